Source: an optimization exercise on an open RTL-to-GDS flow (aim: small area, a short achievable clock period and few clock cycles per item). Production flows keep margins and buffers that such runs may drop. Only simulation tests tie the RTL to the original design; equivalence was not proved. The runs stand in the order in which they began. Some may have run side by side, so a run need not build on the results above it, and the first need not be the original design. The series may have gaps, and a smaller design here may also do less where the tests do not look. No activity file was given, so power comes from the tool's default toggle rates.

==> flow/design.v <==
`timescale 1ns / 1ps
`default_nettype none
package sse_pkg;
    localparam int DATA_W = 32;
    typedef struct packed {
        logic signed [DATA_W-1:0] value;
        logic                     is_last;
    } sse_in_t;
    typedef struct packed {
        logic signed [DATA_W-1:0] sorted_value;
        logic                     last_out;
        logic                     overflowed;
    } sse_out_t;
    typedef enum logic [1:0] {
        ST_LOAD,
        ST_SCAN,
        ST_DRAIN,
        ST_EMIT
    } sse_state_t;
    typedef struct packed {
        logic load;
        logic issue_rd;
        logic emit;
    } sse_cmd_t;
    typedef struct packed {
        logic scan_at_end;
        logic pass_last;
        logic out_free;
    } sse_status_t;
endpackage
`default_nettype wire
`timescale 1ns / 1ps
`default_nettype none
module sse_ctrl (
    input  wire logic                aclk,
    input  wire logic                aresetn,
    input  wire logic                s_valid,
    input  wire logic                s_is_last,
    output logic                     s_ready,
    input  wire sse_pkg::sse_status_t status,
    output sse_pkg::sse_cmd_t        cmd
);
    sse_pkg::sse_state_t state_reg;
    sse_pkg::sse_state_t state_next;
    always_ff @(posedge aclk) begin
        if (!aresetn) begin
            state_reg <= sse_pkg::ST_LOAD;
        end else begin
            state_reg <= state_next;
        end
    end
    always_comb begin
        state_next   = state_reg;
        cmd          = '0;
        s_ready      = 1'b0;
        case (state_reg)
            sse_pkg::ST_LOAD: begin
                s_ready  = 1'b1;
                cmd.load = s_valid;
                if (s_valid && s_is_last) begin
                    state_next = sse_pkg::ST_SCAN;
                end
            end
            sse_pkg::ST_SCAN: begin
                cmd.issue_rd = 1'b1;
                if (status.scan_at_end) begin
                    state_next = sse_pkg::ST_DRAIN;
                end
            end
            sse_pkg::ST_DRAIN: begin
                state_next = sse_pkg::ST_EMIT;
            end
            sse_pkg::ST_EMIT: begin
                if (status.out_free) begin
                    cmd.emit = 1'b1;
                    if (status.pass_last) begin
                        state_next = sse_pkg::ST_LOAD;
                    end else begin
                        state_next = sse_pkg::ST_SCAN;
                    end
                end
            end
            default: begin
                state_next = sse_pkg::ST_LOAD;
            end
        endcase
    end
endmodule
`default_nettype wire
`timescale 1ns / 1ps
`default_nettype none
module sse_datapath #(
    parameter int DEPTH = 32
) (
    input  wire logic                 aclk,
    input  wire logic                 aresetn,
    input  wire sse_pkg::sse_in_t     s_data,
    input  wire sse_pkg::sse_cmd_t    cmd,
    output sse_pkg::sse_status_t      status,
    output logic                      m_valid,
    input  wire logic                 m_ready,
    output sse_pkg::sse_out_t         m_data
);
    localparam int IDX_W = $clog2(DEPTH);
    localparam int CNT_W = $clog2(DEPTH + 1);
    logic [sse_pkg::DATA_W-1:0] mem [DEPTH];
    logic [CNT_W-1:0] count_reg, count_next;
    logic             ovf_reg, ovf_next;
    logic [IDX_W-1:0] pass_reg, pass_next;
    logic [IDX_W-1:0] scan_reg, scan_next;
    logic [IDX_W-1:0] last_idx;
    logic                              rd_vld_reg;
    logic [IDX_W-1:0]                  rd_tag_reg;
    logic signed [sse_pkg::DATA_W-1:0] rd_data_reg;
    logic signed [sse_pkg::DATA_W-1:0] min_val_reg;
    logic [IDX_W-1:0]                  min_idx_reg;
    logic [sse_pkg::DATA_W-1:0]        first_val_reg;
    logic                 m_valid_reg, m_valid_next;
    sse_pkg::sse_out_t    m_word_reg;
    logic                       wr_en;
    logic [IDX_W-1:0]           wr_addr;
    logic [sse_pkg::DATA_W-1:0] wr_data;
    logic                       room;
    assign room     = (count_reg < CNT_W'(DEPTH));
    assign last_idx = IDX_W'(count_reg - CNT_W'(1));
    assign status.scan_at_end = (scan_reg == last_idx);
    assign status.pass_last   = (pass_reg == last_idx);
    assign status.out_free    = !m_valid_reg || m_ready;
    always_comb begin
        wr_en   = 1'b0;
        wr_addr = count_reg[IDX_W-1:0];
        wr_data = s_data.value;
        if (cmd.load && room) begin
            wr_en = 1'b1;
        end else if (cmd.emit) begin
            wr_en   = 1'b1;
            wr_addr = min_idx_reg;
            wr_data = first_val_reg;
        end
    end
    always_ff @(posedge aclk) begin
        if (wr_en) begin
            mem[wr_addr] <= wr_data;
        end
        rd_data_reg <= mem[scan_reg];
        rd_tag_reg  <= scan_reg;
    end
    always_comb begin
        count_next = count_reg;
        ovf_next   = ovf_reg;
        pass_next  = pass_reg;
        scan_next  = scan_reg;
        if (cmd.load) begin
            if (room) begin
                count_next = count_reg + CNT_W'(1);
            end else begin
                ovf_next = 1'b1;
            end
        end
        if (cmd.issue_rd && !status.scan_at_end) begin
            scan_next = scan_reg + IDX_W'(1);
        end
        if (cmd.emit) begin
            if (status.pass_last) begin
                count_next = '0;
                ovf_next   = 1'b0;
                pass_next  = '0;
                scan_next  = '0;
            end else begin
                pass_next = pass_reg + IDX_W'(1);
                scan_next = pass_reg + IDX_W'(1);
            end
        end
    end
    always_comb begin
        m_valid_next = m_valid_reg;
        if (cmd.emit) begin
            m_valid_next = 1'b1;
        end else if (m_ready) begin
            m_valid_next = 1'b0;
        end
    end
    always_ff @(posedge aclk) begin
        if (!aresetn) begin
            count_reg   <= '0;
            ovf_reg     <= 1'b0;
            pass_reg    <= '0;
            scan_reg    <= '0;
            rd_vld_reg  <= 1'b0;
            m_valid_reg <= 1'b0;
        end else begin
            count_reg   <= count_next;
            ovf_reg     <= ovf_next;
            pass_reg    <= pass_next;
            scan_reg    <= scan_next;
            rd_vld_reg  <= cmd.issue_rd;
            m_valid_reg <= m_valid_next;
        end
    end
    always_ff @(posedge aclk) begin
        if (rd_vld_reg) begin
            if (rd_tag_reg == pass_reg) begin
                min_val_reg   <= rd_data_reg;
                min_idx_reg   <= rd_tag_reg;
                first_val_reg <= rd_data_reg;
            end else if (min_val_reg > rd_data_reg) begin
                min_val_reg <= rd_data_reg;
                min_idx_reg <= rd_tag_reg;
            end
        end
    end
    always_ff @(posedge aclk) begin
        if (cmd.emit) begin
            m_word_reg.sorted_value <= min_val_reg;
            m_word_reg.last_out     <= status.pass_last;
            m_word_reg.overflowed   <= ovf_reg;
        end
    end
    assign m_valid = m_valid_reg;
    assign m_data  = m_word_reg;
endmodule
`default_nettype wire
`timescale 1ns / 1ps
`default_nettype none
module selection_sort_engine_core #(
    parameter int DEPTH = 32
) (
    input  wire logic              aclk,
    input  wire logic              aresetn,
    input  wire logic              s_valid,
    output logic                   s_ready,
    input  wire sse_pkg::sse_in_t  s_data,
    output logic                   m_valid,
    input  wire logic              m_ready,
    output sse_pkg::sse_out_t      m_data
);
    sse_pkg::sse_cmd_t    cmd;
    sse_pkg::sse_status_t status;
    sse_ctrl u_ctrl (
        .aclk      (aclk),
        .aresetn   (aresetn),
        .s_valid   (s_valid),
        .s_is_last (s_data.is_last),
        .s_ready   (s_ready),
        .status    (status),
        .cmd       (cmd)
    );
    sse_datapath #(
        .DEPTH (DEPTH)
    ) u_datapath (
        .aclk    (aclk),
        .aresetn (aresetn),
        .s_data  (s_data),
        .cmd     (cmd),
        .status  (status),
        .m_valid (m_valid),
        .m_ready (m_ready),
        .m_data  (m_data)
    );
endmodule
`default_nettype wire
==> flow/run.sh <==
#!/bin/bash
# synth_recipe.tcl (not shown) runs the flow's synth.tcl, then flattens the netlist and writes it again
# the make line also repeats each setting of config.mk as NAME=value (left out here)
make -C /OpenROAD-flow-scripts/flow DESIGN_CONFIG=/design/flow/config.mk WORK_HOME=/design/flow/orfs CLKGATE_MAP_FILE= SYNTH_SCRIPT=/design/flow/synth_recipe.tcl finish
==> flow/config.mk <==
export PLATFORM = sky130hd
export DESIGN_NAME = selection_sort_engine_core
export DESIGN_NICKNAME = selection_sort_engine_core
export VERILOG_FILES = /design/flow/design.v
export SDC_FILE = /design/flow/constraint.sdc
export NUM_CORES = 4
export LEC_CHECK = 0
export CAP_MARGIN = 20
export CORE_MARGIN = 2
export CORE_UTILIZATION = 40
export SLEW_MARGIN = 20
==> flow/constraint.sdc <==
create_clock -name core_clock -period 4.5 [get_ports {aclk}]
set_input_delay 0.9000 -clock core_clock [delete_from_list [all_inputs] [get_ports {aclk}]]
set_output_delay 0.9000 -clock core_clock [all_outputs]
set_load 0.01 [all_outputs]
==> qor.log, run 1 <==
INFO  sta            max_slew.worst_pin.slew=1.00ns
INFO  clock_network  tritoncts_clock_tree=built
INFO  sta            finalCriticalPeriod=3.30ns
INFO  power_and_ir_drop power-per-cell-area=547mW/mm^2
INFO  grt            track_usage=18.4%
INFO  die            core=0.112sqmm
INFO  grt            grt_pass1_wl=154000um
INFO  setup_path     start_kind=register
INFO  final_layout   largest_register_ff_count=1024
INFO  sta            worst_clock_skew=0.0219ns
INFO  grt            grt_remaining_overflow=0
INFO  sta            timing.hold.ws=0.456ns
INFO  place          number_of_input_and_output_port_buffers_inserted=72
INFO  sta            setup-tns-final=0ns
INFO  synthesis      synthesis.area=0.0453sqmm
INFO  place          post-dp-hpwl=60500um
INFO  detailed_routing detail_route.iter0.violations=2279
INFO  setup_path     critPathCaptureType=register
INFO  synthesis      synth.distinct_cells=51
INFO  job            timing.max_cap.violations=0
INFO  worst_hold_path hp-start=u_datapath.min_val_reg[17]
INFO  clock_network  cts_max_level=3
INFO  die            io_pins=73
INFO  final_layout   areaGrowthSynthToFinish=16.3%
INFO  setup_path     reg2reg_slack=1.20ns
INFO  detailed_routing pre_antenna_drt_iters=5
INFO  synthesis      synth.ff_latch_count=1185
INFO  clock_network  post-cts-setup-buffers=0
INFO  grt            grt_start_max_net_pins=69
INFO  sta            rsz0062_at_grt=no
INFO  sta            hold_violations=0
INFO  clock_network  worst_skew_pair.late_latency=0.69ns
INFO  clock_network  ctsRootBufferMaster=sky130_fd_sc_hd__clkbuf_16
INFO  clock_network  clock_tree_buf_depth=3
INFO  synthesis      postSynthAreaPerCell=23.1squm
INFO  setup_path     path_max_fanout=25
INFO  synthesis      async_flop_share=0%
INFO  final_layout   drive_above_1_share=30.6%
INFO  power_and_ir_drop power_leakage=16.3nW
INFO  setup_path     cp_data_arrival_time=3.62ns
INFO  sta            timing.final.setup_violations=0
INFO  synthesis      synth_ff_type=sky130_fd_sc_hd__edfxtp_1
INFO  clock_network  cts-resized-gates=0
INFO  detailed_routing vias=20900
INFO  die            die_area=0.116sqmm
INFO  die            die-height=341um
INFO  clock_network  clkTransAtPathRegs=0.06ns
INFO  final_layout   layout_common_cells=1127 x sky130_fd_sc_hd__edfxtp_1, 320 x sky130_fd_sc_hd__mux4_2, 120 x sky130_fd_sc_hd__clkbuf_16
INFO  outcome        run_status=timing/DRC/antenna clean
INFO  setup_path     timing.critical_path.from=u_datapath.rd_data_reg[28]
INFO  power_and_ir_drop peakVddDrop=0.000318V
INFO  grt            first_global_vias=21500
INFO  sta            final_max_slew_viol_count=0
INFO  clock_network  clkSinkCount=1185
INFO  synthesis      yosysWarnings=2
INFO  clock_network  tritoncts.num_buffers=117
INFO  setup_path     r2r_end=u_datapath.min_val_reg[27]
INFO  sta            worst_slack=1.20ns
INFO  detailed_routing antenna_viol_nets_final=0
INFO  setup_path     r2r.worst_path.cells=9
INFO  synthesis      synth_sequential_area_ratio=77.2%
INFO  worst_hold_path hold_path.class=register to register
INFO  die            initial_core_util=40.3%
INFO  sta            timing.slew.headroom=33.0%
INFO  place          preCtsSetupSlack=0.687ns
INFO  setup_path     r2r_start=u_datapath.rd_data_reg[28]
INFO  synthesis      synthCells=1961
INFO  setup_path     required_arrival_time_at_the_worst_endpoint=4.82ns
INFO  clock_network  cts.hold.buffers_added=0
INFO  sta            post-route-period-util=73.3%
INFO  final_layout   final.fill_count=8993
INFO  sta            max_freq=303MHz
INFO  detailed_routing routed_wire_length_per_instance=28.4um
INFO  setup_path     worstSetupPathType=register to register
INFO  detailed_routing drt-vias-per-instance=5.57
INFO  die            fp.dieW=341um
INFO  final_layout   layout_commonest_cell=sky130_fd_sc_hd__edfxtp_1
INFO  final_layout   antennaDiodeCount=0
INFO  detailed_routing wl=106000um
INFO  setup_path     timing.critical_path.to=u_datapath.min_val_reg[27]
INFO  synthesis      synth-edff-count=1127
INFO  place          place_congestion=0.780
INFO  detailed_routing drc=0
INFO  final_layout   final_stage_net_count=2224
INFO  grt            grt_antenna_before_repair=6
INFO  synthesis      synth.net_count=2038
INFO  die            num_rows=123
per-stage QoR:
| stage | power [mW] | util, % | cells | cell area [sq um] |
|---|---|---|---|---|
| after global routing | 29.9 | 46.9 | 3742 | 52800 |
| final | 28.8 | 46.9 | 3742 | 52800 |
| after detailed placement | 19.2 | 43.4 | 3528 | 48800 |
| after global placement | 19.1 | 43.4 | 3528 | 48800 |
| after CTS | 29.1 | 46.9 | 3742 | 52800 |
| after floorplan | 17.1 | - | 1961 | 45400 |
kinds of logic (layout without fill, tap and decap cells):
family | after synthesis | in the layout | synth area share (%)
DFF | 1185 | 1185 | 77.2
xor gates and xnor gates | 28 | 28 | 0.635
muxes | 388 | 388 | 17.6
and+or+nand+nor | 125 | 125 | 1.34
AOI/OAI and AO/OA | 60 | 60 | 0.858
adders and majority gates | 40 | 40 | 1.10
buffers and inverters | 135 | 416 | 1.29
report_power, final:
part / switching (mW) / internal, mW
Combinational: 2.83 / 2.51
Sequential: 0.568 / 13.0
Clock: 4.06 / 5.93
Total: 7.46 / 21.4
cell usage after synthesis, drive strengths merged (3+ instances only):
master / n / area share, %
nor3b: 4 / 0.066
nand3: 10 / 0.11
edfxtp: 1127 / 75
o211ai: 4 / 0.066
a31oi: 9 / 0.12
ha: 40 / 1.1
nand2: 23 / 0.19
a21oi: 22 / 0.24
nand4: 10 / 0.14
o21ai: 6 / 0.066
inv: 43 / 0.36
clkbuf: 41 / 0.34
a211oi: 3 / 0.050
mux2i: 3 / 0.066
nor2: 29 / 0.25
mux4: 320 / 16
nor3: 37 / 0.42
xnor2: 16 / 0.31
buf: 51 / 0.60
xor2: 9 / 0.17
dfxtp: 58 / 2.6
mux2: 65 / 1.6
per-layer routing:
metal,global-route usage (%),vias to the layer above,share of wire (%)
met3,3.86,147,7.3
met1,26.5,11300,43
met5,0,-,0.012
met2,29.1,736,48
met4,4.19,2,1.9
li1,-,8670,-
worst min-delay path by stage:
| stage | cells after the start | endpoint |
|---|---|---|
| floorplan | 0 | u_datapath.rd_tag_reg[2] |
| global placement | 0 | u_datapath.min_val_reg[21] |
| detailed placement | 0 | u_datapath.min_idx_reg[0] |
| CTS | 0 | u_datapath.m_word_reg[19] |
| global route | 0 | u_datapath.m_word_reg[19] |
| finish | 0 | u_datapath.m_word_reg[19] |
critical path, stage by stage (launching register included):
cell                       delay [ns]
sky130_fd_sc_hd__dfxtp_1         0.61
sky130_fd_sc_hd__inv_1           0.10
sky130_fd_sc_hd__ha_1            0.28
sky130_fd_sc_hd__nand4_1         0.23
sky130_fd_sc_hd__nor3_1          0.10
sky130_fd_sc_hd__a22oi_1         0.30
sky130_fd_sc_hd__o211ai_1        0.26
sky130_fd_sc_hd__or3b_2          0.54
sky130_fd_sc_hd__nand3_2         0.08
sky130_fd_sc_hd__buf_4           0.39
area by class of cell:
class,instances,area [sq um],share of cell area [%]
repair buffers,159,1710,3.24
clock inverters,59,747,1.42
multi-input cells,641,10100,19.1
well taps,1500,1880,3.56
clock buffers,155,3180,6.04
flip-flops and latches,1185,35000,66.4
inverters,43,161,0.306
Testbench counts, summed over its fixed seeds: cycles 54,132, items 3,794.
==> run 2: changes to the inputs <==
==> flow/design.v (replaced) <==
`timescale 1ns / 1ps
`default_nettype none
package sse_pkg;
    localparam int DATA_W = 32;
    typedef struct packed {
        logic signed [DATA_W-1:0] value;
        logic                     is_last;
    } sse_in_t;
    typedef struct packed {
        logic signed [DATA_W-1:0] sorted_value;
        logic                     last_out;
        logic                     overflowed;
    } sse_out_t;
    typedef struct packed {
        logic insert;      
        logic drop;        
        logic close;       
        logic close_ovf;   
    } sse_cmd_t;
    typedef struct packed {
        logic full;           
        logic set_full;       
        logic pop;            
        logic full_next;
        logic set_full_next;
    } sse_status_t;
endpackage
`default_nettype wire
`timescale 1ns / 1ps
`default_nettype none
module sse_ctrl (
    input  wire logic                 aclk,
    input  wire logic                 aresetn,
    input  wire logic                 s_valid,
    input  wire sse_pkg::sse_in_t     s_data,
    output logic                      s_ready,
    input  wire sse_pkg::sse_status_t status,
    output sse_pkg::sse_cmd_t         cmd,
    output logic [sse_pkg::DATA_W-1:0] in_value
);
    logic in_vld_reg, in_last_reg;
    logic [sse_pkg::DATA_W-1:0] in_value_reg;
    logic ovf_reg;         
    logic ready_reg;
    logic take, in_done, in_vld_next;
    assign cmd.drop   = in_vld_reg && status.set_full;
    assign cmd.insert = in_vld_reg && !status.set_full && (!status.full || status.pop);
    assign cmd.close  = in_vld_reg && in_last_reg && (cmd.drop || cmd.insert);
    assign cmd.close_ovf = ovf_reg || cmd.drop;
    assign in_done    = cmd.drop || cmd.insert;
    assign in_value   = in_value_reg;
    assign take        = s_valid && ready_reg;
    assign in_vld_next = take || (in_vld_reg && !in_done);
    assign s_ready     = ready_reg;
    always_ff @(posedge aclk) begin
        if (take) begin
            in_value_reg <= s_data.value;
            in_last_reg  <= s_data.is_last;
        end
    end
    always_ff @(posedge aclk) begin
        if (!aresetn) begin
            in_vld_reg <= 1'b0;
            ovf_reg    <= 1'b0;
            ready_reg  <= 1'b1;
        end else begin
            in_vld_reg <= in_vld_next;
            if (cmd.close) begin
                ovf_reg <= 1'b0;
            end else if (cmd.drop) begin
                ovf_reg <= 1'b1;
            end
            ready_reg <= !in_vld_next || !status.full_next || status.set_full_next;
        end
    end
endmodule
`default_nettype wire
`timescale 1ns / 1ps
`default_nettype none
module sse_datapath #(
    parameter int DEPTH = 32
) (
    input  wire logic                      aclk,
    input  wire logic                      aresetn,
    input  wire sse_pkg::sse_cmd_t         cmd,
    input  wire logic signed [sse_pkg::DATA_W-1:0] in_value,
    output sse_pkg::sse_status_t           status,
    output logic                           m_valid,
    input  wire logic                      m_ready,
    output sse_pkg::sse_out_t              m_data
);
    localparam int W = sse_pkg::DATA_W;
    logic signed [W-1:0] val_reg [DEPTH];
    logic [DEPTH-1:0] vld_reg, cur_reg, tag_reg;
    logic [W-1:0] val_next [DEPTH];
    logic [DEPTH-1:0] vld_next, cur_next, tag_next;
    logic tag_in_reg;      
    logic ovf_out_reg;     
    logic m_valid_reg;
    logic pop, last_out;
    logic [DEPTH+1:0] c;
    assign c[0]       = 1'b0;
    assign c[DEPTH+1] = 1'b1;
    for (genvar i = 0; i < DEPTH; i++) begin : g_cmp
        assign c[i+1] = !vld_reg[i] ||
                        (cur_reg[i] && (val_reg[i] > in_value));
    end
    assign pop      = m_valid_reg && m_ready;
    assign last_out = !vld_reg[1] || (tag_reg[1] != tag_reg[0]);
    for (genvar i = 0; i < DEPTH; i++) begin : g_cell
        always_comb begin
            val_next[i] = val_reg[i];
            vld_next[i] = vld_reg[i];
            cur_next[i] = cur_reg[i];
            tag_next[i] = tag_reg[i];
            if (pop) begin
                if (cmd.insert && c[i+2] && !c[i+1]) begin
                    val_next[i] = in_value;
                    vld_next[i] = 1'b1;
                    cur_next[i] = 1'b1;
                    tag_next[i] = tag_in_reg;
                end else if (!(cmd.insert && c[i+1])) begin
                    if (i + 1 < DEPTH) begin
                        val_next[i] = val_reg[(i+1)%DEPTH];
                        vld_next[i] = vld_reg[(i+1)%DEPTH];
                        cur_next[i] = cur_reg[(i+1)%DEPTH];
                        tag_next[i] = tag_reg[(i+1)%DEPTH];
                    end else begin
                        vld_next[i] = 1'b0;
                        cur_next[i] = 1'b0;
                    end
                end
            end else if (cmd.insert && c[i+1]) begin
                if (c[i]) begin
                    val_next[i] = val_reg[(i+DEPTH-1)%DEPTH];
                    vld_next[i] = vld_reg[(i+DEPTH-1)%DEPTH];
                    cur_next[i] = cur_reg[(i+DEPTH-1)%DEPTH];
                    tag_next[i] = tag_reg[(i+DEPTH-1)%DEPTH];
                end else begin
                    val_next[i] = in_value;
                    vld_next[i] = 1'b1;
                    cur_next[i] = 1'b1;
                    tag_next[i] = tag_in_reg;
                end
            end
            if (cmd.close) begin
                cur_next[i] = 1'b0;
            end
        end
    end
    always_ff @(posedge aclk) begin
        for (int i = 0; i < DEPTH; i++) begin
            val_reg[i] <= val_next[i];
        end
        tag_reg <= tag_next;
    end
    always_ff @(posedge aclk) begin
        if (!aresetn) begin
            vld_reg     <= '0;
            cur_reg     <= '0;
            tag_in_reg  <= 1'b0;
            ovf_out_reg <= 1'b0;
            m_valid_reg <= 1'b0;
        end else begin
            vld_reg     <= vld_next;
            cur_reg     <= cur_next;
            if (cmd.close) begin
                tag_in_reg <= !tag_in_reg;
            end
            if (cmd.close && cmd.close_ovf) begin
                ovf_out_reg <= 1'b1;
            end else if (pop && last_out) begin
                ovf_out_reg <= 1'b0;
            end
            m_valid_reg <= vld_next[0] && !cur_next[0];
        end
    end
    assign status.full          = vld_reg[DEPTH-1];
    assign status.set_full      = cur_reg[0] && vld_reg[DEPTH-1];
    assign status.pop           = pop;
    assign status.full_next     = vld_next[DEPTH-1];
    assign status.set_full_next = cur_next[0] && vld_next[DEPTH-1];
    assign m_valid              = m_valid_reg;
    assign m_data.sorted_value  = val_reg[0];
    assign m_data.last_out      = last_out;
    assign m_data.overflowed    = ovf_out_reg;
endmodule
`default_nettype wire
`timescale 1ns / 1ps
`default_nettype none
module selection_sort_engine_core #(
    parameter int DEPTH = 32
) (
    input  wire logic              aclk,
    input  wire logic              aresetn,
    input  wire logic              s_valid,
    output logic                   s_ready,
    input  wire sse_pkg::sse_in_t  s_data,
    output logic                   m_valid,
    input  wire logic              m_ready,
    output sse_pkg::sse_out_t      m_data
);
    sse_pkg::sse_cmd_t    cmd;
    sse_pkg::sse_status_t status;
    logic [sse_pkg::DATA_W-1:0] in_value;
    sse_ctrl u_ctrl (
        .aclk     (aclk),
        .aresetn  (aresetn),
        .s_valid  (s_valid),
        .s_data   (s_data),
        .s_ready  (s_ready),
        .status   (status),
        .cmd      (cmd),
        .in_value (in_value)
    );
    sse_datapath #(
        .DEPTH (DEPTH)
    ) u_datapath (
        .aclk     (aclk),
        .aresetn  (aresetn),
        .cmd      (cmd),
        .in_value (in_value),
        .status   (status),
        .m_valid  (m_valid),
        .m_ready  (m_ready),
        .m_data   (m_data)
    );
endmodule
`default_nettype wire
==> qor.log, run 2 <==
INFO  sta            max_freq=233MHz
INFO  sta            rsz0062_at_grt=no
INFO  setup_path     cp_data_arrival_time=4.96ns
INFO  sta            timing.final.setup_violations=0
INFO  setup_path     crit_path_cell_trace=inv_2 -> buf_4 -> ha_1 -> nand4_1 -> nor4_1 -> buf_4 -> a21boi_0 -> a2111oi_0 -> buf_4 -> o21a_1 -> o31ai_1 -> buf_4 -> or4_1 -> o21ai_2 -> buf_4 -> a21o_1
INFO  power_and_ir_drop power-per-cell-area=419mW/mm^2
INFO  final_layout   areaGrowthSynthToFinish=14.1%
INFO  place          preCtsSetupSlack=0.0132ns
INFO  grt            grt_pass1_wl=441000um
INFO  synthesis      postSynthAreaPerCell=10.7squm
INFO  sta            post-route-period-util=95.5%
INFO  sta            max_slew.worst_pin.slew=1.05ns
INFO  place          place_congestion=0.935
INFO  setup_path     path_max_fanout=33
INFO  place          number_of_input_and_output_port_buffers_inserted=72
INFO  setup_path     cp_common_cell=sky130_fd_sc_hd__buf_4
INFO  synthesis      async_flop_share=0%
INFO  final_layout   final.fill_count=18100
INFO  worst_hold_path cell_depth_of_the_worst_min_delay_path=2
INFO  die            io_pins=73
INFO  setup_path     start_kind=register
INFO  setup_path     required_arrival_time_at_the_worst_endpoint=5.17ns
INFO  setup_path     r2r.worst_path.cells=16
INFO  detailed_routing antenna_viol_nets_final=0
INFO  clock_network  cts_max_level=4
INFO  synthesis      yosysWarnings=4
INFO  final_layout   final_stage_net_count=8592
INFO  setup_path     cp_top_family=buffers and inverters
INFO  setup_path     r2r_end=u_datapath.val_reg[5][19]
INFO  detailed_routing vias=68300
INFO  synthesis      synth_ff_type=sky130_fd_sc_hd__edfxtp_1
INFO  synthesis      synth_largest_type_area_fraction=41.0%
INFO  setup_path     critical_path_depth=16
INFO  detailed_routing routed_wire_length_per_instance=29.5um
INFO  grt            grt_start_max_net_pins=137
INFO  detailed_routing drt-vias-per-instance=6.64
INFO  grt            grt_remaining_overflow=0
INFO  detailed_routing detail_route.iter0.violations=8216
INFO  power_and_ir_drop power_leakage=34.4nW
INFO  clock_network  worst_skew_pair.late_latency=0.82ns
INFO  die            die-height=451um
INFO  outcome        run_status=timing/DRC/antenna clean
INFO  synthesis      synth-edff-count=1089
INFO  die            die_area=0.203sqmm
INFO  power_and_ir_drop clkPwrFrac=29.5%
INFO  synthesis      synth_sequential_area_ratio=42.7%
INFO  synthesis      synth.ff_latch_count=1159
INFO  final_layout   layout_common_cells=1089 x sky130_fd_sc_hd__edfxtp_1, 1024 x sky130_fd_sc_hd__ha_1, 677 x sky130_fd_sc_hd__a21oi_1
INFO  synthesis      synth.distinct_cells=104
INFO  power_and_ir_drop power.share.switching=33.7%
INFO  setup_path     worst_path_max_delay_cell=sky130_fd_sc_hd__a2111oi_0
INFO  synthesis      synth.net_count=8522
INFO  power_and_ir_drop power.net_switching=12.8mW
INFO  setup_path     crit_buf_inv=6
INFO  clock_network  cts.hold.buffers_added=0
INFO  grt            grt_antenna_before_repair=3
INFO  grt            track_usage=28.8%
INFO  sta            final_max_slew_viol_count=0
INFO  final_layout   seqCellArea=0.0341sqmm
INFO  final_layout   multi_input_area=0.0436sqmm
INFO  synthesis      synthesis.area=0.0798sqmm
INFO  synthesis      synthCells=7461
INFO  power_and_ir_drop peakVddDrop=0.000300V
INFO  worst_hold_path hp-start=u_ctrl.ovf_reg
INFO  die            initial_core_util=40.3%
INFO  synthesis      yosys-top-cells-area=sky130_fd_sc_hd__edfxtp_1 41%, sky130_fd_sc_hd__ha_1 16%, sky130_fd_sc_hd__a21oi_1 4.3%, sky130_fd_sc_hd__o221a_2 2.8%, sky130_fd_sc_hd__o21a_1 2.6%
INFO  place          post-dp-hpwl=223000um
INFO  synthesis      synth_commonest_cells=1089 x sky130_fd_sc_hd__edfxtp_1, 1024 x sky130_fd_sc_hd__ha_1, 684 x sky130_fd_sc_hd__a21oi_1
INFO  power_and_ir_drop power.sequential.fraction=42.1%
INFO  worst_hold_path hold_path.class=register to register
INFO  power_and_ir_drop power_internal=25.3mW
INFO  detailed_routing drc=0
INFO  grt            first_global_vias=64600
INFO  die            core=0.198sqmm
INFO  die            num_rows=163
INFO  final_layout   drive_above_1_share=13.9%
INFO  job            timing.max_cap.violations=0
INFO  die            fp.dieW=451um
INFO  clock_network  tritoncts.num_buffers=141
INFO  worst_hold_path hold_end=u_ctrl.ovf_reg
INFO  detailed_routing pre_antenna_drt_iters=6
INFO  sta            finalCriticalPeriod=4.30ns
INFO  sta            worst_clock_skew=0.0393ns
INFO  clock_network  clock_tree_buf_depth=3
INFO  sta            worst_slack=0.202ns
INFO  setup_path     critPathCaptureType=register
INFO  final_layout   layout_commonest_cell=sky130_fd_sc_hd__edfxtp_1
INFO  sta            setup-tns-final=0ns
INFO  synthesis      synth.most_common_cell=sky130_fd_sc_hd__edfxtp_1
INFO  clock_network  ctsRootBufferMaster=sky130_fd_sc_hd__clkbuf_16
INFO  setup_path     reg2reg_slack=0.20ns
INFO  power_and_ir_drop power=38.1mW
INFO  sta            timing.slew.headroom=30.0%
INFO  detailed_routing wl=304000um
INFO  clock_network  post-cts-setup-buffers=0
INFO  final_layout   largest_register_ff_count=1024
INFO  synthesis      synth_area_leader_cell=sky130_fd_sc_hd__edfxtp_1
INFO  sta            hold_violations=0
INFO  setup_path     worstSetupPathType=register to register
INFO  clock_network  tritoncts_clock_tree=built
INFO  clock_network  clkSinkCount=1159
INFO  clock_network  clkTransAtPathRegs=0.06ns
INFO  setup_path     cp_slowest_stage_delay=0.54ns
INFO  setup_path     r2r_start=u_ctrl.in_value_reg[8]
INFO  power_and_ir_drop p_comb_share=28.4%
[run 2: changes by cell type after synthesis, moves of 197 or more]
cell	delta
sky130_fd_sc_hd__mux4_2	-320
sky130_fd_sc_hd__clkbuf_1	+298
sky130_fd_sc_hd__nand4_1	+205
sky130_fd_sc_hd__o21a_1	+273
sky130_fd_sc_hd__nor2_1	+378
sky130_fd_sc_hd__o22ai_1	+270
sky130_fd_sc_hd__a21oi_1	+662
sky130_fd_sc_hd__ha_1	+984
sky130_fd_sc_hd__o221a_2	+197
sky130_fd_sc_hd__nand2_1	+369
sky130_fd_sc_hd__o21ai_0	+253
[run 2: repair_timing]
action | in CTS | in global routing
endpoints found under the setup margin | 21 | 60
gates resized for setup | 1 | 3
cloned | 0 | 0
[run 2: per-stage QoR]
step | area, sq um | hold slack, ns | util, % | cells
2_1_floorplan | 80200 | 0.436 | - | 7461
3_3_place_gp | 86500 | 0.449 | 43.7 | 10000
3_5_place_dp | 86500 | 0.457 | 43.7 | 10000
4_1_cts | 90900 | 0.471 | 45.9 | 10300
5_1_grt | 91000 | 0.495 | 46.0 | 10300
6_report | 91000 | 0.467 | 46.0 | 10300
[run 2: area by class of cell]
| cell class | instances | share of cell area (%) |
|---|---|---|
| timing repair buffer | 477 | 5.61 |
| sequential | 1159 | 37.5 |
| multi-input combinational | 5629 | 47.9 |
| antenna | 3 | 0.00825 |
| clock inverter | 60 | 0.511 |
| inverter | 123 | 0.507 |
| tap | 2640 | 3.63 |
| clock buffer | 195 | 4.33 |
[run 2: per-layer routing]
layer	vias up	wire [um]	global-route usage, %
met5	-	0	0
met3	580	27400	4.42
met4	0	16700	14.5
met2	3608	129000	42.6
li1	30200	-	-
met1	33900	131000	40.9
[run 2: how the worst max path moves through the flow]
stage | startpoint | endpoint
6_report | u_ctrl.in_value_reg[8] | u_datapath.val_reg[5][19]
2_1_floorplan | u_ctrl.in_value_reg[31] | u_datapath.tag_reg[0]
4_1_cts | u_ctrl.in_value_reg[8] | u_datapath.val_reg[4][8]
3_3_place_gp | u_ctrl.in_value_reg[8] | u_datapath.val_reg[3][11]
5_1_grt | u_ctrl.in_value_reg[8] | u_datapath.val_reg[21][20]
3_5_place_dp | u_ctrl.in_value_reg[8] | u_datapath.val_reg[4][8]
[run 2: power groups by stage]
stage / logic (mW) / clock network (mW) / registers (mW)
2_1_floorplan: 7.44 / 0 / 15.1
3_3_place_gp: 10.2 / 0 / 16.1
6_report: 10.8 / 11.2 / 16.1
5_1_grt: 11.9 / 11.7 / 16.1
3_5_place_dp: 10.6 / 0 / 16.2
4_1_cts: 10.6 / 11.4 / 15.9
[run 2: cells by family (layout without fill, tap and decap cells)]
kind of cell             count (synthesis)  count (layout)  share of synthesized area (%)
AO/OA/AOI/OAI                         2726            2726                           24.6
AND/OR/NAND/NOR                       1702            1702                           10.8
flip-flops                            1159            1159                           42.7
adder cells (fa/ha/maj)               1024            1024                           16.1
buffers and inverters                  673             855                           3.57
multiplexers                           142             142                           1.84
XOR/XNOR                                35              35                          0.384
other                                    0               3                              0
[run 2: worst register-to-register path, cell delays in order (launching register included)]
cell                        delay, ns
sky130_fd_sc_hd__edfxtp_1        0.39
sky130_fd_sc_hd__inv_2           0.37
sky130_fd_sc_hd__buf_4           0.35
sky130_fd_sc_hd__ha_1            0.28
sky130_fd_sc_hd__nand4_1         0.14
sky130_fd_sc_hd__nor4_1          0.07
sky130_fd_sc_hd__buf_4           0.15
sky130_fd_sc_hd__a21boi_0        0.12
sky130_fd_sc_hd__a2111oi_0       0.54
sky130_fd_sc_hd__buf_4           0.22
sky130_fd_sc_hd__o21a_1          0.12
sky130_fd_sc_hd__o31ai_1         0.07
sky130_fd_sc_hd__buf_4           0.20
sky130_fd_sc_hd__or4_1           0.52
sky130_fd_sc_hd__o21ai_2         0.08
sky130_fd_sc_hd__buf_4           0.35
sky130_fd_sc_hd__a21o_1          0.20
Testbench counts for the RTL of run 2, summed over its fixed seeds: cycles 4,055, items 3,794.
==> run 3: changes to the inputs <==
==> flow/design.v (replaced) <==
`timescale 1ns / 1ps
`default_nettype none
package sse_pkg;
    localparam int DATA_W = 32;
    typedef struct packed {
        logic signed [DATA_W-1:0] value;
        logic                     is_last;
    } sse_in_t;
    typedef struct packed {
        logic signed [DATA_W-1:0] sorted_value;
        logic                     last_out;
        logic                     overflowed;
    } sse_out_t;
    typedef struct packed {
        logic insert;      
        logic close;       
        logic close_ovf;   
        logic advance;     
    } sse_cmd_t;
    typedef struct packed {
        logic full;            
        logic set_full;        
        logic full_next;
        logic set_full_next;
    } sse_status_t;
endpackage
`default_nettype wire
`timescale 1ns / 1ps
`default_nettype none
module sse_ctrl (
    input  wire logic                 aclk,
    input  wire logic                 aresetn,
    input  wire logic                 s_valid,
    input  wire sse_pkg::sse_in_t     s_data,
    output logic                      s_ready,
    input  wire sse_pkg::sse_status_t status,
    output sse_pkg::sse_cmd_t         cmd,
    output logic signed [sse_pkg::DATA_W-1:0] x_value,   
    output logic signed [sse_pkg::DATA_W-1:0] y_value    
);
    logic y_vld_reg, y_last_reg;
    logic x_vld_reg, x_last_reg;
    logic signed [sse_pkg::DATA_W-1:0] y_value_reg, x_value_reg;
    logic ovf_reg;         
    logic ready_reg;
    logic take, drop, x_leaves, x_vld_next, y_vld_next;
    assign drop         = x_vld_reg && status.set_full;
    assign cmd.insert   = x_vld_reg && !status.set_full && !status.full;
    assign x_leaves     = drop || cmd.insert;
    assign cmd.close    = x_leaves && x_last_reg;
    assign cmd.close_ovf = ovf_reg || drop;
    assign cmd.advance  = y_vld_reg && (!x_vld_reg || x_leaves);
    assign x_value      = x_value_reg;
    assign y_value      = y_value_reg;
    assign take       = s_valid && ready_reg;
    assign x_vld_next = cmd.advance || (x_vld_reg && !x_leaves);
    assign y_vld_next = take || (y_vld_reg && !cmd.advance);
    assign s_ready    = ready_reg;
    always_ff @(posedge aclk) begin
        if (take) begin
            y_value_reg <= s_data.value;
            y_last_reg  <= s_data.is_last;
        end
        if (cmd.advance) begin
            x_value_reg <= y_value_reg;
            x_last_reg  <= y_last_reg;
        end
    end
    always_ff @(posedge aclk) begin
        if (!aresetn) begin
            y_vld_reg <= 1'b0;
            x_vld_reg <= 1'b0;
            ovf_reg   <= 1'b0;
            ready_reg <= 1'b1;
        end else begin
            y_vld_reg <= y_vld_next;
            x_vld_reg <= x_vld_next;
            if (cmd.close) begin
                ovf_reg <= 1'b0;
            end else if (drop) begin
                ovf_reg <= 1'b1;
            end
            ready_reg <= !y_vld_next || !x_vld_next || status.set_full_next ||
                         !status.full_next;
        end
    end
endmodule
`default_nettype wire
`timescale 1ns / 1ps
`default_nettype none
module sse_datapath #(
    parameter int DEPTH = 32
) (
    input  wire logic                      aclk,
    input  wire logic                      aresetn,
    input  wire sse_pkg::sse_cmd_t         cmd,
    input  wire logic signed [sse_pkg::DATA_W-1:0] x_value,
    input  wire logic signed [sse_pkg::DATA_W-1:0] y_value,
    output sse_pkg::sse_status_t           status,
    output logic                           m_valid,
    input  wire logic                      m_ready,
    output sse_pkg::sse_out_t              m_data
);
    localparam int W  = sse_pkg::DATA_W;
    localparam int NC = DEPTH;
    logic signed [W-1:0] val_reg [NC];
    logic [NC-1:0] vld_reg, cur_reg, tag_reg, gt_reg;
    logic [W-1:0]  val_next [NC];
    logic [NC-1:0] vld_next, cur_next, tag_next, gt_next;
    logic [NC-1:0] gt_src;    
    logic tag_in_reg;      
    logic ovf_vld_reg;     
    logic ovf_tag_reg;     
    logic m_valid_reg;
    logic pop, ins, last_out;
    logic x_gt_y;          
    function automatic logic gt_s(input logic [W-1:0] a, input logic [W-1:0] b);
        logic [W-1:0] au, bu;
        logic [31:0] g0, p0;
        logic [15:0] g1, p1;
        logic [7:0]  g2, p2;
        logic [3:0]  g3, p3;
        logic [1:0]  g4, p4;
        au = {~a[W-1], a[W-2:0]};
        bu = {~b[W-1], b[W-2:0]};
        for (int k = 0; k < 32; k++) begin
            g0[k] = au[k] & ~bu[k];
            p0[k] = au[k] | ~bu[k];
        end
        for (int k = 0; k < 16; k++) begin
            g1[k] = g0[2*k+1] | (p0[2*k+1] & g0[2*k]);
            p1[k] = p0[2*k+1] & p0[2*k];
        end
        for (int k = 0; k < 8; k++) begin
            g2[k] = g1[2*k+1] | (p1[2*k+1] & g1[2*k]);
            p2[k] = p1[2*k+1] & p1[2*k];
        end
        for (int k = 0; k < 4; k++) begin
            g3[k] = g2[2*k+1] | (p2[2*k+1] & g2[2*k]);
            p3[k] = p2[2*k+1] & p2[2*k];
        end
        for (int k = 0; k < 2; k++) begin
            g4[k] = g3[2*k+1] | (p3[2*k+1] & g3[2*k]);
            p4[k] = p3[2*k+1] & p3[2*k];
        end
        gt_s = g4[1] | (p4[1] & g4[0]);
    endfunction
    logic [NC+1:0] c;
    logic [NC-1:0] s_l, s_h, s_r, s_x;
    assign c[0]    = 1'b0;
    assign c[NC+1] = 1'b1;
    for (genvar i = 0; i < NC; i++) begin : g_cmp
        assign c[i+1]    = !vld_reg[i] || (cur_reg[i] && gt_reg[i]);
        assign gt_src[i] = cmd.advance ? gt_s(val_reg[i], y_value) : gt_reg[i];
    end
    assign x_gt_y   = gt_s(x_value, y_value);
    assign pop      = m_valid_reg && m_ready;
    assign ins      = cmd.insert;
    assign last_out = !vld_reg[1] || (tag_reg[1] != tag_reg[0]);
    for (genvar i = 0; i < NC; i++) begin : g_cell
        assign s_l[i] = !pop && ins && c[i+1] && c[i];
        assign s_x[i] = ins && (pop ? (c[i+2] && !c[i+1]) : (c[i+1] && !c[i]));
        assign s_r[i] = pop && !(ins && c[i+2]);
        assign s_h[i] = ins ? (pop ? c[i+1] : !c[i+1]) : !pop;
        logic [W-1:0] v_l, v_r;
        logic         e_l, e_r;    
        logic         u_l, u_r, t_l, t_r, g_l, g_r;
        if (i > 0) begin : g_left
            assign v_l = val_reg[i-1];
            assign e_l = vld_reg[i-1];
            assign u_l = cur_reg[i-1];
            assign t_l = tag_reg[i-1];
            assign g_l = gt_src[i-1];
        end else begin : g_left0
            assign v_l = '0;
            assign e_l = 1'b0;
            assign u_l = 1'b0;
            assign t_l = 1'b0;
            assign g_l = 1'b0;
        end
        if (i < NC - 1) begin : g_right
            assign v_r = val_reg[i+1];
            assign e_r = vld_reg[i+1];
            assign u_r = cur_reg[i+1];
            assign t_r = tag_reg[i+1];
            assign g_r = gt_src[i+1];
        end else begin : g_rightn
            assign v_r = '0;
            assign e_r = 1'b0;
            assign u_r = 1'b0;
            assign t_r = 1'b0;
            assign g_r = 1'b0;
        end
        assign val_next[i] = ({W{s_l[i]}} & v_l) | ({W{s_h[i]}} & val_reg[i]) |
                             ({W{s_r[i]}} & v_r) | ({W{s_x[i]}} & x_value);
        assign vld_next[i] = (s_l[i] & e_l) | (s_h[i] & vld_reg[i]) | (s_r[i] & e_r) | s_x[i];
        assign cur_next[i] = !cmd.close &&
                             ((s_l[i] & u_l) | (s_h[i] & cur_reg[i]) | (s_r[i] & u_r) | s_x[i]);
        assign tag_next[i] = (s_l[i] & t_l) | (s_h[i] & tag_reg[i]) | (s_r[i] & t_r) |
                             (s_x[i] & tag_in_reg);
        assign gt_next[i]  = (s_l[i] & g_l) | (s_h[i] & gt_src[i]) | (s_r[i] & g_r) |
                             (s_x[i] & x_gt_y);
    end
    always_ff @(posedge aclk) begin
        for (int i = 0; i < NC; i++) begin
            val_reg[i] <= val_next[i];
        end
        tag_reg <= tag_next;
        gt_reg  <= gt_next;
    end
    always_ff @(posedge aclk) begin
        if (!aresetn) begin
            vld_reg     <= '0;
            cur_reg     <= '0;
            tag_in_reg  <= 1'b0;
            ovf_vld_reg <= 1'b0;
            ovf_tag_reg <= 1'b0;
            m_valid_reg <= 1'b0;
        end else begin
            vld_reg <= vld_next;
            cur_reg <= cur_next;
            if (cmd.close) begin
                tag_in_reg <= !tag_in_reg;
            end
            if (cmd.close && cmd.close_ovf) begin
                ovf_vld_reg <= 1'b1;
                ovf_tag_reg <= tag_in_reg;
            end else if (pop && last_out && (tag_reg[0] == ovf_tag_reg)) begin
                ovf_vld_reg <= 1'b0;
            end
            m_valid_reg <= vld_next[0] && !cur_next[0];
        end
    end
    assign status.full          = vld_reg[NC-1];
    assign status.set_full      = cur_reg[0] && vld_reg[DEPTH-1];
    assign status.full_next     = vld_next[NC-1];
    assign status.set_full_next = cur_next[0] && vld_next[DEPTH-1];
    assign m_valid              = m_valid_reg;
    assign m_data.sorted_value  = val_reg[0];
    assign m_data.last_out      = last_out;
    assign m_data.overflowed    = ovf_vld_reg && (tag_reg[0] == ovf_tag_reg);
endmodule
`default_nettype wire
`timescale 1ns / 1ps
`default_nettype none
module selection_sort_engine_core #(
    parameter int DEPTH = 32
) (
    input  wire logic              aclk,
    input  wire logic              aresetn,
    input  wire logic              s_valid,
    output logic                   s_ready,
    input  wire sse_pkg::sse_in_t  s_data,
    output logic                   m_valid,
    input  wire logic              m_ready,
    output sse_pkg::sse_out_t      m_data
);
    sse_pkg::sse_cmd_t    cmd;
    sse_pkg::sse_status_t status;
    logic signed [sse_pkg::DATA_W-1:0] x_value, y_value;
    sse_ctrl u_ctrl (
        .aclk    (aclk),
        .aresetn (aresetn),
        .s_valid (s_valid),
        .s_data  (s_data),
        .s_ready (s_ready),
        .status  (status),
        .cmd     (cmd),
        .x_value (x_value),
        .y_value (y_value)
    );
    sse_datapath #(
        .DEPTH (DEPTH)
    ) u_datapath (
        .aclk    (aclk),
        .aresetn (aresetn),
        .cmd     (cmd),
        .x_value (x_value),
        .y_value (y_value),
        .status  (status),
        .m_valid (m_valid),
        .m_ready (m_ready),
        .m_data  (m_data)
    );
endmodule
`default_nettype wire
==> qor.log, run 3 <==
INFO  synthesis      synth_area_leader_cell=sky130_fd_sc_hd__dfxtp_1
INFO  setup_path     crit_buf_inv=1
INFO  worst_hold_path hold_path.class=register to register
INFO  sta            rsz0062_at_grt=no
INFO  synthesis      postSynthAreaPerCell=8.26squm
INFO  synthesis      synthCells=7883
INFO  sta            hold_violations=0
INFO  die            io_pins=73
INFO  final_layout   layout_commonest_cell=sky130_fd_sc_hd__nand2_1
INFO  detailed_routing routed_wire_length_per_instance=34.2um
INFO  clock_network  cts_max_level=4
INFO  synthesis      synth.distinct_cells=92
INFO  sta            post-route-period-util=82.6%
INFO  setup_path     crit_path_cell_trace=buf_4 -> a222oi_1 -> or4b_2 -> a211oi_1 -> a21o_1 -> o21ai_0 -> nand3_1 -> o211ai_1 -> nand4b_1
INFO  clock_network  worst_skew_pair.late_latency=0.81ns
INFO  final_layout   largest_register_ff_count=1024
INFO  power_and_ir_drop peakVddDrop=0.000411V
INFO  die            num_rows=148
INFO  place          place_congestion=0.995
INFO  detailed_routing antenna_viol_nets_final=0
INFO  clock_network  tritoncts.num_buffers=144
INFO  sta            worst_slack=0.785ns
INFO  grt            first_global_vias=68200
INFO  synthesis      synth.ff_latch_count=1226
INFO  setup_path     cp_slowest_stage_delay=0.85ns
INFO  synthesis      synth-edff-count=66
INFO  place          number_of_input_and_output_port_buffers_inserted=72
INFO  sta            timing.final.setup_violations=0
INFO  final_layout   layout_common_cells=1230 x sky130_fd_sc_hd__nand2_1, 1168 x sky130_fd_sc_hd__a222oi_1, 1159 x sky130_fd_sc_hd__dfxtp_1
INFO  sta            finalCriticalPeriod=3.72ns
INFO  setup_path     worstSetupPathType=register to register
INFO  synthesis      synthesis.area=0.0651sqmm
INFO  setup_path     critPathCaptureType=register
INFO  grt            grt_antenna_before_repair=20
INFO  clock_network  tritoncts_clock_tree=built
INFO  die            die-height=407um
INFO  power_and_ir_drop power-per-cell-area=548mW/mm^2
INFO  sta            max_slew.worst_pin.slew=1.25ns
INFO  synthesis      synth.most_common_cell=sky130_fd_sc_hd__nand2_1
INFO  detailed_routing drt-vias-per-instance=7.38
INFO  synthesis      synth_commonest_cells=1231 x sky130_fd_sc_hd__nand2_1, 1168 x sky130_fd_sc_hd__a222oi_1, 1160 x sky130_fd_sc_hd__dfxtp_1
INFO  setup_path     cp_top_family=compound AO/OA/AOI/OAI gates
INFO  setup_path     worst_path_max_delay_cell=sky130_fd_sc_hd__edfxtp_1
INFO  final_layout   finish.utilization=45.5%
INFO  place          post-dp-hpwl=239000um
INFO  detailed_routing drc=0
INFO  synthesis      synth_ff_type=sky130_fd_sc_hd__dfxtp_1
INFO  detailed_routing pre_antenna_drt_iters=15
INFO  place          preCtsSetupSlack=0.536ns
INFO  die            initial_core_util=40.1%
INFO  grt            track_usage=38.8%
INFO  grt            grt_pass1_wl=481000um
INFO  sta            worst_clock_skew=0.0406ns
INFO  clock_network  clkTransAtPathRegs=0.06ns
INFO  synthesis      synth_sequential_area_ratio=38.7%
INFO  setup_path     required_arrival_time_at_the_worst_endpoint=5.22ns
INFO  sta            final_max_slew_viol_count=0
INFO  sta            timing.slew.headroom=16.7%
INFO  grt            grt_start_max_net_pins=49
INFO  outcome        run_status=timing/DRC/antenna clean
INFO  synthesis      async_flop_share=0%
INFO  clock_network  post-cts-setup-buffers=0
INFO  clock_network  ctsRootBufferMaster=sky130_fd_sc_hd__clkbuf_16
INFO  synthesis      yosys-top-cells-area=sky130_fd_sc_hd__dfxtp_1 36%, sky130_fd_sc_hd__a222oi_1 18%, sky130_fd_sc_hd__nand2_1 7.1%, sky130_fd_sc_hd__o21ai_0 6.1%, sky130_fd_sc_hd__a21oi_1 3.7%
INFO  die            die_area=0.166sqmm
INFO  place          placedCellCount=9743
INFO  grt            grt_remaining_overflow=0
INFO  final_layout   drive_above_1_share=10.4%
INFO  setup_path     start_kind=register
INFO  power_and_ir_drop power_leakage=26.6nW
INFO  sta            max_freq=269MHz
INFO  setup_path     cp_data_arrival_time=4.43ns
INFO  synthesis      synth_largest_type_area_fraction=35.7%
INFO  setup_path     path_max_fanout=9
INFO  setup_path     reg2reg_slack=0.78ns
INFO  sta            setup-tns-final=0ns
INFO  synthesis      synth.net_count=7920
INFO  final_layout   areaGrowthSynthToFinish=13.4%
INFO  detailed_routing wl=343000um
INFO  final_layout   fin_cells=10000
INFO  detailed_routing vias=73900
INFO  final_layout   final_stage_net_count=7751
INFO  clock_network  clkSinkCount=1226
INFO  clock_network  clock_tree_buf_depth=3
INFO  job            timing.max_cap.violations=0
INFO  clock_network  cts.hold.buffers_added=0
INFO  die            core=0.162sqmm
INFO  clock_network  cts-resized-gates=0
INFO  die            fp.dieW=407um
INFO  detailed_routing detail_route.iter0.violations=17700
INFO  sta            timing.hold.ws=0.421ns
INFO  synthesis      yosysWarnings=4
[run 3: area by class of cell]
cell class	count	area, sq um
Sequential cell	1226	25200
Clock inverter	40	402
Tap cell	2175	2720
Clock buffer	227	4380
Inverter	416	1560
Timing Repair Buffer	454	3870
Multi-Input combinational cell	5472	35700
Fill cell	15900	88400
Antenna cell	12	30.0
[run 3: path summary, 6_finish.rpt]
path / startpoint / to / cells past startpoint
max: u_ctrl.y_value_reg[14] / u_datapath.gt_reg[2] / 9
min: u_ctrl.y_last_reg / u_ctrl.x_last_reg / 0
max reg2reg: u_ctrl.y_value_reg[14] / u_datapath.gt_reg[2] / 9
min reg2reg: u_ctrl.y_last_reg / u_ctrl.x_last_reg / 0
[run 3: logic make-up after synthesis]
kind of cell / synth area share, %
buf+inv: 7.15
fa+ha+maj: 1.86
flops: 38.7
xor+xnor: 0.0538
compound gates: 38.9
simple gates: 13.2
mux: 0.0308
[run 3: per-layer routing]
metal / vias up / routed length (um) / global-route usage (%)
li1: 30900 / - / -
met3: 1344 / 44900 / 12.4
met2: 5921 / 149000 / 59.2
met5: - / 46 / 0.0287
met1: 35700 / 123000 / 46.3
met4: 8 / 25800 / 26.6
[run 3: through the flow]
stage	instance area (sq um)	total power, mW
after detailed placement	69000	27.8
after floorplan	65100	23.3
after global placement	69000	27.5
after global routing	73800	41.7
after CTS	73800	39.7
final	73800	40.4
[run 3: power breakdown]
| group | internal (mW) | switching (mW) | total, mW |
|---|---|---|---|
| logic | 4.42 | 4.85 | 9.28 |
| clock network | 6.94 | 5.17 | 12.1 |
| registers | 13.8 | 5.22 | 19.0 |
| total | 25.2 | 15.2 | 40.4 |
[run 3: worst register-to-register path: cells and delay by family, from the launching register on]
kind,cells,cell delay (ns)
AOI/OAI and AO/OA,5,1.30
and+or+nand+nor,3,1.05
DFF,1,0.85
buffers and inverters,1,0.43
Testbench counts for the RTL of run 3, summed over its fixed seeds: cycles 4,063, items 3,794.
==> run 4: changes to the inputs <==
--- a/flow/config.mk
+++ b/flow/config.mk
@@ -9,3 +9,5 @@
 export CORE_MARGIN = 2
-export CORE_UTILIZATION = 40
+export CORE_UTILIZATION = 30
+export PLACE_DENSITY = 0.45
+export SETUP_SLACK_MARGIN = 1.5
 export SLEW_MARGIN = 20
==> qor.log, run 4 <==
INFO  detailed_routing wl=377000um
INFO  synthesis      synth.ff_latch_count=1226
INFO  synthesis      dominant_combinational_cell_family_by_area_after_synthesis=compound AO/OA/AOI/OAI gates
INFO  sta            worst_clock_skew=0.0356ns
INFO  synthesis      synth.mux.area_fraction=0.0308%
INFO  setup_path     reg2reg_slack=1.45ns
INFO  worst_hold_path hold_path.class=register to register
INFO  grt            grt_remaining_overflow=0
INFO  sta            final_max_slew_viol_count=0
INFO  worst_hold_path cell_depth_of_the_worst_min_delay_path=0
INFO  setup_path     r2r_end=u_datapath.gt_reg[23]
INFO  die            io_pins=73
INFO  place          number_of_input_and_output_port_buffers_inserted=72
INFO  clock_network  clock_tree_buf_depth=3
INFO  sta            finalCriticalPeriod=3.05ns
INFO  final_layout   layout_common_cells=1227 x sky130_fd_sc_hd__nand2_1, 1168 x sky130_fd_sc_hd__a222oi_1, 1150 x sky130_fd_sc_hd__dfxtp_1
INFO  detailed_routing detail_route.iter0.violations=15700
INFO  detailed_routing vias=73800
INFO  synthesis      synthCells=7883
INFO  synthesis      synth_largest_type_area_fraction=35.7%
INFO  clock_network  cts_max_level=4
INFO  final_layout   largest_register_ff_count=1024
INFO  grt            first_global_vias=68700
INFO  setup_path     path_max_fanout=16
INFO  detailed_routing routed_wire_length_per_instance=34.6um
INFO  grt            grt_start_max_net_pins=66
INFO  synthesis      synth_sequential_area_ratio=38.7%
INFO  sta            hold_violations=0
INFO  clock_network  worst_skew_pair.late_latency=0.83ns
INFO  synthesis      synth_commonest_cells=1231 x sky130_fd_sc_hd__nand2_1, 1168 x sky130_fd_sc_hd__a222oi_1, 1160 x sky130_fd_sc_hd__dfxtp_1
INFO  die            core=0.215sqmm
INFO  setup_path     r2r_start=u_ctrl.y_value_reg[19]
INFO  sta            post-route-period-util=67.8%
INFO  synthesis      synth_ff_type=sky130_fd_sc_hd__dfxtp_1
INFO  power_and_ir_drop power-per-cell-area=534mW/mm^2
INFO  synthesis      compound_cell_area_share_of_the_yosys_netlist=38.9%
INFO  synthesis      synth-edff-count=66
INFO  sta            max_freq=328MHz
INFO  place          placedCellCount=10400
INFO  final_layout   final_stage_net_count=7937
INFO  grt            track_usage=31.6%
INFO  sta            timing.final.setup_violations=0
INFO  clock_network  clkTransAtPathRegs=0.06ns
INFO  final_layout   fin_cells=10900
INFO  setup_path     worstSetupPathType=register to register
INFO  sta            setup-tns-final=0ns
INFO  die            num_rows=170
INFO  final_layout   drive_above_1_share=14.6%
INFO  synthesis      synth_area_leader_cell=sky130_fd_sc_hd__dfxtp_1
INFO  job            timing.max_cap.violations=0
INFO  synthesis      synth_fa_ha_area_share=1.86%
INFO  clock_network  clkSinkCount=1226
INFO  clock_network  tritoncts_clock_tree=built
INFO  setup_path     critPathCaptureType=register
INFO  setup_path     r2r.worst_path.cells=12
INFO  detailed_routing drt-vias-per-instance=6.79
INFO  die            die-height=470um
INFO  grt            grt_antenna_before_repair=37
INFO  synthesis      synthSimpleGateAreaFrac=13.2%
INFO  power_and_ir_drop power_leakage=28.2nW
INFO  grt            grt_pass1_wl=513000um
INFO  setup_path     cp_data_arrival_time=3.75ns
INFO  clock_network  tritoncts.num_buffers=149
INFO  setup_path     start_kind=register
INFO  outcome        run_status=timing/DRC/antenna clean
INFO  sta            max_slew.worst_pin.slew=0.941ns
INFO  synthesis      async_flop_share=0%
INFO  synthesis      post_synth_xor_area_fraction=0.0538%
INFO  place          place_congestion=0.944
INFO  worst_hold_path hp-start=u_ctrl.y_last_reg
INFO  synthesis      yosys-top-cells-area=sky130_fd_sc_hd__dfxtp_1 36%, sky130_fd_sc_hd__a222oi_1 18%, sky130_fd_sc_hd__nand2_1 7.1%, sky130_fd_sc_hd__o21ai_0 6.1%, sky130_fd_sc_hd__a21oi_1 3.7%
INFO  place          post-dp-hpwl=259000um
INFO  synthesis      synthesis.area=0.0651sqmm
INFO  detailed_routing pre_antenna_drt_iters=15
INFO  synthesis      postSynthAreaPerCell=8.26squm
INFO  final_layout   areaGrowthSynthToFinish=20.5%
INFO  synthesis      synth.distinct_cells=92
INFO  sta            rsz0062_at_grt=yes
INFO  die            fp.dieW=470um
INFO  die            initial_core_util=30.2%
INFO  synthesis      synth.net_count=7920
INFO  synthesis      synth.most_common_cell=sky130_fd_sc_hd__nand2_1
INFO  worst_hold_path hold_end=u_ctrl.x_last_reg
INFO  synthesis      yosysWarnings=4
INFO  detailed_routing drc=0
INFO  sta            timing.slew.headroom=37.2%
INFO  die            die_area=0.221sqmm
INFO  power_and_ir_drop peakVddDrop=0.000328V
INFO  detailed_routing antenna_viol_nets_final=0
INFO  final_layout   final.fill_count=22200
INFO  setup_path     required_arrival_time_at_the_worst_endpoint=5.20ns
INFO  final_layout   layout_commonest_cell=sky130_fd_sc_hd__nand2_1
INFO  clock_network  cts.hold.buffers_added=0
INFO  clock_network  ctsRootBufferMaster=sky130_fd_sc_hd__clkbuf_16
-- run 4: cell counts after synthesis --
No cell type changed its count.
-- run 4: how the worst max path moves through the flow --
stage | start | end | slack (ns) | cells after the start
after floorplan | m_ready | u_datapath.val_reg[22][24] | 1.65 | 9
after CTS | u_ctrl.y_value_reg[27] | u_datapath.gt_reg[19] | 1.31 | 11
after detailed placement | m_ready | u_datapath.val_reg[3][5] | 0.26 | 7
after global placement | u_ctrl.y_value_reg[6] | u_datapath.gt_reg[13] | 0.27 | 11
after global routing | u_ctrl.y_value_reg[18] | u_datapath.gt_reg[8] | 1.40 | 14
final | u_ctrl.y_value_reg[19] | u_datapath.gt_reg[23] | 1.45 | 12
-- run 4: worst max-delay path, cell delays in order, from the launching register on --
cell and delay [ns]:
sky130_fd_sc_hd__edfxtp_1 0.42, sky130_fd_sc_hd__buf_6 0.15, sky130_fd_sc_hd__buf_12 0.10, sky130_fd_sc_hd__inv_6 0.06
sky130_fd_sc_hd__buf_4 0.20, sky130_fd_sc_hd__o21ai_0 0.23, sky130_fd_sc_hd__a31oi_1 0.12, sky130_fd_sc_hd__o21ai_0 0.28
sky130_fd_sc_hd__a21oi_1 0.20, sky130_fd_sc_hd__a211o_4 0.35, sky130_fd_sc_hd__buf_12 0.19, sky130_fd_sc_hd__a222oi_1 0.43
sky130_fd_sc_hd__o21ai_1 0.12
-- run 4: area by class of cell --
type / instances / area, sq um / area share (%)
Antenna cell: 19 / 47.5 / 0.0606
Multi-Input combinational cell: 5475 / 36700 / 46.8
Tap cell: 2838 / 3550 / 4.53
Timing Repair inverter: 5 / 35.0 / 0.0447
Timing Repair Buffer: 627 / 6130 / 7.81
Clock inverter: 42 / 429 / 0.547
Clock buffer: 234 / 4600 / 5.87
Inverter: 416 / 1750 / 2.23
Sequential cell: 1226 / 25200 / 32.2
-- run 4: where the power goes --
part,internal (mW),switching (mW),total (mW)
registers,13.8,5.27,19.1
clock network,7.38,5.33,12.7
logic,4.79,5.29,10.1
total,26.0,15.9,41.9
-- run 4: stage by stage --
step	area [sq um]	power [mW]	utilization (%)	worst slack [ns]	hold slack [ns]
floorplan	65100	23.3	-	1.65	0.400
global placement	70100	27.9	32.6	0.270	0.404
detailed placement	70100	28.1	32.6	0.261	0.407
CTS	76600	41.0	35.6	1.31	0.420
global route	78400	43.4	36.4	1.40	0.438
finish	78400	41.9	36.4	1.45	0.416
-- run 4: routing by layer --
layer | up-vias | track usage, % | part of all wire [%]
met2 | 4909 | 50.1 | 45
li1 | 31400 | - | -
met1 | 36500 | 38.4 | 37
met4 | 16 | 18.4 | 6.5
met5 | - | 0 | 0.074
met3 | 1088 | 8.71 | 11
-- run 4: what timing repair did --
action / in CTS / in global routing
pin swaps: 29 / 85
resized for setup: 155 / 231
endpoints found under the setup margin: 764 / 497
cloned: 4 / 14
setup buffers: 88 / 61
-- run 4: cell families after synthesis --
| family | after synthesis |
|---|---|
| simple gates | 1983 |
| fa+ha+maj | 120 |
| compound gates | 3363 |
| mux | 2 |
| xor+xnor | 4 |
| buf+inv | 1185 |
| flops | 1226 |
==> run 5: changes to the inputs <==
--- a/flow/design.v
+++ b/flow/design.v
@@ -53,3 +53,3 @@
     assign x_value      = x_value_reg;
-    assign y_value      = y_value_reg;
+    assign y_value      = ~y_value_reg;
     assign take       = s_valid && ready_reg;
@@ -60,3 +60,3 @@
         if (take) begin
-            y_value_reg <= s_data.value;
+            y_value_reg <= ~s_data.value;
             y_last_reg  <= s_data.is_last;
@@ -64,3 +64,3 @@
         if (cmd.advance) begin
-            x_value_reg <= y_value_reg;
+            x_value_reg <= ~y_value_reg;
             x_last_reg  <= y_last_reg;
--- a/flow/config.mk
+++ b/flow/config.mk
@@ -9,5 +9,4 @@
 export CORE_MARGIN = 2
-export CORE_UTILIZATION = 30
-export PLACE_DENSITY = 0.45
-export SETUP_SLACK_MARGIN = 1.5
+export CORE_UTILIZATION = 50
+export SETUP_SLACK_MARGIN = 2.0
 export SLEW_MARGIN = 20
==> qor.log, run 5 <==
INFO  outcome        run_status=timing/DRC/antenna clean
INFO  setup_path     r2r.worst_path.cells=11
INFO  synthesis      synth_sequential_area_ratio=38.4%
INFO  sta            setup-tns-final=0ns
INFO  synthesis      synth.ff_latch_count=1226
INFO  sta            final_max_slew_viol_count=0
INFO  place          number_of_input_and_output_port_buffers_inserted=72
INFO  synthesis      yosysWarnings=4
INFO  synthesis      synth.most_common_cell=sky130_fd_sc_hd__nand2_1
INFO  detailed_routing drt-vias-per-instance=7.68
INFO  synthesis      synth-edff-count=66
INFO  die            core=0.130sqmm
INFO  power_and_ir_drop power=34.4mW
INFO  grt            grt_antenna_before_repair=20
INFO  clock_network  cts_max_level=4
INFO  synthesis      yosys-top-cells-area=sky130_fd_sc_hd__dfxtp_1 35%, sky130_fd_sc_hd__a222oi_1 16%, sky130_fd_sc_hd__nand2_1 13%, sky130_fd_sc_hd__a21oi_1 4.7%, sky130_fd_sc_hd__clkbuf_1 3.2%
INFO  detailed_routing wl=359000um
INFO  synthesis      synth_area_leader_cell=sky130_fd_sc_hd__dfxtp_1
INFO  detailed_routing pre_antenna_drt_iters=17
INFO  place          placedCellCount=9650
INFO  clock_network  tritoncts.num_buffers=144
INFO  die            die_area=0.134sqmm
INFO  die            die-height=366um
INFO  power_and_ir_drop power_leakage=31.0nW
INFO  grt            first_global_vias=69100
INFO  detailed_routing drc=0
INFO  setup_path     timing.critical_path.from=u_ctrl.y_value_reg[0]
INFO  final_layout   layout_common_cells=2199 x sky130_fd_sc_hd__nand2_1, 1124 x sky130_fd_sc_hd__dfxtp_1, 1060 x sky130_fd_sc_hd__a222oi_1
INFO  clock_network  clkSinkCount=1226
INFO  clock_network  tritoncts_clock_tree=built
INFO  sta            finalCriticalPeriod=2.93ns
INFO  sta            timing.hold.ws=0.485ns
INFO  sta            timing.slew.headroom=31.3%
INFO  detailed_routing antenna_viol_nets_final=0
INFO  setup_path     timing.critical_path.to=u_datapath.gt_reg[2]
INFO  synthesis      synth.distinct_cells=89
INFO  grt            grt_remaining_overflow=0
INFO  clock_network  worst_skew_pair.late_latency=0.82ns
INFO  final_layout   areaGrowthSynthToFinish=20.3%
INFO  sta            hold_violations=0
INFO  final_layout   fin_cells=10100
INFO  detailed_routing detail_route.iter0.violations=20600
INFO  sta            max_slew.worst_pin.slew=1.03ns
INFO  worst_hold_path hold_path.class=register to register
INFO  grt            grt_pass1_wl=504000um
INFO  clock_network  clock_tree_buf_depth=3
INFO  power_and_ir_drop peakVddDrop=0.000384V
INFO  setup_path     cp_data_arrival_time=3.62ns
INFO  setup_path     required_arrival_time_at_the_worst_endpoint=5.19ns
INFO  place          place_congestion=0.990
INFO  setup_path     critPathCaptureType=register
INFO  setup_path     path_max_fanout=13
INFO  power_and_ir_drop power-per-cell-area=436mW/mm^2
INFO  final_layout   largest_register_ff_count=1024
INFO  sta            rsz0062_at_grt=yes
INFO  die            initial_core_util=50.6%
INFO  final_layout   drive_above_1_share=15.0%
INFO  final_layout   final_design_area_no_fill=0.0789sqmm
INFO  grt            track_usage=50.4%
INFO  sta            timing.final.setup_violations=0
INFO  synthesis      synth_largest_type_area_fraction=35.4%
INFO  die            fp.dieW=366um
INFO  synthesis      async_flop_share=0%
INFO  final_layout   final_stage_net_count=8319
INFO  synthesis      synth_ff_type=sky130_fd_sc_hd__dfxtp_1
INFO  setup_path     start_kind=register
INFO  grt            grt_start_max_net_pins=75
INFO  setup_path     r2r_start=u_ctrl.y_value_reg[0]
INFO  die            io_pins=73
INFO  setup_path     worstSetupPathType=register to register
INFO  synthesis      synth.net_count=8381
INFO  place          detailed_place.area=0.0684sqmm
INFO  die            num_rows=132
INFO  sta            worst_clock_skew=0.0323ns
INFO  setup_path     reg2reg_slack=1.57ns
INFO  clock_network  ctsRootBufferMaster=sky130_fd_sc_hd__clkbuf_16
INFO  synthesis      synthesis.area=0.0656sqmm
INFO  final_layout   layout_commonest_cell=sky130_fd_sc_hd__nand2_1
INFO  detailed_routing vias=77900
INFO  synthesis      synthCells=8344
INFO  sta            post-route-period-util=65.1%
INFO  clock_network  clkTransAtPathRegs=0.06ns
INFO  detailed_routing routed_wire_length_per_instance=35.4um
INFO  place          post-dp-hpwl=225000um
INFO  setup_path     r2r_end=u_datapath.gt_reg[2]
INFO  job            timing.max_cap.violations=0
INFO  synthesis      postSynthAreaPerCell=7.87squm
INFO  sta            max_freq=341MHz
INFO  synthesis      synth_commonest_cells=2209 x sky130_fd_sc_hd__nand2_1, 1160 x sky130_fd_sc_hd__dfxtp_1, 1060 x sky130_fd_sc_hd__a222oi_1
INFO  final_layout   final.fill_count=11600
==> run 5: changes by cell type in the layout (fill, tap and decap cells not counted), sizes merged, moves of 133 or more <==
cell,delta
a21oi,+145
nor2,+222
o21ai,-505
nand2,+978
inv,-239
nand2b,-133
==> run 5: logic make-up after synthesis <==
family	share of synthesized area (%)
AND/OR/NAND/NOR	18.6
AO/OA/AOI/OAI	35.3
flip-flops	38.4
buffers and inverters	6.45
adder cells (fa/ha/maj)	1.20
XOR/XNOR	0.0400
multiplexers	0.0305
==> run 5: per-layer routing <==
layer	vias to the layer above	GRT usage, %	wire (um)
li1	32300	-	-
met1	36900	64.9	127000
met2	7268	67.5	138000
met3	1462	20.9	64000
met4	16	35.3	29800
met5	-	0	106
==> run 5: what timing repair did <==
item,in CTS,in global routing
hold buffers,0,0
setup endpoints to repair,671,693
pin swaps,109,74
setup buffers,145,38
cloned,40,5
gates resized for setup,533,216
==> run 5: final cells by class <==
cell class              count  area [sq um]  share of cell area [%]
clock buffers             220          4360                    5.53
repair buffers            622          7400                    9.37
multi-input cells        6132         38500                    48.8
diodes                      6          15.0                  0.0190
repair inverters            2          17.5                  0.0222
well taps                1742          2180                    2.76
inverters                 154           624                   0.791
clock inverters            41           497                   0.629
flip-flops and latches   1226         25300                    32.0
==> run 5: metrics by stage <==
stage	setup slack (ns)	utilization, %
global placement	0.918	52.7
detailed placement	0.903	52.7
finish	1.57	60.8
global route	1.50	60.8
CTS	1.73	59.7
floorplan	1.94	-
==> run 5: critical path: stages (launching register included) <==
cell                        delay, ns
sky130_fd_sc_hd__edfxtp_1        0.40
sky130_fd_sc_hd__buf_4           0.15
sky130_fd_sc_hd__buf_6           0.15
sky130_fd_sc_hd__buf_16          0.20
sky130_fd_sc_hd__a31oi_1         0.20
sky130_fd_sc_hd__a2111oi_1       0.08
sky130_fd_sc_hd__a211oi_1        0.42
sky130_fd_sc_hd__nor3_1          0.16
sky130_fd_sc_hd__a211oi_2        0.36
sky130_fd_sc_hd__a21oi_2         0.13
sky130_fd_sc_hd__or2_1           0.27
sky130_fd_sc_hd__a211o_1         0.29
==> run 5: power by group <==
group | internal [mW] | leakage [nW] | switching, mW
Clock | 7.15 | 2.40 | 5.15
Sequential | 12.4 | 10.1 | 2.97
Combinational | 2.85 | 18.5 | 3.84
==> run 5: how the worst min path moves through the flow <==
stage | startpoint | slack, ns | depth (start not counted) | end
2_1_floorplan | u_ctrl.y_last_reg | 0.40 | 0 | u_ctrl.x_last_reg
5_1_grt | u_ctrl.ovf_reg | 0.51 | 2 | u_ctrl.ovf_reg
6_report | u_ctrl.ovf_reg | 0.48 | 2 | u_ctrl.ovf_reg
3_5_place_dp | u_ctrl.ovf_reg | 0.46 | 2 | u_ctrl.ovf_reg
4_1_cts | u_ctrl.ovf_reg | 0.48 | 2 | u_ctrl.ovf_reg
3_3_place_gp | u_ctrl.ovf_reg | 0.45 | 2 | u_ctrl.ovf_reg
Testbench counts for the RTL of run 5, summed over its fixed seeds: cycles 4,063, items 3,794.
==> run 6: changes to the inputs <==
--- a/flow/config.mk
+++ b/flow/config.mk
@@ -10,2 +10,4 @@
 export CORE_UTILIZATION = 50
+export CTS_BUF_LIST = sky130_fd_sc_hd__clkbuf_8
+export CTS_CLUSTER_SIZE = 16
 export SETUP_SLACK_MARGIN = 2.0
==> qor.log, run 6 <==
INFO  outcome        run_status=timing/DRC/antenna clean
INFO  grt            grt_pass1_wl=497000um
INFO  detailed_routing drc=0
INFO  clock_network  clock_tree_buf_depth=3
INFO  sta            finalCriticalPeriod=2.89ns
INFO  final_layout   layout_common_cells=2199 x sky130_fd_sc_hd__nand2_1, 1121 x sky130_fd_sc_hd__dfxtp_1, 1060 x sky130_fd_sc_hd__a222oi_1
INFO  worst_hold_path hold_path.class=register to register
INFO  final_layout   final_stage_net_count=8424
INFO  synthesis      synth_commonest_cells=2209 x sky130_fd_sc_hd__nand2_1, 1160 x sky130_fd_sc_hd__dfxtp_1, 1060 x sky130_fd_sc_hd__a222oi_1
INFO  sta            timing.slew.headroom=34.0%
INFO  detailed_routing antenna_viol_nets_final=0
INFO  synthesis      synthCells=8344
INFO  final_layout   areaGrowthSynthToFinish=20.3%
INFO  setup_path     critPathCaptureType=register
INFO  synthesis      yosysWarnings=4
INFO  setup_path     path_max_fanout=13
INFO  sta            worst_slack=1.61ns
INFO  setup_path     cp_slowest_stage_delay=0.42ns
INFO  synthesis      synth_ff_type=sky130_fd_sc_hd__dfxtp_1
INFO  synthesis      synth.mux.area_fraction=0.0305%
INFO  synthesis      yosys-top-cells-area=sky130_fd_sc_hd__dfxtp_1 35%, sky130_fd_sc_hd__a222oi_1 16%, sky130_fd_sc_hd__nand2_1 13%, sky130_fd_sc_hd__a21oi_1 4.7%, sky130_fd_sc_hd__clkbuf_1 3.2%
INFO  die            die_area=0.134sqmm
INFO  synthesis      synth_fa_ha_area_share=1.20%
INFO  place          post-dp-hpwl=225000um
INFO  setup_path     worstSetupPathType=register to register
INFO  detailed_routing routed_wire_length_per_instance=35.3um
INFO  detailed_routing pre_antenna_drt_iters=17
INFO  die            initial_core_util=50.6%
INFO  place          number_of_input_and_output_port_buffers_inserted=72
INFO  final_layout   drive_above_1_share=16.7%
INFO  setup_path     worst_path_max_delay_cell=sky130_fd_sc_hd__edfxtp_1
INFO  synthesis      synthesis.area=0.0656sqmm
INFO  sta            max_freq=346MHz
INFO  detailed_routing wl=364000um
INFO  setup_path     start_kind=register
INFO  die            io_pins=73
INFO  power_and_ir_drop peakVddDrop=0.000327V
INFO  power_and_ir_drop power-per-cell-area=422mW/mm^2
INFO  sta            rsz0062_at_grt=yes
INFO  sta            max_slew.worst_pin.slew=0.987ns
INFO  grt            first_global_vias=69200
INFO  clock_network  worst_skew_pair.late_latency=0.96ns
INFO  job            timing.max_cap.violations=0
INFO  sta            setup-tns-final=0ns
INFO  sta            post-route-period-util=64.3%
INFO  synthesis      synth_largest_type_area_fraction=35.4%
INFO  place          detailed_place.area=0.0684sqmm
INFO  sta            timing.final.setup_violations=0
INFO  clock_network  ctsRootBufferMaster=sky130_fd_sc_hd__clkbuf_8
INFO  final_layout   largest_register_ff_count=1024
INFO  synthesis      postSynthAreaPerCell=7.87squm
INFO  setup_path     crit_path_cell_trace=buf_12 -> buf_16 -> o22a_1 -> o21ai_2 -> o22ai_2 -> maj3_2 -> a2111oi_4 -> o22ai_2 -> a21o_1 -> a22o_1 -> a211o_1
INFO  place          preCtsSetupSlack=0.903ns
INFO  detailed_routing vias=78800
INFO  synthesis      synth.net_count=8381
INFO  grt            grt_antenna_before_repair=21
INFO  grt            grt_start_max_net_pins=74
INFO  clock_network  clkTransAtPathRegs=0.06ns
INFO  die            num_rows=132
INFO  sta            worst_clock_skew=0.0394ns
INFO  setup_path     cp_common_cell=sky130_fd_sc_hd__o22ai_2
INFO  synthesis      synth.ff_latch_count=1226
INFO  synthesis      synth_area_leader_cell=sky130_fd_sc_hd__dfxtp_1
INFO  synthesis      synth.distinct_cells=89
INFO  final_layout   final_design_area_no_fill=0.0790sqmm
INFO  clock_network  cts_max_level=4
INFO  synthesis      synth-edff-count=66
INFO  final_layout   final.fill_count=11700
INFO  synthesis      post_synth_xor_area_fraction=0.0400%
INFO  grt            grt_remaining_overflow=0
INFO  synthesis      synthSimpleGateAreaFrac=18.6%
INFO  sta            final_max_slew_viol_count=0
INFO  die            die-height=366um
INFO  clock_network  tritoncts.num_buffers=216
INFO  die            fp.dieW=366um
INFO  sta            timing.hold.ws=0.483ns
INFO  detailed_routing drt-vias-per-instance=7.63
INFO  synthesis      synth_sequential_area_ratio=38.4%
INFO  synthesis      synth.most_common_cell=sky130_fd_sc_hd__nand2_1
INFO  clock_network  tritoncts_clock_tree=built
INFO  synthesis      dominant_combinational_cell_family_by_area_after_synthesis=compound AO/OA/AOI/OAI gates
INFO  clock_network  clkSinkCount=1226
INFO  die            core=0.130sqmm
INFO  setup_path     cp_data_arrival_time=3.74ns
INFO  grt            track_usage=49.6%
INFO  synthesis      compound_cell_area_share_of_the_yosys_netlist=35.3%
INFO  synthesis      async_flop_share=0%
INFO  sta            hold_violations=0
INFO  place          place_congestion=0.990
INFO  power_and_ir_drop power_leakage=31.4nW
INFO  detailed_routing detail_route.iter0.violations=20200
INFO  final_layout   layout_commonest_cell=sky130_fd_sc_hd__nand2_1
INFO  clock_network  cts.hold.buffers_added=0
INFO  setup_path     required_arrival_time_at_the_worst_endpoint=5.34ns
## run 6: cell count changes in the layout (fill, tap and decap cells not counted), moves of 11 or more
cell and change:
sky130_fd_sc_hd__buf_4 +51, sky130_fd_sc_hd__inv_1 +72, sky130_fd_sc_hd__dlygate4sd2_1 -12, sky130_fd_sc_hd__clkbuf_16 -134, sky130_fd_sc_hd__nor2_2 +11, sky130_fd_sc_hd__clkbuf_8 +248
sky130_fd_sc_hd__clkbuf_1 -32
## run 6: worst paths after layout
check | cells after the start | start | to | slack [ns]
max | 11 | u_ctrl.y_value_reg[7] | u_datapath.gt_reg[2] | 1.61
min | 2 | u_ctrl.ovf_reg | u_ctrl.ovf_reg | 0.48
max reg2reg | 11 | u_ctrl.y_value_reg[7] | u_datapath.gt_reg[2] | 1.61
min reg2reg | 2 | u_ctrl.ovf_reg | u_ctrl.ovf_reg | 0.48
## run 6: logic make-up (layout without fill, tap and decap cells)
family,Yosys count,count (layout)
xor gates and xnor gates,3,3
DFF,1226,1226
adders and majority gates,77,77
muxes,2,2
AOI/OAI and AO/OA,3008,3009
other,0,9
buffers and inverters,990,1214
and+or+nand+nor,3038,3040
## run 6: final cells by class
type	instances	area, sq um	area share, %
antenna	9	22.5	0.0285
clock buffer	288	3960	5.02
clock inverter	114	601	0.761
inverter	154	621	0.786
multi-input combinational	6131	38600	48.9
sequential	1226	25300	32.1
tap	1742	2180	2.76
timing repair buffer	656	7620	9.65
timing repair inverter	2	17.5	0.0222
## run 6: report_power, final
part / internal [mW] / switching (mW)
combinational: 2.92 / 3.97
sequential: 12.4 / 2.95
clock: 5.91 / 5.16
total: 21.3 / 12.1
## run 6: per-stage QoR
stage / power (mW) / instances / util [%]
2_1_floorplan: 17.8 / 8344 / -
5_1_grt: 34.0 / 10300 / 60.8
3_3_place_gp: 20.6 / 9650 / 52.7
6_report: 33.3 / 10300 / 60.8
3_5_place_dp: 20.7 / 9650 / 52.7
4_1_cts: 32.2 / 10200 / 58.9
## run 6: per-layer routing
metal	part of all wire (%)	up-vias	GRT usage [%]
met5	0.088	-	0
met4	8.4	20	33.7
met3	18	1557	20.3
met2	38	7404	66.9
met1	35	37300	63.9
li1	-	32500	-
## run 6: worst max-delay path: cells and delay by family, from the launching register on
family	cells	cell delay [ns]
adder cells (fa/ha/maj)	1	0.35
AO/OA/AOI/OAI	8	1.67
buffers and inverters	2	0.34
flip-flops	1	0.42
## run 6: timing repair
action	4_1_cts	5_1_grt
cloned	28	21
hold endpoints to repair	0	0
pin swaps	77	118
setup buffers	139	73
setup endpoints to repair	583	565
resized for setup	530	290
==> run 7: changes to the inputs <==
--- a/flow/config.mk
+++ b/flow/config.mk
@@ -7,2 +7,3 @@
 export LEC_CHECK = 0
+export ABC_AREA = 1
 export CAP_MARGIN = 20
==> qor.log, run 7 <==
INFO  setup_path     start_kind=register
INFO  sta            max_freq=383MHz
INFO  sta            max_slew.worst_pin.slew=1.20ns
INFO  synthesis      synth_ff_type=sky130_fd_sc_hd__dfxtp_1
INFO  place          place_congestion=1.02
INFO  detailed_routing wl=373000um
INFO  grt            grt_pass1_wl=528000um
INFO  final_layout   drive_above_1_share=10.0%
INFO  sta            post-route-period-util=58.0%
INFO  die            fp.dieW=382um
INFO  die            die_area=0.146sqmm
INFO  clock_network  ctsRootBufferMaster=sky130_fd_sc_hd__clkbuf_8
INFO  sta            final_max_slew_viol_count=0
INFO  clock_network  clkTransAtPathRegs=0.06ns
INFO  synthesis      synth.distinct_cells=55
INFO  sta            timing.hold.ws=0.405ns
INFO  sta            hold_violations=0
INFO  synthesis      synth_commonest_cells=3453 x sky130_fd_sc_hd__nand2_1, 1160 x sky130_fd_sc_hd__dfxtp_1, 897 x sky130_fd_sc_hd__inv_1
INFO  worst_hold_path hold_path.class=register to register
INFO  detailed_routing routed_wire_length_per_instance=29.0um
INFO  final_layout   layout_commonest_cell=sky130_fd_sc_hd__nand2_1
INFO  synthesis      yosysWarnings=4
INFO  sta            timing.slew.headroom=20.0%
INFO  clock_network  clock_tree_buf_depth=3
INFO  synthesis      synth_sequential_area_ratio=35.4%
INFO  final_layout   layout_common_cells=3439 x sky130_fd_sc_hd__nand2_1, 1127 x sky130_fd_sc_hd__dfxtp_1, 947 x sky130_fd_sc_hd__inv_1
INFO  detailed_routing drc=0
INFO  setup_path     worstSetupPathType=register to output pin
INFO  detailed_routing vias=84700
INFO  place          number_of_input_and_output_port_buffers_inserted=72
INFO  place          detailed_place.area=0.0736sqmm
INFO  synthesis      synth_area_leader_cell=sky130_fd_sc_hd__dfxtp_1
INFO  grt            global_route.usage.met2=73.1%
INFO  sta            setup-tns-final=0ns
INFO  setup_path     path_max_fanout=4
INFO  setup_path     cp_data_arrival_time=1.71ns
INFO  grt            grt_remaining_overflow=0
INFO  power_and_ir_drop power=42.7mW
INFO  final_layout   areaGrowthSynthToFinish=12.7%
INFO  die            initial_core_util=50.3%
INFO  synthesis      synth_largest_type_area_fraction=32.6%
INFO  final_layout   largest_register_ff_count=1024
INFO  place          preCtsSetupSlack=0.293ns
INFO  final_layout   final_stage_net_count=10800
INFO  synthesis      postSynthAreaPerCell=6.60squm
INFO  grt            grt_start_max_net_pins=68
INFO  detailed_routing pre_antenna_drt_iters=9
INFO  grt            grt_util_met1=57.2%
INFO  synthesis      yosys-top-cells-area=sky130_fd_sc_hd__dfxtp_1 33%, sky130_fd_sc_hd__nand2_1 18%, sky130_fd_sc_hd__o21ai_0 6.3%, sky130_fd_sc_hd__a22oi_1 5.9%, sky130_fd_sc_hd__inv_1 4.7%
INFO  sta            finalCriticalPeriod=2.61ns
INFO  clock_network  cts_max_level=4
INFO  clock_network  clkSinkCount=1226
INFO  setup_path     critPathCaptureType=output pin
INFO  setup_path     required_arrival_time_at_the_worst_endpoint=3.60ns
INFO  detailed_routing detail_route.iter0.violations=11900
INFO  sta            timing.final.setup_violations=0
INFO  die            core=0.142sqmm
INFO  setup_path     crit_path_cell_trace=inv_2 -> a21oi_2 -> o21ai_2 -> buf_2
INFO  synthesis      synth.most_common_cell=sky130_fd_sc_hd__nand2_1
INFO  synthesis      synth.net_count=10800
INFO  power_and_ir_drop power_leakage=31.6nW
INFO  detailed_routing drt-vias-per-instance=6.57
INFO  place          post-dp-hpwl=256000um
INFO  synthesis      synthCells=10800
INFO  synthesis      async_flop_share=0%
INFO  power_and_ir_drop power-per-cell-area=532mW/mm^2
INFO  grt            grt_antenna_before_repair=27
INFO  synthesis      synthesis.area=0.0713sqmm
INFO  sta            worst_clock_skew=0.0443ns
INFO  grt            first_global_vias=79000
INFO  power_and_ir_drop peakVddDrop=0.000317V
INFO  sta            rsz0062_at_grt=yes
INFO  grt            grt.met3_usage=16.2%
INFO  outcome        run_status=timing/DRC/antenna clean
INFO  job            timing.max_cap.violations=0
INFO  synthesis      synth.ff_latch_count=1226
INFO  setup_path     cp_slowest_stage_delay=0.34ns
INFO  detailed_routing antenna_viol_nets_final=0
INFO  die            die-height=382um
INFO  setup_path     worst_path_max_delay_cell=sky130_fd_sc_hd__dfxtp_2
INFO  final_layout   final_design_area_no_fill=0.0803sqmm
INFO  sta            worst_slack=1.89ns
INFO  die            num_rows=138
INFO  clock_network  worst_skew_pair.late_latency=0.99ns
INFO  grt            track_usage=49.0%
INFO  die            io_pins=73
INFO  clock_network  tritoncts.num_buffers=218
INFO  final_layout   final.fill_count=14000
INFO  grt            grt_most_used_layer=met2
INFO  clock_network  tritoncts_clock_tree=built
INFO  synthesis      synth-edff-count=66
[run 7: cell count changes after synthesis, moves of 198 or more]
cell,change
sky130_fd_sc_hd__nand2_1,+1244
sky130_fd_sc_hd__a222oi_1,-1060
sky130_fd_sc_hd__inv_1,+745
sky130_fd_sc_hd__o21ai_0,+622
sky130_fd_sc_hd__a22oi_1,+386
sky130_fd_sc_hd__nand3_1,+382
sky130_fd_sc_hd__nor2_1,+228
sky130_fd_sc_hd__o2111ai_1,+215
sky130_fd_sc_hd__o221ai_1,+204
sky130_fd_sc_hd__o211ai_1,+198
[run 7: worst max-delay path, delay by kind of cell, from the launching register on]
| kind | cells | cell delay [ns] |
|---|---|---|
| buffers and inverters | 2 | 0.20 |
| AO/OA/AOI/OAI | 2 | 0.22 |
| flip-flops | 1 | 0.34 |
[run 7: cell type report]
class	instances	area (sq um)	share of cell area, %
timing repair buffer	477	4570	5.69
tap	1890	2360	2.94
timing repair inverter	13	95.1	0.118
inverter	977	4000	4.97
clock inverter	132	588	0.732
clock buffer	265	3650	4.54
antenna	9	22.5	0.0280
multi-input combinational	7894	39800	49.5
sequential	1226	25300	31.5
[run 7: cell families (layout without fill, tap and decap cells)]
group | Yosys count | in the layout | share of synthesized area, %
and+or+nand+nor | 4858 | 4862 | 27.3
AOI/OAI and AO/OA | 3030 | 3031 | 27.9
buffers and inverters | 1686 | 1864 | 9.42
DFF | 1226 | 1226 | 35.4
xor gates and xnor gates | 1 | 1 | 0.0123
other | 0 | 9 | 0
[run 7: stage by stage]
step	instances	utilization [%]
3_5_place_dp	12300	52.0
3_3_place_gp	12300	52.0
6_report	12900	56.7
2_1_floorplan	10800	-
5_1_grt	12900	56.7
4_1_cts	12800	55.9
[run 7: path summary, 6_finish.rpt]
| kind | from | endpoint | slack (ns) | depth (start not counted) |
|---|---|---|---|---|
| max reg2reg | u_ctrl.y_value_reg[1] | u_datapath.gt_reg[12] | 1.93 | 14 |
| min reg2reg | u_ctrl.y_last_reg | u_ctrl.x_last_reg | 0.40 | 0 |
| min | u_ctrl.y_last_reg | u_ctrl.x_last_reg | 0.40 | 0 |
| max | u_datapath.tag_reg[1] | m_data[1] | 1.89 | 4 |
[run 7: what timing repair did]
action	in CTS	in global routing
setup buffers	65	64
endpoints found under the setup margin	1175	766
gates cloned	12	7
resized for setup	320	145
pin swaps	11	10
hold buffers	0	0
[run 7: metal layers]
metal | routed length (um) | vias up
li1 | - | 37000
met1 | 133000 | 39800
met2 | 156000 | 6193
met3 | 48800 | 1707
met4 | 35400 | 14
met5 | 90 | -
[run 7: power breakdown]
| part | internal (mW) | switching (mW) | total, mW |
|---|---|---|---|
| Sequential | 14.6 | 4.55 | 19.2 |
| Combinational | 4.83 | 8.26 | 13.1 |
| Clock | 5.29 | 5.21 | 10.5 |
| Total | 24.7 | 18.0 | 42.7 |
==> run 8: changes to the inputs <==
--- a/flow/design.v
+++ b/flow/design.v
@@ -114,2 +114,4 @@
     logic m_valid_reg;
+    logic last_out_reg, ovf_out_reg;    
+    logic ovf_vld_next, ovf_tag_next;
     logic pop, ins, last_out;
@@ -203,2 +205,16 @@
     end
+    always_comb begin
+        ovf_vld_next = ovf_vld_reg;
+        ovf_tag_next = ovf_tag_reg;
+        if (cmd.close && cmd.close_ovf) begin
+            ovf_vld_next = 1'b1;
+            ovf_tag_next = tag_in_reg;
+        end else if (pop && last_out && (tag_reg[0] == ovf_tag_reg)) begin
+            ovf_vld_next = 1'b0;
+        end
+    end
+    always_ff @(posedge aclk) begin
+        last_out_reg <= !vld_next[1] || (tag_next[1] != tag_next[0]);
+        ovf_out_reg  <= ovf_vld_next && (tag_next[0] == ovf_tag_next);
+    end
     always_ff @(posedge aclk) begin
@@ -224,8 +240,4 @@
             end
-            if (cmd.close && cmd.close_ovf) begin
-                ovf_vld_reg <= 1'b1;
-                ovf_tag_reg <= tag_in_reg;
-            end else if (pop && last_out && (tag_reg[0] == ovf_tag_reg)) begin
-                ovf_vld_reg <= 1'b0;
-            end
+            ovf_vld_reg <= ovf_vld_next;
+            ovf_tag_reg <= ovf_tag_next;
             m_valid_reg <= vld_next[0] && !cur_next[0];
@@ -239,4 +251,4 @@
     assign m_data.sorted_value  = val_reg[0];
-    assign m_data.last_out      = last_out;
-    assign m_data.overflowed    = ovf_vld_reg && (tag_reg[0] == ovf_tag_reg);
+    assign m_data.last_out      = last_out_reg;
+    assign m_data.overflowed    = ovf_out_reg;
 endmodule
==> qor.log, run 8 <==
INFO  power_and_ir_drop power_leakage=31.8nW
INFO  die            io_pins=73
INFO  final_layout   drive_above_1_share=10.5%
INFO  synthesis      postSynthAreaPerCell=6.66squm
INFO  sta            timing.hold.ws=0.448ns
INFO  sta            setup-tns-final=0ns
INFO  sta            max_freq=385MHz
INFO  detailed_routing detail_route.iter0.violations=18900
INFO  clock_network  worst_skew_pair.late_latency=1.00ns
INFO  final_layout   fin_cells=12900
INFO  synthesis      synth_area_leader_cell=sky130_fd_sc_hd__dfxtp_1
INFO  die            initial_core_util=50.5%
INFO  final_layout   areaGrowthSynthToFinish=13.4%
INFO  grt            grt_pass1_wl=586000um
INFO  synthesis      async_flop_share=0%
INFO  place          place_congestion=1.04
INFO  setup_path     required_arrival_time_at_the_worst_endpoint=5.41ns
INFO  grt            track_usage=56.1%
INFO  setup_path     cp_slowest_stage_delay=0.68ns
INFO  clock_network  ctsRootBufferMaster=sky130_fd_sc_hd__clkbuf_8
INFO  sta            worst_clock_skew=0.0458ns
INFO  place          post-dp-hpwl=279000um
INFO  final_layout   final.fill_count=13900
INFO  grt            grt_antenna_before_repair=40
INFO  place          number_of_input_and_output_port_buffers_inserted=72
INFO  synthesis      synth_commonest_cells=3352 x sky130_fd_sc_hd__nand2_1, 1162 x sky130_fd_sc_hd__dfxtp_1, 930 x sky130_fd_sc_hd__o21ai_0
INFO  setup_path     cp_data_arrival_time=3.51ns
INFO  power_and_ir_drop peakVddDrop=0.000321V
INFO  sta            timing.final.setup_violations=0
INFO  synthesis      synth.most_common_cell=sky130_fd_sc_hd__nand2_1
INFO  worst_hold_path hold_path.class=primary input to register
INFO  sta            max_slew.worst_pin.slew=1.36ns
INFO  clock_network  cts_max_level=4
INFO  synthesis      yosysWarnings=4
INFO  die            fp.dieW=382um
INFO  sta            final_max_slew_viol_count=0
INFO  final_layout   largest_register_ff_count=1024
INFO  clock_network  clkSinkCount=1228
INFO  final_layout   layout_common_cells=3342 x sky130_fd_sc_hd__nand2_1, 1132 x sky130_fd_sc_hd__dfxtp_1, 946 x sky130_fd_sc_hd__inv_1
INFO  final_layout   final_stage_net_count=10800
INFO  final_layout   seqCellArea=0.0253sqmm
INFO  job            timing.max_cap.violations=0
INFO  detailed_routing drt-vias-per-instance=7.04
INFO  detailed_routing pre_antenna_drt_iters=17
INFO  sta            worst_slack=1.90ns
INFO  sta            finalCriticalPeriod=2.60ns
INFO  detailed_routing antenna_viol_nets_final=0
INFO  clock_network  cts.hold.buffers_added=0
INFO  sta            post-route-period-util=57.7%
INFO  detailed_routing wl=439000um
INFO  synthesis      synth_largest_type_area_fraction=32.5%
INFO  clock_network  tritoncts_clock_tree=built
INFO  setup_path     worst_path_max_delay_cell=sky130_fd_sc_hd__edfxtp_1
INFO  grt            grt_start_max_net_pins=68
INFO  place          preCtsSetupSlack=0.525ns
INFO  final_layout   multi_input_area=0.0397sqmm
INFO  synthesis      synth.distinct_cells=58
INFO  sta            timing.slew.headroom=9.13%
INFO  outcome        run_status=timing/DRC/antenna clean
INFO  power_and_ir_drop power-per-cell-area=570mW/mm^2
INFO  detailed_routing vias=90900
INFO  synthesis      synth-edff-count=66
INFO  final_layout   layout_commonest_cell=sky130_fd_sc_hd__nand2_1
INFO  synthesis      synthCells=10700
INFO  synthesis      synthesis.area=0.0715sqmm
INFO  sta            hold_violations=0
INFO  grt            grt_remaining_overflow=0
INFO  synthesis      synth.net_count=10800
INFO  die            die_area=0.146sqmm
INFO  setup_path     critPathCaptureType=register
INFO  clock_network  clkTransAtPathRegs=0.06ns
INFO  place          placedCellCount=12300
INFO  worst_hold_path cell_depth_of_the_worst_min_delay_path=2
INFO  setup_path     crit_path_cell_trace=buf_6 -> nand2_1 -> nand2_1 -> nand4_1 -> nand2_1 -> nand2_1 -> nand2_1 -> nand2_1 -> nand2_1 -> nand2_1 -> nand2_1 -> nand3_1 -> nand4_1
INFO  die            num_rows=138
INFO  clock_network  tritoncts.num_buffers=218
INFO  setup_path     worstSetupPathType=register to register
INFO  grt            first_global_vias=77300
INFO  setup_path     start_kind=register
INFO  setup_path     path_max_fanout=19
INFO  clock_network  clock_tree_buf_depth=3
INFO  sta            rsz0062_at_grt=yes
INFO  detailed_routing drc=0
INFO  setup_path     cp_common_cell=sky130_fd_sc_hd__nand2_1
INFO  die            die-height=382um
INFO  synthesis      synth.ff_latch_count=1228
INFO  synthesis      synth_ff_type=sky130_fd_sc_hd__dfxtp_1
INFO  detailed_routing routed_wire_length_per_instance=34.0um
INFO  die            core=0.142sqmm
INFO  final_layout   final_design_area_no_fill=0.0811sqmm
INFO  setup_path     r2r.worst_path.cells=13
INFO  synthesis      yosys-top-cells-area=sky130_fd_sc_hd__dfxtp_1 33%, sky130_fd_sc_hd__nand2_1 18%, sky130_fd_sc_hd__o21ai_0 6.5%, sky130_fd_sc_hd__a22oi_1 5.6%, sky130_fd_sc_hd__inv_1 4.8%
INFO  place          detailed_place.area=0.0736sqmm
INFO  synthesis      synth_sequential_area_ratio=35.3%
==> run 8: logic make-up (layout without fill, tap and decap cells) <==
group | after synthesis | in the layout | share of synthesized area [%]
AO/OA/AOI/OAI | 3063 | 3065 | 28.4
XOR/XNOR | 2 | 2 | 0.0245
buffers and inverters | 1710 | 1904 | 9.68
flip-flops | 1228 | 1228 | 35.3
other | 0 | 82 | 0
AND/OR/NAND/NOR | 4732 | 4741 | 26.6
==> run 8: final timing paths <==
check | start | endpoint | slack (ns)
max | u_ctrl.y_value_reg[0] | u_datapath.gt_reg[13] | 1.90
min | s_data[23] | u_ctrl.y_value_reg[22] | 0.45
max reg2reg | u_ctrl.y_value_reg[0] | u_datapath.gt_reg[13] | 1.90
min reg2reg | u_ctrl.y_last_reg | u_ctrl.x_last_reg | 0.46
==> run 8: repair_timing <==
item / in CTS / in global routing
resized for setup: 341 / 182
setup buffers: 81 / 55
endpoints found under the hold margin: 0 / 0
pin swaps: 13 / 7
cloned: 22 / 14
setup endpoints to repair: 1176 / 773
==> run 8: cell type report <==
| class | instances | share of cell area [%] |
|---|---|---|
| diodes | 82 | 0.253 |
| inverters | 998 | 5.09 |
| repair inverters | 12 | 0.110 |
| clock inverters | 126 | 0.798 |
| repair buffers | 493 | 5.97 |
| well taps | 1890 | 2.92 |
| clock buffers | 275 | 4.67 |
| flip-flops and latches | 1228 | 31.2 |
| multi-input cells | 7808 | 49.0 |
==> run 8: metrics by stage <==
stage,util (%),total power [mW]
after floorplan,-,26.8
after global placement,51.9,32.9
after detailed placement,51.9,33.2
after CTS,56.1,44.0
after global routing,57.1,47.4
final,57.2,46.3
==> run 8: worst max-delay path: cells and delay by family (launching register included) <==
family        cells  cell delay (ns)
simple gates     12             1.30
flops             1             0.68
buf+inv           1             0.52
==> run 8: routing by layer <==
layer / track usage (%) / up-vias / wire length (um)
met4: 38.9 / 39 / 38100
li1: - / 37000 / -
met3: 31.8 / 2138 / 87800
met2: 68.9 / 9791 / 155000
met5: 1.72 / - / 704
met1: 72.0 / 41900 / 157000
==> run 8: report_power, final <==
group / internal (mW) / leakage (nW) / switching (mW)
Sequential: 14.8 / 10.2 / 5.85
Clock: 5.65 / 2.61 / 5.41
Combinational: 5.03 / 19.0 / 9.56
Total: 25.4 / 31.8 / 20.8
Testbench counts for the RTL of run 8, summed over its fixed seeds: cycles 4,063, items 3,794.
==> run 9: changes to the inputs <==
--- a/flow/design.v
+++ b/flow/design.v
@@ -17,3 +17,2 @@
         logic close_ovf;   
-        logic advance;     
     } sse_cmd_t;
@@ -21,4 +20,6 @@
         logic full;            
+        logic full_m1;         
         logic set_full;        
         logic full_next;
+        logic full_m1_next;
         logic set_full_next;
@@ -45,14 +46,15 @@
     logic ready_reg;
-    logic take, drop, x_leaves, x_vld_next, y_vld_next;
-    assign drop         = x_vld_reg && status.set_full;
-    assign cmd.insert   = x_vld_reg && !status.set_full && !status.full;
-    assign x_leaves     = drop || cmd.insert;
-    assign cmd.close    = x_leaves && x_last_reg;
+    logic take, drop, room, ydrop, advance, x_vld_next, y_vld_next;
+    assign drop          = x_vld_reg && status.set_full;
+    assign cmd.insert    = x_vld_reg && !status.set_full;
+    assign cmd.close     = x_vld_reg && x_last_reg;
     assign cmd.close_ovf = ovf_reg || drop;
-    assign cmd.advance  = y_vld_reg && (!x_vld_reg || x_leaves);
-    assign x_value      = x_value_reg;
-    assign y_value      = ~y_value_reg;
+    assign room          = !status.full && !(cmd.insert && status.full_m1);
+    assign ydrop         = status.set_full && !cmd.close;
+    assign advance       = y_vld_reg && (room || ydrop);
+    assign x_value       = x_value_reg;
+    assign y_value       = ~y_value_reg;
     assign take       = s_valid && ready_reg;
-    assign x_vld_next = cmd.advance || (x_vld_reg && !x_leaves);
-    assign y_vld_next = take || (y_vld_reg && !cmd.advance);
+    assign x_vld_next = advance;
+    assign y_vld_next = take || (y_vld_reg && !advance);
     assign s_ready    = ready_reg;
@@ -63,3 +65,3 @@
         end
-        if (cmd.advance) begin
+        if (advance) begin
             x_value_reg <= ~y_value_reg;
@@ -82,4 +84,6 @@
             end
-            ready_reg <= !y_vld_next || !x_vld_next || status.set_full_next ||
-                         !status.full_next;
+            ready_reg <= !y_vld_next ||
+                         (!status.full_next &&
+                          !(x_vld_next && !status.set_full_next && status.full_m1_next)) ||
+                         (status.set_full_next && !(advance && y_last_reg));
         end
@@ -91,3 +95,4 @@
 module sse_datapath #(
-    parameter int DEPTH = 32
+    parameter int DEPTH = 32,
+    parameter int EXTRA = 0
 ) (
@@ -104,3 +109,3 @@
     localparam int W  = sse_pkg::DATA_W;
-    localparam int NC = DEPTH;
+    localparam int NC = DEPTH + EXTRA;
     logic signed [W-1:0] val_reg [NC];
@@ -155,3 +160,3 @@
         assign c[i+1]    = !vld_reg[i] || (cur_reg[i] && gt_reg[i]);
-        assign gt_src[i] = cmd.advance ? gt_s(val_reg[i], y_value) : gt_reg[i];
+        assign gt_src[i] = gt_s(val_reg[i], y_value);
     end
@@ -246,5 +251,13 @@
     assign status.full          = vld_reg[NC-1];
-    assign status.set_full      = cur_reg[0] && vld_reg[DEPTH-1];
+    assign status.full_m1       = vld_reg[NC-2];
     assign status.full_next     = vld_next[NC-1];
-    assign status.set_full_next = cur_next[0] && vld_next[DEPTH-1];
+    assign status.full_m1_next  = vld_next[NC-2];
+    always_comb begin
+        status.set_full      = 1'b0;
+        status.set_full_next = 1'b0;
+        for (int j = 0; j + DEPTH - 1 < NC; j++) begin
+            status.set_full      = status.set_full || (cur_reg[j] && vld_reg[j+DEPTH-1]);
+            status.set_full_next = status.set_full_next || (cur_next[j] && vld_next[j+DEPTH-1]);
+        end
+    end
     assign m_valid              = m_valid_reg;
==> qor.log, run 9 <==
INFO  outcome        run_status=timing/DRC/antenna clean
INFO  die            num_rows=139
INFO  synthesis      synth_commonest_cells=3717 x sky130_fd_sc_hd__nand2_1, 1213 x sky130_fd_sc_hd__o21ai_0, 1212 x sky130_fd_sc_hd__inv_1
INFO  sta            timing.hold.ws=0.441ns
INFO  setup_path     critPathCaptureType=register
INFO  setup_path     crit_path_cell_trace=nand2_2 -> nand2_8 -> buf_12 -> inv_8 -> nand2_2 -> nor2_2 -> clkinvlp_4 -> o22ai_1 -> a21oi_1 -> a21oi_1
INFO  setup_path     required_arrival_time_at_the_worst_endpoint=5.41ns
INFO  die            die_area=0.147sqmm
INFO  synthesis      synth.distinct_cells=49
INFO  detailed_routing routed-wl-met3=69100um
INFO  sta            max_freq=395MHz
INFO  place          place_congestion=1.02
INFO  power_and_ir_drop power=46.6mW
INFO  synthesis      synth.net_count=11400
INFO  setup_path     start_kind=register
INFO  clock_network  cts.hold.buffers_added=0
INFO  final_layout   areaGrowthSynthToFinish=12.7%
INFO  synthesis      synth.ff_latch_count=1228
INFO  sta            worst_clock_skew=0.0339ns
INFO  clock_network  cts_max_level=4
INFO  synthesis      synth_area_leader_cell=sky130_fd_sc_hd__dfxtp_1
INFO  clock_network  worst_skew_pair.late_latency=1.01ns
INFO  power_and_ir_drop power_leakage=33.5nW
INFO  die            io_pins=73
INFO  setup_path     cp_data_arrival_time=3.45ns
INFO  grt            grt_antenna_before_repair=38
INFO  sta            timing.final.setup_violations=0
INFO  final_layout   largest_register_ff_count=1024
INFO  grt            grt_remaining_overflow=0
INFO  place          number_of_input_and_output_port_buffers_inserted=72
INFO  synthesis      synth-edff-count=66
INFO  sta            max_slew.worst_pin.slew=1.18ns
INFO  place          post-dp-hpwl=273000um
INFO  clock_network  clock_tree_buf_depth=3
INFO  detailed_routing vias=89000
INFO  synthesis      synth_largest_type_area_fraction=32.3%
INFO  clock_network  clkSinkCount=1228
INFO  final_layout   layout_common_cells=3700 x sky130_fd_sc_hd__nand2_1, 1234 x sky130_fd_sc_hd__inv_1, 1211 x sky130_fd_sc_hd__o21ai_0
INFO  synthesis      synthesis.area=0.0720sqmm
INFO  job            timing.max_cap.violations=0
INFO  setup_path     worstSetupPathType=register to register
INFO  sta            final_max_slew_viol_count=0
INFO  synthesis      synthCells=11400
INFO  die            core=0.143sqmm
INFO  detailed_routing route.layer.met1.wl=148000um
INFO  synthesis      yosysWarnings=4
INFO  place          preCtsSetupSlack=0.573ns
INFO  setup_path     path_max_fanout=21
INFO  power_and_ir_drop peakVddDrop=0.000369V
INFO  synthesis      synth.most_common_cell=sky130_fd_sc_hd__nand2_1
INFO  die            initial_core_util=50.2%
INFO  die            die-height=383um
INFO  detailed_routing drt-vias-per-instance=6.58
INFO  detailed_routing drc=0
INFO  clock_network  ctsRootBufferMaster=sky130_fd_sc_hd__clkbuf_8
INFO  sta            rsz0062_at_grt=yes
INFO  synthesis      async_flop_share=0%
INFO  grt            first_global_vias=78600
INFO  grt            track_usage=52.7%
INFO  final_layout   drive_above_1_share=9.53%
INFO  setup_path     worst_path_max_delay_cell=sky130_fd_sc_hd__clkinvlp_4
INFO  final_layout   final_stage_net_count=11400
INFO  setup_path     cp_slowest_stage_delay=0.37ns
INFO  detailed_routing routed_wire_length_per_instance=30.0um
INFO  power_and_ir_drop power-per-cell-area=574mW/mm^2
INFO  clock_network  tritoncts_clock_tree=built
INFO  grt            grt_start_max_net_pins=68
INFO  sta            setup-tns-final=0ns
INFO  worst_hold_path hold_path.class=primary input to register
INFO  grt            grt_pass1_wl=560000um
INFO  sta            timing.slew.headroom=21.3%
INFO  setup_path     reg2reg_slack=1.97ns
INFO  detailed_routing pre_antenna_drt_iters=10
INFO  sta            finalCriticalPeriod=2.53ns
INFO  clock_network  tritoncts.num_buffers=221
INFO  synthesis      postSynthAreaPerCell=6.33squm
INFO  sta            hold_violations=0
INFO  detailed_routing wl=406000um
INFO  final_layout   layout_commonest_cell=sky130_fd_sc_hd__nand2_1
INFO  sta            worst_slack=1.97ns
INFO  synthesis      synth_sequential_area_ratio=35.1%
INFO  synthesis      synth_ff_type=sky130_fd_sc_hd__dfxtp_1
INFO  detailed_routing topRoutingLayerUsed=met5
INFO  detailed_routing antenna_viol_nets_final=0
INFO  synthesis      yosys-top-cells-area=sky130_fd_sc_hd__dfxtp_1 32%, sky130_fd_sc_hd__nand2_1 19%, sky130_fd_sc_hd__o21ai_0 8.4%, sky130_fd_sc_hd__inv_1 6.3%, sky130_fd_sc_hd__a21oi_1 5.2%
INFO  clock_network  clkTransAtPathRegs=0.06ns
INFO  sta            post-route-period-util=56.3%
INFO  die            fp.dieW=383um
INFO  detailed_routing detail_route.iter0.violations=15700
INFO  detailed_routing detailroute.wirelength.met2=154000um
## run 9: critical path, delay by kind of cell, from the launching register on
family	cells	cell delay, ns
buf+inv	3	0.80
simple gates	4	0.80
flops	1	0.36
compound gates	3	0.45
## run 9: through the flow
stage | utilization (%) | instances | instance area [sq um]
after floorplan | - | 11400 | 72000
after global placement | 51.7 | 12900 | 74100
after detailed placement | 51.7 | 12900 | 74100
after CTS | 55.8 | 13400 | 79900
after global routing | 56.5 | 13500 | 81000
final | 56.6 | 13500 | 81100
## run 9: power breakdown
group	total, mW	switching, mW	internal [mW]
sequential	19.8	4.83	15.0
combinational	15.9	10.6	5.26
clock	10.9	5.33	5.54
total	46.6	20.7	25.8
## run 9: cells by family after synthesis
| group | synth area share (%) |
|---|---|
| buffers and inverters | 11.1 |
| AND/OR/NAND/NOR | 26.7 |
| flip-flops | 35.1 |
| AO/OA/AOI/OAI | 27.2 |
| XOR/XNOR | 0.0243 |
## run 9: timing repair
item / in CTS / in global routing
pin swaps: 9 / 6
setup endpoints to repair: 1210 / 741
gates cloned: 17 / 7
setup buffers: 100 / 49
resized for setup: 336 / 171
hold endpoints to repair: 0 / 0
## run 9: cell type report
type                            instances  area, sq um
Inverter                             1282         5150
Clock buffer                          276         3800
Multi-Input combinational cell       8154        39100
Fill cell                           14300        62200
Timing Repair inverter                 19          138
Sequential cell                      1228        25300
Clock inverter                        126          584
Antenna cell                           56          140
Tap cell                             1903         2380
Timing Repair Buffer                  494         4490
## run 9: worst paths after layout
path | cells after the start | start | to
setup / recovery | 10 | u_datapath.cur_reg[0] | u_datapath.vld_reg[23]
hold / removal | 2 | s_data[14] | u_ctrl.y_value_reg[13]
setup reg to reg | 10 | u_datapath.cur_reg[0] | u_datapath.vld_reg[23]
hold reg to reg | 2 | u_ctrl.ovf_reg | u_ctrl.ovf_reg
## run 9: layer usage
| metal | up-vias | GRT usage (%) |
|---|---|---|
| li1 | 38100 | - |
| met1 | 40900 | 66.6 |
| met2 | 8201 | 69.3 |
| met3 | 1769 | 23.6 |
| met4 | 26 | 39.9 |
| met5 | - | 0 |
Testbench counts for the RTL of run 9, summed over its fixed seeds: cycles 4,070, items 3,794.
==> run 10: changes to the inputs <==
--- a/flow/config.mk
+++ b/flow/config.mk
@@ -13,3 +13,3 @@
 export CTS_CLUSTER_SIZE = 16
-export SETUP_SLACK_MARGIN = 2.0
+export SETUP_SLACK_MARGIN = 2.1
 export SLEW_MARGIN = 20
==> qor.log, run 10 <==
INFO  grt            first_global_vias=78800
INFO  synthesis      postSynthAreaPerCell=6.33squm
INFO  clock_network  clock_tree_buf_depth=3
INFO  final_layout   finish.utilization=57.6%
INFO  synthesis      synth.most_common_cell=sky130_fd_sc_hd__nand2_1
INFO  sta            final_max_slew_viol_count=0
INFO  final_layout   largest_register_ff_count=1024
INFO  synthesis      synth_ff_type=sky130_fd_sc_hd__dfxtp_1
INFO  setup_path     cp_data_arrival_time=3.35ns
INFO  die            io_pins=73
INFO  place          number_of_input_and_output_port_buffers_inserted=72
INFO  power_and_ir_drop power.net_switching=21.0mW
INFO  setup_path     critPathCaptureType=register
INFO  die            initial_core_util=50.2%
INFO  power_and_ir_drop power=47.0mW
INFO  detailed_routing pre_antenna_drt_iters=10
INFO  clock_network  worst_skew_pair.late_latency=1.02ns
INFO  die            num_rows=139
INFO  grt            grt_remaining_overflow=0
INFO  clock_network  ctsRootBufferMaster=sky130_fd_sc_hd__clkbuf_8
INFO  synthesis      synth.ff_latch_count=1228
INFO  detailed_routing antenna_viol_nets_final=0
INFO  detailed_routing wl=416000um
INFO  clock_network  tritoncts.num_buffers=221
INFO  synthesis      yosysWarnings=4
INFO  sta            timing.slew.headroom=17.4%
INFO  power_and_ir_drop power_internal=26.1mW
INFO  sta            worst_slack=2.04ns
INFO  clock_network  tritoncts_clock_tree=built
INFO  die            core=0.143sqmm
INFO  place          post-dp-hpwl=273000um
INFO  detailed_routing vias=89700
INFO  final_layout   layout_commonest_cell=sky130_fd_sc_hd__nand2_1
INFO  job            timing.max_cap.violations=0
INFO  final_layout   final.fill_count=14200
INFO  setup_path     worstSetupPathType=register to register
INFO  synthesis      yosys-top-cells-area=sky130_fd_sc_hd__dfxtp_1 32%, sky130_fd_sc_hd__nand2_1 19%, sky130_fd_sc_hd__o21ai_0 8.4%, sky130_fd_sc_hd__inv_1 6.3%, sky130_fd_sc_hd__a21oi_1 5.2%
INFO  synthesis      synth_area_leader_cell=sky130_fd_sc_hd__dfxtp_1
INFO  setup_path     crit_path_cell_trace=inv_2 -> buf_8 -> nand2_1 -> nand2_1 -> o21ai_0 -> nand2_1 -> nand2_1 -> a21oi_1 -> nand2_1 -> nand2_1 -> nand2_1 -> inv_1 -> nand2_1
INFO  sta            finalCriticalPeriod=2.46ns
INFO  power_and_ir_drop power.sequential.fraction=42.2%
INFO  setup_path     cp_top_family=simple AND/OR/NAND/NOR gates
INFO  grt            track_usage=52.9%
INFO  power_and_ir_drop peakVddDrop=0.000369V
INFO  synthesis      synth.net_count=11400
INFO  synthesis      synthCells=11400
INFO  outcome        run_status=timing/DRC/antenna clean
INFO  synthesis      synth.distinct_cells=49
INFO  synthesis      synthesis.area=0.0720sqmm
INFO  grt            grt_antenna_before_repair=42
INFO  place          preCtsSetupSlack=0.573ns
INFO  detailed_routing routed_wire_length_per_instance=30.6um
INFO  sta            worst_clock_skew=0.0396ns
INFO  synthesis      synth-edff-count=66
INFO  die            fp.dieW=383um
INFO  detailed_routing drc=0
INFO  sta            rsz0062_at_grt=yes
INFO  synthesis      synth_sequential_area_ratio=35.1%
INFO  grt            grt_pass1_wl=562000um
INFO  detailed_routing detail_route.iter0.violations=16800
INFO  power_and_ir_drop power.share.switching=44.6%
INFO  setup_path     crit_buf_inv=3
INFO  place          detailed_place.area=0.0741sqmm
INFO  sta            max_slew.worst_pin.slew=1.24ns
INFO  sta            max_freq=407MHz
INFO  setup_path     start_kind=register
INFO  clock_network  clkSinkCount=1228
INFO  sta            post-route-period-util=54.6%
INFO  final_layout   areaGrowthSynthToFinish=14.6%
INFO  clock_network  cts_max_level=4
INFO  place          place_congestion=1.02
INFO  setup_path     r2r_start=u_ctrl.y_value_reg[17]
INFO  power_and_ir_drop power-per-cell-area=570mW/mm^2
INFO  final_layout   layout_common_cells=3694 x sky130_fd_sc_hd__nand2_1, 1231 x sky130_fd_sc_hd__inv_1, 1206 x sky130_fd_sc_hd__o21ai_0
INFO  synthesis      synth_commonest_cells=3717 x sky130_fd_sc_hd__nand2_1, 1213 x sky130_fd_sc_hd__o21ai_0, 1212 x sky130_fd_sc_hd__inv_1
INFO  die            die-height=383um
INFO  final_layout   final_design_area_no_fill=0.0825sqmm
INFO  power_and_ir_drop clkPwrFrac=23.1%
INFO  power_and_ir_drop p_comb_share=34.7%
INFO  setup_path     cp_slowest_stage_delay=0.47ns
INFO  final_layout   drive_above_1_share=10.3%
INFO  worst_hold_path hold_path.class=primary input to register
INFO  sta            timing.hold.ws=0.430ns
INFO  clock_network  clkTransAtPathRegs=0.06ns
INFO  final_layout   fin_cells=13600
INFO  setup_path     required_arrival_time_at_the_worst_endpoint=5.39ns
INFO  synthesis      synth_largest_type_area_fraction=32.3%
INFO  sta            setup-tns-final=0ns
INFO  sta            timing.final.setup_violations=0
INFO  grt            grt_start_max_net_pins=68
INFO  synthesis      async_flop_share=0%
INFO  final_layout   final_stage_net_count=11500
INFO  detailed_routing drt-vias-per-instance=6.60
INFO  die            die_area=0.147sqmm
INFO  place          placedCellCount=12900
INFO  sta            hold_violations=0
INFO  power_and_ir_drop power_leakage=34.1nW
INFO  setup_path     timing.critical_path.from=u_ctrl.y_value_reg[17]
INFO  setup_path     cp_common_cell=sky130_fd_sc_hd__nand2_1
INFO  setup_path     worst_path_max_delay_cell=sky130_fd_sc_hd__edfxtp_1
INFO  setup_path     path_max_fanout=37
INFO  worst_hold_path hp-start=s_data[13]
-- run 10: cell count changes in the layout (fill, tap and decap cells not counted), sizes merged --
cell,previous run,this run
clkdlybuf4s15,3,0
clkinvlp,66,69
clkbuf,279,290
clkinv,43,40
diode,56,48
bufinv,4,3
buf,452,515
-- run 10: worst register-to-register path, cell delays in order (launching register included) --
cell and delay [ns]:
sky130_fd_sc_hd__edfxtp_1 0.47, sky130_fd_sc_hd__inv_2 0.18, sky130_fd_sc_hd__buf_8 0.40, sky130_fd_sc_hd__nand2_1 0.18
sky130_fd_sc_hd__nand2_1 0.09, sky130_fd_sc_hd__o21ai_0 0.22, sky130_fd_sc_hd__nand2_1 0.13, sky130_fd_sc_hd__nand2_1 0.06
sky130_fd_sc_hd__a21oi_1 0.19, sky130_fd_sc_hd__nand2_1 0.15, sky130_fd_sc_hd__nand2_1 0.13, sky130_fd_sc_hd__nand2_1 0.07
sky130_fd_sc_hd__inv_1 0.05, sky130_fd_sc_hd__nand2_1 0.04
-- run 10: final cells by class --
cell class,instances,area [sq um],area share [%]
Sequential cell,1228,25300,30.7
Timing Repair inverter,18,133,0.161
Multi-Input combinational cell,8154,39200,47.5
Timing Repair Buffer,565,5740,6.96
Clock buffer,276,3800,4.60
Clock inverter,126,584,0.708
Inverter,1282,5210,6.31
Antenna cell,48,120,0.146
Tap cell,1903,2380,2.89
-- run 10: final timing paths --
path                             to  slack, ns  cells after the start
min          u_ctrl.y_value_reg[12]       0.43                      2
min reg2reg          u_ctrl.ovf_reg       0.47                      2
max reg2reg   u_datapath.gt_reg[10]       2.04                     13
max           u_datapath.gt_reg[10]       2.04                     13
-- run 10: timing repair --
action,4_1_cts,5_1_grt
setup buffers,138,72
cloned,20,13
hold buffers,0,0
endpoints found under the hold margin,0,0
endpoints found under the setup margin,1219,630
resized for setup,448,238
pin swaps,11,7
-- run 10: cells by family (layout without fill, tap and decap cells) --
kind of cell	after synthesis	after routing	synth area share (%)
other cells	0	48	0
flops	1228	1228	35.1
simple gates	4931	4931	26.7
buf+inv	1998	2267	11.1
xor+xnor	2	2	0.0243
compound gates	3218	3221	27.2
-- run 10: power by group through the flow --
stage	clock network, mW	logic [mW]	registers, mW
floorplan	0	10.1	17.7
global placement	0	14.3	19.5
detailed placement	0	14.6	19.6
CTS	10.7	15.1	19.3
global route	11.2	17.5	20.0
finish	10.9	16.3	19.9
-- run 10: layer usage --
layer / vias up / share of wire, % / global-route usage (%)
met1: 41400 / 36 / 66.6
met5: - / 0.050 / 0.390
li1: 38200 / - / -
met3: 1848 / 17 / 23.6
met4: 26 / 8.7 / 40.1
met2: 8260 / 38 / 69.8
==> run 11: changes to the inputs <==
==> flow/design.v: back to that of run 5 <==
==> qor.log, run 11 <==
INFO  grt            grt_start_max_net_pins=68
INFO  clock_network  clkSinkCount=1226
INFO  grt            grt_antenna_before_repair=34
INFO  die            fp.dieW=382um
INFO  final_layout   drive_above_1_share=10.7%
INFO  synthesis      synth_commonest_cells=3453 x sky130_fd_sc_hd__nand2_1, 1160 x sky130_fd_sc_hd__dfxtp_1, 897 x sky130_fd_sc_hd__inv_1
INFO  sta            timing.final.setup_violations=0
INFO  detailed_routing vias=85300
INFO  synthesis      yosys-top-cells-area=sky130_fd_sc_hd__dfxtp_1 33%, sky130_fd_sc_hd__nand2_1 18%, sky130_fd_sc_hd__o21ai_0 6.3%, sky130_fd_sc_hd__a22oi_1 5.9%, sky130_fd_sc_hd__inv_1 4.7%
INFO  setup_path     required_arrival_time_at_the_worst_endpoint=3.60ns
INFO  grt            grt_pass1_wl=530000um
INFO  synthesis      synthCells=10800
INFO  sta            worst_clock_skew=0.0470ns
INFO  setup_path     cp_data_arrival_time=1.76ns
INFO  sta            hold_violations=0
INFO  synthesis      synth-edff-count=66
INFO  grt            first_global_vias=79300
INFO  die            num_rows=138
INFO  detailed_routing antenna_viol_nets_final=0
INFO  detailed_routing drc=0
INFO  setup_path     worstSetupPathType=register to output pin
INFO  final_layout   layout_common_cells=3436 x sky130_fd_sc_hd__nand2_1, 1122 x sky130_fd_sc_hd__dfxtp_1, 941 x sky130_fd_sc_hd__inv_1
INFO  synthesis      synth.most_common_cell=sky130_fd_sc_hd__nand2_1
INFO  final_layout   final_stage_net_count=10900
INFO  final_layout   largest_register_ff_count=1024
INFO  synthesis      synth_largest_type_area_fraction=32.6%
INFO  sta            finalCriticalPeriod=2.66ns
INFO  setup_path     path_max_fanout=3
INFO  grt            track_usage=49.3%
INFO  setup_path     crit_path_cell_trace=inv_2 -> buf_6 -> o21ai_4 -> buf_6
INFO  final_layout   fin_cells=13000
INFO  sta            rsz0062_at_grt=yes
INFO  place          detailed_place.area=0.0736sqmm
INFO  clock_network  ctsRootBufferMaster=sky130_fd_sc_hd__clkbuf_8
INFO  place          post-dp-hpwl=256000um
INFO  die            initial_core_util=50.3%
INFO  setup_path     cp_common_cell=sky130_fd_sc_hd__buf_6
INFO  synthesis      synth.ff_latch_count=1226
INFO  outcome        run_status=timing/DRC/antenna clean
INFO  power_and_ir_drop power-per-cell-area=528mW/mm^2
INFO  power_and_ir_drop power_leakage=32.0nW
INFO  setup_path     worst_path_max_delay_cell=sky130_fd_sc_hd__dfxtp_2
INFO  power_and_ir_drop peakVddDrop=0.000317V
INFO  synthesis      synth.net_count=10800
INFO  die            die_area=0.146sqmm
INFO  final_layout   layout_commonest_cell=sky130_fd_sc_hd__nand2_1
INFO  synthesis      postSynthAreaPerCell=6.60squm
INFO  synthesis      synth_sequential_area_ratio=35.4%
INFO  synthesis      synth_area_leader_cell=sky130_fd_sc_hd__dfxtp_1
INFO  final_layout   final_design_area_no_fill=0.0813sqmm
INFO  setup_path     cp_slowest_stage_delay=0.34ns
INFO  sta            setup-tns-final=0ns
INFO  synthesis      async_flop_share=0%
INFO  clock_network  worst_skew_pair.late_latency=0.98ns
INFO  setup_path     reg2reg_slack=1.85ns
INFO  detailed_routing wl=380000um
INFO  grt            grt_remaining_overflow=0
INFO  clock_network  cts.hold.buffers_added=0
INFO  sta            timing.slew.headroom=35.2%
INFO  sta            max_freq=376MHz
INFO  clock_network  clkTransAtPathRegs=0.06ns
INFO  place          place_congestion=1.02
INFO  place          number_of_input_and_output_port_buffers_inserted=72
INFO  detailed_routing routed_wire_length_per_instance=29.3um
INFO  die            io_pins=73
INFO  job            timing.max_cap.violations=0
INFO  place          placedCellCount=12300
INFO  sta            max_slew.worst_pin.slew=0.971ns
INFO  clock_network  tritoncts.num_buffers=218
INFO  die            die-height=382um
INFO  setup_path     critPathCaptureType=output pin
INFO  synthesis      yosysWarnings=4
INFO  clock_network  clock_tree_buf_depth=3
INFO  sta            final_max_slew_viol_count=0
INFO  detailed_routing detail_route.iter0.violations=12700
INFO  clock_network  cts_max_level=4
INFO  detailed_routing pre_antenna_drt_iters=12
INFO  final_layout   areaGrowthSynthToFinish=14.1%
INFO  synthesis      synth_ff_type=sky130_fd_sc_hd__dfxtp_1
INFO  clock_network  tritoncts_clock_tree=built
INFO  sta            post-route-period-util=59.2%
INFO  worst_hold_path hold_path.class=register to register
INFO  detailed_routing drt-vias-per-instance=6.58
INFO  synthesis      synth.distinct_cells=55
INFO  synthesis      synthesis.area=0.0713sqmm
INFO  die            core=0.142sqmm
INFO  setup_path     start_kind=register
run 11: cell types whose count changed in the layout (fill, tap and decap cells not counted), sizes merged, moves of 41 or more:
cell	previous run	this run
a21oi	755	484
a221oi	62	20
a22oi	68	562
a31oi	7	48
inv	1314	1013
nand2	3730	3483
nand3	276	431
nand4	8	72
nor2	853	735
o2111ai	361	228
o211ai	60	236
o21ai	1253	944
o221ai	120	249
o22ai	442	145
run 11: path summary, 6_finish.rpt:
kind         cells past startpoint                     end                   from
max reg2reg                     20  u_datapath.ovf_vld_reg  u_datapath.vld_reg[1]
min                              0       u_ctrl.x_last_reg      u_ctrl.y_last_reg
min reg2reg                      0       u_ctrl.x_last_reg      u_ctrl.y_last_reg
max                              4               m_data[1]  u_datapath.tag_reg[1]
run 11: metal layers:
layer	share of wire [%]	vias to the layer above	wire length (um)	global-route usage [%]
li1	-	37100	-	-
met1	35	39900	133000	57.4
met2	42	6410	158000	73.3
met3	14	1757	51300	16.8
met4	9.6	16	36600	40.2
met5	0.030	-	114	0
run 11: layout make-up:
class,instances,area (sq um)
clock buffer,265,3650
multi-input combinational,7893,39900
antenna,20,50.0
timing repair inverter,19,141
timing repair buffer,530,5190
inverter,977,4090
fill,13800,60300
clock inverter,132,588
tap,1890,2360
sequential,1226,25300
run 11: repair_timing:
action	in CTS	in global routing
resized for setup	432	191
setup buffers	116	61
gates cloned	19	10
pin swaps	16	17
endpoints found under the setup margin	1190	823
hold endpoints to repair	0	0
run 11: cells by family (layout without fill, tap and decap cells):
group / count (synthesis) / after routing / share of synthesized area, %
xor gates and xnor gates: 1 / 1 / 0.0123
DFF: 1226 / 1226 / 35.4
AOI/OAI and AO/OA: 3030 / 3031 / 27.9
other: 0 / 20 / 0
buffers and inverters: 1686 / 1923 / 9.42
and+or+nand+nor: 4858 / 4861 / 27.3
run 11: worst max-delay path, delay by kind of cell (launching register included):
kind                   cells  cell delay (ns)
flip-flops                 1             0.34
buffers and inverters      3             0.31
AO/OA/AOI/OAI              1             0.17
run 11: where the power goes:
part	switching, mW	total [mW]	internal [mW]
Sequential	4.56	19.2	14.6
Clock	5.23	10.5	5.29
Combinational	8.38	13.3	4.91
Total	18.2	43.0	24.8
run 11: per-stage QoR:
step	hold slack [ns]	worst slack, ns	utilization (%)	total power [mW]
floorplan	0.400	2.14	-	26.2
global placement	0.412	0.355	52.0	30.9
detailed placement	0.408	0.293	52.0	31.2
CTS	0.404	1.84	56.4	41.8
global route	0.421	1.77	57.4	44.8
finish	0.396	1.84	57.4	43.0
Testbench counts for the RTL of run 11, summed over its fixed seeds: cycles 4,063, items 3,794.
==> run 12: changes to the inputs <==
--- a/flow/design.v
+++ b/flow/design.v
@@ -17,3 +17,2 @@
         logic close_ovf;   
-        logic advance;     
     } sse_cmd_t;
@@ -21,4 +20,6 @@
         logic full;            
+        logic full_m1;         
         logic set_full;        
         logic full_next;
+        logic full_m1_next;
         logic set_full_next;
@@ -45,14 +46,15 @@
     logic ready_reg;
-    logic take, drop, x_leaves, x_vld_next, y_vld_next;
-    assign drop         = x_vld_reg && status.set_full;
-    assign cmd.insert   = x_vld_reg && !status.set_full && !status.full;
-    assign x_leaves     = drop || cmd.insert;
-    assign cmd.close    = x_leaves && x_last_reg;
+    logic take, drop, room, ydrop, advance, x_vld_next, y_vld_next;
+    assign drop          = x_vld_reg && status.set_full;
+    assign cmd.insert    = x_vld_reg && !status.set_full;
+    assign cmd.close     = x_vld_reg && x_last_reg;
     assign cmd.close_ovf = ovf_reg || drop;
-    assign cmd.advance  = y_vld_reg && (!x_vld_reg || x_leaves);
-    assign x_value      = x_value_reg;
-    assign y_value      = ~y_value_reg;
+    assign room          = !status.full && !(cmd.insert && status.full_m1);
+    assign ydrop         = status.set_full && !cmd.close;
+    assign advance       = y_vld_reg && (room || ydrop);
+    assign x_value       = x_value_reg;
+    assign y_value       = ~y_value_reg;
     assign take       = s_valid && ready_reg;
-    assign x_vld_next = cmd.advance || (x_vld_reg && !x_leaves);
-    assign y_vld_next = take || (y_vld_reg && !cmd.advance);
+    assign x_vld_next = advance;
+    assign y_vld_next = take || (y_vld_reg && !advance);
     assign s_ready    = ready_reg;
@@ -63,6 +65,4 @@
         end
-        if (cmd.advance) begin
-            x_value_reg <= ~y_value_reg;
-            x_last_reg  <= y_last_reg;
-        end
+        x_value_reg <= ~y_value_reg;
+        x_last_reg  <= y_last_reg;
     end
@@ -82,4 +82,6 @@
             end
-            ready_reg <= !y_vld_next || !x_vld_next || status.set_full_next ||
-                         !status.full_next;
+            ready_reg <= !y_vld_next ||
+                         (!status.full_next &&
+                          !(x_vld_next && !status.set_full_next && status.full_m1_next)) ||
+                         (status.set_full_next && !(advance && y_last_reg));
         end
@@ -91,3 +93,4 @@
 module sse_datapath #(
-    parameter int DEPTH = 32
+    parameter int DEPTH = 32,
+    parameter int EXTRA = 0
 ) (
@@ -104,3 +107,3 @@
     localparam int W  = sse_pkg::DATA_W;
-    localparam int NC = DEPTH;
+    localparam int NC = DEPTH + EXTRA;
     logic signed [W-1:0] val_reg [NC];
@@ -114,2 +117,4 @@
     logic m_valid_reg;
+    logic last_out_reg, ovf_out_reg;    
+    logic ovf_vld_next, ovf_tag_next;
     logic pop, ins, last_out;
@@ -153,3 +158,3 @@
         assign c[i+1]    = !vld_reg[i] || (cur_reg[i] && gt_reg[i]);
-        assign gt_src[i] = cmd.advance ? gt_s(val_reg[i], y_value) : gt_reg[i];
+        assign gt_src[i] = gt_s(val_reg[i], y_value);
     end
@@ -203,2 +208,16 @@
     end
+    always_comb begin
+        ovf_vld_next = ovf_vld_reg;
+        ovf_tag_next = ovf_tag_reg;
+        if (cmd.close && cmd.close_ovf) begin
+            ovf_vld_next = 1'b1;
+            ovf_tag_next = tag_in_reg;
+        end else if (pop && last_out && (tag_reg[0] == ovf_tag_reg)) begin
+            ovf_vld_next = 1'b0;
+        end
+    end
+    always_ff @(posedge aclk) begin
+        last_out_reg <= !vld_next[1] || (tag_next[1] != tag_next[0]);
+        ovf_out_reg  <= ovf_vld_next && (tag_next[0] == ovf_tag_next);
+    end
     always_ff @(posedge aclk) begin
@@ -224,8 +243,4 @@
             end
-            if (cmd.close && cmd.close_ovf) begin
-                ovf_vld_reg <= 1'b1;
-                ovf_tag_reg <= tag_in_reg;
-            end else if (pop && last_out && (tag_reg[0] == ovf_tag_reg)) begin
-                ovf_vld_reg <= 1'b0;
-            end
+            ovf_vld_reg <= ovf_vld_next;
+            ovf_tag_reg <= ovf_tag_next;
             m_valid_reg <= vld_next[0] && !cur_next[0];
@@ -234,9 +249,17 @@
     assign status.full          = vld_reg[NC-1];
-    assign status.set_full      = cur_reg[0] && vld_reg[DEPTH-1];
+    assign status.full_m1       = vld_reg[NC-2];
     assign status.full_next     = vld_next[NC-1];
-    assign status.set_full_next = cur_next[0] && vld_next[DEPTH-1];
+    assign status.full_m1_next  = vld_next[NC-2];
+    always_comb begin
+        status.set_full      = 1'b0;
+        status.set_full_next = 1'b0;
+        for (int j = 0; j + DEPTH - 1 < NC; j++) begin
+            status.set_full      = status.set_full || (cur_reg[j] && vld_reg[j+DEPTH-1]);
+            status.set_full_next = status.set_full_next || (cur_next[j] && vld_next[j+DEPTH-1]);
+        end
+    end
     assign m_valid              = m_valid_reg;
     assign m_data.sorted_value  = val_reg[0];
-    assign m_data.last_out      = last_out;
-    assign m_data.overflowed    = ovf_vld_reg && (tag_reg[0] == ovf_tag_reg);
+    assign m_data.last_out      = last_out_reg;
+    assign m_data.overflowed    = ovf_out_reg;
 endmodule
--- a/flow/config.mk
+++ b/flow/config.mk
@@ -13,3 +13,3 @@
 export CTS_CLUSTER_SIZE = 16
-export SETUP_SLACK_MARGIN = 2.1
+export SETUP_SLACK_MARGIN = 2.0
 export SLEW_MARGIN = 20
==> qor.log, run 12 <==
INFO  outcome        run_status=timing/DRC/antenna clean
INFO  sta            max_slew.worst_pin.slew=1.21ns
INFO  final_layout   final.fill_count=14100
INFO  setup_path     crit_buf_inv=3
INFO  detailed_routing wl=389000um
INFO  setup_path     path_max_fanout=12
INFO  final_layout   largest_register_ff_count=1024
INFO  synthesis      synth.distinct_cells=48
INFO  grt            track_usage=50.0%
INFO  synthesis      synth.ff_latch_count=1228
INFO  synthesis      synthSimpleGateAreaFrac=25.8%
INFO  die            die-height=382um
INFO  final_layout   final_stage_net_count=11400
INFO  synthesis      synth_area_leader_cell=sky130_fd_sc_hd__dfxtp_1
INFO  worst_hold_path hold_path.class=register to register
INFO  setup_path     cp_common_cell=sky130_fd_sc_hd__buf_4
INFO  detailed_routing vias=87100
INFO  setup_path     r2r.worst_path.cells=4
INFO  synthesis      synthCells=11400
INFO  grt            grt_remaining_overflow=0
INFO  die            fp.dieW=382um
INFO  synthesis      synth.most_common_cell=sky130_fd_sc_hd__nand2_1
INFO  synthesis      synth_commonest_cells=3490 x sky130_fd_sc_hd__nand2_1, 1334 x sky130_fd_sc_hd__o21ai_0, 1257 x sky130_fd_sc_hd__inv_1
INFO  synthesis      synth_largest_type_area_fraction=33.5%
INFO  synthesis      post_synth_xor_area_fraction=0.0245%
INFO  setup_path     critical_path_depth=4
INFO  clock_network  clkTransAtPathRegs=0.07ns
INFO  setup_path     cp_data_arrival_time=3.46ns
INFO  clock_network  tritoncts.num_buffers=221
INFO  sta            timing.hold.ws=0.441ns
INFO  die            num_rows=138
INFO  final_layout   drive_above_1_share=9.42%
INFO  die            core=0.142sqmm
INFO  power_and_ir_drop power_leakage=33.5nW
INFO  job            timing.max_cap.violations=0
INFO  sta            hold_violations=0
INFO  setup_path     crit_path_cell_trace=buf_4 -> inv_1 -> buf_4 -> o2111ai_1
INFO  synthesis      synth_ff_type=sky130_fd_sc_hd__dfxtp_1
INFO  synthesis      synth.net_count=11400
INFO  grt            first_global_vias=76500
INFO  clock_network  ctsRootBufferMaster=sky130_fd_sc_hd__clkbuf_8
INFO  worst_hold_path cell_depth_of_the_worst_min_delay_path=0
INFO  synthesis      postSynthAreaPerCell=6.28squm
INFO  synthesis      compound_cell_area_share_of_the_yosys_netlist=28.0%
INFO  synthesis      synthesis.area=0.0714sqmm
INFO  clock_network  tritoncts_clock_tree=built
INFO  clock_network  clock_tree_buf_depth=3
INFO  clock_network  cts_max_level=4
INFO  sta            final_max_slew_viol_count=0
INFO  detailed_routing pre_antenna_drt_iters=9
INFO  synthesis      synth_sequential_area_ratio=34.9%
INFO  die            die_area=0.146sqmm
INFO  sta            finalCriticalPeriod=2.58ns
INFO  sta            setup-tns-final=0ns
INFO  synthesis      yosysWarnings=4
INFO  detailed_routing drt-vias-per-instance=6.46
INFO  place          number_of_input_and_output_port_buffers_inserted=72
INFO  grt            grt_antenna_before_repair=33
INFO  synthesis      synth.mux.area_fraction=0%
INFO  die            io_pins=73
INFO  clock_network  worst_skew_pair.late_latency=0.98ns
INFO  grt            grt_start_max_net_pins=65
INFO  synthesis      async_flop_share=0%
INFO  power_and_ir_drop power=46.9mW
INFO  sta            post-route-period-util=57.2%
INFO  synthesis      synth-edff-count=33
INFO  synthesis      synth_fa_ha_area_share=0%
INFO  setup_path     worstSetupPathType=register to register
INFO  die            initial_core_util=50.4%
INFO  sta            timing.final.setup_violations=0
INFO  grt            grt_pass1_wl=534000um
INFO  power_and_ir_drop peakVddDrop=0.000339V
INFO  place          place_congestion=1.02
INFO  detailed_routing antenna_viol_nets_final=0
INFO  synthesis      yosys-top-cells-area=sky130_fd_sc_hd__dfxtp_1 34%, sky130_fd_sc_hd__nand2_1 18%, sky130_fd_sc_hd__o21ai_0 9.4%, sky130_fd_sc_hd__inv_1 6.6%, sky130_fd_sc_hd__a21oi_1 5.9%
INFO  sta            worst_clock_skew=0.0425ns
INFO  clock_network  clkSinkCount=1228
INFO  final_layout   areaGrowthSynthToFinish=13.1%
INFO  place          post-dp-hpwl=261000um
INFO  final_layout   layout_commonest_cell=sky130_fd_sc_hd__nand2_1
INFO  setup_path     cp_top_family=buffers and inverters
INFO  detailed_routing routed_wire_length_per_instance=28.8um
INFO  detailed_routing drc=0
INFO  setup_path     worst_path_max_delay_cell=sky130_fd_sc_hd__dfxtp_1
INFO  setup_path     critPathCaptureType=register
INFO  setup_path     required_arrival_time_at_the_worst_endpoint=5.38ns
INFO  power_and_ir_drop power-per-cell-area=581mW/mm^2
INFO  setup_path     start_kind=register
INFO  sta            rsz0062_at_grt=yes
INFO  sta            max_freq=388MHz
INFO  final_layout   layout_common_cells=3461 x sky130_fd_sc_hd__nand2_1, 1333 x sky130_fd_sc_hd__o21ai_0, 1255 x sky130_fd_sc_hd__inv_1
INFO  setup_path     cp_slowest_stage_delay=0.76ns
INFO  synthesis      dominant_combinational_cell_family_by_area_after_synthesis=compound AO/OA/AOI/OAI gates
INFO  detailed_routing detail_route.iter0.violations=15500
INFO  sta            timing.slew.headroom=19.4%
[run 12: final cells by class]
cell class                      count  area (sq um)  area share [%]
Antenna cell                       23          57.6          0.0713
Multi-Input combinational cell   8124         38800            48.1
Timing Repair Buffer              484          4500            5.57
Inverter                         1312          5300            6.56
Sequential cell                  1228         25000            31.0
Clock inverter                    113           614           0.761
Timing Repair inverter             24           176           0.219
Tap cell                         1890          2360            2.93
Clock buffer                      281          3870            4.79
[run 12: timing repair]
action                      CTS  global route
gates resized for setup     345           176
setup endpoints to repair  1118           657
gates cloned                 19            14
pin swaps                     1             5
setup buffers                79            77
hold buffers                  0             0
[run 12: worst reg2reg max path, cell delays in order (launching register included)]
cell and delay (ns):
sky130_fd_sc_hd__dfxtp_1 0.76, sky130_fd_sc_hd__buf_4 0.51, sky130_fd_sc_hd__inv_1 0.50, sky130_fd_sc_hd__buf_4 0.45
sky130_fd_sc_hd__o2111ai_1 0.27
[run 12: layer usage]
metal	part of all wire (%)	track usage (%)
met5	0.059	0
met4	8.1	34.4
met3	17	20.0
met2	39	68.7
met1	37	63.4
[run 12: kinds of logic (layout without fill, tap and decap cells)]
kind of cell,Yosys count,in the layout
AO/OA/AOI/OAI,3402,3403
XOR/XNOR,2,2
buffers and inverters,2021,2214
flip-flops,1228,1228
other,0,23
AND/OR/NAND/NOR,4718,4719
[run 12: per-stage QoR]
step	util [%]	cells	setup slack (ns)	cell area, sq um
floorplan	-	11400	2.18	71400
global placement	51.8	12900	0.673	73300
detailed placement	51.8	12900	0.704	73300
CTS	56.0	13400	1.94	79300
global route	57.0	13500	1.92	80600
finish	57.0	13500	1.92	80700
[run 12: worst paths after layout]
check / startpoint / end / slack (ns)
worst max register to register: u_ctrl.x_value_reg[31] / u_datapath.val_reg[13][31] / 1.92
worst min register to register: u_ctrl.y_last_reg / u_ctrl.x_last_reg / 0.44
worst min-delay path: u_ctrl.y_last_reg / u_ctrl.x_last_reg / 0.44
worst max-delay path: u_ctrl.x_value_reg[31] / u_datapath.val_reg[13][31] / 1.92
[run 12: power by group]
group	switching (mW)	internal, mW	leakage (nW)
Sequential	4.80	15.0	10.3
Combinational	10.6	5.40	20.6
Clock	5.25	5.79	2.59
Testbench counts for the RTL of run 12, summed over its fixed seeds: cycles 4,070, items 3,794.
==> run 13: changes to the inputs <==
--- a/flow/config.mk
+++ b/flow/config.mk
@@ -13,3 +13,3 @@
 export CTS_CLUSTER_SIZE = 16
-export SETUP_SLACK_MARGIN = 2.0
+export SETUP_SLACK_MARGIN = 2.1
 export SLEW_MARGIN = 20
==> qor.log, run 13 <==
INFO  synthesis      synth_largest_type_area_fraction=33.5%
INFO  setup_path     r2r_start=u_ctrl.y_value_reg[19]
INFO  final_layout   layout_commonest_cell=sky130_fd_sc_hd__nand2_1
INFO  synthesis      postSynthAreaPerCell=6.28squm
INFO  detailed_routing routed_wire_length_per_instance=29.1um
INFO  worst_hold_path hold_path.class=register to register
INFO  die            core=0.142sqmm
INFO  power_and_ir_drop power.sequential.fraction=42.1%
INFO  synthesis      synth_area_leader_cell=sky130_fd_sc_hd__dfxtp_1
INFO  sta            timing.final.setup_violations=0
INFO  final_layout   layout_common_cells=3450 x sky130_fd_sc_hd__nand2_1, 1326 x sky130_fd_sc_hd__o21ai_0, 1248 x sky130_fd_sc_hd__inv_1
INFO  grt            grt_antenna_before_repair=39
INFO  grt            grt_start_max_net_pins=65
INFO  setup_path     cp_data_arrival_time=3.36ns
INFO  place          place_congestion=1.02
INFO  power_and_ir_drop p_comb_share=34.4%
INFO  grt            first_global_vias=76900
INFO  synthesis      synth.net_count=11400
INFO  synthesis      synth.distinct_cells=48
INFO  die            fp.dieW=382um
INFO  power_and_ir_drop power.net_switching=20.8mW
INFO  final_layout   areaGrowthSynthToFinish=14.7%
INFO  synthesis      synth.ff_latch_count=1228
INFO  detailed_routing vias=88500
INFO  setup_path     crit_path_cell_trace=clkdlybuf4s50_1 -> nand2_2 -> buf_12 -> nor2_1 -> inv_1 -> o22ai_1 -> nand2_1 -> inv_1 -> a21oi_1 -> o211ai_1 -> nand2_1 -> inv_1
INFO  power_and_ir_drop clkPwrFrac=23.5%
INFO  worst_hold_path cell_depth_of_the_worst_min_delay_path=0
INFO  sta            timing.slew.headroom=11.5%
INFO  setup_path     path_max_fanout=33
INFO  power_and_ir_drop power_leakage=34.0nW
INFO  place          post-dp-hpwl=261000um
INFO  clock_network  cts_max_level=4
INFO  setup_path     worst_path_max_delay_cell=sky130_fd_sc_hd__clkdlybuf4s50_1
INFO  die            initial_core_util=50.4%
INFO  sta            max_slew.worst_pin.slew=1.33ns
INFO  clock_network  tritoncts_clock_tree=built
INFO  final_layout   finish.utilization=57.8%
INFO  final_layout   largest_register_ff_count=1024
INFO  grt            grt_pass1_wl=537000um
INFO  synthesis      synth-edff-count=33
INFO  place          placedCellCount=12900
INFO  detailed_routing drc=0
INFO  clock_network  tritoncts.num_buffers=221
INFO  synthesis      yosys-top-cells-area=sky130_fd_sc_hd__dfxtp_1 34%, sky130_fd_sc_hd__nand2_1 18%, sky130_fd_sc_hd__o21ai_0 9.4%, sky130_fd_sc_hd__inv_1 6.6%, sky130_fd_sc_hd__a21oi_1 5.9%
INFO  synthesis      yosysWarnings=4
INFO  synthesis      synth_sequential_area_ratio=34.9%
INFO  synthesis      synth_commonest_cells=3490 x sky130_fd_sc_hd__nand2_1, 1334 x sky130_fd_sc_hd__o21ai_0, 1257 x sky130_fd_sc_hd__inv_1
INFO  setup_path     worstSetupPathType=primary input to register
INFO  job            timing.max_cap.violations=0
INFO  sta            final_max_slew_viol_count=0
INFO  final_layout   multi_input_area=0.0390sqmm
INFO  place          number_of_input_and_output_port_buffers_inserted=72
INFO  clock_network  clkSinkCount=1228
INFO  sta            rsz0062_at_grt=yes
INFO  setup_path     r2r.worst_path.cells=13
INFO  worst_hold_path hp-start=u_ctrl.y_last_reg
INFO  sta            finalCriticalPeriod=2.48ns
INFO  die            die-height=382um
INFO  final_layout   final_stage_net_count=11500
INFO  setup_path     critPathCaptureType=register
INFO  power_and_ir_drop power-per-cell-area=575mW/mm^2
INFO  final_layout   seqCellArea=0.0251sqmm
INFO  sta            worst_clock_skew=0.0390ns
INFO  setup_path     timing.critical_path.from=m_ready
INFO  sta            setup-tns-final=0ns
INFO  clock_network  ctsRootBufferMaster=sky130_fd_sc_hd__clkbuf_8
INFO  synthesis      async_flop_share=0%
INFO  power_and_ir_drop power=47.1mW
INFO  sta            post-route-period-util=55.1%
INFO  detailed_routing wl=395000um
INFO  final_layout   final.fill_count=14000
INFO  power_and_ir_drop power.share.switching=44.2%
INFO  final_layout   drive_above_1_share=10.4%
INFO  die            die_area=0.146sqmm
INFO  detailed_routing antenna_viol_nets_final=0
INFO  setup_path     start_kind=primary input
INFO  clock_network  clkTransAtPathRegs=0.06ns
INFO  synthesis      synth_ff_type=sky130_fd_sc_hd__dfxtp_1
INFO  synthesis      synthCells=11400
INFO  detailed_routing drt-vias-per-instance=6.52
INFO  setup_path     cp_common_cell=sky130_fd_sc_hd__inv_1
INFO  final_layout   fin_cells=13600
INFO  outcome        run_status=timing/DRC/antenna clean
INFO  power_and_ir_drop peakVddDrop=0.000339V
INFO  clock_network  worst_skew_pair.late_latency=0.99ns
INFO  power_and_ir_drop power_internal=26.3mW
INFO  clock_network  clock_tree_buf_depth=3
INFO  grt            grt_remaining_overflow=0
INFO  grt            track_usage=50.2%
INFO  setup_path     cp_slowest_stage_delay=0.42ns
INFO  detailed_routing detail_route.iter0.violations=16000
INFO  die            io_pins=73
INFO  detailed_routing pre_antenna_drt_iters=7
INFO  die            num_rows=138
INFO  synthesis      synthesis.area=0.0714sqmm
INFO  sta            max_freq=403MHz
INFO  sta            hold_violations=0
INFO  setup_path     required_arrival_time_at_the_worst_endpoint=5.38ns
INFO  synthesis      synth.most_common_cell=sky130_fd_sc_hd__nand2_1
## run 13: critical path, delay by kind of cell
family / cells / cell delay, ns
compound gates: 3 / 0.44
buf+inv: 5 / 1.24
simple gates: 4 / 0.74
## run 13: what timing repair did
item,4_1_cts,5_1_grt
pin swaps,8,15
setup endpoints to repair,1173,734
endpoints found under the hold margin,0,0
hold buffers,0,0
gates cloned,24,19
setup buffers,114,111
gates resized for setup,458,250
## run 13: power by group through the flow
| stage | clock network, mW | registers (mW) | logic (mW) |
|---|---|---|---|
| after floorplan | 0 | 17.7 | 10.4 |
| after CTS | 10.9 | 19.4 | 15.1 |
| after global routing | 11.4 | 20.0 | 17.5 |
| after global placement | 0 | 19.5 | 14.4 |
| final | 11.1 | 19.8 | 16.2 |
| after detailed placement | 0 | 19.6 | 14.7 |
## run 13: path summary, 6_finish.rpt
path	end	slack, ns
max	u_datapath.cur_reg[6]	2.02
max reg2reg	u_datapath.gt_reg[1]	2.03
min	u_ctrl.x_last_reg	0.42
min reg2reg	u_ctrl.x_last_reg	0.42
## run 13: metal layers
layer	track usage (%)	vias to the layer above	wire [um]
met3	20.4	1762	66500
met1	63.4	40600	142000
met4	35.5	20	34200
met2	68.9	7949	152000
li1	-	38200	-
met5	0	-	380
## run 13: layout make-up
type | count | share of cell area (%)
Timing Repair inverter | 30 | 0.273
Multi-Input combinational cell | 8126 | 47.6
Sequential cell | 1228 | 30.6
Tap cell | 1890 | 2.89
Inverter | 1312 | 6.61
Clock buffer | 281 | 4.72
Clock inverter | 113 | 0.750
Antenna cell | 52 | 0.159
Timing Repair Buffer | 555 | 6.38
## run 13: cell families (layout without fill, tap and decap cells)
kind of cell	count (synthesis)	in the layout	synth area share, %
buffers and inverters	2021	2291	11.3
AOI/OAI and AO/OA	3402	3404	28.0
other	0	52	0
xor gates and xnor gates	2	2	0.0245
and+or+nand+nor	4718	4720	25.8
DFF	1228	1228	34.9
## run 13: stage by stage
| stage | area [sq um] | hold WS (ns) | worst slack (ns) |
|---|---|---|---|
| floorplan | 71400 | 0.348 | 2.18 |
| global placement | 73300 | 0.412 | 0.673 |
| detailed placement | 73300 | 0.417 | 0.704 |
| CTS | 79800 | 0.425 | 2.02 |
| global route | 81800 | 0.461 | 1.94 |
| finish | 81900 | 0.422 | 2.02 |

[separate check: timing with driven ports]
No port has a modelled driver above. Below, the same layouts with a new extraction and two added sets of constraints.
Step 1, drivers: a clkbuf_16 drives aclk and a buf_2 each remaining input, both assumed.
Step 2 also shifts input and output timing later by t, the mid clock arrival at the registers, as if the neighbouring blocks saw the same clock.
a / b / c = ideal ports / drivers / drivers and shift; a / b = the first two.
run | t, ns | setup WS [ns] | worst setup path after step 2 | worst register clock-pin slew, ns | worst slew at a driven data input, ns
run 1 | 0.750 | 1.203 / 1.203 / 0.606 | input to register | 0.07 / 0.07 | 0.07
run 2 | 0.899 | 0.202 / 0.202 / 0.202 | register to register | 0.06 / 0.06 | 0.07
run 3 | 0.869 | 0.785 / 0.785 / 0.310 | input to register | 0.07 / 0.07 | 0.05
run 4 | 0.903 | 1.451 / 1.426 / 0.647 | input to register | 0.07 / 0.07 | 0.09
run 5 | 0.887 | 1.570 / 1.570 / 1.157 | input to register | 0.07 / 0.07 | 0.09
run 6 | 1.028 | 1.606 / 1.606 / 1.059 | input to register | 0.07 / 0.07 | 0.09
run 7 | 1.051 | 1.890 / 1.804 / 1.013 | input to register | 0.07 / 0.07 | 0.09
run 8 | 1.071 | 1.902 / 1.902 / 1.002 | input to register | 0.07 / 0.07 | 0.07
run 9 | 1.076 | 1.967 / 1.941 / 0.986 | input to register | 0.08 / 0.08 | 0.36
run 10 | 1.083 | 2.044 / 1.994 / 1.077 | input to register | 0.07 / 0.07 | 0.19
run 11 | 1.042 | 1.837 / 1.752 / 1.360 | input to register | 0.07 / 0.07 | 0.09
run 12 | 1.048 | 1.924 / 1.924 / 0.984 | input to register | 0.07 / 0.07 | 0.05
run 13 | 1.055 | 2.021 / 2.018 / 1.025 | input to register | 0.07 / 0.07 | 0.04
After both steps setup and hold are still met in every run listed. For run 13, which loses most, drivers alone change the setup slack by -0.003 ns; drivers and shift together by -0.996 ns.
